Source: an optimization exercise on an open RTL-to-GDS flow (aim: small area). Production flows keep margins and buffers that such runs may drop.
RTL that was checked went through simulation tests only; none was proved equivalent to the original.
Runs are listed by start time; runs that overlapped did not see each other's results, and the first one shown may already differ from the original design.
Some runs may be left out. An edit can pass the tests and still lose a function that they never use.
The RTL of run 5 was laid out without a check of its function.
Power is estimated from default activity; no workload was simulated.

$ cat design.v
package issue_pkg;
  typedef struct packed {
    logic [6-1:0]                                   opcode;
    logic [5-1:0]                                  rs;
    logic [5-1:0]                                  rt;
    logic [5-1:0]                                  rd;
    logic [32-6-3*5-1:0]      unused;
  } r_form_t;
  typedef struct packed {
    logic [6-1:0]                                   opcode;
    logic [5-1:0]                                  rs;
    logic [5-1:0]                                  rt;
    logic [32-6-2*5-1:0]      imm;
  } i_form_t;
  typedef union packed {
    r_form_t r_form;
    i_form_t i_form;
  } instr_u;
  typedef struct packed {
    logic                       valid;
    logic [32-1:0]     pc;
    logic [6-1:0] id;
    instr_u                     instr;
  } queue_entry_t;
  typedef queue_entry_t issue_lane_t;
  typedef enum logic [1:0] {
    pipe_any,
    pipe_branch,
    pipe_memory
  } pipe_class_e;
  typedef struct packed {
    logic [5-1:0] src0;
    logic [5-1:0] src1;
    logic [5-1:0] dest;
    logic                      use_src0;
    logic                      use_src1;
    logic                      use_dest;
    pipe_class_e               pipe;
  } slot_info_t;
endpackage
module issue_queue (
  input  logic                    clk,
  input  logic                    rst_n,
  input  logic                    flush,
  input  logic                    push,
  input  issue_pkg::queue_entry_t in_pair0,
  input  issue_pkg::queue_entry_t in_pair1,
  input  logic [1:0]              pop_mask,
  output issue_pkg::queue_entry_t head0,
  output issue_pkg::queue_entry_t head1,
  output logic                    full
);
  localparam int DEPTH = 8;
  localparam int PTR_W = $clog2(DEPTH);
  logic [70:0]                 mem [0:DEPTH-1];   
  logic [PTR_W-1:0] rd_ptr;
  logic [PTR_W-1:0] wr_ptr;
  logic [PTR_W-1:0] rd_ptr_nx;
  logic [PTR_W-1:0] wr_ptr_nx;
  logic [PTR_W:0]   count;
  logic [PTR_W:0]   count_nx;
  logic [PTR_W:0]   push_n;
  logic [PTR_W:0]   pop_n;
  logic             accept;
  issue_pkg::queue_entry_t     wr_first;
  issue_pkg::queue_entry_t     wr_second;
  assign accept    = push && !full && !flush;
  assign push_n    = accept ? (PTR_W+1)'(in_pair0.valid) + (PTR_W+1)'(in_pair1.valid) : '0;
  assign pop_n     = (PTR_W+1)'(pop_mask[0]) + (PTR_W+1)'(pop_mask[1]);
  assign count_nx  = count + push_n - pop_n;
  assign rd_ptr_nx = rd_ptr + PTR_W'(1);
  assign wr_ptr_nx = wr_ptr + PTR_W'(1);
  assign wr_first  = in_pair0.valid ? in_pair0 : in_pair1;
  assign wr_second = in_pair1;
  always_ff @(posedge clk) begin
    if (!rst_n || flush) begin
      rd_ptr <= '0;
      wr_ptr <= '0;
      count  <= '0;
      full   <= 1'b0;
    end else begin
      rd_ptr <= rd_ptr + pop_n[PTR_W-1:0];
      wr_ptr <= wr_ptr + push_n[PTR_W-1:0];
      count  <= count_nx;
      full   <= count_nx > (PTR_W+1)'(DEPTH - 2);   
    end
  end
  always_ff @(posedge clk) begin
    if (push_n != '0) begin
      mem[wr_ptr] <= wr_first;
    end
    if (push_n == (PTR_W+1)'(2)) begin
      mem[wr_ptr_nx] <= wr_second;
    end
  end
  assign head0 = (count != '0) ? mem[rd_ptr] : '0;
  assign head1 = (count > (PTR_W+1)'(1)) ? mem[rd_ptr_nx] : '0;
endmodule
module operand_decode (
  input  issue_pkg::instr_u     instr,
  output issue_pkg::slot_info_t info
);
  logic [6-1:0] op;
  assign op = instr.r_form.opcode;
  always_comb begin
    info      = '0;
    info.pipe = issue_pkg::pipe_any;
    case (op[6-1 -: 2])
      2'b00: begin
        if (op != 6'h00) begin
          info.src0     = instr.r_form.rs;
          info.src1     = instr.r_form.rt;
          info.dest     = instr.r_form.rd;
          info.use_src0 = 1'b1;
          info.use_src1 = 1'b1;
          info.use_dest = 1'b1;
        end
        if (op == 6'h0c || op == 6'h0d) begin
          info.pipe = issue_pkg::pipe_branch;   
        end
      end
      2'b01: begin
        info.src0     = instr.i_form.rs;
        info.dest     = instr.i_form.rt;
        info.use_src0 = 1'b1;
        info.use_dest = 1'b1;
        if (op == 6'h1c || op == 6'h1d) begin
          info.pipe = issue_pkg::pipe_branch;
        end
      end
      2'b10: begin
        info.pipe = issue_pkg::pipe_memory;
        if (op == 6'h20) begin
          info.src0     = instr.i_form.rs;
          info.dest     = instr.i_form.rt;
          info.use_src0 = 1'b1;
          info.use_dest = 1'b1;
        end else if (op == 6'h21) begin
          info.src0     = instr.i_form.rs;
          info.src1     = instr.i_form.rt;   
          info.use_src0 = 1'b1;
          info.use_src1 = 1'b1;
        end
      end
      2'b11: begin
        info.pipe = issue_pkg::pipe_branch;
        if (op == 6'h30) begin
          info.src0     = instr.i_form.rs;
          info.use_src0 = 1'b1;
        end
      end
    endcase
  end
endmodule
module hazard_check (
  input  logic [1:0]                head_valid,
  input  issue_pkg::slot_info_t     slot0,
  input  issue_pkg::slot_info_t     slot1,
  input  logic                      load_valid,
  input  logic [5-1:0] load_dest,
  output logic [1:0]                ok_mask
);
  logic load_stall;
  logic pair_dep;
  logic slot0_reads_load;
  logic slot1_reads_load;
  logic slot1_reads_dest0;
  assign slot0_reads_load  = (slot0.use_src0 && slot0.src0 == load_dest) ||
                             (slot0.use_src1 && slot0.src1 == load_dest);
  assign slot1_reads_load  = (slot1.use_src0 && slot1.src0 == load_dest) ||
                             (slot1.use_src1 && slot1.src1 == load_dest);
  assign slot1_reads_dest0 = (slot1.use_src0 && slot1.src0 == slot0.dest) ||
                             (slot1.use_src1 && slot1.src1 == slot0.dest);
  assign load_stall = load_valid &&
                      ((head_valid[0] && slot0_reads_load) ||
                       (head_valid[1] && slot1_reads_load));
  assign pair_dep = slot0.use_dest && slot1_reads_dest0;
  assign ok_mask[0] = head_valid[0] && !load_stall;
  assign ok_mask[1] = ok_mask[0] && head_valid[1] && !pair_dep;   
endmodule
module pipe_steer (
  input  issue_pkg::slot_info_t slot0,
  input  issue_pkg::slot_info_t slot1,
  input  logic [1:0]            ok_mask,
  output logic [1:0]            issue_mask,
  output logic                  swap
);
  issue_pkg::pipe_class_e c0;
  issue_pkg::pipe_class_e c1;
  logic        lane_conflict;
  assign c0 = slot0.pipe;
  assign c1 = slot1.pipe;
  assign lane_conflict = (c0 == c1) && (c0 != issue_pkg::pipe_any);
  assign issue_mask    = lane_conflict ? (ok_mask & 2'b01) : ok_mask;
  always_comb begin
    case (issue_mask)
      2'b11:   swap = (c0 == issue_pkg::pipe_memory) || (c0 == issue_pkg::pipe_any && c1 == issue_pkg::pipe_branch);
      2'b01:   swap = (c0 == issue_pkg::pipe_memory);
      default: swap = 1'b0;
    endcase
  end
endmodule
module issue_lanes (
  input  logic                    clk,
  input  logic                    rst_n,
  input  logic                    flush,
  input  issue_pkg::queue_entry_t head0,
  input  issue_pkg::queue_entry_t head1,
  input  logic [1:0]              issue_mask,
  input  logic                    swap,
  output issue_pkg::issue_lane_t  lane0,
  output issue_pkg::issue_lane_t  lane1,
  output logic                    swapped
);
  issue_pkg::issue_lane_t lane0_q;
  issue_pkg::issue_lane_t lane1_q;
  logic [1:0]  lane_vld;
  always_ff @(posedge clk) begin
    if (!rst_n || flush) begin
      lane_vld <= 2'b00;
      swapped  <= 1'b0;
    end else begin
      lane_vld[0] <= swap ? issue_mask[1] : issue_mask[0];
      lane_vld[1] <= swap ? issue_mask[0] : issue_mask[1];
      swapped     <= swap;
    end
  end
  always_ff @(posedge clk) begin
    lane0_q <= swap ? head1 : head0;
    lane1_q <= swap ? head0 : head1;
  end
  always_comb begin
    lane0       = lane0_q;
    lane0.valid = lane_vld[0];
    lane1       = lane1_q;
    lane1.valid = lane_vld[1];
  end
endmodule
module issue_stage (
  input  logic                      clk,
  input  logic                      rst_n,
  input  logic                      flush,
  input  logic                      push,
  input  logic [70:0]               in_pair0,
  input  logic [70:0]               in_pair1,
  input  logic                      load_valid,
  input  logic [5-1:0] load_dest,
  output logic                      full,
  output logic [70:0]               lane0,
  output logic [70:0]               lane1,
  output logic                      swapped
);
  issue_pkg::queue_entry_t head0;
  issue_pkg::queue_entry_t head1;
  issue_pkg::slot_info_t   info0;
  issue_pkg::slot_info_t   info1;
  logic [1:0]   ok_mask;
  logic [1:0]   issue_mask;
  logic         swap;
  issue_queue i_queue (
    .clk      (clk),
    .rst_n    (rst_n),
    .flush    (flush),
    .push     (push),
    .in_pair0 (in_pair0),
    .in_pair1 (in_pair1),
    .pop_mask (issue_mask),   
    .head0    (head0),
    .head1    (head1),
    .full     (full)
  );
  operand_decode i_decode0 (
    .instr (head0.instr),
    .info  (info0)
  );
  operand_decode i_decode1 (
    .instr (head1.instr),
    .info  (info1)
  );
  hazard_check i_hazard (
    .head_valid ({head1.valid, head0.valid}),
    .slot0      (info0),
    .slot1      (info1),
    .load_valid (load_valid),
    .load_dest  (load_dest),
    .ok_mask    (ok_mask)
  );
  pipe_steer i_steer (
    .slot0      (info0),
    .slot1      (info1),
    .ok_mask    (ok_mask),
    .issue_mask (issue_mask),
    .swap       (swap)
  );
  issue_lanes i_lanes (
    .clk        (clk),
    .rst_n      (rst_n),
    .flush      (flush),
    .head0      (head0),
    .head1      (head1),
    .issue_mask (issue_mask),
    .swap       (swap),
    .lane0      (lane0),
    .lane1      (lane1),
    .swapped    (swapped)
  );
endmodule
$ cat run.sh
#!/bin/bash
# synth_recipe.tcl (not shown) runs the flow's synth.tcl, then flattens the netlist and writes it again
# the make line also repeats each setting of config.mk as NAME=value (left out here)
make -C /OpenROAD-flow-scripts/flow DESIGN_CONFIG=/design/flow/config.mk WORK_HOME=/design/flow/orfs CLKGATE_MAP_FILE= SYNTH_SCRIPT=/design/flow/synth_recipe.tcl finish
$ cat config.mk
export PLATFORM = sky130hd
export DESIGN_NAME = issue_stage
export DESIGN_NICKNAME = issue_stage
export VERILOG_FILES = /design/flow/design.v
export SDC_FILE = /design/flow/constraint.sdc
export NUM_CORES = 4
export LEC_CHECK = 0
export CAP_MARGIN = 20
export CORE_MARGIN = 2
export CORE_UTILIZATION = 40
export SLEW_MARGIN = 20
$ cat constraint.sdc
create_clock -name core_clock -period 5.5 [get_ports {clk}]
set_input_delay 1.1000 -clock core_clock [delete_from_list [all_inputs] [get_ports {clk}]]
set_output_delay 1.1000 -clock core_clock [all_outputs]
set_load 0.01 [all_outputs]
==> results of run 1 <==
cell type report:
cell class	count	area [um^2]	share of cell area [%]
Antenna cell	2	5.005	0.01075
Clock buffer	112	2321	4.987
Clock inverter	38	395.4	0.8495
Inverter	26	97.59	0.2097
Multi-Input combinational cell	2314	17880	38.41
Sequential cell	722	20150	43.29
Tap cell	1287	1610	3.460
Timing Repair Buffer	403	4086	8.780
worst max-delay path, cell delays in order, from the launching register on:
cell and delay, ns:
dfxtp_4 0.37, ha_4 0.47, buf_12 0.22, buf_4 0.19, mux2i_1 0.09, nand3_1 0.08, and4_1 0.42, o22ai_1 0.13
nand2_1 0.08, a31oi_1 0.07, or4_1 0.59, nor4_1 0.43, a2111oi_0 0.13, ha_1 0.27, fa_1 0.52, inv_1 0.05
ha_1 0.27, a21o_1 0.18, a21oi_1 0.17, xnor2_1 0.14, nor2_1 0.06, a21o_1 0.18
per-stage QoR:
stage	TNS [ns]	setup WS, ns	hold slack, ns
2_1_floorplan	-221.04	-0.7966	0.5744
3_3_place_gp	0	0.3204	0.6789
5_1_grt	0	0.01022	0.7583
4_1_cts	0	0.2789	0.7078
6_report	0	0.2695	0.7069
3_5_place_dp	0	0.2945	0.6928
synthesized netlist by cell type, types with 3 or more instances:
master / n / area share, %
buf_1: 100 / 0.95
buf_2: 30 / 0.38
ha_1: 14 / 0.44
a32oi_1: 4 / 0.089
nand3_1: 33 / 0.42
nor3_1: 14 / 0.18
mux2i_1: 249 / 6.3
a2111oi_0: 3 / 0.067
mux2_2: 40 / 1.1
mux4_2: 245 / 14
or2_2: 8 / 0.13
buf_4: 7 / 0.13
buf_12: 6 / 0.30
a22oi_1: 12 / 0.23
a211oi_1: 4 / 0.076
nor2_1: 641 / 6.1
nand4_1: 10 / 0.16
a21oi_1: 646 / 8.2
inv_1: 26 / 0.25
edfxtp_1: 568 / 43
a21o_1: 14 / 0.27
nand2b_1: 6 / 0.095
o21a_1: 3 / 0.057
and4_1: 10 / 0.22
nand2_1: 182 / 1.7
clkbuf_1: 180 / 1.7
mux2_4: 60 / 2.3
buf_6: 11 / 0.31
o31ai_1: 4 / 0.076
xnor2_1: 13 / 0.29
dfxtp_1: 154 / 7.8
fa_1: 4 / 0.20
nor4_1: 4 / 0.064
o22ai_1: 4 / 0.064
xor2_1: 16 / 0.36
and2_1: 8 / 0.13
o21ai_0: 15 / 0.19
power groups by stage:
stage                     Combinational, mW  Clock [mW]  Sequential (mW)
after floorplan                        4.27           0             6.84
after global placement                 7.03           0             6.71
after detailed placement               7.06           0             6.70
after CTS                              7.09        5.66             6.59
after global routing                   7.59        5.85             6.62
final                                  7.13        5.57             6.59
how the worst max path moves through the flow:
stage | startpoint | depth (start not counted) | to | slack [ns]
global placement | i_queue.rd_ptr[0] | 18 | i_queue.full | 0.32
finish | i_queue.rd_ptr[1] | 21 | i_queue.full | 0.27
CTS | i_queue.rd_ptr[0] | 18 | i_queue.full | 0.28
detailed placement | i_queue.rd_ptr[0] | 18 | i_queue.full | 0.29
global route | i_queue.rd_ptr[0] | 20 | i_queue.full | 0.01
floorplan | in_pair0[70] | 7 | i_queue.mem[2][0] | -0.80
per-layer routing:
layer	vias up	part of all wire (%)
li1	12890	-
met1	14240	42
met2	1383	47
met3	195	8.3
met4	12	2.3
met5	-	0.053
kinds of logic after synthesis:
family          share of synthesized area [%]
simple gates                            9.626
fa+ha+maj                              0.6481
buf+inv                                 4.050
flops                                   51.13
xor+xnor                               0.7275
compound gates                          10.05
mux                                     23.77
sequential cells by signal, indices dropped and copies added (netlist names), 2 cells and up:
| name | cells |
|---|---|
| i_lanes.lane0_q | 70 |
| i_lanes.lane1_q | 70 |
| i_lanes.lane_vld | 2 |
| i_queue.count | 4 |
| i_queue.mem | 568 |
| i_queue.rd_ptr | 3 |
| i_queue.wr_ptr | 3 |
==> impl_metrics.env, run 1 <==
export IMPL_hpwl_mm=74.80
export IMPL_grt_max_degree=143
export IMPL_cts_buffer_depth=3
export IMPL_utilization_pct=47.50
export IMPL_drive_above_1_share_pct=17.37
export IMPL_grt_usage_pct=24.00
export IMPL_drt_wl_total_mm=123.5
export IMPL_clockPowerShare_pct=28.9
export IMPL_clock_root_buffer="clkbuf_16"
export IMPL_worstPathMaxFanout=17
export IMPL_busiest_layer="met2"
export IMPL_period_needed_ns=5.230
export IMPL_r2r_end="i_queue.full"
export IMPL_finalMaxSlewViolations=0
export IMPL_worstMarginPinSlew_ns=1.057
export IMPL_hold_buffers=0
export IMPL_syn2layout_area_growth_pct=18.18
export IMPL_synth_edf_count=568
export IMPL_ant_nets=0
export IMPL_mostFrequentLayoutCells="a21oi_1 (646), nor2_1 (641), edfxtp_1 (568)"
export IMPL_path_class="reg2reg"
export IMPL_wl_per_cell_um=25.18
export IMPL_overflow=0
export IMPL_cp_end_kind="register"
export IMPL_die_area_mm2=0.1010
export IMPL_r2r_start="i_queue.rd_ptr[1]"
export IMPL_hold_path_cell_count=4
export IMPL_ys_ff_latch=722
export IMPL_die_x_um=317.8
export IMPL_dp_cells=4752
export IMPL_final_common_cell="a21oi_1"
export IMPL_rrSetupSlack_ns=0.27
export IMPL_ff2ff_path_depth=21
export IMPL_cts_resized=0
export IMPL_vias_per_cell=5.856
export IMPL_antenna_found_initial=8
export IMPL_setup_viol=0
export IMPL_yosysSeqAreaShare_pct=51.13
export IMPL_ir_worst_vdd_uv=314.8
export IMPL_power_density_mw_per_mm2=414.2
export IMPL_grt_use_met1_pct=33.27
export IMPL_vias=28720
export IMPL_switching_share_pct=32.80
export IMPL_ys_types=76
export IMPL_dpl_instance_area_mm2=0.04382
export IMPL_cts_setup_buffers=0
export IMPL_use_met2_pct=39.17
export IMPL_cts_buffers=81
export IMPL_cts_sinks=722
export IMPL_dr_pass1_iters=5
export IMPL_maxCapViolCount=0
export IMPL_status="timing/DRC/antenna clean"
export IMPL_route_detailed_drc=0
export IMPL_finalNonFillerCells=4904
export IMPL_nNetsFinal=3718
export IMPL_total_power_mw=19.28
export IMPL_cts_max_level=3
export IMPL_pwr_share_seq_pct=34.2
export IMPL_start_util_pct=40.19
export IMPL_cp_arrival_ns=5.76
export IMPL_power_frac_comb_pct=37.0
export IMPL_min_from="i_queue.count[3]"
export IMPL_syn_inst=3396
export IMPL_insertion_delay_ns=0.65
export IMPL_place_port_buffers=295
export IMPL_io_pins=296
export IMPL_fmax_mhz=191.2
export IMPL_hold_path_class="reg2reg"
export IMPL_syn_num_nets=3566
export IMPL_synth_area_per_cell_um2=11.60
export IMPL_die_y_um=317.8
export IMPL_power_switching_mw=6.324
export IMPL_cts_tree="done"
export IMPL_ys_flop_type="edfxtp_1"
export IMPL_relSlewSlack_pct=29.53
export IMPL_finalClockSkew_ns=0.02854
export IMPL_async_flop_share_pct=0
export IMPL_finalHoldViolations=0
export IMPL_rsz0062_at_grt="false"
export IMPL_synth_area_mm2=0.03939
export IMPL_grt_pass1_wl_mm=182.7
export IMPL_num_rows=115
export IMPL_worst_ep_required_time_ns=6.03
export IMPL_fillers=8576
export IMPL_grt_pass1_vias=27690
export IMPL_fin_crit_sh_pct=95.10
export IMPL_clk_pin_slew_worst_paths_ns=0.06
export IMPL_yosysWarnings=4
export IMPL_place_congestion=0.8765
export IMPL_internal_power_mw=12.96
export IMPL_use_met3_pct=3.681
export IMPL_initialDrtViolationCount=3294
export IMPL_core_area_mm2=0.09799
export IMPL_setup_worst_path_start_class="register"
export IMPL_min_to="i_queue.count[3]"
export IMPL_final_cell_area_mm2=0.04654
export IMPL_p_leak_nw=16.25
==> run 2, diff against run 1 <==
==> design.v (replaced) <==
module issue_stage (
  input  logic                      clk,
  input  logic                      rst_n,
  input  logic                      flush,
  input  logic                      push,
  input  logic [70:0]               in_pair0,
  input  logic [70:0]               in_pair1,
  input  logic                      load_valid,
  input  logic [5-1:0] load_dest,
  output logic                      full,
  output logic [70:0]               lane0,
  output logic [70:0]               lane1,
  output logic                      swapped
);
  logic [3:0][69:0] mem_e;   
  logic [3:0][69:0] mem_o;   
  logic [2:0] rd_ptr;
  logic [2:0] wr_ptr;
  logic [3:0] count;
  logic [2:0] lane_ptr;      
  logic [1:0] lane_vld;
  logic [1:0]  rd_e_idx, rd_o_idx, ln_e_idx, ln_o_idx;
  logic [69:0] head_e, head_o, lane_e, lane_o;
  logic [69:0] head0, head1;
  assign rd_e_idx = 2'((rd_ptr + 3'd1) >> 1);
  assign rd_o_idx = rd_ptr[2:1];
  assign ln_e_idx = 2'((lane_ptr + 3'd1) >> 1);
  assign ln_o_idx = lane_ptr[2:1];
  always_comb begin
    head_e = '0;
    head_o = '0;
    lane_e = '0;
    lane_o = '0;
    for (int k = 0; k < 4; k++) begin
      head_e = head_e | {70{rd_e_idx == 2'(k)}} & mem_e[k];
      head_o = head_o | {70{rd_o_idx == 2'(k)}} & mem_o[k];
      lane_e = lane_e | {70{ln_e_idx == 2'(k)}} & mem_e[k];
      lane_o = lane_o | {70{ln_o_idx == 2'(k)}} & mem_o[k];
    end
  end
  assign head0 = rd_ptr[0] ? head_o : head_e;
  assign head1 = rd_ptr[0] ? head_e : head_o;
  assign lane0 = {lane_vld[0], (lane_ptr[0] ^ swapped) ? lane_o : lane_e};
  assign lane1 = {lane_vld[1], (lane_ptr[0] ^ swapped) ? lane_e : lane_o};
  logic [5:0] op0, op1;
  logic [4:0] rs0, rt0, rd0, rs1, rt1, dest0;
  logic       rds0, rdt0, wr0, br0, mm0;
  logic       rds1, rdt1, br1, mm1;
  assign op0 = head0[31:26];
  assign rs0 = head0[25:21];
  assign rt0 = head0[20:16];
  assign rd0 = head0[15:11];
  assign op1 = head1[31:26];
  assign rs1 = head1[25:21];
  assign rt1 = head1[20:16];
  function automatic logic reads_rs(input logic [5:0] op);
    reads_rs = (op[5:4] == 2'b00 && op != 6'h00) || op[5:4] == 2'b01 ||
               op == 6'h20 || op == 6'h21 || op == 6'h30;
  endfunction
  function automatic logic reads_rt(input logic [5:0] op);
    reads_rt = (op[5:4] == 2'b00 && op != 6'h00) || op == 6'h21;
  endfunction
  function automatic logic is_branch(input logic [5:0] op);
    is_branch = op[5:4] == 2'b11 || op[5:1] == 5'b00110 || op[5:1] == 5'b01110;
  endfunction
  assign rds0  = reads_rs(op0);
  assign rdt0  = reads_rt(op0);
  assign wr0   = (op0[5:4] == 2'b00 && op0 != 6'h00) || op0[5:4] == 2'b01 || op0 == 6'h20;
  assign dest0 = (op0[5:4] == 2'b00) ? rd0 : rt0;
  assign br0   = is_branch(op0);
  assign mm0   = op0[5:4] == 2'b10;
  assign rds1  = reads_rs(op1);
  assign rdt1  = reads_rt(op1);
  assign br1   = is_branch(op1);
  assign mm1   = op1[5:4] == 2'b10;
  logic v0, v1;
  logic load_stall, pair_dep, conflict;
  logic iss0, iss1, swap;
  assign v0 = count != 4'd0;
  assign v1 = count > 4'd1;
  assign load_stall = load_valid &&
                      ((v0 && ((rds0 && rs0 == load_dest) || (rdt0 && rt0 == load_dest))) ||
                       (v1 && ((rds1 && rs1 == load_dest) || (rdt1 && rt1 == load_dest))));
  assign pair_dep   = wr0 && ((rds1 && rs1 == dest0) || (rdt1 && rt1 == dest0));
  assign conflict   = (br0 && br1) || (mm0 && mm1);
  assign iss0 = v0 && !load_stall;
  assign iss1 = iss0 && v1 && !pair_dep && !conflict;
  assign swap = iss0 && (mm0 || (iss1 && !br0 && br1));
  logic [3:0] push_n, pop_n, count_nx;
  logic       accept;
  assign accept   = push && !full && !flush;
  assign push_n   = accept ? 4'(in_pair0[70]) + 4'(in_pair1[70]) : 4'd0;
  assign pop_n    = 4'(iss0) + 4'(iss1);
  assign count_nx = count + push_n - pop_n;
  always_ff @(posedge clk) begin
    if (!rst_n || flush) begin
      rd_ptr   <= '0;
      wr_ptr   <= '0;
      count    <= '0;
      full     <= 1'b0;
      lane_vld <= 2'b00;
      swapped  <= 1'b0;
    end else begin
      rd_ptr   <= rd_ptr + pop_n[2:0];
      wr_ptr   <= wr_ptr + push_n[2:0];
      count    <= count_nx;
      full     <= count_nx > 4'd6;
      lane_vld <= swap ? {iss0, iss1} : {iss1, iss0};
      swapped  <= swap;
    end
  end
  always_ff @(posedge clk) begin
    lane_ptr <= rd_ptr;
  end
  logic [1:0]  wr_e_idx, wr_o_idx;
  logic [69:0] wd_e, wd_o;
  assign wr_e_idx = 2'((wr_ptr + 3'd1) >> 1);
  assign wr_o_idx = wr_ptr[2:1];
  assign wd_e     = (!wr_ptr[0] && in_pair0[70]) ? in_pair0[69:0] : in_pair1[69:0];
  assign wd_o     = ( wr_ptr[0] && in_pair0[70]) ? in_pair0[69:0] : in_pair1[69:0];
  always_ff @(posedge clk) begin
    for (int k = 0; k < 4; k++) begin
      if (!full && wr_e_idx == 2'(k)) mem_e[k] <= wd_e;
      if (!full && wr_o_idx == 2'(k)) mem_o[k] <= wd_o;
    end
  end
endmodule
==> impl_metrics.env, run 2 <==
export IMPL_clk_pin_slew_worst_paths_ns=0.06
export IMPL_synth_top_area_share_pct=63.29
export IMPL_num_rows=94
export IMPL_overflow=0
export IMPL_syn_inst=1630
export IMPL_die_x_um=261.7
export IMPL_yosysSeqAreaShare_pct=64.57
export IMPL_finalClockSkew_ns=0.02317
export IMPL_wl_per_cell_um=23.95
export IMPL_vias_per_cell=5.412
export IMPL_ys_ff_latch=577
export IMPL_cts_buffers=61
export IMPL_worstMarginPinSlew_ns=0.9981
export IMPL_worst_ep_required_time_ns=6.04
export IMPL_hpwl_mm=43.82
export IMPL_grt_usage_pct=19.99
export IMPL_die_y_um=261.7
export IMPL_cts_max_level=2
export IMPL_finalMaxSlewViolations=0
export IMPL_yosys_top_cells_count="edfxtp_1 (560), nand2_1 (429), mux4_2 (180)"
export IMPL_yosysMostFrequentCell="edfxtp_1"
export IMPL_grt_pass1_wl_mm=100.4
export IMPL_synth_largest_area_cell="edfxtp_1"
export IMPL_nNetsFinal=2104
export IMPL_insertion_delay_ns=0.63
export IMPL_vias=15420
export IMPL_period_needed_ns=5.139
export IMPL_cts_resized=0
export IMPL_start_util_pct=40.41
export IMPL_internal_power_mw=10.09
export IMPL_pwr_share_seq_pct=36.4
export IMPL_ys_types=49
export IMPL_core_area_mm2=0.06575
export IMPL_utilization_pct=49.70
export IMPL_async_flop_share_pct=0
export IMPL_rsz0062_at_grt="false"
export IMPL_status="timing/DRC/antenna clean"
export IMPL_switching_share_pct=30.78
export IMPL_place_port_buffers=295
export IMPL_final_common_cell="edfxtp_1"
export IMPL_place_congestion=0.8413
export IMPL_power_density_mw_per_mm2=446.2
export IMPL_grt_use_met1_pct=26.82
export IMPL_ys_flop_type="edfxtp_1"
export IMPL_setup_worst_path_start_class="register"
export IMPL_hold_path_class="reg2reg"
export IMPL_drive_above_1_share_pct=23.54
export IMPL_fin_crit_sh_pct=93.43
export IMPL_dp_cells=2736
export IMPL_ir_worst_vdd_uv=236.7
export IMPL_cp_end_kind="register"
export IMPL_power_switching_mw=4.488
export IMPL_synth_area_per_cell_um2=16.30
export IMPL_route_detailed_drc=0
export IMPL_relSlewSlack_pct=33.46
export IMPL_dr_pass1_iters=6
export IMPL_synth_area_mm2=0.02657
export IMPL_grt_pass1_vias=15880
export IMPL_synth_edf_count=560
export IMPL_path_class="reg2reg"
export IMPL_io_pins=296
export IMPL_cts_sinks=577
export IMPL_ant_nets=0
export IMPL_clockPowerShare_pct=27.5
export IMPL_die_area_mm2=0.06850
export IMPL_p_leak_nw=11.11
export IMPL_worstPathMaxFanout=23
export IMPL_tns_ns=0
export IMPL_use_met3_pct=4.273
export IMPL_syn2layout_area_growth_pct=22.98
export IMPL_cp_arrival_ns=5.68
export IMPL_initialDrtViolationCount=1117
export IMPL_mostFrequentLayoutCells="edfxtp_1 (560), nand2_1 (428), clkdlybuf4s50_1 (295)"
export IMPL_fillers=5448
export IMPL_power_frac_comb_pct=36.1
export IMPL_reg_top3="mem_e (280), mem_o (280), count (4)"
export IMPL_cts_buffer_depth=3
export IMPL_cts_setup_buffers=0
export IMPL_busiest_layer="met2"
export IMPL_cts_tree="done"
export IMPL_yosysWarnings=1
export IMPL_drt_wl_total_mm=68.24
export IMPL_fmax_mhz=194.6
export IMPL_hold_buffers=0
export IMPL_grt_max_degree=99
export IMPL_use_met2_pct=33.33
export IMPL_clock_root_buffer="clkbuf_16"
export IMPL_finalHoldViolations=0
export IMPL_finalNonFillerCells=2849
export IMPL_antenna_found_initial=6
export IMPL_syn_num_nets=1799
export IMPL_maxCapViolCount=0
export IMPL_setup_viol=0
export IMPL_synthTopCellsByArea="edfxtp_1 (63%), mux4_2 (15%), nand2_1 (6.1%)"
-- run 2: cell count changes in the layout (fill, tap and decap cells not counted), sizes merged, moves of 68 or more --
cell,delta
a21oi,-640
nor2,-629
nand2,+248
mux2i,-210
dfxtp,-137
buf,-68
-- run 2: final timing paths --
| path | startpoint | to | slack (ns) | depth (start not counted) |
|---|---|---|---|---|
| max | rd_ptr[1] | full | 0.36 | 18 |
| min | wr_ptr[2] | wr_ptr[2] | 0.68 | 2 |
| max reg2reg | rd_ptr[1] | full | 0.36 | 18 |
| min reg2reg | wr_ptr[2] | wr_ptr[2] | 0.68 | 2 |
-- run 2: layer usage --
| metal | part of all wire (%) | wire (um) |
|---|---|---|
| met1 | 42 | 28810 |
| met2 | 49 | 33360 |
| met3 | 6.6 | 4499 |
| met4 | 2.2 | 1500 |
| met5 | 0.095 | 65 |
-- run 2: logic make-up after synthesis --
| logic type | synth area share [%] |
|---|---|
| DFF | 64.57 |
| and+or+nand+nor | 7.106 |
| muxes | 22.96 |
| buffers and inverters | 1.709 |
| xor gates and xnor gates | 1.874 |
| AOI/OAI and AO/OA | 0.8665 |
| adders and majority gates | 0.9136 |
-- run 2: critical path, cell delays in order (launching register included) --
cell and delay (ns):
dfxtp_1 0.34, buf_4 0.48, mux4_2 0.61, mux2i_1 0.44
xor2_1 0.16, a2111oi_1 0.43, mux2i_1 0.15, nor4b_1 0.39
nor3_1 0.16, and2_1 0.17, ha_1 0.32, ha_1 0.30
inv_1 0.06, ha_1 0.16, inv_1 0.06, fa_1 0.46
nor2_1 0.15, nand2_1 0.08, o22ai_1 0.14
-- run 2: power groups by stage --
stage	clock [mW]	combinational, mW	sequential, mW
6_report	4.01	5.26	5.31
5_1_grt	4.27	5.72	5.34
4_1_cts	4.09	5.33	5.31
3_5_place_dp	0	5.30	5.40
3_3_place_gp	0	5.26	5.38
2_1_floorplan	0	3.07	5.39
-- run 2: area by class of cell --
type	count	area, um^2	share of cell area, %
diodes	1	2.502	0.007658
clock buffers	79	1604	4.909
clock inverters	33	357.8	1.095
inverters	15	56.30	0.1723
multi-input cells	944	9090	27.82
flip-flops and latches	577	17170	52.53
well taps	864	1081	3.308
repair buffers	336	3318	10.16
-- run 2: stage by stage --
stage / cell area (um^2) / power (mW) / setup WS [ns] / hold WS, ns
6_report: 32680 / 14.58 / 0.3613 / 0.6825
5_1_grt: 32670 / 15.32 / 0.07895 / 0.7110
4_1_cts: 32670 / 14.73 / 0.3283 / 0.6629
3_5_place_dp: 30700 / 10.70 / 0.3774 / 0.6476
3_3_place_gp: 30700 / 10.64 / 0.5589 / 0.6561
2_1_floorplan: 26580 / 8.456 / -0.5420 / 0.3688
==> run 3, diff against run 2 <==
--- a/config.mk
+++ b/config.mk
@@ -9,3 +9,4 @@
 export CORE_MARGIN = 2
 export CORE_UTILIZATION = 40
+export CTS_BUF_LIST = sky130_fd_sc_hd__clkbuf_4
 export SLEW_MARGIN = 20
==> impl_metrics.env, run 3 <==
export IMPL_start_util_pct=40.41
export IMPL_grt_pass1_vias=16660
export IMPL_utilization_pct=49.62
export IMPL_p_leak_nw=11.28
export IMPL_syn2layout_area_growth_pct=22.78
export IMPL_syn_inst=1630
export IMPL_reg_top3="mem_e (280), mem_o (280), count (4)"
export IMPL_hold_buffers=0
export IMPL_drt_wl_total_mm=68.83
export IMPL_insertion_delay_ns=0.95
export IMPL_wl_per_cell_um=23.01
export IMPL_synth_top_area_share_pct=63.29
export IMPL_drive_above_1_share_pct=29.05
export IMPL_fmax_mhz=195.2
export IMPL_hold_path_class="reg2reg"
export IMPL_yosysMostFrequentCell="edfxtp_1"
export IMPL_cts_setup_buffers=0
export IMPL_vias_per_cell=5.347
export IMPL_ant_nets=0
export IMPL_vias=16000
export IMPL_cts_sinks=577
export IMPL_cts_buffer_depth=3
export IMPL_dpl_instance_area_mm2=0.03070
export IMPL_cp_end_kind="register"
export IMPL_grt_pass1_wl_mm=101.7
export IMPL_relSlewSlack_pct=34.29
export IMPL_place_port_buffers=295
export IMPL_die_x_um=261.7
export IMPL_cp_slowest_cell="mux4_2"
export IMPL_synth_area_per_cell_um2=16.30
export IMPL_antenna_found_initial=8
export IMPL_synth_largest_area_cell="edfxtp_1"
export IMPL_period_needed_ns=5.122
export IMPL_async_flop_share_pct=0
export IMPL_ir_worst_vdd_uv=214.4
export IMPL_final_common_cell="edfxtp_1"
export IMPL_yosysSeqAreaShare_pct=64.57
export IMPL_final_cell_area_mm2=0.03262
export IMPL_die_area_mm2=0.06850
export IMPL_maxCapViolCount=0
export IMPL_route_detailed_drc=0
export IMPL_synthTopCellsByArea="edfxtp_1 (63%), mux4_2 (15%), nand2_1 (6.1%)"
export IMPL_nNetsFinal=2195
export IMPL_power_density_mw_per_mm2=436.8
export IMPL_clock_root_buffer="clkbuf_4"
export IMPL_initialDrtViolationCount=1036
export IMPL_worstMarginPinSlew_ns=0.9856
export IMPL_grt_max_degree=99
export IMPL_core_area_mm2=0.06575
export IMPL_crit_chain="buf_4, mux4_2, mux2i_1, xor2_1, a2111oi_1, mux2i_1, nor4b_1, nor3_1, and2_1, ha_1, ha_1, inv_1, ha_1, inv_1, fa_1, nor2_1, nand2_1, o22ai_1"
export IMPL_cts_tree="done"
export IMPL_tns_ns=0
export IMPL_setup_viol=0
export IMPL_finalMaxSlewViolations=0
export IMPL_worstPathMaxFanout=23
export IMPL_die_y_um=261.7
export IMPL_critPathMostFrequentCell="ha_1"
export IMPL_synth_edf_count=560
export IMPL_ys_ff_latch=577
export IMPL_worst_ep_required_time_ns=6.36
export IMPL_finalNonFillerCells=2992
export IMPL_io_pins=296
export IMPL_total_power_mw=14.25
export IMPL_fin_crit_sh_pct=93.13
export IMPL_ys_flop_type="edfxtp_1"
export IMPL_pre_cts_ws_ns=0.3774
export IMPL_dp_cells=2736
export IMPL_hpwl_mm=43.82
export IMPL_dr_pass1_iters=6
export IMPL_ys_types=49
export IMPL_mostFrequentLayoutCells="edfxtp_1 (560), nand2_1 (428), clkdlybuf4s50_1 (295)"
export IMPL_status="timing/DRC/antenna clean"
export IMPL_worst_slack_ns=0.3777
export IMPL_finalHoldViolations=0
export IMPL_cp_arrival_ns=5.99
export IMPL_yosysWarnings=1
export IMPL_place_congestion=0.8413
export IMPL_clk_pin_slew_worst_paths_ns=0.07
export IMPL_num_rows=94
export IMPL_cts_buffers=152
export IMPL_grt_usage_pct=20.47
export IMPL_overflow=0
export IMPL_cts_max_level=4
export IMPL_setup_worst_path_start_class="register"
export IMPL_slowest_delay_ns=0.61
export IMPL_holdWs_ns=0.6836
export IMPL_path_class="reg2reg"
export IMPL_finalClockSkew_ns=0.07231
export IMPL_syn_num_nets=1799
export IMPL_rsz0062_at_grt="false"
export IMPL_synth_area_mm2=0.02657
export IMPL_cts_resized=0
export IMPL_yosys_top_cells_count="edfxtp_1 (560), nand2_1 (429), mux4_2 (180)"
## run 3: cell types whose count changed in the layout (fill, tap and decap cells not counted)
| cell | previous run | this run |
|---|---|---|
| clkbuf_16 | 61 | 0 |
| clkinv_8 | 1 | 0 |
| clkbuf_4 | 0 | 211 |
| clkbuf_1 | 17 | 0 |
| bufinv_16 | 6 | 5 |
| diode_2 | 1 | 4 |
| clkbuf_8 | 1 | 0 |
| clkinvlp_4 | 0 | 3 |
| clkinv_1 | 13 | 20 |
| inv_2 | 0 | 2 |
| inv_16 | 1 | 0 |
| inv_6 | 1 | 0 |
| clkinv_16 | 1 | 0 |
| clkinv_4 | 1 | 2 |
## run 3: layer usage
layer / GRT usage, % / part of all wire (%) / vias to the layer above / routed length [um]
met5: 0 / 0.11 / - / 79
met4: 6.250 / 1.9 / 12 / 1312
met3: 6.366 / 7.4 / 82 / 5074
met2: 33.57 / 49 / 566 / 33960
met1: 26.16 / 41 / 8179 / 28400
li1: - / - / 7160 / -
## run 3: kinds of logic after synthesis
kind of cell | after synthesis | synth area share [%]
AO/OA/AOI/OAI | 29 | 0.8665
AND/OR/NAND/NOR | 480 | 7.106
multiplexers | 362 | 22.96
flip-flops | 577 | 64.57
adder cells (fa/ha/maj) | 17 | 0.9136
buffers and inverters | 109 | 1.709
XOR/XNOR | 56 | 1.874
## run 3: worst paths after layout
check	to	start	slack, ns	depth (start not counted)
setup reg to reg	full	rd_ptr[1]	0.38	18
hold reg to reg	wr_ptr[2]	wr_ptr[2]	0.68	2
hold / removal	wr_ptr[2]	wr_ptr[2]	0.68	2
setup / recovery	full	rd_ptr[1]	0.38	18
## run 3: area by class of cell
type / count / area (um^2)
clock buffers: 211 / 1584
fillers: 5518 / 33120
inverters: 15 / 56.30
flip-flops and latches: 577 / 17170
diodes: 4 / 10.01
repair buffers: 336 / 3318
clock inverters: 41 / 317.8
multi-input cells: 944 / 9090
well taps: 864 / 1081
## run 3: report_power, final
group | leakage (nW) | switching, mW | internal [mW]
logic | 4.79 | 2.71 | 2.55
clock network | 1.13 | 1.68 | 2.00
registers | 5.36 | 0.106 | 5.20
total | 11.3 | 4.50 | 9.75
## run 3: critical path: cells and delay by family, from the launching register on
kind / cells / cell delay, ns
fa+ha+maj: 4 / 1.24
mux: 3 / 1.19
simple gates: 5 / 0.93
buf+inv: 3 / 0.60
compound gates: 2 / 0.56
flops: 1 / 0.34
xor+xnor: 1 / 0.15
==> run 4, diff against run 3 <==
==> flow/run.sh (new file) <==
#!/bin/bash
# Standard ORFS flow with small port buffers and no CTS dummy loads.
# The make output goes to standard.log; ORFS keeps each step's log under orfs/logs.
set -uo pipefail
bash standard.sh \
  "BUFFER_PORTS_ARGS=-buffer_cell sky130_fd_sc_hd__buf_1" \
  "CTS_ARGS=-sink_clustering_enable -repair_clock_nets -dont_use_dummy_load -buf_list sky130_fd_sc_hd__clkbuf_4" \
  finish > standard.log 2>&1
==> standard.sh (new file) <==
#!/bin/bash
# synth_recipe.tcl (not shown) runs the flow's synth.tcl, then flattens the netlist and writes it again
# the make line also repeats each setting of config.mk as NAME=value (left out here)
make -C /OpenROAD-flow-scripts/flow DESIGN_CONFIG=/design/flow/config.mk WORK_HOME=/design/flow/orfs CLKGATE_MAP_FILE= SYNTH_SCRIPT=/design/flow/synth_recipe.tcl "${@:-finish}"
--- a/config.mk
+++ b/config.mk
@@ -9,4 +9,3 @@
 export CORE_MARGIN = 2
 export CORE_UTILIZATION = 40
-export CTS_BUF_LIST = sky130_fd_sc_hd__clkbuf_4
 export SLEW_MARGIN = 20
removed: run.sh
==> impl_metrics.env, run 4 <==
export IMPL_status="timing/DRC/antenna clean"
export IMPL_drive_above_1_share_pct=26.46
export IMPL_nNetsFinal=2193
export IMPL_finalMaxSlewViolations=0
export IMPL_syn_num_nets=1799
export IMPL_vias_per_cell=5.485
export IMPL_utilization_pct=45.62
export IMPL_die_x_um=261.7
export IMPL_synthTopCellsByArea="edfxtp_1 (63%), mux4_2 (15%), nand2_1 (6.1%)"
export IMPL_slowest_delay_ns=0.62
export IMPL_dr_pass1_iters=5
export IMPL_cts_setup_buffers=0
export IMPL_hold_buffers=0
export IMPL_cts_buffers=153
export IMPL_final_common_cell="edfxtp_1"
export IMPL_maxCapViolCount=0
export IMPL_synth_edf_count=560
export IMPL_async_flop_share_pct=0
export IMPL_grt_max_degree=141
export IMPL_crit_chain="ha_1, buf_4, mux4_1, xor2_1, or4_1, a21oi_1, a41oi_1, o41ai_2, nor3_1, and2_1, ha_1, inv_1, fa_1, ha_1, a21o_1, a21oi_1, xnor2_1, o22ai_1"
export IMPL_cts_buffer_depth=3
export IMPL_num_rows=94
export IMPL_antenna_found_initial=4
export IMPL_drt_wl_total_mm=68.59
export IMPL_cp_end_kind="register"
export IMPL_hpwl_mm=44.28
export IMPL_worstPathMaxFanout=10
export IMPL_cts_sinks=577
export IMPL_grt_pass1_wl_mm=99.99
export IMPL_period_needed_ns=5.113
export IMPL_ys_ff_latch=577
export IMPL_die_area_mm2=0.06850
export IMPL_grt_usage_pct=20.23
export IMPL_cts_tree="done"
export IMPL_p_leak_nw=10.05
export IMPL_overflow=0
export IMPL_fin_crit_sh_pct=92.97
export IMPL_worst_ep_required_time_ns=6.28
export IMPL_syn_inst=1630
export IMPL_place_congestion=0.8673
export IMPL_mostFrequentLayoutCells="edfxtp_1 (560), nand2_1 (428), buf_1 (295)"
export IMPL_synth_area_mm2=0.02657
export IMPL_power_density_mw_per_mm2=416.8
export IMPL_rsz0062_at_grt="false"
export IMPL_pre_cts_ws_ns=0.4074
export IMPL_reg_top3="mem_e (280), mem_o (280), count (4)"
export IMPL_fmax_mhz=195.6
export IMPL_synth_top_area_share_pct=63.29
export IMPL_finalClockSkew_ns=0.06966
export IMPL_ant_nets=0
export IMPL_core_area_mm2=0.06575
export IMPL_vias=15850
export IMPL_worst_slack_ns=0.3866
export IMPL_relSlewSlack_pct=41.85
export IMPL_path_class="reg2reg"
export IMPL_yosysSeqAreaShare_pct=64.57
export IMPL_final_cell_area_mm2=0.02999
export IMPL_dpl_instance_area_mm2=0.02884
export IMPL_die_y_um=261.7
export IMPL_start_util_pct=40.41
export IMPL_grt_pass1_vias=16260
export IMPL_synth_largest_area_cell="edfxtp_1"
export IMPL_initialDrtViolationCount=1190
export IMPL_cts_resized=0
export IMPL_yosysWarnings=1
export IMPL_ys_flop_type="edfxtp_1"
export IMPL_holdWs_ns=0.5054
export IMPL_cts_max_level=4
export IMPL_worstMarginPinSlew_ns=0.8723
export IMPL_route_detailed_drc=0
export IMPL_finalHoldViolations=0
export IMPL_cp_slowest_cell="mux4_1"
export IMPL_wl_per_cell_um=23.74
export IMPL_setup_worst_path_start_class="register"
export IMPL_ir_worst_vdd_uv=251.8
export IMPL_cp_arrival_ns=5.90
export IMPL_ys_types=49
export IMPL_setup_viol=0
export IMPL_insertion_delay_ns=0.97
export IMPL_yosysMostFrequentCell="edfxtp_1"
export IMPL_clk_pin_slew_worst_paths_ns=0.06
export IMPL_critPathMostFrequentCell="ha_1"
export IMPL_synth_area_per_cell_um2=16.30
export IMPL_io_pins=296
export IMPL_syn2layout_area_growth_pct=12.87
export IMPL_place_port_buffers=295
export IMPL_clock_root_buffer="clkbuf_4"
export IMPL_hold_path_class="in2reg"
export IMPL_yosys_top_cells_count="edfxtp_1 (560), nand2_1 (429), mux4_2 (180)"
export IMPL_tns_ns=0
run 4: cell types whose count changed in the layout (fill, tap and decap cells not counted), sizes merged, moves of 3 or more:
cell / delta
buf: +292
bufinv: -5
clkbuf: -58
clkdlybuf4s50: -295
clkinv: -31
clkinvlp: -3
run 4: layer usage:
layer	track usage, %	vias up	share of wire, %
met1	26.07	8142	42
met2	32.92	549	49
met5	0	-	0.019
met3	6.134	104	7.5
met4	6.424	2	1.9
li1	-	7050	-
run 4: worst max-delay path, delay by kind of cell (launching register included):
family | cells | cell delay, ns
buf+inv | 2 | 0.41
fa+ha+maj | 4 | 1.36
compound gates | 6 | 1.10
flops | 1 | 0.32
simple gates | 3 | 0.84
xor+xnor | 2 | 0.32
mux | 1 | 0.62
run 4: report_power, final:
| part | internal, mW | switching [mW] |
|---|---|---|
| Combinational | 1.77 | 2.67 |
| Clock | 1.26 | 1.48 |
| Sequential | 5.21 | 0.113 |
run 4: cell type report:
class                      instances  area (um^2)
tap                              864         1081
inverter                          15        56.30
clock buffer                     153         1149
fill                            5826        35750
sequential                       577        17170
multi-input combinational        944         9090
antenna                            3        7.507
timing repair buffer             333         1443
run 4: through the flow:
stage / power (mW) / instances
floorplan: 8.456 / 1630
global placement: 9.837 / 2733
detailed placement: 9.889 / 2733
CTS: 12.67 / 2886
global route: 13.29 / 2889
finish: 12.50 / 2889
run 4: path summary, 6_finish.rpt:
| kind | start | endpoint | slack [ns] | depth (start not counted) |
|---|---|---|---|---|
| worst min-delay path | in_pair1[51] | mem_e[191] | 0.51 | 2 |
| worst max register to register | rd_ptr[1] | full | 0.39 | 18 |
| worst min register to register | count[0] | count[0] | 0.67 | 2 |
| worst max-delay path | rd_ptr[1] | full | 0.39 | 18 |
run 4: cells by family after synthesis:
logic type | Yosys count | synth area share (%)
AO/OA/AOI/OAI | 29 | 0.8665
XOR/XNOR | 56 | 1.874
adder cells (fa/ha/maj) | 17 | 0.9136
buffers and inverters | 109 | 1.709
flip-flops | 577 | 64.57
multiplexers | 362 | 22.96
AND/OR/NAND/NOR | 480 | 7.106
==> run 5, diff against run 4 <==
==> design.v (replaced) <==
module issue_stage (
  input  logic                      clk,
  input  logic                      rst_n,
  input  logic                      flush,
  input  logic                      push,
  input  logic [70:0]               in_pair0,
  input  logic [70:0]               in_pair1,
  input  logic                      load_valid,
  input  logic [5-1:0] load_dest,
  output logic                      full,
  output logic [70:0]               lane0,
  output logic [70:0]               lane1,
  output logic                      swapped
);
  logic [3:0][69:0] mem_e;   
  logic [3:0][69:0] mem_o;   
  logic [3:0] hd_e, hd_o;
  logic       hd_odd;
  logic [3:0] ln_e, ln_o;
  logic       ln_odd;
  logic [2:0] wr_ptr;
  logic [3:0] count;
  logic [1:0] lane_vld;
  logic [69:0] head_e, head_o, lane_e, lane_o;
  always_comb begin
    head_e = '0;
    head_o = '0;
    lane_e = '0;
    lane_o = '0;
    for (int k = 0; k < 4; k++) begin
      head_e = head_e | ({70{hd_e[k]}} & mem_e[k]);
      head_o = head_o | ({70{hd_o[k]}} & mem_o[k]);
      lane_e = lane_e | ({70{ln_e[k]}} & mem_e[k]);
      lane_o = lane_o | ({70{ln_o[k]}} & mem_o[k]);
    end
  end
  assign lane0 = {lane_vld[0], (ln_odd ^ swapped) ? lane_o : lane_e};
  assign lane1 = {lane_vld[1], (ln_odd ^ swapped) ? lane_e : lane_o};
  logic [5:0] op_e, op_o;
  logic [4:0] rs_e, rt_e, rs_o, rt_o, dest_e, dest_o;
  logic       rds_e, rdt_e, wr_e, br_e, mm_e;
  logic       rds_o, rdt_o, wr_o, br_o, mm_o;
  assign op_e = head_e[31:26];
  assign rs_e = head_e[25:21];
  assign rt_e = head_e[20:16];
  assign op_o = head_o[31:26];
  assign rs_o = head_o[25:21];
  assign rt_o = head_o[20:16];
  function automatic logic reads_rs(input logic [5:0] op);
    reads_rs = (op[5:4] == 2'b00 && op != 6'h00) || op[5:4] == 2'b01 ||
               op == 6'h20 || op == 6'h21 || op == 6'h30;
  endfunction
  function automatic logic reads_rt(input logic [5:0] op);
    reads_rt = (op[5:4] == 2'b00 && op != 6'h00) || op == 6'h21;
  endfunction
  function automatic logic writes(input logic [5:0] op);
    writes = (op[5:4] == 2'b00 && op != 6'h00) || op[5:4] == 2'b01 || op == 6'h20;
  endfunction
  function automatic logic is_branch(input logic [5:0] op);
    is_branch = op[5:4] == 2'b11 || op[5:1] == 5'b00110 || op[5:1] == 5'b01110;
  endfunction
  assign rds_e  = reads_rs(op_e);
  assign rdt_e  = reads_rt(op_e);
  assign wr_e   = writes(op_e);
  assign dest_e = (op_e[5:4] == 2'b00) ? head_e[15:11] : rt_e;
  assign br_e   = is_branch(op_e);
  assign mm_e   = op_e[5:4] == 2'b10;
  assign rds_o  = reads_rs(op_o);
  assign rdt_o  = reads_rt(op_o);
  assign wr_o   = writes(op_o);
  assign dest_o = (op_o[5:4] == 2'b00) ? head_o[15:11] : rt_o;
  assign br_o   = is_branch(op_o);
  assign mm_o   = op_o[5:4] == 2'b10;
  logic v0, v1, v_e, v_o;
  logic ld_e, ld_o, dep_oe, dep_eo;
  logic load_stall, pair_dep, conflict;
  logic mm0, br0, br1;
  logic iss0, iss1, swap;
  assign v0  = count != 4'd0;
  assign v1  = count > 4'd1;
  assign v_e = hd_odd ? v1 : v0;
  assign v_o = hd_odd ? v0 : v1;
  assign ld_e   = (rds_e && rs_e == load_dest) || (rdt_e && rt_e == load_dest);
  assign ld_o   = (rds_o && rs_o == load_dest) || (rdt_o && rt_o == load_dest);
  assign dep_oe = wr_e && ((rds_o && rs_o == dest_e) || (rdt_o && rt_o == dest_e));
  assign dep_eo = wr_o && ((rds_e && rs_e == dest_o) || (rdt_e && rt_e == dest_o));
  assign load_stall = load_valid && ((v_e && ld_e) || (v_o && ld_o));
  assign pair_dep   = hd_odd ? dep_eo : dep_oe;
  assign conflict   = (br_e && br_o) || (mm_e && mm_o);
  assign mm0        = hd_odd ? mm_o : mm_e;
  assign br0        = hd_odd ? br_o : br_e;
  assign br1        = hd_odd ? br_e : br_o;
  assign iss0 = v0 && !load_stall;
  assign iss1 = iss0 && v1 && !pair_dep && !conflict;
  assign swap = iss0 && (mm0 || (iss1 && !br0 && br1));
  logic [3:0] push_n, pop_n, count_nx;
  logic       accept;
  logic       step_e, step_o;
  assign accept   = push && !full && !flush;
  assign push_n   = accept ? 4'(in_pair0[70]) + 4'(in_pair1[70]) : 4'd0;
  assign pop_n    = 4'(iss0) + 4'(iss1);
  assign count_nx = count + push_n - pop_n;
  assign step_e = iss1 || (iss0 && !hd_odd);
  assign step_o = iss1 || (iss0 && hd_odd);
  always_ff @(posedge clk) begin
    if (!rst_n || flush) begin
      hd_e     <= 4'b0001;
      hd_o     <= 4'b0001;
      hd_odd   <= 1'b0;
      wr_ptr   <= '0;
      count    <= '0;
      full     <= 1'b0;
      lane_vld <= 2'b00;
      swapped  <= 1'b0;
    end else begin
      if (step_e) hd_e <= {hd_e[2:0], hd_e[3]};
      if (step_o) hd_o <= {hd_o[2:0], hd_o[3]};
      hd_odd   <= hd_odd ^ (iss0 && !iss1);
      wr_ptr   <= wr_ptr + push_n[2:0];
      count    <= count_nx;
      full     <= count_nx > 4'd6;
      lane_vld <= swap ? {iss0, iss1} : {iss1, iss0};
      swapped  <= swap;
    end
  end
  always_ff @(posedge clk) begin
    ln_e   <= hd_e;
    ln_o   <= hd_o;
    ln_odd <= hd_odd;
  end
  logic [1:0]  wr_e_idx, wr_o_idx;
  logic [69:0] wd_e, wd_o;
  assign wr_e_idx = 2'((wr_ptr + 3'd1) >> 1);
  assign wr_o_idx = wr_ptr[2:1];
  assign wd_e     = (!wr_ptr[0] && in_pair0[70]) ? in_pair0[69:0] : in_pair1[69:0];
  assign wd_o     = ( wr_ptr[0] && in_pair0[70]) ? in_pair0[69:0] : in_pair1[69:0];
  always_ff @(posedge clk) begin
    for (int k = 0; k < 4; k++) begin
      if (!full && wr_e_idx == 2'(k)) mem_e[k] <= wd_e;
      if (!full && wr_o_idx == 2'(k)) mem_o[k] <= wd_o;
    end
  end
endmodule
==> flow/run.sh (replaced) <==
#!/bin/bash
set -uo pipefail
bash standard.sh \
  "BUFFER_PORTS_ARGS=-buffer_cell sky130_fd_sc_hd__buf_1" \
  "CTS_ARGS=-sink_clustering_enable -repair_clock_nets -dont_use_dummy_load -sink_clustering_size 20 -sink_clustering_max_diameter 60 -buf_list sky130_fd_sc_hd__clkbuf_8" \
  finish > standard.log 2>&1
--- a/config.mk
+++ b/config.mk
@@ -8,4 +8,4 @@
 export CAP_MARGIN = 20
 export CORE_MARGIN = 2
-export CORE_UTILIZATION = 40
+export CORE_UTILIZATION = 65
 export SLEW_MARGIN = 20
==> impl_metrics.env, run 5 <==
export IMPL_status="timing/DRC/antenna clean"
export IMPL_rsz0062_at_grt="false"
export IMPL_cts_resized=0
export IMPL_cts_buffers=41
export IMPL_utilization_pct=71.46
export IMPL_syn_inst=1920
export IMPL_p_leak_nw=9.367
export IMPL_grt_pass1_wl_mm=105.4
export IMPL_synthTopCellsByArea="edfxtp_1 (64%), a22oi_1 (10%), mux2_2 (6.0%)"
export IMPL_clk_pin_slew_worst_paths_ns=0.09
export IMPL_ir_worst_vdd_uv=409.5
export IMPL_yosysSeqAreaShare_pct=66.51
export IMPL_core_area_mm2=0.03973
export IMPL_worst_ep_required_time_ns=6.03
export IMPL_hpwl_mm=45.98
export IMPL_path_class="reg2reg"
export IMPL_hold_path_class="reg2reg"
export IMPL_seqCellArea_mm2=0.01741
export IMPL_cts_sinks=589
export IMPL_synth_area_mm2=0.02616
export IMPL_io_pins=296
export IMPL_dpl_instance_area_mm2=0.02781
export IMPL_route_detailed_drc=0
export IMPL_power_switching_mw=5.215
export IMPL_cts_tree="done"
export IMPL_final_common_cell="edfxtp_1"
export IMPL_tns_ns=0
export IMPL_insertion_delay_ns=0.65
export IMPL_nNetsFinal=2328
export IMPL_clock_root_buffer="clkbuf_8"
export IMPL_yosysWarnings=1
export IMPL_start_util_pct=65.83
export IMPL_maxCapViolCount=0
export IMPL_grt_usage_pct=34.19
export IMPL_drt_wl_total_mm=72.01
export IMPL_clockPowerShare_pct=15.1
export IMPL_yosysMostFrequentCell="edfxtp_1"
export IMPL_ant_nets=0
export IMPL_syn2layout_area_growth_pct=8.553
export IMPL_total_power_mw=13.07
export IMPL_ys_types=70
export IMPL_place_port_buffers=295
export IMPL_multi_input_area_mm2=0.008238
export IMPL_worstMarginPinSlew_ns=1.019
export IMPL_vias=18090
export IMPL_internal_power_mw=7.854
export IMPL_grt_max_degree=165
export IMPL_antenna_found_initial=3
export IMPL_fin_crit_sh_pct=92.70
export IMPL_syn_num_nets=2085
export IMPL_die_x_um=204.6
export IMPL_pwr_share_seq_pct=43.1
export IMPL_final_cell_area_mm2=0.02839
export IMPL_period_needed_ns=5.099
export IMPL_fmax_mhz=196.1
export IMPL_die_area_mm2=0.04186
export IMPL_setup_viol=0
export IMPL_place_congestion=0.9221
export IMPL_wl_per_cell_um=26.76
export IMPL_worstPathMaxFanout=16
export IMPL_synth_area_per_cell_um2=13.62
export IMPL_initialDrtViolationCount=2205
export IMPL_cts_setup_buffers=0
export IMPL_fillers=2692
export IMPL_pre_cts_ws_ns=0.4469
export IMPL_cts_buffer_depth=3
export IMPL_power_frac_comb_pct=41.8
export IMPL_ys_ff_latch=589
export IMPL_die_y_um=204.6
export IMPL_drive_above_1_share_pct=12.36
export IMPL_synth_top_area_share_pct=64.29
export IMPL_yosys_top_cells_count="edfxtp_1 (560), a22oi_1 (356), nand2_1 (199)"
export IMPL_vias_per_cell=6.724
export IMPL_num_rows=73
export IMPL_hold_buffers=0
export IMPL_overflow=0
export IMPL_setup_worst_path_start_class="register"
export IMPL_synth_largest_area_cell="edfxtp_1"
export IMPL_synth_edf_count=560
export IMPL_finalMaxSlewViolations=0
export IMPL_power_density_mw_per_mm2=460.3
export IMPL_relSlewSlack_pct=32.09
export IMPL_cp_end_kind="register"
export IMPL_cts_max_level=2
export IMPL_mostFrequentLayoutCells="edfxtp_1 (560), a22oi_1 (356), buf_1 (295)"
export IMPL_ys_flop_type="edfxtp_1"
export IMPL_worst_slack_ns=0.4013
export IMPL_finalHoldViolations=0
export IMPL_dr_pass1_iters=7
export IMPL_switching_share_pct=39.91
export IMPL_async_flop_share_pct=0
export IMPL_finalClockSkew_ns=0.07234
export IMPL_reg_top3="mem_e (280), mem_o (280)"
export IMPL_cp_arrival_ns=5.63
export IMPL_grt_pass1_vias=17670
[run 5: changes by cell type in the layout (fill, tap and decap cells not counted), sizes merged, moves of 12 or more]
| cell | previous run | this run |
|---|---|---|
| mux4 | 182 | 0 |
| clkbuf | 153 | 41 |
| dfxtp | 17 | 29 |
| a22oi | 0 | 362 |
| a31oi | 2 | 141 |
| mux2i | 39 | 10 |
| nand2 | 430 | 202 |
| nor2 | 14 | 162 |
[run 5: worst paths after layout]
check | startpoint | to | slack [ns] | cells past startpoint
worst max-delay path | hd_o[2] | full | 0.40 | 19
worst min-delay path | hd_odd | ln_odd | 0.57 | 0
worst max register to register | hd_o[2] | full | 0.40 | 19
worst min register to register | hd_odd | ln_odd | 0.57 | 0
[run 5: cells by family after synthesis]
| kind of cell | after synthesis | share of synthesized area, % |
|---|---|---|
| DFF | 589 | 66.51 |
| AOI/OAI and AO/OA | 545 | 15.25 |
| and+or+nand+nor | 423 | 6.888 |
| muxes | 151 | 6.467 |
| buffers and inverters | 145 | 2.344 |
| xor gates and xnor gates | 54 | 1.808 |
| adders and majority gates | 13 | 0.7367 |
[run 5: worst max-delay path, cell delays in order (launching register included)]
cell      delay, ns
dfxtp_1        0.80
buf_4          0.28
a22oi_1        0.09
nand2_1        0.25
xor2_1         0.12
nor3_1         0.17
a31oi_1        0.07
or4_4          0.50
a211oi_4       0.35
nor3b_2        0.12
and2_1         0.19
fa_1           0.52
fa_1           0.40
inv_1          0.06
ha_1           0.17
inv_1          0.07
fa_1           0.46
nor2_1         0.17
nand2_1        0.09
o22ai_1        0.12
[run 5: routing by layer]
| layer | GRT usage (%) | up-vias | wire, um |
|---|---|---|---|
| li1 | - | 7997 | - |
| met1 | 46.50 | 8907 | 27540 |
| met3 | 6.920 | 132 | 7440 |
| met4 | 12.19 | 2 | 1978 |
| met2 | 55.36 | 1056 | 35030 |
| met5 | 0 | - | 11 |
[run 5: stage by stage]
step,hold WS [ns],cells
finish,0.5725,2691
global route,0.6045,2688
CTS,0.5677,2686
detailed placement,0.5841,2645
global placement,0.5897,2645
floorplan,0.3628,1920
[run 5: power by group through the flow]
stage                     clock network, mW  registers, mW  logic [mW]
after floorplan                           0           5.55        3.70
after global placement                    0           5.72        5.32
after detailed placement                  0           5.73        5.39
after CTS                              1.97           5.63        5.42
after global routing                   2.12           5.67        5.96
final                                  1.97           5.64        5.46
[run 5: layout make-up]
cell class	instances	area share, %
diodes	5	0.04407
clock buffers	41	1.987
inverters	12	0.1586
multi-input cells	1186	29.01
flip-flops and latches	589	61.31
well taps	525	2.313
repair buffers	333	5.169
==> run 6, diff against run 5 <==
--- a/design.v
+++ b/design.v
@@ -24,13 +24,13 @@
   logic [69:0] head_e, head_o, lane_e, lane_o;
   always_comb begin
-    head_e = '0;
-    head_o = '0;
-    lane_e = '0;
-    lane_o = '0;
+    head_e = '1;
+    head_o = '1;
+    lane_e = '1;
+    lane_o = '1;
     for (int k = 0; k < 4; k++) begin
-      head_e = head_e | ({70{hd_e[k]}} & mem_e[k]);
-      head_o = head_o | ({70{hd_o[k]}} & mem_o[k]);
-      lane_e = lane_e | ({70{ln_e[k]}} & mem_e[k]);
-      lane_o = lane_o | ({70{ln_o[k]}} & mem_o[k]);
+      head_e = head_e & ~({70{hd_e[k]}} & mem_e[k]);
+      head_o = head_o & ~({70{hd_o[k]}} & mem_o[k]);
+      lane_e = lane_e & ~({70{ln_e[k]}} & mem_e[k]);
+      lane_o = lane_o & ~({70{ln_o[k]}} & mem_o[k]);
     end
   end
@@ -133,6 +133,6 @@
   assign wr_e_idx = 2'((wr_ptr + 3'd1) >> 1);
   assign wr_o_idx = wr_ptr[2:1];
-  assign wd_e     = (!wr_ptr[0] && in_pair0[70]) ? in_pair0[69:0] : in_pair1[69:0];
-  assign wd_o     = ( wr_ptr[0] && in_pair0[70]) ? in_pair0[69:0] : in_pair1[69:0];
+  assign wd_e     = ~((!wr_ptr[0] && in_pair0[70]) ? in_pair0[69:0] : in_pair1[69:0]);
+  assign wd_o     = ~(( wr_ptr[0] && in_pair0[70]) ? in_pair0[69:0] : in_pair1[69:0]);
   always_ff @(posedge clk) begin
     for (int k = 0; k < 4; k++) begin
==> flow/run.sh (replaced) <==
#!/bin/bash
set -uo pipefail
bash standard.sh \
  "BUFFER_PORTS_ARGS=-buffer_cell sky130_fd_sc_hd__buf_1" \
  "CTS_ARGS=-sink_clustering_enable -repair_clock_nets -dont_use_dummy_load -sink_clustering_size 16 -sink_clustering_max_diameter 50 -buf_list sky130_fd_sc_hd__clkbuf_8" \
  finish > standard.log 2>&1
--- a/config.mk
+++ b/config.mk
@@ -8,4 +8,4 @@
 export CAP_MARGIN = 20
 export CORE_MARGIN = 2
-export CORE_UTILIZATION = 65
+export CORE_UTILIZATION = 50
 export SLEW_MARGIN = 20
==> impl_metrics.env, run 6 <==
export IMPL_status="timing/DRC/antenna clean"
export IMPL_yosysSeqAreaShare_pct=67.92
export IMPL_ys_ff_latch=589
export IMPL_grt_usage_pct=27.47
export IMPL_worstPathMaxFanout=16
export IMPL_cts_buffers=52
export IMPL_ant_nets=0
export IMPL_finalClockSkew_ns=0.04358
export IMPL_drt_wl_total_mm=74.08
export IMPL_dpl_instance_area_mm2=0.02757
export IMPL_grt_pass1_wl_mm=108.7
export IMPL_route_detailed_drc=0
export IMPL_final_common_cell="edfxtp_1"
export IMPL_wl_per_cell_um=26.54
export IMPL_relSlewSlack_pct=30.60
export IMPL_yosysMostFrequentCell="edfxtp_1"
export IMPL_hold_path_class="reg2reg"
export IMPL_worstMarginPinSlew_ns=1.039
export IMPL_initialDrtViolationCount=1907
export IMPL_worst_ep_required_time_ns=6.09
export IMPL_async_flop_share_pct=0
export IMPL_num_rows=82
export IMPL_synth_area_mm2=0.02561
export IMPL_ys_types=59
export IMPL_synth_edf_count=560
export IMPL_power_density_mw_per_mm2=480.8
export IMPL_final_cell_area_mm2=0.02829
export IMPL_hold_buffers=0
export IMPL_dp_cells=2738
export IMPL_grt_max_degree=141
export IMPL_syn2layout_area_growth_pct=10.44
export IMPL_synthTopCellsByArea="edfxtp_1 (66%), a22oi_1 (10%), mux2i_1 (5.9%)"
export IMPL_drive_above_1_share_pct=6.704
export IMPL_place_port_buffers=295
export IMPL_cts_resized=0
export IMPL_cp_end_kind="register"
export IMPL_yosys_top_cells_count="edfxtp_1 (560), a22oi_1 (358), mux2i_1 (152)"
export IMPL_reg_top3="mem_e (280), mem_o (280)"
export IMPL_nNetsFinal=2285
export IMPL_antenna_found_initial=4
export IMPL_period_needed_ns=5.094
export IMPL_dr_pass1_iters=5
export IMPL_met1_length_mm=31.19
export IMPL_setup_viol=0
export IMPL_cts_setup_buffers=0
export IMPL_finalMaxSlewViolations=0
export IMPL_grt_pass1_vias=17390
export IMPL_dr_max_layer_used="met5"
export IMPL_fmax_mhz=196.3
export IMPL_vias=17750
export IMPL_die_y_um=230.3
export IMPL_worst_slack_ns=0.4063
export IMPL_finalNonFillerCells=2791
export IMPL_overflow=0
export IMPL_hpwl_mm=46.66
export IMPL_cts_max_level=2
export IMPL_route_met2_wl_mm=35.10
export IMPL_synth_area_per_cell_um2=13.84
export IMPL_cts_buffer_depth=3
export IMPL_rsz0062_at_grt="false"
export IMPL_cts_tree="done"
export IMPL_dr_wl_met3_mm=6.138
export IMPL_finalHoldViolations=0
export IMPL_syn_num_nets=2016
export IMPL_cp_arrival_ns=5.68
export IMPL_mostFrequentLayoutCells="edfxtp_1 (560), a22oi_1 (358), buf_1 (295)"
export IMPL_pre_cts_ws_ns=0.3779
export IMPL_synth_largest_area_cell="edfxtp_1"
export IMPL_p_leak_nw=9.687
export IMPL_setup_worst_path_start_class="register"
export IMPL_path_class="reg2reg"
export IMPL_die_x_um=230.3
export IMPL_clk_pin_slew_worst_paths_ns=0.08
export IMPL_maxCapViolCount=0
export IMPL_clock_root_buffer="clkbuf_8"
export IMPL_fin_crit_sh_pct=92.61
export IMPL_synth_top_area_share_pct=65.65
export IMPL_syn_inst=1851
export IMPL_place_congestion=0.9397
export IMPL_cts_sinks=589
export IMPL_io_pins=296
export IMPL_insertion_delay_ns=0.66
export IMPL_core_area_mm2=0.05038
export IMPL_vias_per_cell=6.359
export IMPL_ys_flop_type="edfxtp_1"
export IMPL_die_area_mm2=0.05305
export IMPL_yosysWarnings=1
export IMPL_start_util_pct=50.84
export IMPL_ir_worst_vdd_uv=345.1
-- run 6: changes by cell type after synthesis, moves of 7 or more --
cell	before	now
xor2_1	27	18
buf_1	10	18
clkbuf_1	105	96
o21ai_0	4	143
nor2_1	160	20
mux2i_1	10	152
nand2_1	199	123
a22o_1	1	8
a31oi_1	141	2
mux2_2	140	3
nand3_1	7	151
-- run 6: stage by stage --
| step | setup TNS (ns) | util (%) | total power, mW | hold slack [ns] |
|---|---|---|---|---|
| finish | 0 | 56.15 | 13.60 | 0.5688 |
| global route | 0 | 56.15 | 14.35 | 0.5847 |
| CTS | 0 | 56.15 | 13.64 | 0.5557 |
| detailed placement | 0 | 54.73 | 11.50 | 0.5454 |
| global placement | 0 | 54.73 | 11.44 | 0.5502 |
| floorplan | -137.67 | - | 9.227 | 0.3258 |
-- run 6: final cells by class --
cell class	instances	area (um^2)
fill	4138	22090
clock buffer	52	715.7
sequential	589	17410
inverter	16	60.06
timing repair buffer	347	1548
multi-input combinational	1114	7714
tap	672	840.8
antenna	1	2.502
-- run 6: logic make-up after synthesis --
group	Yosys count	share of synthesized area [%]
adders and majority gates	13	0.7523
and+or+nand+nor	347	6.375
AOI/OAI and AO/OA	553	14.96
muxes	155	6.072
buffers and inverters	148	2.350
xor gates and xnor gates	46	1.573
DFF	589	67.92
-- run 6: power breakdown --
| part | total [mW] | internal (mW) | switching (mW) | leakage, nW |
|---|---|---|---|---|
| sequential | 5.60 | 5.35 | 0.246 | 5.45 |
| clock | 2.17 | 0.841 | 1.33 | 0.374 |
| combinational | 5.84 | 1.83 | 4.01 | 3.86 |
| total | 13.6 | 8.02 | 5.58 | 9.69 |
-- run 6: per-layer routing --
metal,vias up,global-route usage [%]
li1,7858,-
met1,8909,38.69
met2,858,44.53
met3,115,4.570
met4,8,7.419
met5,-,0
-- run 6: worst max-delay path, cell delays in order (launching register included) --
cell       delay (ns)
dfxtp_1          0.78
a22oi_1          0.21
a22oi_1          0.36
nand4_1          0.20
mux2i_1          0.37
a2111oi_0        0.15
buf_4            0.16
a22oi_1          0.30
nand3_1          0.19
nand2b_1         0.21
inv_1            0.08
fa_1             0.43
fa_1             0.43
inv_1            0.06
ha_1             0.16
inv_1            0.06
fa_1             0.46
nor2_1           0.15
nand2_1          0.09
o22ai_1          0.13
-- run 6: final timing paths --
kind	startpoint	end	slack [ns]	depth (start not counted)
setup / recovery	hd_o[3]	full	0.41	19
hold / removal	hd_odd	ln_odd	0.57	0
setup reg to reg	hd_o[3]	full	0.41	19
hold reg to reg	hd_odd	ln_odd	0.57	0
==> run 7, diff against run 6 <==
==> flow/run.sh (replaced) <==
#!/bin/bash
set -uo pipefail
bash standard.sh \
  "BUFFER_PORTS_ARGS=-buffer_cell sky130_fd_sc_hd__buf_1" \
  "CTS_ARGS=-sink_clustering_enable -repair_clock_nets -dont_use_dummy_load -sink_clustering_size 10 -sink_clustering_max_diameter 40 -buf_list sky130_fd_sc_hd__clkbuf_4" \
  finish > standard.log 2>&1
==> impl_metrics.env, run 7 <==
export IMPL_antenna_found_initial=6
export IMPL_rrSetupSlack_ns=0.42
export IMPL_place_port_buffers=295
export IMPL_rsz0062_at_grt="false"
export IMPL_core_area_mm2=0.05038
export IMPL_dr_pass1_iters=5
export IMPL_cp_top_family="adder cells"
export IMPL_hold_path_class="reg2reg"
export IMPL_seqCellArea_mm2=0.01741
export IMPL_synth_top_area_share_pct=65.65
export IMPL_syn2layout_area_growth_pct=10.08
export IMPL_ys_flop_type="edfxtp_1"
export IMPL_vias_per_cell=6.365
export IMPL_mostFrequentLayoutCells="edfxtp_1 (560), a22oi_1 (358), buf_1 (295)"
export IMPL_finalMaxSlewViolations=0
export IMPL_finalHoldViolations=0
export IMPL_overflow=0
export IMPL_synth_area_per_cell_um2=13.84
export IMPL_dp_cells=2738
export IMPL_maxCapViolCount=0
export IMPL_vias=17970
export IMPL_wl_per_cell_um=26.31
export IMPL_route_detailed_drc=0
export IMPL_total_power_mw=13.46
export IMPL_cp_arrival_ns=5.79
export IMPL_power_density_mw_per_mm2=477.4
export IMPL_setup_worst_path_start_class="register"
export IMPL_crit_chain="a22oi_1, a22oi_1, nand4_1, mux2i_1, a2111oi_0, buf_4, a22oi_1, nand3_1, nand2b_1, inv_1, fa_1, fa_1, inv_1, ha_1, inv_1, fa_1, nor2_1, nand2_1, o22ai_1"
export IMPL_min_to="ln_e[0]"
export IMPL_reg_top3="mem_e (280), mem_o (280)"
export IMPL_nNetsFinal=2315
export IMPL_synth_edf_count=560
export IMPL_cts_max_level=3
export IMPL_synth_largest_area_cell="edfxtp_1"
export IMPL_p_leak_nw=9.690
export IMPL_r2r_end="full"
export IMPL_clock_root_buffer="clkbuf_4"
export IMPL_hpwl_mm=46.66
export IMPL_synth_area_mm2=0.02561
export IMPL_io_pins=296
export IMPL_cts_buffers=82
export IMPL_syn_num_nets=2016
export IMPL_cp_slowest_cell="dfxtp_1"
export IMPL_synthTopCellsByArea="edfxtp_1 (66%), a22oi_1 (10%), mux2i_1 (5.9%)"
export IMPL_syn_inst=1851
export IMPL_cp_end_kind="register"
export IMPL_drt_wl_total_mm=74.30
export IMPL_grt_pass1_vias=17600
export IMPL_worstPathMaxFanout=16
export IMPL_die_x_um=230.3
export IMPL_finalNonFillerCells=2824
export IMPL_num_rows=82
export IMPL_ant_nets=0
export IMPL_yosysWarnings=1
export IMPL_place_congestion=0.9397
export IMPL_period_needed_ns=5.075
export IMPL_slowest_delay_ns=0.76
export IMPL_hold_path_cell_count=1
export IMPL_ys_types=59
export IMPL_cts_resized=0
export IMPL_start_util_pct=50.84
export IMPL_path_class="reg2reg"
export IMPL_yosysSeqAreaShare_pct=67.92
export IMPL_cts_buffer_depth=3
export IMPL_ys_ff_latch=589
export IMPL_fillers=4180
export IMPL_hold_buffers=0
export IMPL_cts_sinks=589
export IMPL_fin_crit_sh_pct=92.28
export IMPL_grt_max_degree=141
export IMPL_cts_tree="done"
export IMPL_grt_pass1_wl_mm=109.2
export IMPL_r2r_start="hd_o[3]"
export IMPL_drive_above_1_share_pct=8.007
export IMPL_die_area_mm2=0.05305
export IMPL_die_y_um=230.3
export IMPL_multi_input_area_mm2=0.007714
export IMPL_setup_viol=0
export IMPL_crit_cells=19
export IMPL_min_from="hd_e[0]"
export IMPL_yosysMostFrequentCell="edfxtp_1"
export IMPL_finalClockSkew_ns=0.08532
export IMPL_status="timing/DRC/antenna clean"
export IMPL_relSlewSlack_pct=31.11
export IMPL_worst_ep_required_time_ns=6.21
export IMPL_worstMarginPinSlew_ns=1.031
export IMPL_grt_usage_pct=27.69
export IMPL_insertion_delay_ns=0.85
export IMPL_async_flop_share_pct=0
export IMPL_initialDrtViolationCount=1874
export IMPL_fmax_mhz=197.0
export IMPL_path_buf_inv=4
export IMPL_final_common_cell="edfxtp_1"
export IMPL_yosys_top_cells_count="edfxtp_1 (560), a22oi_1 (358), mux2i_1 (152)"
export IMPL_ir_worst_vdd_uv=351.4
export IMPL_cts_setup_buffers=0
export IMPL_utilization_pct=55.97
export IMPL_ff2ff_path_depth=19
export IMPL_clk_pin_slew_worst_paths_ns=0.10
-- run 7: cell counts after synthesis --
No cell type changed its count.
-- run 7: area by class of cell --
type                            instances  area share [%]
Inverter                               16          0.2130
Timing Repair Buffer                  347           5.489
Multi-Input combinational cell       1114           27.36
Tap cell                              672           2.982
Antenna cell                            4         0.03550
Clock buffer                           82           2.183
Sequential cell                       589           61.74
-- run 7: how the worst max path moves through the flow --
stage,start,end
4_1_cts,hd_o[3],full
2_1_floorplan,wr_ptr[0],mem_e[0]
3_5_place_dp,load_dest[1],full
3_3_place_gp,load_dest[1],full
6_report,hd_o[3],full
5_1_grt,hd_o[3],full
-- run 7: worst reg2reg max path: cells and delay by family, from the launching register on --
| kind | cells | cell delay, ns |
|---|---|---|
| compound gates | 5 | 1.15 |
| fa+ha+maj | 4 | 1.48 |
| buf+inv | 4 | 0.38 |
| flops | 1 | 0.76 |
| mux | 1 | 0.38 |
| simple gates | 5 | 0.83 |
-- run 7: kinds of logic (layout without fill, tap and decap cells) --
family                   count (synthesis)  after routing  synth area share (%)
AND/OR/NAND/NOR                        347            347                 6.375
adder cells (fa/ha/maj)                 13             13                0.7523
buffers and inverters                  148            445                 2.350
AO/OA/AOI/OAI                          553            553                 14.96
other                                    0              4                     0
flip-flops                             589            589                 67.92
XOR/XNOR                                46             46                 1.573
multiplexers                           155            155                 6.072
-- run 7: per-layer routing --
layer  share of wire [%]  wire length, um  global-route usage, %
met1                  42            31090                  38.45
met2                  48            35300                  44.63
met3                 8.2             6107                  5.435
met4                 2.3             1744                  8.004
met5               0.071               53                      0
-- run 7: metrics by stage --
stage / worst slack, ns / area [um^2] / hold WS (ns) / TNS [ns]
2_1_floorplan: -0.5470 / 25620 / 0.3258 / -137.67
3_3_place_gp: 0.3798 / 27570 / 0.5502 / 0
3_5_place_dp: 0.3779 / 27570 / 0.5454 / 0
4_1_cts: 0.4467 / 28180 / 0.5563 / 0
5_1_grt: 0.03086 / 28190 / 0.5888 / 0
6_report: 0.4246 / 28190 / 0.5706 / 0
-- run 7: report_power, final --
part	internal, mW	leakage (nW)	switching (mW)
logic	1.82	3.86	4.02
registers	5.35	5.45	0.245
clock network	0.684	0.377	1.34
==> run 8, diff against run 7 <==
--- a/config.mk
+++ b/config.mk
@@ -6,6 +6,6 @@
 export NUM_CORES = 4
 export LEC_CHECK = 0
-export CAP_MARGIN = 20
+export CAP_MARGIN = 0
 export CORE_MARGIN = 2
 export CORE_UTILIZATION = 50
-export SLEW_MARGIN = 20
+export SLEW_MARGIN = 0
==> impl_metrics.env, run 8 <==
export IMPL_vias_per_cell=6.365
export IMPL_worst_ep_required_time_ns=6.21
export IMPL_drt_wl_total_mm=74.30
export IMPL_crit_chain="a22oi_1, a22oi_1, nand4_1, mux2i_1, a2111oi_0, buf_4, a22oi_1, nand3_1, nand2b_1, inv_1, fa_1, fa_1, inv_1, ha_1, inv_1, fa_1, nor2_1, nand2_1, o22ai_1"
export IMPL_cts_setup_buffers=0
export IMPL_worstPathMaxFanout=16
export IMPL_synth_largest_area_cell="edfxtp_1"
export IMPL_holdWs_ns=0.5706
export IMPL_dp_cells=2738
export IMPL_initialDrtViolationCount=1874
export IMPL_yosysMostFrequentCell="edfxtp_1"
export IMPL_yosysSeqAreaShare_pct=67.92
export IMPL_p_leak_nw=9.690
export IMPL_place_congestion=0.9397
export IMPL_antenna_found_initial=6
export IMPL_place_port_buffers=295
export IMPL_async_flop_share_pct=0
export IMPL_synthTopCellsByArea="edfxtp_1 (66%), a22oi_1 (10%), mux2i_1 (5.9%)"
export IMPL_grt_pass1_wl_mm=109.2
export IMPL_mostFrequentLayoutCells="edfxtp_1 (560), a22oi_1 (358), buf_1 (295)"
export IMPL_maxCapViolCount=0
export IMPL_clockPowerShare_pct=15.1
export IMPL_finalClockSkew_ns=0.08532
export IMPL_yosys_top_cells_count="edfxtp_1 (560), a22oi_1 (358), mux2i_1 (152)"
export IMPL_cp_slowest_cell="dfxtp_1"
export IMPL_insertion_delay_ns=0.85
export IMPL_cts_sinks=589
export IMPL_ys_ff_latch=589
export IMPL_cp_arrival_ns=5.79
export IMPL_hold_path_class="reg2reg"
export IMPL_fmax_mhz=197.0
export IMPL_cts_tree="done"
export IMPL_switching_share_pct=41.62
export IMPL_rrSetupSlack_ns=0.42
export IMPL_syn_inst=1851
export IMPL_drive_above_1_share_pct=8.007
export IMPL_power_frac_comb_pct=43.4
export IMPL_tns_ns=0
export IMPL_final_common_cell="edfxtp_1"
export IMPL_hold_buffers=0
export IMPL_power_density_mw_per_mm2=477.4
export IMPL_finalNonFillerCells=2824
export IMPL_cts_buffers=82
export IMPL_cts_resized=0
export IMPL_ir_worst_vdd_uv=351.4
export IMPL_total_power_mw=13.46
export IMPL_hpwl_mm=46.66
export IMPL_dr_pass1_iters=5
export IMPL_rsz0062_at_grt="false"
export IMPL_relSlewSlack_pct=31.11
export IMPL_power_switching_mw=5.602
export IMPL_cp_top_family="adder cells"
export IMPL_status="timing/DRC/antenna clean"
export IMPL_path_class="reg2reg"
export IMPL_synth_top_area_share_pct=65.65
export IMPL_syn_num_nets=2016
export IMPL_clock_root_buffer="clkbuf_4"
export IMPL_yosysWarnings=1
export IMPL_start_util_pct=50.84
export IMPL_cts_buffer_depth=3
export IMPL_finalMaxSlewViolations=0
export IMPL_core_area_mm2=0.05038
export IMPL_wl_per_cell_um=26.31
export IMPL_die_y_um=230.3
export IMPL_io_pins=296
export IMPL_ant_nets=0
export IMPL_synth_area_mm2=0.02561
export IMPL_vias=17970
export IMPL_synth_edf_count=560
export IMPL_ys_flop_type="edfxtp_1"
export IMPL_grt_usage_pct=27.69
export IMPL_utilization_pct=55.97
export IMPL_slowest_delay_ns=0.76
export IMPL_die_area_mm2=0.05305
export IMPL_setup_viol=0
export IMPL_cp_end_kind="register"
export IMPL_setup_worst_path_start_class="register"
export IMPL_ys_types=59
export IMPL_internal_power_mw=7.857
export IMPL_cts_max_level=3
export IMPL_pwr_share_seq_pct=41.6
export IMPL_grt_pass1_vias=17600
export IMPL_path_buf_inv=4
export IMPL_synth_area_per_cell_um2=13.84
export IMPL_die_x_um=230.3
export IMPL_finalHoldViolations=0
export IMPL_syn2layout_area_growth_pct=10.08
export IMPL_clk_pin_slew_worst_paths_ns=0.10
export IMPL_num_rows=82
export IMPL_worstMarginPinSlew_ns=1.031
export IMPL_period_needed_ns=5.075
export IMPL_nNetsFinal=2315
export IMPL_fin_crit_sh_pct=92.28
export IMPL_overflow=0
export IMPL_route_detailed_drc=0
export IMPL_grt_max_degree=141
export IMPL_reg_top3="mem_e (280), mem_o (280)"
## run 8: path summary, 6_finish.rpt
path | from | to | depth (start not counted)
min | hd_e[0] | ln_e[0] | 1
max reg2reg | hd_o[3] | full | 19
min reg2reg | hd_e[0] | ln_e[0] | 1
max | hd_o[3] | full | 19
## run 8: logic make-up after synthesis
| kind of cell | count (synthesis) | synth area share (%) |
|---|---|---|
| simple gates | 347 | 6.375 |
| compound gates | 553 | 14.96 |
| mux | 155 | 6.072 |
| fa+ha+maj | 13 | 0.7523 |
| buf+inv | 148 | 2.350 |
| flops | 589 | 67.92 |
| xor+xnor | 46 | 1.573 |
## run 8: cell type report
cell class              count  area (um^2)
diodes                      4        10.01
flip-flops and latches    589        17410
repair buffers            347         1548
multi-input cells        1114         7714
fillers                  4180        22180
inverters                  16        60.06
well taps                 672        840.8
clock buffers              82        615.6
## run 8: power groups by stage
stage / clock network (mW) / registers [mW] / logic [mW]
after global routing: 2.24 / 5.63 / 6.35
after global placement: 0 / 5.68 / 5.76
final: 2.03 / 5.59 / 5.84
after CTS: 2.09 / 5.59 / 5.82
after floorplan: 0 / 5.58 / 3.64
after detailed placement: 0 / 5.69 / 5.80
## run 8: routing by layer
layer / GRT usage, % / vias up / routed length [um]
met5: 0 / - / 53
met4: 8.004 / 8 / 1744
met3: 5.435 / 134 / 6107
met2: 44.63 / 849 / 35300
met1: 38.45 / 9019 / 31090
li1: - / 7964 / -
## run 8: per-stage QoR
| stage | area, um^2 | setup slack [ns] |
|---|---|---|
| finish | 28190 | 0.4246 |
| CTS | 28180 | 0.4467 |
| detailed placement | 27570 | 0.3779 |
| global placement | 27570 | 0.3798 |
| global route | 28190 | 0.03086 |
| floorplan | 25620 | -0.5470 |
## run 8: worst reg2reg max path, delay by kind of cell, from the launching register on
| kind | cells | cell delay, ns |
|---|---|---|
| fa+ha+maj | 4 | 1.48 |
| flops | 1 | 0.76 |
| buf+inv | 4 | 0.38 |
| compound gates | 5 | 1.15 |
| simple gates | 5 | 0.83 |
| mux | 1 | 0.38 |
==> run 9, diff against run 8 <==
--- a/design.v
+++ b/design.v
@@ -95,4 +95,6 @@
   assign swap = iss0 && (mm0 || (iss1 && !br0 && br1));
   logic [3:0] push_n, pop_n, count_nx;
+  logic [2:0] wr_ptr_nx;
+  logic       full_nx;
   logic       accept;
   logic       step_e, step_o;
@@ -117,7 +119,7 @@
       if (step_o) hd_o <= {hd_o[2:0], hd_o[3]};
       hd_odd   <= hd_odd ^ (iss0 && !iss1);
-      wr_ptr   <= wr_ptr + push_n[2:0];
+      wr_ptr   <= wr_ptr_nx;
       count    <= count_nx;
-      full     <= count_nx > 4'd6;
+      full     <= full_nx;
       lane_vld <= swap ? {iss0, iss1} : {iss1, iss0};
       swapped  <= swap;
@@ -129,14 +131,27 @@
     ln_odd <= hd_odd;
   end
-  logic [1:0]  wr_e_idx, wr_o_idx;
+  logic [3:0]  we_e, we_o, hold_e, hold_o;
+  logic [3:0]  we_e_nx, we_o_nx;
   logic [69:0] wd_e, wd_o;
-  assign wr_e_idx = 2'((wr_ptr + 3'd1) >> 1);
-  assign wr_o_idx = wr_ptr[2:1];
-  assign wd_e     = ~((!wr_ptr[0] && in_pair0[70]) ? in_pair0[69:0] : in_pair1[69:0]);
-  assign wd_o     = ~(( wr_ptr[0] && in_pair0[70]) ? in_pair0[69:0] : in_pair1[69:0]);
+  assign wr_ptr_nx = (!rst_n || flush) ? 3'd0 : wr_ptr + push_n[2:0];
+  assign full_nx   = (rst_n && !flush) && count_nx > 4'd6;
+  always_comb begin
+    for (int k = 0; k < 4; k++) begin
+      we_e_nx[k] = !full_nx && 2'((wr_ptr_nx + 3'd1) >> 1) == 2'(k);
+      we_o_nx[k] = !full_nx && wr_ptr_nx[2:1] == 2'(k);
+    end
+  end
+  always_ff @(posedge clk) begin
+    we_e   <= we_e_nx;
+    we_o   <= we_o_nx;
+    hold_e <= ~we_e_nx;
+    hold_o <= ~we_o_nx;
+  end
+  assign wd_e = ~((!wr_ptr[0] && in_pair0[70]) ? in_pair0[69:0] : in_pair1[69:0]);
+  assign wd_o = ~(( wr_ptr[0] && in_pair0[70]) ? in_pair0[69:0] : in_pair1[69:0]);
   always_ff @(posedge clk) begin
     for (int k = 0; k < 4; k++) begin
-      if (!full && wr_e_idx == 2'(k)) mem_e[k] <= wd_e;
-      if (!full && wr_o_idx == 2'(k)) mem_o[k] <= wd_o;
+      mem_e[k] <= (mem_e[k] & {70{hold_e[k]}}) | (wd_e & {70{we_e[k]}});
+      mem_o[k] <= (mem_o[k] & {70{hold_o[k]}}) | (wd_o & {70{we_o[k]}});
     end
   end
==> flow/run.sh (replaced) <==
#!/bin/bash
set -uo pipefail
bash standard.sh \
  "BUFFER_PORTS_ARGS=-buffer_cell sky130_fd_sc_hd__buf_1" \
  "CTS_ARGS=-sink_clustering_enable -repair_clock_nets -dont_use_dummy_load -sink_clustering_size 10 -sink_clustering_max_diameter 40 -buf_list {sky130_fd_sc_hd__clkbuf_2 sky130_fd_sc_hd__clkbuf_4}" \
  finish > standard.log 2>&1
--- a/config.mk
+++ b/config.mk
@@ -6,6 +6,6 @@
 export NUM_CORES = 4
 export LEC_CHECK = 0
-export CAP_MARGIN = 0
+export CAP_MARGIN = 20
 export CORE_MARGIN = 2
 export CORE_UTILIZATION = 50
-export SLEW_MARGIN = 0
+export SLEW_MARGIN = 20
==> impl_metrics.env, run 9 <==
export IMPL_status="timing/DRC/antenna clean"
export IMPL_final_common_cell="dfxtp_1"
export IMPL_start_util_pct=50.56
export IMPL_yosys_top_cells_count="dfxtp_1 (605), a22o_1 (576), a22oi_1 (355)"
export IMPL_p_leak_nw=11.50
export IMPL_die_x_um=231.5
export IMPL_overflow=0
export IMPL_worstMarginPinSlew_ns=1.170
export IMPL_dr_pass1_iters=8
export IMPL_clk_pin_slew_worst_paths_ns=0.10
export IMPL_grt_max_degree=141
export IMPL_synth_largest_area_cell="dfxtp_1"
export IMPL_drt_wl_total_mm=94.43
export IMPL_worst_ep_required_time_ns=6.23
export IMPL_wl_per_cell_um=27.48
export IMPL_hold_path_class="reg2reg"
export IMPL_syn2layout_area_growth_pct=8.473
export IMPL_pre_cts_ws_ns=0.07728
export IMPL_route_detailed_drc=0
export IMPL_place_congestion=0.9585
export IMPL_syn_num_nets=2737
export IMPL_power_density_mw_per_mm2=564.2
export IMPL_nNetsFinal=2921
export IMPL_setup_viol=0
export IMPL_fmax_mhz=194.0
export IMPL_worst_slack_ns=0.3455
export IMPL_relSlewSlack_pct=21.99
export IMPL_grt_pass1_vias=23090
export IMPL_fin_crit_sh_pct=93.72
export IMPL_cp_end_kind="register"
export IMPL_vias=23420
export IMPL_vias_per_cell=6.815
export IMPL_worstPathMaxFanout=11
export IMPL_synth_fa_ha_area_share_pct=0.7444
export IMPL_utilization_pct=54.84
export IMPL_core_area_mm2=0.05120
export IMPL_cp_arrival_ns=5.88
export IMPL_synth_area_mm2=0.02589
export IMPL_yosysSeqAreaShare_pct=46.79
export IMPL_rrSetupSlack_ns=0.35
export IMPL_ys_types=64
export IMPL_mostFrequentLayoutCells="dfxtp_1 (581), a22o_1 (576), a22oi_1 (353)"
export IMPL_rsz0062_at_grt="false"
export IMPL_synth_simple_gate_area_share_pct=6.095
export IMPL_synth_xor_area_share_pct=1.624
export IMPL_synth_comb_area_leader="compound AO/OA/AOI/OAI gates"
export IMPL_cts_buffers=91
export IMPL_async_flop_share_pct=0
export IMPL_cp_top_family="adder cells"
export IMPL_setup_worst_path_start_class="register"
export IMPL_syn_inst=2572
export IMPL_cp_slowest_cell="fa_1"
export IMPL_cts_sinks=605
export IMPL_num_rows=83
export IMPL_clock_root_buffer="clkbuf_4"
export IMPL_ant_nets=0
export IMPL_cts_tree="done"
export IMPL_grt_usage_pct=34.28
export IMPL_total_power_mw=15.84
export IMPL_die_y_um=231.5
export IMPL_antenna_found_initial=2
export IMPL_synthTopCellsByArea="dfxtp_1 (47%), a22o_1 (19%), a22oi_1 (10%)"
export IMPL_finalMaxSlewViolations=0
export IMPL_ys_flop_type="dfxtp_1"
export IMPL_hpwl_mm=57.35
export IMPL_path_class="reg2reg"
export IMPL_slowest_delay_ns=0.53
export IMPL_tns_ns=0
export IMPL_insertion_delay_ns=0.90
export IMPL_grt_pass1_wl_mm=141.6
export IMPL_finalClockSkew_ns=0.1194
export IMPL_drive_above_1_share_pct=6.863
export IMPL_place_port_buffers=295
export IMPL_synth_top_area_share_pct=46.79
export IMPL_ir_worst_vdd_uv=1184
export IMPL_path_buf_inv=4
export IMPL_finalHoldViolations=0
export IMPL_cts_setup_buffers=0
export IMPL_maxCapViolCount=0
export IMPL_io_pins=296
export IMPL_cts_buffer_depth=3
export IMPL_yosysWarnings=1
export IMPL_synth_compound_area_share_pct=34.52
export IMPL_synthMuxAreaShare_pct=5.844
export IMPL_synth_edf_count=0
export IMPL_period_needed_ns=5.154
export IMPL_reg_top3="mem_e (280), mem_o (280)"
export IMPL_ys_ff_latch=605
export IMPL_synth_area_per_cell_um2=10.06
export IMPL_initialDrtViolationCount=2159
export IMPL_crit_chain="buf_4, a22o_1, a221oi_4, xnor2_1, nor4_1, a22oi_1, or3_1, a21o_1, nand4_1, inv_1, fa_1, fa_1, inv_1, ha_1, inv_1, fa_1, nor2_1, a31o_2, nor2_1, o21ai_0"
export IMPL_cts_max_level=3
export IMPL_yosysMostFrequentCell="dfxtp_1"
export IMPL_die_area_mm2=0.05361
## run 9: cell count changes after synthesis, moves of 5 or more
cell / change
a22o_1: +568
buf_1: +9
buf_2: -6
clkbuf_1: +118
dfxtp_1: +576
edfxtp_1: -560
inv_1: +11
o21ai_0: +5
xor2_1: +6
## run 9: per-layer routing
| layer | up-vias | part of all wire (%) | global-route usage (%) |
|---|---|---|---|
| met1 | 11690 | 43 | 46.80 |
| met5 | - | 0.016 | 0 |
| met2 | 1187 | 45 | 53.26 |
| met3 | 195 | 8.9 | 7.062 |
| li1 | 10350 | - | - |
| met4 | 2 | 3.2 | 13.26 |
## run 9: layout make-up
cell class | count | area [um^2]
antenna | 2 | 5.005
clock buffer | 91 | 683.2
fill | 4648 | 23120
inverter | 27 | 101.3
multi-input combinational | 1682 | 12690
sequential | 605 | 12140
tap | 680 | 850.8
timing repair buffer | 349 | 1604
## run 9: path summary, 6_finish.rpt
kind                to  startpoint  cells after the start
min            ln_o[3]     hd_o[3]                      0
min reg2reg    ln_o[3]     hd_o[3]                      0
max          hold_o[0]     hd_o[1]                     20
max reg2reg  hold_o[0]     hd_o[1]                     20
## run 9: where the power goes
| part | internal (mW) | switching, mW | leakage (nW) |
|---|---|---|---|
| Combinational | 2.72 | 4.57 | 6.11 |
| Sequential | 5.37 | 0.925 | 4.98 |
| Clock | 0.755 | 1.50 | 0.419 |
## run 9: logic make-up after synthesis
family,Yosys count
AO/OA/AOI/OAI,1131
flip-flops,605
AND/OR/NAND/NOR,339
buffers and inverters,285
multiplexers,151
XOR/XNOR,48
adder cells (fa/ha/maj),13
## run 9: per-stage QoR
stage | std cells | instance area (um^2) | hold WS, ns
6_report | 3436 | 28080 | 0.4302
4_1_cts | 3434 | 28060 | 0.4063
3_5_place_dp | 3343 | 27380 | 0.4641
3_3_place_gp | 3343 | 27380 | 0.4523
2_1_floorplan | 2572 | 25890 | 0.3290
5_1_grt | 3436 | 28080 | 0.4107
## run 9: what timing repair did
action,in CTS,in global routing
hold buffers,0,0
setup endpoints to repair,0,9
resized for setup,0,3
==> run 10, diff against run 9 <==
==> flow/run.sh (replaced) <==
#!/bin/bash
set -uo pipefail
bash standard.sh \
  "BUFFER_PORTS_ARGS=-buffer_cell sky130_fd_sc_hd__buf_1" \
  "CTS_ARGS=-sink_clustering_enable -repair_clock_nets -dont_use_dummy_load -sink_clustering_size 10 -sink_clustering_max_diameter 40 -buf_list sky130_fd_sc_hd__clkbuf_4" \
  finish > standard.log 2>&1
==> impl_metrics.env, run 10 <==
export IMPL_hold_path_class="reg2reg"
export IMPL_status="timing/DRC/antenna clean"
export IMPL_finalHoldViolations=0
export IMPL_fmax_mhz=194.0
export IMPL_path_buf_inv=4
export IMPL_overflow=0
export IMPL_async_flop_share_pct=0
export IMPL_cp_end_kind="register"
export IMPL_setup_viol=0
export IMPL_cts_buffers=91
export IMPL_syn_num_nets=2737
export IMPL_place_port_buffers=295
export IMPL_initialDrtViolationCount=2159
export IMPL_fin_crit_sh_pct=93.72
export IMPL_grt_max_degree=141
export IMPL_yosysWarnings=1
export IMPL_rrSetupSlack_ns=0.35
export IMPL_hpwl_mm=57.35
export IMPL_power_density_mw_per_mm2=564.2
export IMPL_vias_per_cell=6.815
export IMPL_antenna_found_initial=2
export IMPL_cp_arrival_ns=5.88
export IMPL_cts_tree="done"
export IMPL_nNetsFinal=2921
export IMPL_mostFrequentLayoutCells="dfxtp_1 (581), a22o_1 (576), a22oi_1 (353)"
export IMPL_grt_usage_pct=34.28
export IMPL_crit_chain="buf_4, a22o_1, a221oi_4, xnor2_1, nor4_1, a22oi_1, or3_1, a21o_1, nand4_1, inv_1, fa_1, fa_1, inv_1, ha_1, inv_1, fa_1, nor2_1, a31o_2, nor2_1, o21ai_0"
export IMPL_wl_per_cell_um=27.48
export IMPL_synth_area_per_cell_um2=10.06
export IMPL_ys_ff_latch=605
export IMPL_reg_top3="mem_e (280), mem_o (280)"
export IMPL_ant_nets=0
export IMPL_dpl_instance_area_mm2=0.02738
export IMPL_cts_buffer_depth=3
export IMPL_relSlewSlack_pct=21.99
export IMPL_period_needed_ns=5.154
export IMPL_clock_root_buffer="clkbuf_4"
export IMPL_grt_pass1_vias=23090
export IMPL_num_rows=83
export IMPL_rsz0062_at_grt="false"
export IMPL_cp_slowest_cell="fa_1"
export IMPL_cts_sinks=605
export IMPL_route_detailed_drc=0
export IMPL_syn2layout_area_growth_pct=8.473
export IMPL_ir_worst_vdd_uv=1184
export IMPL_drive_above_1_share_pct=6.863
export IMPL_place_congestion=0.9585
export IMPL_maxCapViolCount=0
export IMPL_min_from="hd_o[3]"
export IMPL_synth_area_mm2=0.02589
export IMPL_worst_ep_required_time_ns=6.23
export IMPL_synth_largest_area_cell="dfxtp_1"
export IMPL_final_cell_area_mm2=0.02808
export IMPL_synth_edf_count=0
export IMPL_ff2ff_path_depth=20
export IMPL_worstPathMaxFanout=11
export IMPL_setup_worst_path_start_class="register"
export IMPL_cp_top_family="adder cells"
export IMPL_yosys_top_cells_count="dfxtp_1 (605), a22o_1 (576), a22oi_1 (355)"
export IMPL_finalMaxSlewViolations=0
export IMPL_ys_flop_type="dfxtp_1"
export IMPL_min_to="ln_o[3]"
export IMPL_dr_pass1_iters=8
export IMPL_die_y_um=231.5
export IMPL_synthTopCellsByArea="dfxtp_1 (47%), a22o_1 (19%), a22oi_1 (10%)"
export IMPL_utilization_pct=54.84
export IMPL_hold_path_cell_count=0
export IMPL_yosysMostFrequentCell="dfxtp_1"
export IMPL_slowest_delay_ns=0.53
export IMPL_io_pins=296
export IMPL_start_util_pct=50.56
export IMPL_worstMarginPinSlew_ns=1.170
export IMPL_syn_inst=2572
export IMPL_yosysSeqAreaShare_pct=46.79
export IMPL_p_leak_nw=11.50
export IMPL_die_area_mm2=0.05361
export IMPL_final_common_cell="dfxtp_1"
export IMPL_hold_buffers=0
export IMPL_r2r_start="hd_o[1]"
export IMPL_drt_wl_total_mm=94.43
export IMPL_insertion_delay_ns=0.90
export IMPL_die_x_um=231.5
export IMPL_synth_top_area_share_pct=46.79
export IMPL_cts_setup_buffers=0
export IMPL_r2r_end="hold_o[0]"
export IMPL_finalClockSkew_ns=0.1194
export IMPL_cts_max_level=3
export IMPL_ys_types=64
export IMPL_path_class="reg2reg"
export IMPL_vias=23420
export IMPL_core_area_mm2=0.05120
export IMPL_clk_pin_slew_worst_paths_ns=0.10
export IMPL_grt_pass1_wl_mm=141.6
export IMPL_tns_ns=0
## run 10: cell families after synthesis
kind of cell	synth area share, %
compound gates	34.52
xor+xnor	1.624
fa+ha+maj	0.7444
buf+inv	4.384
flops	46.79
mux	5.844
simple gates	6.095
## run 10: worst max-delay path by stage
stage / cells after the start / start / end
6_report: 20 / hd_o[1] / hold_o[0]
5_1_grt: 21 / hd_o[0] / we_o[0]
4_1_cts: 20 / hd_o[1] / hold_o[1]
3_5_place_dp: 20 / load_dest[2] / hold_o[0]
3_3_place_gp: 20 / load_dest[2] / hold_o[0]
2_1_floorplan: 19 / load_dest[2] / hold_o[0]
## run 10: area by class of cell
cell class / instances / area [um^2]
Antenna cell: 2 / 5.005
Clock buffer: 91 / 683.2
Fill cell: 4648 / 23120
Inverter: 27 / 101.3
Multi-Input combinational cell: 1682 / 12690
Sequential cell: 605 / 12140
Tap cell: 680 / 850.8
Timing Repair Buffer: 349 / 1604
## run 10: repair_timing
item	in CTS	in global routing
setup endpoints to repair	0	9
gates resized for setup	0	3
endpoints found under the hold margin	0	0
## run 10: stage by stage
| stage | hold WS [ns] | setup WS [ns] | power [mW] | instances |
|---|---|---|---|---|
| finish | 0.4302 | 0.3455 | 15.84 | 3436 |
| global route | 0.4107 | 0.007520 | 16.73 | 3436 |
| CTS | 0.4063 | 0.3421 | 15.79 | 3434 |
| detailed placement | 0.4641 | 0.07728 | 13.55 | 3343 |
| global placement | 0.4523 | 0.1735 | 13.43 | 3343 |
| floorplan | 0.3290 | 0.7601 | 10.73 | 2572 |
## run 10: where the power goes
group	internal (mW)	switching, mW	leakage (nW)	total, mW
Clock	0.755	1.50	0.419	2.26
Combinational	2.72	4.57	6.11	7.29
Sequential	5.37	0.925	4.98	6.29
Total	8.84	7.00	11.5	15.8
## run 10: metal layers
layer / part of all wire, % / GRT usage [%] / vias up
li1: - / - / 10350
met1: 43 / 46.80 / 11690
met2: 45 / 53.26 / 1187
met3: 8.9 / 7.062 / 195
met4: 3.2 / 13.26 / 2
met5: 0.016 / 0 / -
==> run 11, diff against run 10 <==
--- a/config.mk
+++ b/config.mk
@@ -9,3 +9,5 @@
 export CORE_MARGIN = 2
 export CORE_UTILIZATION = 50
+export GPL_ROUTABILITY_DRIVEN = 0
+export GPL_TIMING_DRIVEN = 0
 export SLEW_MARGIN = 20
==> impl_metrics.env, run 11 <==
export IMPL_status="timing/DRC/antenna clean"
export IMPL_cp_end_kind="register"
export IMPL_synth_fa_ha_area_share_pct=0.7444
export IMPL_cts_sinks=605
export IMPL_slowest_delay_ns=0.63
export IMPL_finalHoldViolations=0
export IMPL_synth_simple_gate_area_share_pct=6.095
export IMPL_synth_xor_area_share_pct=1.624
export IMPL_nNetsFinal=3123
export IMPL_place_port_buffers=295
export IMPL_period_needed_ns=5.300
export IMPL_initialDrtViolationCount=2876
export IMPL_utilization_pct=55.76
export IMPL_cp_slowest_cell="a22oi_1"
export IMPL_yosysMostFrequentCell="dfxtp_1"
export IMPL_yosys_top_cells_count="dfxtp_1 (605), a22o_1 (576), a22oi_1 (355)"
export IMPL_setup_viol=0
export IMPL_start_util_pct=50.56
export IMPL_tns_ns=0
export IMPL_core_area_mm2=0.05120
export IMPL_rsz0062_at_grt="false"
export IMPL_worstPathMaxFanout=10
export IMPL_final_common_cell="dfxtp_1"
export IMPL_synth_top_area_share_pct=46.79
export IMPL_die_y_um=231.5
export IMPL_finalMaxSlewViolations=0
export IMPL_cp_startpoint="hd_o[3]"
export IMPL_cp_arrival_ns=6.04
export IMPL_cts_buffer_depth=3
export IMPL_synthMuxAreaShare_pct=5.844
export IMPL_insertion_delay_ns=0.89
export IMPL_synth_largest_area_cell="dfxtp_1"
export IMPL_path_class="reg2reg"
export IMPL_ys_ff_latch=605
export IMPL_worst_ep_required_time_ns=6.24
export IMPL_vias_per_cell=6.707
export IMPL_syn2layout_area_growth_pct=10.29
export IMPL_synth_comb_area_leader="compound AO/OA/AOI/OAI gates"
export IMPL_maxCapViolCount=0
export IMPL_multi_input_area_mm2=0.01266
export IMPL_worstMarginPinSlew_ns=1.204
export IMPL_dpl_instance_area_mm2=0.02785
export IMPL_finalClockSkew_ns=0.1099
export IMPL_min_from="hd_odd"
export IMPL_cts_max_level=3
export IMPL_die_x_um=231.5
export IMPL_async_flop_share_pct=0
export IMPL_synth_compound_area_share_pct=34.52
export IMPL_p_leak_nw=11.56
export IMPL_ant_nets=0
export IMPL_vias=24410
export IMPL_synth_edf_count=0
export IMPL_ys_flop_type="dfxtp_1"
export IMPL_ys_types=64
export IMPL_grt_pass1_vias=23330
export IMPL_hpwl_mm=72.23
export IMPL_clk_pin_slew_worst_paths_ns=0.12
export IMPL_cp_top_family="compound AO/OA/AOI/OAI gates"
export IMPL_synth_area_per_cell_um2=10.06
export IMPL_relSlewSlack_pct=17.46
export IMPL_dp_cells=3547
export IMPL_cts_buffers=90
export IMPL_drt_wl_total_mm=99.80
export IMPL_clock_root_buffer="clkbuf_4"
export IMPL_reg_top3="mem_e (280), mem_o (280)"
export IMPL_die_area_mm2=0.05361
export IMPL_hold_path_class="reg2reg"
export IMPL_antenna_found_initial=4
export IMPL_setup_worst_path_start_class="register"
export IMPL_seqCellArea_mm2=0.01212
export IMPL_syn_num_nets=2737
export IMPL_synthTopCellsByArea="dfxtp_1 (47%), a22o_1 (19%), a22oi_1 (10%)"
export IMPL_crit_chain="buf_6, a22oi_1, a22oi_1, mux2_2, o22ai_1, a2111o_1, a21o_1, nand4_1, inv_1, fa_1, fa_1, inv_1, ha_1, inv_1, fa_1, nor2_1, a31o_2, nor2_1, o21ai_0"
export IMPL_wl_per_cell_um=27.42
export IMPL_dr_pass1_iters=7
export IMPL_grt_max_degree=13
export IMPL_yosysSeqAreaShare_pct=46.79
export IMPL_io_pins=296
export IMPL_fillers=4671
export IMPL_finalNonFillerCells=3640
export IMPL_final_cell_area_mm2=0.02855
export IMPL_overflow=0
export IMPL_drive_above_1_share_pct=4.296
export IMPL_path_buf_inv=4
export IMPL_synth_area_mm2=0.02589
export IMPL_route_detailed_drc=0
export IMPL_grt_usage_pct=36.19
export IMPL_r2r_start="hd_o[3]"
export IMPL_grt_pass1_wl_mm=147.0
export IMPL_cts_tree="done"
export IMPL_fin_crit_sh_pct=96.36
export IMPL_num_rows=83
export IMPL_mostFrequentLayoutCells="dfxtp_1 (601), a22o_1 (575), a22oi_1 (354)"
export IMPL_power_density_mw_per_mm2=566.0
export IMPL_ir_worst_vdd_uv=290.1
export IMPL_yosysWarnings=1
export IMPL_syn_inst=2572
export IMPL_fmax_mhz=188.7
[run 11: layout make-up]
cell class	count	area share, %
sequential	605	42.44
tap	680	2.980
buffer	257	3.607
antenna	4	0.03506
multi-input combinational	1682	44.34
inverter	27	0.3550
timing repair buffer	295	3.879
clock buffer	90	2.367
[run 11: final timing paths]
| check | endpoint | slack, ns | depth (start not counted) |
|---|---|---|---|
| max | hold_o[0] | 0.20 | 19 |
| min | ln_odd | 0.36 | 0 |
| max reg2reg | hold_o[0] | 0.20 | 19 |
| min reg2reg | ln_odd | 0.36 | 0 |
[run 11: kinds of logic (layout without fill, tap and decap cells)]
logic type / count (synthesis) / count (layout)
AOI/OAI and AO/OA: 1131 / 1131
xor gates and xnor gates: 48 / 48
adders and majority gates: 13 / 13
buffers and inverters: 285 / 669
DFF: 605 / 605
muxes: 151 / 151
other: 0 / 4
and+or+nand+nor: 339 / 339
[run 11: where the power goes]
| group | switching, mW | total [mW] | internal [mW] |
|---|---|---|---|
| combinational | 5.21 | 7.94 | 2.72 |
| clock | 1.50 | 2.25 | 0.747 |
| sequential | 0.615 | 5.97 | 5.36 |
[run 11: per-layer routing]
layer  track usage, %  vias up  routed length (um)
li1                 -    10760                   -
met1            49.98    12100               42150
met2            54.78     1330               44160
met3            6.964      220                9392
met4            16.29        0                4098
met5                0        -                   0
[run 11: worst reg2reg max path: cells and delay by family (launching register included)]
family	cells	cell delay [ns]
simple gates	3	0.33
mux	1	0.30
fa+ha+maj	4	1.65
flops	1	0.52
buf+inv	4	0.46
compound gates	7	1.92
[run 11: stage by stage]
stage	total power [mW]	setup slack (ns)	hold slack (ns)
after CTS	15.95	0.1551	0.3602
after global placement	13.61	-0.1700	0.3393
after floorplan	10.73	0.7601	0.3290
after detailed placement	13.76	-0.1875	0.3385
final	16.16	0.2003	0.3569
after global routing	16.95	0.001211	0.3691
[run 11: repair_timing]
action                                 CTS  global route
setup buffers                            0             0
endpoints found under the hold margin    0             0
setup endpoints to repair                0            16
gates resized for setup                  0             7
hold buffers                             0             0
==> run 12, diff against run 11 <==
--- a/design.v
+++ b/design.v
@@ -19,4 +19,5 @@
   logic [3:0] ln_e, ln_o;
   logic       ln_odd;
+  logic       ln_step_e, ln_step_o;
   logic [2:0] wr_ptr;
   logic [3:0] count;
@@ -126,8 +127,10 @@
     end
   end
+  assign ln_e = ln_step_e ? {hd_e[0], hd_e[3:1]} : hd_e;
+  assign ln_o = ln_step_o ? {hd_o[0], hd_o[3:1]} : hd_o;
   always_ff @(posedge clk) begin
-    ln_e   <= hd_e;
-    ln_o   <= hd_o;
-    ln_odd <= hd_odd;
+    ln_step_e <= step_e;
+    ln_step_o <= step_o;
+    ln_odd    <= hd_odd;
   end
   logic [3:0]  we_e, we_o, hold_e, hold_o;
--- a/config.mk
+++ b/config.mk
@@ -9,5 +9,3 @@
 export CORE_MARGIN = 2
 export CORE_UTILIZATION = 50
-export GPL_ROUTABILITY_DRIVEN = 0
-export GPL_TIMING_DRIVEN = 0
 export SLEW_MARGIN = 20
==> impl_metrics.env, run 12 <==
export IMPL_status="timing/DRC/antenna clean"
export IMPL_overflow=0
export IMPL_yosysSeqAreaShare_pct=46.64
export IMPL_vias_per_cell=6.834
export IMPL_synth_area_per_cell_um2=10.08
export IMPL_final_common_cell="dfxtp_1"
export IMPL_ant_nets=0
export IMPL_antenna_found_initial=7
export IMPL_ir_worst_vdd_uv=308.5
export IMPL_num_rows=83
export IMPL_wl_per_cell_um=27.96
export IMPL_grt_pass1_wl_mm=141.0
export IMPL_finalHoldViolations=0
export IMPL_cts_setup_buffers=0
export IMPL_mostFrequentLayoutCells="dfxtp_1 (580), a22o_1 (570), a22oi_1 (345)"
export IMPL_finalClockSkew_ns=0.09998
export IMPL_hold_path_class="reg2reg"
export IMPL_route_detailed_drc=0
export IMPL_setup_worst_path_start_class="register"
export IMPL_p_leak_nw=11.55
export IMPL_vias=23320
export IMPL_cp_end_kind="register"
export IMPL_start_util_pct=50.32
export IMPL_ff2ff_path_depth=21
export IMPL_cts_max_level=3
export IMPL_syn2layout_area_growth_pct=8.619
export IMPL_die_area_mm2=0.05325
export IMPL_cts_sinks=599
export IMPL_synth_area_mm2=0.02571
export IMPL_grt_max_degree=141
export IMPL_path_class="reg2reg"
export IMPL_relSlewSlack_pct=17.53
export IMPL_setup_viol=0
export IMPL_finalMaxSlewViolations=0
export IMPL_rsz0062_at_grt="false"
export IMPL_cts_tree="done"
export IMPL_drt_wl_total_mm=95.39
export IMPL_core_area_mm2=0.05109
export IMPL_worstMarginPinSlew_ns=1.237
export IMPL_ys_ff_latch=599
export IMPL_worstPathMaxFanout=22
export IMPL_fmax_mhz=191.3
export IMPL_r2r_start="hd_o[0]"
export IMPL_worst_slack_ns=0.2729
export IMPL_synth_largest_area_cell="dfxtp_1"
export IMPL_grt_usage_pct=34.57
export IMPL_syn_inst=2550
export IMPL_maxCapViolCount=0
export IMPL_r2r_end="we_o[0]"
export IMPL_rrSetupSlack_ns=0.27
export IMPL_yosysMostFrequentCell="dfxtp_1"
export IMPL_clock_root_buffer="clkbuf_4"
export IMPL_clk_pin_slew_worst_paths_ns=0.10
export IMPL_synth_top_area_share_pct=46.64
export IMPL_tns_ns=0
export IMPL_place_congestion=0.8963
export IMPL_worst_ep_required_time_ns=6.29
export IMPL_min_to="mem_e[146]"
export IMPL_syn_num_nets=2715
export IMPL_die_x_um=230.8
export IMPL_min_from="mem_e[146]"
export IMPL_drive_above_1_share_pct=7.051
export IMPL_place_port_buffers=295
export IMPL_reg_top3="mem_e (280), mem_o (280)"
export IMPL_cts_buffers=86
export IMPL_period_needed_ns=5.227
export IMPL_yosys_top_cells_count="dfxtp_1 (599), a22o_1 (570), a22oi_1 (345)"
export IMPL_initialDrtViolationCount=2121
export IMPL_io_pins=296
export IMPL_insertion_delay_ns=0.91
export IMPL_async_flop_share_pct=0
export IMPL_synthTopCellsByArea="dfxtp_1 (47%), a22o_1 (19%), a22oi_1 (10%)"
export IMPL_synth_edf_count=0
export IMPL_pre_cts_ws_ns=0.1916
export IMPL_cts_buffer_depth=3
export IMPL_ys_flop_type="dfxtp_1"
export IMPL_hold_path_cell_count=1
export IMPL_fin_crit_sh_pct=95.04
export IMPL_power_density_mw_per_mm2=559.0
export IMPL_dr_pass1_iters=6
export IMPL_cp_arrival_ns=6.01
export IMPL_nNetsFinal=2890
export IMPL_grt_pass1_vias=22770
export IMPL_ys_types=56
export IMPL_yosysWarnings=1
export IMPL_die_y_um=230.8
export IMPL_hpwl_mm=56.56
==> run 12: changes by cell type after synthesis, sizes merged, moves of 5 or more <==
cell    change
buf        +14
nand4       -5
dfxtp       -6
mux2i       +8
clkbuf     -14
nand3       -5
a22o        -6
nor2        -6
mux2       +11
nand2       +8
==> run 12: worst max path at each step <==
stage,startpoint,end,slack [ns],cells past startpoint
5_1_grt,hd_o[0],we_o[0],0.009,21
3_5_place_dp,hd_o[1],hold_o[0],0.19,20
6_report,hd_o[0],we_o[0],0.27,21
4_1_cts,hd_o[1],we_o[0],0.19,21
3_3_place_gp,hd_o[1],hold_o[0],0.30,19
2_1_floorplan,hd_o[0],hold_o[0],0.78,21
==> run 12: worst max-delay path, cell delays in order, from the launching register on <==
cell	delay (ns)
dfxtp_1	0.37
buf_12	0.19
a22o_1	0.24
or2_1	0.31
mux2_2	0.29
a22o_1	0.19
or4_1	0.52
o22ai_2	0.25
a21oi_1	0.11
nand3_1	0.13
inv_1	0.06
fa_1	0.53
fa_1	0.41
inv_1	0.07
ha_1	0.17
inv_1	0.07
fa_1	0.54
nor2_1	0.07
a31o_2	0.30
nor2_1	0.14
o21ai_0	0.14
inv_1	0.09
==> run 12: cells by family after synthesis <==
| kind of cell | synth area share (%) |
|---|---|
| adder cells (fa/ha/maj) | 0.7495 |
| AND/OR/NAND/NOR | 6.035 |
| XOR/XNOR | 1.499 |
| buffers and inverters | 4.327 |
| multiplexers | 6.692 |
| AO/OA/AOI/OAI | 34.05 |
| flip-flops | 46.64 |
==> run 12: power breakdown <==
group	internal, mW	switching, mW	total, mW
sequential	5.28	0.643	5.92
combinational	2.65	4.87	7.52
clock	0.716	1.46	2.18
==> run 12: repair_timing <==
item | 4_1_cts | 5_1_grt
resized for setup | 0 | 7
endpoints found under the setup margin | 0 | 11
hold buffers | 0 | 0
==> run 12: final cells by class <==
| type | count | area (um^2) |
|---|---|---|
| Timing Repair Buffer | 345 | 1628 |
| Clock buffer | 86 | 645.6 |
| Multi-Input combinational cell | 1668 | 12670 |
| Fill cell | 4715 | 23170 |
| Inverter | 25 | 93.84 |
| Tap cell | 680 | 850.8 |
| Antenna cell | 9 | 22.52 |
| Sequential cell | 599 | 12020 |
==> run 12: through the flow <==
stage / hold WS, ns / cell area, um^2 / cells / util, % / power (mW)
after global routing: 0.4988 / 27920 / 3412 / 54.65 / 16.42
after CTS: 0.4868 / 27850 / 3402 / 54.51 / 15.44
after global placement: 0.4657 / 27200 / 3316 / 53.24 / 13.20
final: 0.4835 / 27920 / 3412 / 54.65 / 15.61
after detailed placement: 0.4705 / 27210 / 3316 / 53.25 / 13.30
after floorplan: 0.3290 / 25710 / 2550 / - / 10.47
==> run 12: per-layer routing <==
layer / global-route usage (%) / wire length, um
met4: 14.64 / 3820
met3: 7.386 / 8554
met1: 44.50 / 38930
met5: 0 / 0
met2: 56.17 / 44080
==> run 13, diff against run 12 <==
--- a/design.v
+++ b/design.v
@@ -20,5 +20,6 @@
   logic       ln_odd;
   logic       ln_step_e, ln_step_o;
-  logic [2:0] wr_ptr;
+  logic [3:0] wrow_o;
+  logic       wr_odd;
   logic [3:0] count;
   logic [1:0] lane_vld;
@@ -96,8 +97,6 @@
   assign swap = iss0 && (mm0 || (iss1 && !br0 && br1));
   logic [3:0] push_n, pop_n, count_nx;
-  logic [2:0] wr_ptr_nx;
-  logic       full_nx;
   logic       accept;
-  logic       step_e, step_o;
+  logic       step_e, step_o, step_w;
   assign accept   = push && !full && !flush;
   assign push_n   = accept ? 4'(in_pair0[70]) + 4'(in_pair1[70]) : 4'd0;
@@ -106,4 +105,5 @@
   assign step_e = iss1 || (iss0 && !hd_odd);
   assign step_o = iss1 || (iss0 && hd_odd);
+  assign step_w = push_n[1] || (push_n[0] && wr_odd);
   always_ff @(posedge clk) begin
     if (!rst_n || flush) begin
@@ -111,5 +111,6 @@
       hd_o     <= 4'b0001;
       hd_odd   <= 1'b0;
-      wr_ptr   <= '0;
+      wrow_o   <= 4'b0001;
+      wr_odd   <= 1'b0;
       count    <= '0;
       full     <= 1'b0;
@@ -120,7 +121,8 @@
       if (step_o) hd_o <= {hd_o[2:0], hd_o[3]};
       hd_odd   <= hd_odd ^ (iss0 && !iss1);
-      wr_ptr   <= wr_ptr_nx;
+      if (step_w) wrow_o <= {wrow_o[2:0], wrow_o[3]};
+      wr_odd   <= wr_odd ^ push_n[0];
       count    <= count_nx;
-      full     <= full_nx;
+      full     <= count_nx > 4'd6;
       lane_vld <= swap ? {iss0, iss1} : {iss1, iss0};
       swapped  <= swap;
@@ -134,23 +136,17 @@
     ln_odd    <= hd_odd;
   end
-  logic [3:0]  we_e, we_o, hold_e, hold_o;
-  logic [3:0]  we_e_nx, we_o_nx;
+  logic [3:0]  wrow_e, we_e, we_o, hold_e, hold_o;
   logic [69:0] wd_e, wd_o;
-  assign wr_ptr_nx = (!rst_n || flush) ? 3'd0 : wr_ptr + push_n[2:0];
-  assign full_nx   = (rst_n && !flush) && count_nx > 4'd6;
+  assign wrow_e = wr_odd ? {wrow_o[2:0], wrow_o[3]} : wrow_o;
   always_comb begin
     for (int k = 0; k < 4; k++) begin
-      we_e_nx[k] = !full_nx && 2'((wr_ptr_nx + 3'd1) >> 1) == 2'(k);
-      we_o_nx[k] = !full_nx && wr_ptr_nx[2:1] == 2'(k);
+      we_e[k]   = !full && wrow_e[k];
+      we_o[k]   = !full && wrow_o[k];
+      hold_e[k] = full || |(wrow_e & ~(4'b0001 << k));
+      hold_o[k] = full || |(wrow_o & ~(4'b0001 << k));
     end
   end
-  always_ff @(posedge clk) begin
-    we_e   <= we_e_nx;
-    we_o   <= we_o_nx;
-    hold_e <= ~we_e_nx;
-    hold_o <= ~we_o_nx;
-  end
-  assign wd_e = ~((!wr_ptr[0] && in_pair0[70]) ? in_pair0[69:0] : in_pair1[69:0]);
-  assign wd_o = ~(( wr_ptr[0] && in_pair0[70]) ? in_pair0[69:0] : in_pair1[69:0]);
+  assign wd_e = ~((!wr_odd && in_pair0[70]) ? in_pair0[69:0] : in_pair1[69:0]);
+  assign wd_o = ~(( wr_odd && in_pair0[70]) ? in_pair0[69:0] : in_pair1[69:0]);
   always_ff @(posedge clk) begin
     for (int k = 0; k < 4; k++) begin
==> impl_metrics.env, run 13 <==
export IMPL_fmax_mhz=205.4
export IMPL_synthTopCellsByArea="dfxtp_1 (46%), a22o_1 (20%), a22oi_1 (10%)"
export IMPL_yosys_top_cells_count="dfxtp_1 (585), a22o_1 (573), a22oi_1 (349)"
export IMPL_clk_pin_slew_worst_paths_ns=0.10
export IMPL_reg_top3="mem_e (280), mem_o (280)"
export IMPL_seqCellArea_mm2=0.01171
export IMPL_dr_pass1_iters=6
export IMPL_ys_types=57
export IMPL_drive_above_1_share_pct=6.674
export IMPL_insertion_delay_ns=0.86
export IMPL_yosysSeqAreaShare_pct=45.84
export IMPL_hold_path_class="reg2reg"
export IMPL_cp_arrival_ns=5.59
export IMPL_synth_edf_count=0
export IMPL_path_class="reg2reg"
export IMPL_multi_input_area_mm2=0.01285
export IMPL_slowest_delay_ns=0.77
export IMPL_syn_inst=2545
export IMPL_place_congestion=0.9030
export IMPL_initialDrtViolationCount=2348
export IMPL_yosysMostFrequentCell="dfxtp_1"
export IMPL_dp_cells=3312
export IMPL_route_detailed_drc=0
export IMPL_cts_buffers=87
export IMPL_clock_root_buffer="clkbuf_4"
export IMPL_start_util_pct=50.82
export IMPL_wl_per_cell_um=27.13
export IMPL_die_area_mm2=0.05292
export IMPL_ant_nets=0
export IMPL_place_port_buffers=295
export IMPL_nNetsFinal=2892
export IMPL_setup_worst_path_start_class="register"
export IMPL_grt_pass1_wl_mm=139.1
export IMPL_fin_crit_sh_pct=88.53
export IMPL_cts_buffer_depth=3
export IMPL_maxCapViolCount=0
export IMPL_async_flop_share_pct=0
export IMPL_worstMarginPinSlew_ns=1.129
export IMPL_relSlewSlack_pct=24.73
export IMPL_final_common_cell="dfxtp_1"
export IMPL_ys_ff_latch=585
export IMPL_vias=23510
export IMPL_finalNonFillerCells=3405
export IMPL_tns_ns=0
export IMPL_ys_flop_type="dfxtp_1"
export IMPL_finalHoldViolations=0
export IMPL_vias_per_cell=6.905
export IMPL_cts_setup_buffers=0
export IMPL_overflow=0
export IMPL_setup_viol=0
export IMPL_status="timing/DRC/antenna clean"
export IMPL_period_needed_ns=4.869
export IMPL_finalMaxSlewViolations=0
export IMPL_worst_ep_required_time_ns=6.22
export IMPL_cts_max_level=3
export IMPL_rsz0062_at_grt="false"
export IMPL_hold_buffers=0
export IMPL_core_area_mm2=0.05027
export IMPL_hpwl_mm=58.23
export IMPL_finalClockSkew_ns=0.1094
export IMPL_cp_end_kind="register"
export IMPL_die_x_um=230.0
export IMPL_rrSetupSlack_ns=0.63
export IMPL_antenna_found_initial=3
export IMPL_grt_max_degree=141
export IMPL_syn2layout_area_growth_pct=8.497
export IMPL_cts_tree="done"
export IMPL_num_rows=82
export IMPL_grt_usage_pct=33.69
export IMPL_cp_slowest_cell="dfxtp_1"
export IMPL_cts_sinks=585
export IMPL_grt_pass1_vias=22860
export IMPL_p_leak_nw=11.35
export IMPL_synth_top_area_share_pct=45.84
export IMPL_io_pins=296
export IMPL_ir_worst_vdd_uv=257.9
export IMPL_fillers=4590
export IMPL_synth_largest_area_cell="dfxtp_1"
export IMPL_power_density_mw_per_mm2=559.2
export IMPL_worstPathMaxFanout=15
export IMPL_yosysWarnings=1
export IMPL_holdWs_ns=0.4752
export IMPL_crit_chain="a22oi_2, a22oi_4, mux2i_1, xnor2_1, nor4_1, a22o_1, a21boi_1, nand3_1, inv_1, fa_1, fa_1, inv_1, ha_1, inv_1, fa_1, nor2_1, nand2_1, o22ai_1"
export IMPL_synth_area_mm2=0.02555
export IMPL_synth_area_per_cell_um2=10.04
export IMPL_drt_wl_total_mm=92.38
export IMPL_cts_resized=0
export IMPL_mostFrequentLayoutCells="dfxtp_1 (585), a22o_1 (573), a22oi_1 (349)"
export IMPL_syn_num_nets=2708
export IMPL_die_y_um=230.0
run 13: final cells by class:
type / instances / area share, %
repair buffers: 349 / 5.773
inverters: 13 / 0.1760
multi-input cells: 1693 / 46.36
flip-flops and latches: 585 / 42.25
diodes: 6 / 0.05417
well taps: 672 / 3.033
clock buffers: 87 / 2.356
run 13: worst max-delay path: cells and delay by family (launching register included):
| kind | cells | cell delay [ns] |
|---|---|---|
| compound gates | 5 | 1.23 |
| xor+xnor | 1 | 0.17 |
| fa+ha+maj | 4 | 1.58 |
| buf+inv | 3 | 0.23 |
| flops | 1 | 0.77 |
| mux | 1 | 0.37 |
| simple gates | 4 | 0.39 |
run 13: report_power, final:
group | internal [mW] | total, mW | switching, mW
registers | 5.16 | 5.83 | 0.673
logic | 2.61 | 7.53 | 4.91
clock network | 0.723 | 2.14 | 1.42
run 13: final timing paths:
check | end | depth (start not counted) | start
worst max-delay path | full | 18 | hd_e[1]
worst min-delay path | mem_e[64] | 1 | mem_e[64]
worst max register to register | full | 18 | hd_e[1]
worst min register to register | mem_e[64] | 1 | mem_e[64]
run 13: cell families (layout without fill, tap and decap cells):
logic type	count (synthesis)	in the layout	synth area share [%]
xor+xnor	44	44	1.508
other cells	0	6	0
buf+inv	267	449	4.408
mux	171	171	6.754
compound gates	1117	1117	34.45
flops	585	585	45.84
simple gates	350	350	6.416
fa+ha+maj	11	11	0.6269
run 13: layer usage:
| layer | vias to the layer above | share of wire, % | global-route usage (%) |
|---|---|---|---|
| li1 | 10280 | - | - |
| met3 | 187 | 9.7 | 8.048 |
| met4 | 2 | 2.3 | 10.42 |
| met2 | 1317 | 44 | 52.30 |
| met5 | - | 0.0097 | 0 |
| met1 | 11720 | 43 | 46.33 |
run 13: stage by stage:
stage | setup slack, ns | cell area (um^2) | total power, mW | util (%)
floorplan | 1.500 | 25550 | 10.52 | -
global placement | 0.7623 | 27050 | 13.16 | 53.81
detailed placement | 0.6793 | 27050 | 13.26 | 53.81
CTS | 0.6491 | 27700 | 15.41 | 55.11
global route | 0.3268 | 27720 | 16.36 | 55.13
finish | 0.6309 | 27720 | 15.50 | 55.14
==> run 14, diff against run 13 <==
--- a/config.mk
+++ b/config.mk
@@ -8,4 +8,4 @@
 export CAP_MARGIN = 20
 export CORE_MARGIN = 2
-export CORE_UTILIZATION = 50
+export CORE_UTILIZATION = 55
 export SLEW_MARGIN = 20
==> impl_metrics.env, run 14 <==
export IMPL_finalHoldViolations=0
export IMPL_async_flop_share_pct=0
export IMPL_rsz0062_at_grt="false"
export IMPL_syn_inst=2545
export IMPL_hold_buffers=0
export IMPL_grt_pass1_vias=22620
export IMPL_period_needed_ns=4.898
export IMPL_seqCellArea_mm2=0.01171
export IMPL_route_detailed_drc=0
export IMPL_fin_crit_sh_pct=89.06
export IMPL_core_area_mm2=0.04558
export IMPL_maxCapViolCount=0
export IMPL_mostFrequentLayoutCells="dfxtp_1 (585), a22o_1 (573), a22oi_1 (349)"
export IMPL_ant_nets=0
export IMPL_power_density_mw_per_mm2=561.5
export IMPL_ff2ff_path_depth=19
export IMPL_holdWs_ns=0.4750
export IMPL_fmax_mhz=204.2
export IMPL_fillers=3983
export IMPL_place_congestion=0.9226
export IMPL_antenna_found_initial=3
export IMPL_dp_cells=3234
export IMPL_relSlewSlack_pct=28.21
export IMPL_grt_usage_pct=36.34
export IMPL_dr_pass1_iters=7
export IMPL_setup_worst_path_start_class="register"
export IMPL_crit_chain="buf_4, mux2_2, buf_4, a22oi_1, nand3_1, o21ai_0, buf_1"
export IMPL_cts_tree="done"
export IMPL_overflow=0
export IMPL_vias=23550
export IMPL_synthTopCellsByArea="dfxtp_1 (46%), a22o_1 (20%), a22oi_1 (10%)"
export IMPL_synth_edf_count=0
export IMPL_die_area_mm2=0.04819
export IMPL_ys_flop_type="dfxtp_1"
export IMPL_syn_num_nets=2708
export IMPL_worst_slack_ns=0.6020
export IMPL_busiest_layer="met2"
export IMPL_multi_input_area_mm2=0.01285
export IMPL_yosys_top_cells_count="dfxtp_1 (585), a22o_1 (573), a22oi_1 (349)"
export IMPL_cts_buffer_depth=3
export IMPL_cts_max_level=3
export IMPL_finalClockSkew_ns=0.07919
export IMPL_yosysMostFrequentCell="dfxtp_1"
export IMPL_finalNonFillerCells=3322
export IMPL_path_buf_inv=3
export IMPL_initialDrtViolationCount=2579
export IMPL_cp_end_kind="output port"
export IMPL_path_class="reg2out"
export IMPL_finalMaxSlewViolations=0
export IMPL_wl_per_cell_um=27.13
export IMPL_final_common_cell="dfxtp_1"
export IMPL_cp_arrival_ns=3.80
export IMPL_min_from="mem_o[148]"
export IMPL_worst_ep_required_time_ns=4.40
export IMPL_synth_area_per_cell_um2=10.04
export IMPL_io_pins=296
export IMPL_hold_path_class="reg2reg"
export IMPL_place_port_buffers=295
export IMPL_critPathMostFrequentCell="buf_4"
export IMPL_start_util_pct=56.06
export IMPL_clk_pin_slew_worst_paths_ns=0.09
export IMPL_setup_viol=0
export IMPL_dpl_instance_area_mm2=0.02692
export IMPL_r2r_end="full"
export IMPL_synth_area_mm2=0.02555
export IMPL_synth_largest_area_cell="dfxtp_1"
export IMPL_grt_pass1_wl_mm=135.6
export IMPL_r2r_start="hd_e[0]"
export IMPL_worstMarginPinSlew_ns=1.075
export IMPL_yosysWarnings=1
export IMPL_insertion_delay_ns=0.88
export IMPL_pre_cts_ws_ns=0.7160
export IMPL_worstPathMaxFanout=23
export IMPL_hold_path_cell_count=1
export IMPL_syn2layout_area_growth_pct=7.914
export IMPL_slowest_delay_ns=0.77
export IMPL_cp_slowest_cell="mux2_2"
export IMPL_cts_buffers=86
export IMPL_drt_wl_total_mm=90.14
export IMPL_die_y_um=219.5
export IMPL_final_cell_area_mm2=0.02757
export IMPL_clock_root_buffer="clkbuf_4"
export IMPL_nNetsFinal=2885
export IMPL_cp_top_family="buffers and inverters"
export IMPL_rrSetupSlack_ns=0.67
export IMPL_min_to="mem_o[148]"
export IMPL_use_met3_pct=7.950
export IMPL_cts_setup_buffers=0
export IMPL_utilization_pct=60.49
export IMPL_reg_top3="mem_e (280), mem_o (280)"
export IMPL_num_rows=78
export IMPL_status="timing/DRC/antenna clean"
export IMPL_grt_use_met1_pct=50.43
export IMPL_ys_types=57
export IMPL_cts_resized=0
export IMPL_die_x_um=219.5
export IMPL_synth_top_area_share_pct=45.84
export IMPL_yosysSeqAreaShare_pct=45.84
export IMPL_ys_ff_latch=585
export IMPL_use_met2_pct=55.69
export IMPL_ir_worst_vdd_uv=1308
export IMPL_vias_per_cell=7.089
export IMPL_p_leak_nw=11.31
export IMPL_drive_above_1_share_pct=6.434
export IMPL_total_power_mw=15.48
export IMPL_cts_sinks=585
export IMPL_tns_ns=0
export IMPL_hpwl_mm=55.39
export IMPL_grt_max_degree=141
[run 14: cell counts after synthesis]
Identical to the previous run, type by type.
[run 14: worst reg2reg max path, delay by kind of cell (launching register included)]
kind | cells | cell delay (ns)
AO/OA/AOI/OAI | 6 | 1.17
buffers and inverters | 4 | 0.54
adder cells (fa/ha/maj) | 4 | 1.62
AND/OR/NAND/NOR | 5 | 0.76
flip-flops | 1 | 0.59
[run 14: worst max path at each step]
stage,from,endpoint,slack [ns],depth (start not counted)
finish,hd_e[0],lane1[21],0.60,7
global route,hd_e[3],full,0.38,19
CTS,hd_e[0],full,0.67,19
detailed placement,hd_e[0],full,0.72,19
global placement,hd_e[3],full,0.81,19
floorplan,hd_e[2],full,1.50,21
[run 14: power breakdown]
group	leakage [nW]	switching, mW	internal (mW)	total [mW]
registers	4.81	0.656	5.16	5.81
clock network	0.396	1.42	0.715	2.13
logic	6.11	4.93	2.61	7.54
total	11.3	7.00	8.48	15.5
[run 14: cell type report]
class                   count  share of cell area (%)
inverters                  13                  0.1770
well taps                 600                   2.723
clock buffers              86                   2.342
diodes                      2                 0.01815
multi-input cells        1693                   46.62
flip-flops and latches    585                   42.48
repair buffers            343                   5.641
[run 14: logic make-up (layout without fill, tap and decap cells)]
kind of cell | Yosys count | in the layout | share of synthesized area (%)
flops | 585 | 585 | 45.84
mux | 171 | 171 | 6.754
simple gates | 350 | 350 | 6.416
fa+ha+maj | 11 | 11 | 0.6269
buf+inv | 267 | 442 | 4.408
other cells | 0 | 2 | 0
compound gates | 1117 | 1117 | 34.45
xor+xnor | 44 | 44 | 1.508
[run 14: layer usage]
| layer | wire (um) | vias to the layer above | share of wire, % |
|---|---|---|---|
| li1 | - | 10250 | - |
| met1 | 38630 | 11690 | 43 |
| met2 | 40060 | 1399 | 44 |
| met5 | 13 | - | 0.014 |
| met4 | 2511 | 2 | 2.8 |
| met3 | 8923 | 210 | 9.9 |
==> run 15, diff against run 14 <==
--- a/config.mk
+++ b/config.mk
@@ -8,4 +8,4 @@
 export CAP_MARGIN = 20
 export CORE_MARGIN = 2
-export CORE_UTILIZATION = 55
+export CORE_UTILIZATION = 60
 export SLEW_MARGIN = 20
==> impl_metrics.env, run 15 <==
export IMPL_status="timing/DRC/antenna clean"
export IMPL_utilization_pct=65.60
export IMPL_drt_wl_total_mm=88.95
export IMPL_ys_ff_latch=585
export IMPL_fin_crit_sh_pct=91.76
export IMPL_clk_pin_slew_worst_paths_ns=0.10
export IMPL_setup_worst_path_start_class="register"
export IMPL_syn_num_nets=2708
export IMPL_setup_viol=0
export IMPL_die_y_um=210.4
export IMPL_synth_area_per_cell_um2=10.04
export IMPL_cts_tree="done"
export IMPL_worstPathMaxFanout=16
export IMPL_cp_end_kind="register"
export IMPL_ir_worst_vdd_uv=680.2
export IMPL_grt_pass1_wl_mm=135.4
export IMPL_route_met2_wl_mm=39.60
export IMPL_dr_pass1_iters=6
export IMPL_finalMaxSlewViolations=0
export IMPL_grt_max_degree=141
export IMPL_worst_ep_required_time_ns=6.17
export IMPL_power_density_mw_per_mm2=562.3
export IMPL_ys_flop_type="dfxtp_1"
export IMPL_nNetsFinal=2882
export IMPL_worstMarginPinSlew_ns=1.059
export IMPL_maxCapViolCount=0
export IMPL_grt_usage_pct=39.01
export IMPL_dr_max_layer_used="met5"
export IMPL_synthTopCellsByArea="dfxtp_1 (46%), a22o_1 (20%), a22oi_1 (10%)"
export IMPL_fmax_mhz=198.1
export IMPL_p_leak_nw=11.31
export IMPL_place_congestion=0.9561
export IMPL_yosysMostFrequentCell="dfxtp_1"
export IMPL_cts_setup_buffers=0
export IMPL_place_port_buffers=295
export IMPL_synth_top_area_share_pct=45.84
export IMPL_core_area_mm2=0.04195
export IMPL_pre_cts_ws_ns=0.5159
export IMPL_die_area_mm2=0.04425
export IMPL_hpwl_mm=54.66
export IMPL_reg_top3="mem_e (280), mem_o (280)"
export IMPL_cts_resized=0
export IMPL_initialDrtViolationCount=2893
export IMPL_ant_nets=0
export IMPL_syn_inst=2545
export IMPL_antenna_found_initial=4
export IMPL_async_flop_share_pct=0
export IMPL_yosysWarnings=1
export IMPL_insertion_delay_ns=0.83
export IMPL_cts_sinks=585
export IMPL_cts_buffer_depth=3
export IMPL_synth_largest_area_cell="dfxtp_1"
export IMPL_tns_ns=0
export IMPL_drive_above_1_share_pct=6.331
export IMPL_vias=23810
export IMPL_hold_path_class="reg2reg"
export IMPL_route_detailed_drc=0
export IMPL_syn2layout_area_growth_pct=7.704
export IMPL_synth_edf_count=0
export IMPL_wl_per_cell_um=27.29
export IMPL_cts_buffers=86
export IMPL_path_class="reg2reg"
export IMPL_hold_buffers=0
export IMPL_yosysSeqAreaShare_pct=45.84
export IMPL_num_rows=75
export IMPL_period_needed_ns=5.047
export IMPL_met1_length_mm=35.70
export IMPL_dr_wl_met3_mm=10.53
export IMPL_ys_types=57
export IMPL_io_pins=296
export IMPL_vias_per_cell=7.306
export IMPL_die_x_um=210.4
export IMPL_final_common_cell="dfxtp_1"
export IMPL_grt_pass1_vias=23180
export IMPL_mostFrequentLayoutCells="dfxtp_1 (585), a22o_1 (573), a22oi_1 (349)"
export IMPL_cts_max_level=3
export IMPL_relSlewSlack_pct=29.37
export IMPL_cp_arrival_ns=5.72
export IMPL_synth_area_mm2=0.02555
export IMPL_finalClockSkew_ns=0.08606
export IMPL_finalHoldViolations=0
export IMPL_worst_slack_ns=0.4529
export IMPL_rsz0062_at_grt="false"
export IMPL_start_util_pct=60.91
export IMPL_yosys_top_cells_count="dfxtp_1 (585), a22o_1 (573), a22oi_1 (349)"
export IMPL_overflow=0
export IMPL_total_power_mw=15.47
export IMPL_clock_root_buffer="clkbuf_4"
[run 15: cell types whose count changed in the layout (fill, tap and decap cells not counted), sizes merged]
cell / delta
diode: +1
buf: -3
[run 15: metal layers]
| metal | vias up | GRT usage, % |
|---|---|---|
| li1 | 10250 | - |
| met1 | 11680 | 52.58 |
| met2 | 1608 | 60.14 |
| met3 | 266 | 9.371 |
| met4 | 4 | 16.26 |
| met5 | - | 0 |
[run 15: layout make-up]
type                    instances  area (um^2)
diodes                          3        7.507
clock buffers                  86        645.6
fillers                      3423        14430
inverters                      13        48.80
multi-input cells            1693        12850
flip-flops and latches        585        11710
well taps                     539        674.4
repair buffers                340         1578
[run 15: kinds of logic after synthesis]
family          count (synthesis)  share of synthesized area (%)
mux                           171                          6.754
compound gates               1117                          34.45
flops                         585                          45.84
simple gates                  350                          6.416
xor+xnor                       44                          1.508
fa+ha+maj                      11                         0.6269
buf+inv                       267                          4.408
[run 15: where the power goes]
part           total [mW]  internal, mW  switching, mW
clock network        2.11         0.716           1.39
registers            5.82          5.16          0.664
logic                7.54          2.60           4.94
[run 15: worst max-delay path, stage by stage, from the launching register on]
cell,delay (ns)
dfxtp_1,0.82
a22oi_2,0.23
a22oi_4,0.40
mux2i_1,0.36
xnor2_1,0.17
nor4_1,0.08
a22o_1,0.26
a21boi_1,0.37
nand3_1,0.16
inv_1,0.10
fa_1,0.43
fa_1,0.43
inv_1,0.07
ha_1,0.17
inv_1,0.08
fa_1,0.54
nor2_1,0.06
nand2_1,0.10
o22ai_1,0.07
[run 15: stage by stage]
| stage | hold slack [ns] | std cells | instance area [um^2] |
|---|---|---|---|
| detailed placement | 0.4550 | 3169 | 26840 |
| global route | 0.4835 | 3259 | 27520 |
| finish | 0.4686 | 3259 | 27520 |
| global placement | 0.4556 | 3169 | 26830 |
| CTS | 0.4724 | 3255 | 27480 |
| floorplan | 0.3290 | 2545 | 25550 |
[run 15: worst paths after layout]
check | end | depth (start not counted) | from | slack (ns)
max | full | 18 | hd_e[0] | 0.45
min | mem_e[188] | 1 | mem_e[188] | 0.47
max reg2reg | full | 18 | hd_e[0] | 0.45
min reg2reg | mem_e[188] | 1 | mem_e[188] | 0.47
==> run 16, diff against run 15 <==
--- a/config.mk
+++ b/config.mk
@@ -8,4 +8,4 @@
 export CAP_MARGIN = 20
 export CORE_MARGIN = 2
-export CORE_UTILIZATION = 60
+export CORE_UTILIZATION = 65
 export SLEW_MARGIN = 20
==> impl_metrics.env, run 16 <==
export IMPL_path_class="reg2reg"
export IMPL_vias=23830
export IMPL_ys_types=57
export IMPL_cts_buffer_depth=3
export IMPL_dp_cells=3151
export IMPL_route_met2_wl_mm=38.90
export IMPL_cts_setup_buffers=0
export IMPL_finalClockSkew_ns=0.06893
export IMPL_hold_path_class="reg2reg"
export IMPL_met1_length_mm=34.81
export IMPL_async_flop_share_pct=0
export IMPL_core_area_mm2=0.03874
export IMPL_synth_area_per_cell_um2=10.04
export IMPL_cts_sinks=585
export IMPL_insertion_delay_ns=0.83
export IMPL_path_buf_inv=3
export IMPL_period_needed_ns=5.081
export IMPL_power_density_mw_per_mm2=560.8
export IMPL_grt_usage_pct=40.86
export IMPL_reg_top3="mem_e (280), mem_o (280)"
export IMPL_setup_worst_path_start_class="register"
export IMPL_finalMaxSlewViolations=0
export IMPL_die_x_um=202.3
export IMPL_fin_crit_sh_pct=92.39
export IMPL_vias_per_cell=7.365
export IMPL_cp_top_family="adder cells"
export IMPL_hpwl_mm=53.04
export IMPL_synthTopCellsByArea="dfxtp_1 (46%), a22o_1 (20%), a22oi_1 (10%)"
export IMPL_crit_chain="a22oi_2, a22oi_4, mux2i_1, xnor2_1, nor4_1, a22o_1, a21boi_1, nand3_1, inv_1, fa_1, fa_1, inv_1, ha_1, inv_1, fa_1, nor2_1, nand2_1, o22ai_1"
export IMPL_mostFrequentLayoutCells="dfxtp_1 (585), a22o_1 (573), a22oi_1 (349)"
export IMPL_grt_pass1_wl_mm=133.3
export IMPL_ys_flop_type="dfxtp_1"
export IMPL_cts_resized=0
export IMPL_io_pins=296
export IMPL_status="timing/DRC/antenna clean"
export IMPL_fmax_mhz=196.8
export IMPL_clk_pin_slew_worst_paths_ns=0.11
export IMPL_yosysMostFrequentCell="dfxtp_1"
export IMPL_grt_max_degree=141
export IMPL_final_common_cell="dfxtp_1"
export IMPL_dr_wl_met3_mm=10.42
export IMPL_tns_ns=0
export IMPL_num_rows=72
export IMPL_cp_slowest_cell="dfxtp_1"
export IMPL_worst_ep_required_time_ns=6.22
export IMPL_wl_per_cell_um=26.73
export IMPL_antenna_found_initial=1
export IMPL_grt_pass1_vias=23260
export IMPL_overflow=0
export IMPL_place_congestion=0.9125
export IMPL_die_area_mm2=0.04091
export IMPL_ir_worst_vdd_uv=354.1
export IMPL_synth_largest_area_cell="dfxtp_1"
export IMPL_dr_max_layer_used="met4"
export IMPL_synth_edf_count=0
export IMPL_worstPathMaxFanout=17
export IMPL_synth_area_mm2=0.02555
export IMPL_yosys_top_cells_count="dfxtp_1 (585), a22o_1 (573), a22oi_1 (349)"
export IMPL_rsz0062_at_grt="false"
export IMPL_p_leak_nw=11.30
export IMPL_syn_num_nets=2708
export IMPL_clock_root_buffer="clkbuf_4"
export IMPL_cts_tree="done"
export IMPL_initialDrtViolationCount=2916
export IMPL_finalHoldViolations=0
export IMPL_drive_above_1_share_pct=6.296
export IMPL_cts_buffers=82
export IMPL_syn2layout_area_growth_pct=7.400
export IMPL_nNetsFinal=2881
export IMPL_slowest_delay_ns=0.85
export IMPL_place_port_buffers=295
export IMPL_dr_pass1_iters=9
export IMPL_total_power_mw=15.39
export IMPL_ant_nets=0
export IMPL_syn_inst=2545
export IMPL_finalNonFillerCells=3236
export IMPL_setup_viol=0
export IMPL_route_detailed_drc=0
export IMPL_start_util_pct=65.95
export IMPL_ys_ff_latch=585
export IMPL_die_y_um=202.3
export IMPL_cts_max_level=3
export IMPL_drt_wl_total_mm=86.51
export IMPL_relSlewSlack_pct=21.86
export IMPL_maxCapViolCount=0
export IMPL_yosysWarnings=1
export IMPL_worstMarginPinSlew_ns=1.172
export IMPL_cp_arrival_ns=5.80
export IMPL_hold_buffers=0
export IMPL_yosysSeqAreaShare_pct=45.84
export IMPL_synth_top_area_share_pct=45.84
export IMPL_cp_end_kind="register"
[run 16: worst paths after layout]
path | from | end | slack, ns | cells past startpoint
worst min-delay path | mem_o[149] | mem_o[149] | 0.47 | 1
worst min register to register | mem_o[149] | mem_o[149] | 0.47 | 1
worst max register to register | hd_e[0] | full | 0.42 | 18
worst max-delay path | hd_e[0] | full | 0.42 | 18
[run 16: area by class of cell]
type / instances / area (um^2)
fill: 3001 / 11300
antenna: 2 / 5.005
timing repair buffer: 343 / 1568
inverter: 13 / 48.80
sequential: 585 / 11710
tap: 518 / 648.1
multi-input combinational: 1693 / 12840
clock buffer: 82 / 615.6
[run 16: kinds of logic (layout without fill, tap and decap cells)]
family | count (synthesis) | after routing | share of synthesized area, %
AOI/OAI and AO/OA | 1117 | 1117 | 34.45
xor gates and xnor gates | 44 | 44 | 1.508
adders and majority gates | 11 | 11 | 0.6269
buffers and inverters | 267 | 438 | 4.408
DFF | 585 | 585 | 45.84
muxes | 171 | 171 | 6.754
other | 0 | 2 | 0
and+or+nand+nor | 350 | 350 | 6.416
[run 16: report_power, final]
group | switching (mW) | total, mW | internal (mW)
Combinational | 4.89 | 7.50 | 2.60
Clock | 1.41 | 2.10 | 0.685
Sequential | 0.639 | 5.79 | 5.16
[run 16: per-stage QoR]
stage / hold WS, ns / utilization (%) / worst slack, ns / area, um^2
after CTS: 0.4783 / 70.77 / 0.4941 / 27410
after floorplan: 0.3290 / - / 1.500 / 25550
final: 0.4740 / 70.83 / 0.4187 / 27440
after global placement: 0.4556 / 69.18 / 0.6466 / 26800
after detailed placement: 0.4550 / 69.18 / 0.5116 / 26800
after global routing: 0.4870 / 70.83 / 0.1540 / 27440
[run 16: routing by layer]
layer | GRT usage [%] | up-vias
li1 | - | 10240
met1 | 55.34 | 11620
met2 | 64.18 | 1733
met3 | 9.384 | 237
met4 | 14.47 | 0
met5 | 0 | -

separate check: timing with driven ports:
The flow's constraints put no driver on any port. The routed layouts listed below were extracted and timed again, unchanged, in two steps.
Step 1, drivers: a clkbuf_16 drives clk and a buf_2 each remaining input, both assumed.
Step 2 also shifts input and output timing later by t, the mid clock arrival at the registers, as if the neighbouring blocks saw the same clock.
Three values: ideal ports, drivers, drivers and shift; two values: the first two.
run	shift t [ns]	slack for setup (ns)	worst hold slack (ns)	worst setup path at the end
run 1	0.710	0.270 / 0.270 / 0.270	0.707 / 0.707 / 0.707	register to register
run 2	0.673	0.361 / 0.361 / 0.361	0.683 / 0.683 / 0.683	register to register
run 3	0.970	0.378 / 0.378 / 0.378	0.684 / 0.684 / 0.684	register to register
run 4	0.972	0.387 / 0.387 / 0.387	0.505 / 0.476 / 0.672	register to register
run 5	0.667	0.401 / 0.401 / 0.401	0.573 / 0.573 / 0.573	register to register
run 6	0.705	0.406 / 0.406 / 0.311	0.569 / 0.569 / 0.569	input to register
run 7	0.856	0.425 / 0.425 / 0.244	0.571 / 0.571 / 0.571	input to register
run 8	0.856	0.425 / 0.425 / 0.244	0.571 / 0.571 / 0.571	input to register
run 9	0.897	0.346 / 0.346 / 0.043	0.430 / 0.430 / 0.430	input to register
run 10	0.897	0.346 / 0.346 / 0.043	0.430 / 0.430 / 0.430	input to register
run 11	0.896	0.200 / 0.200 / -0.353	0.357 / 0.357 / 0.357	input to register
run 12	0.918	0.273 / 0.273 / 0.178	0.483 / 0.483 / 0.483	input to register
run 13	0.881	0.631 / 0.631 / 0.631	0.475 / 0.475 / 0.475	register to register
run 14	0.883	0.602 / 0.544 / 0.671	0.475 / 0.475 / 0.475	register to register
run 15	0.854	0.453 / 0.453 / 0.453	0.469 / 0.469 / 0.469	register to register
run 16	0.844	0.419 / 0.419 / 0.419	0.474 / 0.474 / 0.474	register to register
Met with ideal ports but missed after step 2: setup timing in run 11. For run 11, which loses most, drivers alone change the setup slack by 0.000 ns; drivers and shift together by -0.553 ns.
